Context: an optimization exercise on an open-source flow, tuned for small area and a short achievable clock period. The choices shown serve that exercise and are no tape-out recipe.
Where RTL was checked, it was by simulation tests only, not by an equivalence proof against the original.
Order is by start time. A run may have started before the one above it ended, and the first run may already hold edits.
Not every run is shown, and edits may drop behaviour that the tests do not exercise.
For runs 1 to 8 and 24, only the layout was checked, not whether the RTL still works.
The clock cells of runs 10 to 20, 22 and 24 to 26 come from the design's own scripts or RTL, not from TritonCTS.
The flow treats the clock pin as an ideal source. Dropping or thinning the clock tree relies on that and would not hold on a real chip.
Power and IR drop assume default switching activity.

**flow/run.sh**
```bash
#!/bin/bash
# synth_recipe.tcl (not shown) runs the flow's synth.tcl, then flattens the netlist and writes it again
# the make line also repeats each setting of config.mk as NAME=value (left out here)
make -C /OpenROAD-flow-scripts/flow DESIGN_CONFIG=/design/flow/config.mk WORK_HOME=/design/flow/orfs CLKGATE_MAP_FILE= SYNTH_SCRIPT=/design/flow/synth_recipe.tcl finish
```
**flow/config.mk**
```make
export PLATFORM = sky130hd
export DESIGN_NAME = router
export DESIGN_NICKNAME = router
export VERILOG_FILES = /design/flow/design.v
export SDC_FILE = /design/flow/constraint.sdc
export NUM_CORES = 4
export LEC_CHECK = 0
export CAP_MARGIN = 20
export CORE_MARGIN = 2
export CORE_UTILIZATION = 40
export SLEW_MARGIN = 20
```
**flow/design.v**
```verilog
package router_pkg;
    typedef logic [81-1:0] flit_t;
    typedef logic [3-1:0] coord_t;
    typedef enum logic [1:0] {
        ROUTE_XPOS  = 2'd0,
        ROUTE_YPOS  = 2'd1,
        ROUTE_EJECT = 2'd2
    } route_dir_e;
    typedef struct packed {
        route_dir_e dir;
        flit_t      flit;
    } routed_flit_t;
endpackage
`timescale 1ns/10ps
module flit_queue #(
    parameter int width = 81,
    parameter int depth = 8
) (
    input  logic             clk,
    input  logic             rst,
    input  logic [width-1:0] wr_data,
    input  logic             wr_en,
    input  logic             rd_en,
    output logic [width-1:0] rd_data,
    output logic             not_empty,
    output logic             full
);
    localparam int ptr_w = (depth > 1) ? $clog2(depth) : 1;
    localparam int cnt_w = $clog2(depth + 1);
    logic [width-1:0] mem [depth];
    logic [ptr_w-1:0] wr_ptr;
    logic [ptr_w-1:0] rd_ptr;
    logic [cnt_w-1:0] count;
    logic             do_wr;
    logic             do_rd;
    function automatic logic [ptr_w-1:0] next_ptr(input logic [ptr_w-1:0] ptr);
        if (ptr == ptr_w'(depth - 1)) begin
            next_ptr = '0;
        end else begin
            next_ptr = ptr + 1'b1;
        end
    endfunction
    assign full      = (count == cnt_w'(depth));
    assign not_empty = (count != '0);
    assign do_wr = wr_en && !full;
    assign do_rd = rd_en && not_empty;
    assign rd_data = mem[rd_ptr];
    always_ff @(posedge clk) begin
        if (do_wr) begin
            mem[wr_ptr] <= wr_data;
        end
    end
    always_ff @(posedge clk) begin
        if (rst) begin
            wr_ptr <= '0;
            rd_ptr <= '0;
            count  <= '0;
        end else begin
            if (do_wr) begin
                wr_ptr <= next_ptr(wr_ptr);
            end
            if (do_rd) begin
                rd_ptr <= next_ptr(rd_ptr);
            end
            case ({do_wr, do_rd})
                2'b10:   count <= count + 1'b1;
                2'b01:   count <= count - 1'b1;
                default: count <= count;
            endcase
        end
    end
endmodule
`timescale 1ns/10ps
module route_comp #(
    parameter router_pkg::coord_t cur_x = '0,
    parameter router_pkg::coord_t cur_y = '0
) (
    input  logic                     clk,
    input  logic                     rst,
    input  router_pkg::flit_t        in_flit,
    input  logic                     in_valid,
    output router_pkg::routed_flit_t out_flit,
    output logic                     out_valid,
    output router_pkg::flit_t        eject_flit,
    output logic                     eject_valid
);
    router_pkg::coord_t     dst_x;
    router_pkg::coord_t     dst_y;
    router_pkg::route_dir_e dir_d;
    router_pkg::route_dir_e dir_q;
    router_pkg::flit_t      flit_q;
    assign dst_x = in_flit[72 +: 3];
    assign dst_y = in_flit[75 +: 3];
    always_comb begin
        if (dst_x == cur_x && dst_y == cur_y) begin
            dir_d = router_pkg::ROUTE_EJECT;
        end else if (dst_x != cur_x) begin
            dir_d = router_pkg::ROUTE_XPOS;
        end else begin
            dir_d = router_pkg::ROUTE_YPOS;
        end
    end
    always_ff @(posedge clk) begin
        if (in_valid) begin
            flit_q <= in_flit;
            dir_q  <= dir_d;
        end
    end
    always_ff @(posedge clk) begin
        if (rst) begin
            out_valid   <= 1'b0;
            eject_valid <= 1'b0;
        end else begin
            out_valid   <= in_valid && (dir_d != router_pkg::ROUTE_EJECT);
            eject_valid <= in_valid && (dir_d == router_pkg::ROUTE_EJECT);
        end
    end
    assign out_flit.dir  = dir_q;
    assign out_flit.flit = flit_q;
    assign eject_flit    = flit_q;
endmodule
`timescale 1ns/10ps
module input_port #(
    parameter router_pkg::coord_t cur_x = '0,
    parameter router_pkg::coord_t cur_y = '0
) (
    input  logic                     clk,
    input  logic                     rst,
    input  router_pkg::flit_t        in_flit,
    input  logic                     in_valid,
    output router_pkg::flit_t        eject_flit,
    output logic                     eject_valid,
    output router_pkg::routed_flit_t sw_head,
    output logic                     sw_head_valid,
    input  logic                     sw_grant
);
    localparam int lvl_w = $clog2(8 + 1);
    router_pkg::flit_t        in_head;
    logic                     in_not_empty;
    logic                     rc_pop;
    router_pkg::routed_flit_t rc_flit;
    logic                     rc_valid;
    logic                     sw_pop;
    logic [lvl_w-1:0]         sw_level;
    flit_queue #(
        .width(81),
        .depth(8)
    ) in_queue (
        .clk       (clk),
        .rst       (rst),
        .wr_data   (in_flit),
        .wr_en     (in_valid),
        .rd_en     (rc_pop),
        .rd_data   (in_head),
        .not_empty (in_not_empty),
        .full      ()
    );
    assign rc_pop = in_not_empty &&
                    ((int'(sw_level) + int'(rc_valid)) < 8);
    route_comp #(
        .cur_x(cur_x),
        .cur_y(cur_y)
    ) rc (
        .clk         (clk),
        .rst         (rst),
        .in_flit     (in_head),
        .in_valid    (rc_pop),
        .out_flit    (rc_flit),
        .out_valid   (rc_valid),
        .eject_flit  (eject_flit),
        .eject_valid (eject_valid)
    );
    flit_queue #(
        .width(81 + 2),
        .depth(8)
    ) sw_queue (
        .clk       (clk),
        .rst       (rst),
        .wr_data   (rc_flit),
        .wr_en     (rc_valid),
        .rd_en     (sw_grant),
        .rd_data   (sw_head),
        .not_empty (sw_head_valid),
        .full      ()
    );
    assign sw_pop = sw_grant && sw_head_valid;
    always_ff @(posedge clk) begin
        if (rst) begin
            sw_level <= '0;
        end else begin
            case ({rc_valid, sw_pop})
                2'b10:   sw_level <= sw_level + lvl_w'(1);
                2'b01:   sw_level <= sw_level - lvl_w'(1);
                default: sw_level <= sw_level;
            endcase
        end
    end
endmodule
`timescale 1ns/10ps
module switch_alloc (
    input  logic                     clk,
    input  logic                     rst,
    input  router_pkg::routed_flit_t xpos_head,
    input  router_pkg::routed_flit_t ypos_head,
    input  logic                     xpos_head_valid,
    input  logic                     ypos_head_valid,
    output logic                     xpos_grant,
    output logic                     ypos_grant,
    input  router_pkg::flit_t        inject_xpos,
    input  router_pkg::flit_t        inject_ypos,
    input  logic                     inject_xpos_valid,
    input  logic                     inject_ypos_valid,
    output router_pkg::flit_t        out_xpos,
    output router_pkg::flit_t        out_ypos,
    output logic                     out_xpos_valid,
    output logic                     out_ypos_valid
);
    router_pkg::flit_t      head_flit [2];
    router_pkg::route_dir_e head_dir [2];
    logic [1:0]             head_valid;
    router_pkg::flit_t      inj_flit [2];
    logic [1:0]             inj_valid;
    logic [1:0]             req [2];
    logic [1:0]             gnt [2];
    logic [1:0]             rr_ptr;
    router_pkg::flit_t      out_flit_q [2];
    logic [1:0]             out_valid_q;
    assign head_flit[0] = xpos_head.flit;
    assign head_flit[1] = ypos_head.flit;
    assign head_dir[0]  = xpos_head.dir;
    assign head_dir[1]  = ypos_head.dir;
    assign head_valid   = {ypos_head_valid, xpos_head_valid};
    assign inj_flit[0]  = inject_xpos;
    assign inj_flit[1]  = inject_ypos;
    assign inj_valid    = {inject_ypos_valid, inject_xpos_valid};
    always_comb begin
        for (int o = 0; o < 2; o++) begin
            for (int i = 0; i < 2; i++) begin
                req[o][i] = head_valid[i] &&
                            (head_dir[i] == ((o == 0) ? router_pkg::ROUTE_XPOS
                                                      : router_pkg::ROUTE_YPOS));
            end
        end
    end
    always_comb begin
        for (int o = 0; o < 2; o++) begin
            gnt[o] = 2'b00;
            if (!inj_valid[o]) begin
                if (req[o] == 2'b11) begin
                    gnt[o] = rr_ptr[o] ? 2'b10 : 2'b01;
                end else begin
                    gnt[o] = req[o];
                end
            end
        end
    end
    assign xpos_grant = gnt[0][0] | gnt[1][0];
    assign ypos_grant = gnt[0][1] | gnt[1][1];
    always_ff @(posedge clk) begin
        for (int o = 0; o < 2; o++) begin
            if (inj_valid[o]) begin
                out_flit_q[o] <= inj_flit[o];
            end else if (gnt[o][1]) begin
                out_flit_q[o] <= head_flit[1];
            end else begin
                out_flit_q[o] <= head_flit[0];
            end
        end
    end
    always_ff @(posedge clk) begin
        if (rst) begin
            out_valid_q <= 2'b00;
            rr_ptr      <= 2'b00;
        end else begin
            for (int o = 0; o < 2; o++) begin
                out_valid_q[o] <= inj_valid[o] | (|gnt[o]);
                if (|gnt[o]) begin
                    rr_ptr[o] <= gnt[o][0];
                end
            end
        end
    end
    assign out_xpos       = out_flit_q[0];
    assign out_ypos       = out_flit_q[1];
    assign out_xpos_valid = out_valid_q[0];
    assign out_ypos_valid = out_valid_q[1];
endmodule
`timescale 1ns/10ps
module router #(
    parameter router_pkg::coord_t cur_x = '0,
    parameter router_pkg::coord_t cur_y = '0
) (
    input  logic              clk,
    input  logic              rst,
    input  router_pkg::flit_t in_xpos,
    input  logic              in_xpos_valid,
    input  router_pkg::flit_t in_ypos,
    input  logic              in_ypos_valid,
    input  router_pkg::flit_t inject_xpos,
    input  logic              inject_xpos_valid,
    input  router_pkg::flit_t inject_ypos,
    input  logic              inject_ypos_valid,
    output router_pkg::flit_t out_xpos,
    output logic              out_xpos_valid,
    output router_pkg::flit_t out_ypos,
    output logic              out_ypos_valid,
    output router_pkg::flit_t eject_xpos,
    output logic              eject_xpos_valid,
    output router_pkg::flit_t eject_ypos,
    output logic              eject_ypos_valid
);
    router_pkg::routed_flit_t xpos_head;
    router_pkg::routed_flit_t ypos_head;
    logic                     xpos_head_valid;
    logic                     ypos_head_valid;
    logic                     xpos_grant;
    logic                     ypos_grant;
    input_port #(
        .cur_x(cur_x),
        .cur_y(cur_y)
    ) xpos_in (
        .clk           (clk),
        .rst           (rst),
        .in_flit       (in_xpos),
        .in_valid      (in_xpos_valid),
        .eject_flit    (eject_xpos),
        .eject_valid   (eject_xpos_valid),
        .sw_head       (xpos_head),
        .sw_head_valid (xpos_head_valid),
        .sw_grant      (xpos_grant)
    );
    input_port #(
        .cur_x(cur_x),
        .cur_y(cur_y)
    ) ypos_in (
        .clk           (clk),
        .rst           (rst),
        .in_flit       (in_ypos),
        .in_valid      (in_ypos_valid),
        .eject_flit    (eject_ypos),
        .eject_valid   (eject_ypos_valid),
        .sw_head       (ypos_head),
        .sw_head_valid (ypos_head_valid),
        .sw_grant      (ypos_grant)
    );
    switch_alloc sa (
        .clk               (clk),
        .rst               (rst),
        .xpos_head         (xpos_head),
        .ypos_head         (ypos_head),
        .xpos_head_valid   (xpos_head_valid),
        .ypos_head_valid   (ypos_head_valid),
        .xpos_grant        (xpos_grant),
        .ypos_grant        (ypos_grant),
        .inject_xpos       (inject_xpos),
        .inject_ypos       (inject_ypos),
        .inject_xpos_valid (inject_xpos_valid),
        .inject_ypos_valid (inject_ypos_valid),
        .out_xpos          (out_xpos),
        .out_ypos          (out_ypos),
        .out_xpos_valid    (out_xpos_valid),
        .out_ypos_valid    (out_ypos_valid)
    );
endmodule
```
**flow/constraint.sdc**
```tcl
create_clock -name core_clock -period 4.5 [get_ports {clk}]
set_input_delay 0.9000 -clock core_clock [delete_from_list [all_inputs] [get_ports {clk}]]
set_output_delay 0.9000 -clock core_clock [all_outputs]
set_load 0.01 [all_outputs]
```
==> summary.md, run 1 <==
| Metric | Value |
|---|---|
| Synth cell count leaders | sky130_fd_sc_hd__edfxtp_1 (2790), sky130_fd_sc_hd__mux4_2 (656), sky130_fd_sc_hd__mux2_2 (252) |
| Number of DRC markers in iteration 0 | 4983 |
| Sum of buffers and inverters on the critical path | 2 |
| Final worst path period share | 0.853 |
| Floorplan die area | roughly 290000 µm² |
| Synthesis Warnings | 11 |
| Maximum net fanout on the critical path | 56 |
| Total of buffers placed on input and output ports | 657 |
| Proportion of layout cells with a drive suffix above 1 | 0.269 |
| Cts bufs inserted | about 320 |
| Sinks on the clock net | a little over 3000 |
| Number of levels the H-tree was split into | 5 |
| Top FF cell, synth | sky130_fd_sc_hd__edfxtp_1 |
| Critical path's largest stage delay | 760 ps |
| Number of setup violations in the final report | 0 |
| RSZ-0062 raised after global routing | false |
| Clock slew seen by the registers of the worst setup and hold paths | ~60 ps |
| Via count of the first global-routing pass | 56000 |
| All-layer global routing usage | 0.205 |
| Filler-free cell count of the finished design | roughly 10000 |
| Number of remaining DRC errors | 0 |
| Met2 track demand over resource in global routing | 0.347 |
| Most repeated cell in the gate-level netlist after synthesis | sky130_fd_sc_hd__edfxtp_1 |
| Via/cell ratio | 5.45 |
| Met3 layer usage reported by global route | 0.0384 |
| Critical path launch point type | flop |
| Proportion of register bits with asynchronous set or reset after synthesis | 0 |
| Upper clock frequency limit | 260 MHz |
| Routed wirelength normalized by instance count | between 20 and 30 µm |
| Total via count after detailed routing | ~55000 |
| Critical Path End Type | flop |
| Number of antenna violations at the first check in global routing | 35 |
| Setup fix buffers added after clock tree synthesis | 0 |
| Max rail drop VDD | 0.000576 V |
| Total wire length | 300 mm |
| Die Y-Extent | 536 µm |
| Pwr dens | 608 nW/µm² |
| Synthesized area per cell | 22.2 µm² |
| Syn-to-layout area delta | 20.2% |
| CTS tree | built |
| Io pins | roughly 660 |
| Sum of net half-perimeters after detailed placement | 187 mm |
| Class of the tightest hold or removal check | in2reg |
| Width of the die | 536 µm |
| GRT busiest layer | met2 |
| GR Util met1 | 0.268 |
| Router iterations before antenna repair | 5 |
| Global placer's final weighted congestion | 0.812 |
| Largest net degree at the start of global routing | around 150 |
| Insertion delay to the later sink of the worst-skew pair | 900 ps |
| Post-synth top area cell | sky130_fd_sc_hd__edfxtp_1 |
| Number of nets in the layout | 6350 |
| Layout Skew | roughly 37 ps |
| Cell family with the largest share of critical-path delay | buffers and inverters |
| Post-route cell area | between 100000 and 150000 µm² |
| Antenna Nets Post-Route | 0 |
| Outcome | no timing/DRC/antenna violations |
| Cell variety after synth | 48 |
| Static leakage | 0.0424 µW |
| Worst hold slack across all endpoints | 422 ps |
| Clock tree root driver cell | sky130_fd_sc_hd__clkbuf_16 |
| Total count of hold-check failures in the final report | 0 |
| Hold bufs inserted after CTS | 0 |
| Share of the synthesized area in the top cell type | 0.739 |
| Site row count | 195 |
| Standard cell with the maximum stage delay on the critical path | sky130_fd_sc_hd__buf_4 |
| Data arrival time of the critical path | 4640 ps |
| Core ar. | ~280000 µm² |
| Least-Margin Pin Slew | 1180 ps |
| Required time of the critical path | 5300 ps |
| Number of instances in the placed design | 9401 |
| Synthesized cell area | 113000 µm² |
| EDFF count, synth | ~2800 |
| Post-synthesis sequential area ratio | 0.780 |
| First-pass GRT wire length | ~420 mm |
| Instance area after placement | 126000 µm² |
| PostCTS Resize Cnt | 0 |
| Total global routing overflow | 0 |
| Count of state elements after synthesis | slightly above 3000 |
| Min Tclk post-route | 3840 ps |
| Max-slew headroom | 0.214 |
| Max-cap viol count | 0 |
| Main area contributors after synthesis | sky130_fd_sc_hd__edfxtp_1 (74%), sky130_fd_sc_hd__mux4_2 (13%), sky130_fd_sc_hd__dfxtp_1 (4.1%) |
| Final slew viol count | 0 |
| Bufs on Longest Clock Path | 4 |
| Initial core utilization | 0.402 |
| Cell count after synthesis | 5098 |
| Post-synth net total | 5464 |
| Path type of the worst setup path | reg2reg |
| Critical Path, Cell by Cell | buf_4, mux2_2, nor3_1, a32oi_1, inv_1, ha_1, xor2_1, ha_1, a21oi_1, xor2_1, or3_1, a21oi_1 |
[cells by family (layout without fill, tap and decap cells)]
| family | count (synthesis) | in the layout | synth area share |
|---|---|---|---|
| buffers and inverters | 279 | 1432 | 0.0112 |
| DFF | 3020 | 3020 | 0.780 |
| adders and majority gates | 36 | 36 | 0.00411 |
| AOI/OAI and AO/OA | 234 | 234 | 0.0179 |
| and+or+nand+nor | 496 | 496 | 0.0204 |
| xor gates and xnor gates | 19 | 19 | 0.00147 |
| muxes | 1014 | 1014 | 0.165 |
| other | 0 | 17 | 0 |
[final timing paths]
| check | slack [ps] | endpoint | startpoint | cells past startpoint |
|---|---|---|---|---|
| setup / recovery | 660 | xpos_in.sw_queue.count[2] | flop | 12 |
| hold / removal | 420 | xpos_in.in_queue.count[1] | rst | 2 |
| setup reg to reg | 660 | xpos_in.sw_queue.count[2] | flop | 12 |
| hold reg to reg | 500 | flop | xpos_in.in_queue.rd_ptr[2] | 2 |
[through the flow]
step,util,power [µW],TNS (ps),worst slack (ps)
global route,0.483,86100,0,375
global placement,0.446,57500,0,672
finish,0.483,82900,0,659
CTS,0.483,84100,0,601
floorplan,-,48200,-785950,-790
detailed placement,0.446,57800,0,629
[layer usage]
layer / share of wire / routed length, µm
met1: 0.40 / 120000
met2: 0.51 / 152000
met3: 0.062 / 18700
met4: 0.029 / 8570
met5: 0.00036 / 108
[power breakdown]
group	total, µW	switching (µW)	internal, µW
combinational	17100	9030	8050
clock	26200	10900	15200
sequential	39700	3640	36000
total	82900	23600	59300
[placed cells by master (no fill, tap or decap), types with 55 or more instances in the layout]
cell type,n
sky130_fd_sc_hd__o211ai_2,79
sky130_fd_sc_hd__clkbuf_16,330
sky130_fd_sc_hd__o211ai_1,82
sky130_fd_sc_hd__clkbuf_1,80
sky130_fd_sc_hd__nand3_1,172
sky130_fd_sc_hd__edfxtp_1,2790
sky130_fd_sc_hd__mux4_2,656
sky130_fd_sc_hd__clkdlybuf4s50_1,654
sky130_fd_sc_hd__buf_12,55
sky130_fd_sc_hd__mux2i_1,103
sky130_fd_sc_hd__nand2_1,185
sky130_fd_sc_hd__dfxtp_1,218
sky130_fd_sc_hd__mux2_2,252
sky130_fd_sc_hd__buf_4,115
[state kept, by name (all words and copies together) (netlist names), 81 cells and up, named ones only]
name / flops
sa.out_flit_q: 162
xpos_in.sw_queue.mem: 664
xpos_in.in_queue.mem: 648
xpos_in.rc.flit_q: 81
ypos_in.sw_queue.mem: 664
ypos_in.rc.flit_q: 81
ypos_in.in_queue.mem: 648
[layout make-up]
cell class,count,area (µm²)
diodes,17,42.5
clock buffers,438,8940
clock inverters,155,1560
flip-flops and latches,3020,88400
inverters,14,55.1
fillers,23000,146000
repair buffers,825,8520
well taps,3743,4680
multi-input cells,1799,24000
==> inputs of run 2 (changes only) <==
==> flow/design.v (replaced) <==
package router_pkg;
    typedef logic [81-1:0] flit_t;
    typedef logic [3-1:0] coord_t;
    typedef enum logic [1:0] {
        ROUTE_XPOS  = 2'd0,
        ROUTE_YPOS  = 2'd1,
        ROUTE_EJECT = 2'd2
    } route_dir_e;
    typedef struct packed {
        route_dir_e dir;
        flit_t      flit;
    } routed_flit_t;
endpackage
`timescale 1ns/10ps
module flit_queue #(
    parameter int width      = 81,
    parameter int depth      = 8,
    parameter bit free_write = 0
) (
    input  logic             clk,
    input  logic             rst,
    input  logic [width-1:0] wr_data,
    input  logic             wr_en,
    input  logic             rd_en,
    output logic [width-1:0] rd_data,
    output logic             not_empty,
    output logic             full,
    output logic             almost_full
);
    localparam int cnt_w = $clog2(depth + 1);
    logic [width-1:0] mem [depth];
    logic [depth-1:0] wr_oh;
    logic [depth-1:0] rd_oh;
    logic [cnt_w-1:0] count;
    logic [cnt_w-1:0] count_d;
    logic             do_wr;
    logic             do_rd;
    logic [depth-1:0] wsel;
    assign do_wr = wr_en && !full;
    assign do_rd = rd_en && not_empty;
    always_comb begin
        case ({do_wr, do_rd})
            2'b10:   count_d = count + 1'b1;
            2'b01:   count_d = count - 1'b1;
            default: count_d = count;
        endcase
    end
    always_ff @(posedge clk) begin
        if (rst) begin
            wr_oh       <= depth'(1);
            rd_oh       <= depth'(1);
            count       <= '0;
            not_empty   <= 1'b0;
            full        <= 1'b0;
            almost_full <= 1'b0;
        end else begin
            if (do_wr) begin
                wr_oh <= {wr_oh[depth-2:0], wr_oh[depth-1]};
            end
            if (do_rd) begin
                rd_oh <= {rd_oh[depth-2:0], rd_oh[depth-1]};
            end
            count       <= count_d;
            not_empty   <= (count_d != '0);
            full        <= (count_d == cnt_w'(depth));
            almost_full <= (count_d == cnt_w'(depth - 1));
        end
    end
    assign wsel = free_write ? (wr_oh & {depth{!full}}) : (wr_oh & {depth{do_wr}});
    for (genvar i = 0; i < depth; i++) begin : g_slot
        always_ff @(posedge clk) begin
            if (wsel[i]) begin
                mem[i] <= wr_data;
            end
        end
    end
    always_comb begin
        rd_data = '0;
        for (int i = 0; i < depth; i++) begin
            rd_data = rd_data | (mem[i] & {width{rd_oh[i]}});
        end
    end
endmodule
`timescale 1ns/10ps
module route_comp #(
    parameter router_pkg::coord_t cur_x = '0,
    parameter router_pkg::coord_t cur_y = '0
) (
    input  logic              clk,
    input  logic              rst,
    input  router_pkg::flit_t in_flit,
    input  logic              in_valid,
    output router_pkg::flit_t out_flit,
    output logic              out_dir_y,
    output logic              out_valid,
    output logic              eject_valid
);
    router_pkg::coord_t dst_x;
    router_pkg::coord_t dst_y;
    logic               is_eject;
    logic               go_y;
    assign dst_x = in_flit[72 +: 3];
    assign dst_y = in_flit[75 +: 3];
    assign is_eject = (dst_x == cur_x) && (dst_y == cur_y);
    assign go_y     = (dst_x == cur_x);
    always_ff @(posedge clk) begin
        out_flit  <= in_flit;
        out_dir_y <= go_y;
    end
    always_ff @(posedge clk) begin
        if (rst) begin
            out_valid   <= 1'b0;
            eject_valid <= 1'b0;
        end else begin
            out_valid   <= in_valid && !is_eject;
            eject_valid <= in_valid && is_eject;
        end
    end
endmodule
`timescale 1ns/10ps
module input_port #(
    parameter router_pkg::coord_t cur_x = '0,
    parameter router_pkg::coord_t cur_y = '0
) (
    input  logic              clk,
    input  logic              rst,
    input  router_pkg::flit_t in_flit,
    input  logic              in_valid,
    output router_pkg::flit_t eject_flit,
    output logic              eject_valid,
    output router_pkg::flit_t sw_head,
    output logic              sw_head_y,
    output logic              sw_head_valid,
    input  logic              sw_grant
);
    router_pkg::flit_t in_head;
    logic              in_not_empty;
    logic              rc_pop;
    router_pkg::flit_t rc_flit;
    logic              rc_dir_y;
    logic              rc_valid;
    logic              sw_full;
    logic              sw_almost_full;
    flit_queue #(
        .width      (81),
        .depth      (8),
        .free_write (1'b1)
    ) in_queue (
        .clk         (clk),
        .rst         (rst),
        .wr_data     (in_flit),
        .wr_en       (in_valid),
        .rd_en       (rc_pop),
        .rd_data     (in_head),
        .not_empty   (in_not_empty),
        .full        (),
        .almost_full ()
    );
    assign rc_pop = in_not_empty && !(sw_full || (sw_almost_full && rc_valid));
    route_comp #(
        .cur_x(cur_x),
        .cur_y(cur_y)
    ) rc (
        .clk         (clk),
        .rst         (rst),
        .in_flit     (in_head),
        .in_valid    (rc_pop),
        .out_flit    (rc_flit),
        .out_dir_y   (rc_dir_y),
        .out_valid   (rc_valid),
        .eject_valid (eject_valid)
    );
    assign eject_flit = rc_flit;
    flit_queue #(
        .width      (81 + 1),
        .depth      (8),
        .free_write (1'b0)
    ) sw_queue (
        .clk         (clk),
        .rst         (rst),
        .wr_data     ({rc_dir_y, rc_flit}),
        .wr_en       (rc_valid),
        .rd_en       (sw_grant),
        .rd_data     ({sw_head_y, sw_head}),
        .not_empty   (sw_head_valid),
        .full        (sw_full),
        .almost_full (sw_almost_full)
    );
endmodule
`timescale 1ns/10ps
module switch_alloc (
    input  logic              clk,
    input  logic              rst,
    input  router_pkg::flit_t xpos_head,
    input  router_pkg::flit_t ypos_head,
    input  logic              xpos_head_y,
    input  logic              ypos_head_y,
    input  logic              xpos_head_valid,
    input  logic              ypos_head_valid,
    output logic              xpos_grant,
    output logic              ypos_grant,
    input  router_pkg::flit_t inject_xpos,
    input  router_pkg::flit_t inject_ypos,
    input  logic              inject_xpos_valid,
    input  logic              inject_ypos_valid,
    output router_pkg::flit_t out_xpos,
    output router_pkg::flit_t out_ypos,
    output logic              out_xpos_valid,
    output logic              out_ypos_valid
);
    router_pkg::flit_t head_flit [2];
    router_pkg::flit_t inj_flit [2];
    logic [1:0]        inj_valid;
    logic [1:0]        req [2];
    logic [1:0]        gnt [2];
    logic [1:0]        pick1;
    logic [1:0]        rr_ptr;
    router_pkg::flit_t out_flit_q [2];
    logic [1:0]        out_valid_q;
    assign head_flit[0] = xpos_head;
    assign head_flit[1] = ypos_head;
    assign inj_flit[0]  = inject_xpos;
    assign inj_flit[1]  = inject_ypos;
    assign inj_valid    = {inject_ypos_valid, inject_xpos_valid};
    assign req[0] = {ypos_head_valid && !ypos_head_y, xpos_head_valid && !xpos_head_y};
    assign req[1] = {ypos_head_valid &&  ypos_head_y, xpos_head_valid &&  xpos_head_y};
    always_comb begin
        for (int o = 0; o < 2; o++) begin
            pick1[o] = req[o][1] && (!req[o][0] || rr_ptr[o]);
            gnt[o]   = inj_valid[o] ? 2'b00 : {pick1[o], req[o][0] && !pick1[o]};
        end
    end
    assign xpos_grant = gnt[0][0] | gnt[1][0];
    assign ypos_grant = gnt[0][1] | gnt[1][1];
    always_ff @(posedge clk) begin
        for (int o = 0; o < 2; o++) begin
            out_flit_q[o] <= inj_valid[o] ? inj_flit[o]
                           : (pick1[o] ? head_flit[1] : head_flit[0]);
        end
    end
    always_ff @(posedge clk) begin
        if (rst) begin
            out_valid_q <= 2'b00;
            rr_ptr      <= 2'b00;
        end else begin
            for (int o = 0; o < 2; o++) begin
                out_valid_q[o] <= inj_valid[o] | (|req[o]);
                if (|gnt[o]) begin
                    rr_ptr[o] <= gnt[o][0];
                end
            end
        end
    end
    assign out_xpos       = out_flit_q[0];
    assign out_ypos       = out_flit_q[1];
    assign out_xpos_valid = out_valid_q[0];
    assign out_ypos_valid = out_valid_q[1];
endmodule
`timescale 1ns/10ps
module router #(
    parameter router_pkg::coord_t cur_x = '0,
    parameter router_pkg::coord_t cur_y = '0
) (
    input  logic              clk,
    input  logic              rst,
    input  router_pkg::flit_t in_xpos,
    input  logic              in_xpos_valid,
    input  router_pkg::flit_t in_ypos,
    input  logic              in_ypos_valid,
    input  router_pkg::flit_t inject_xpos,
    input  logic              inject_xpos_valid,
    input  router_pkg::flit_t inject_ypos,
    input  logic              inject_ypos_valid,
    output router_pkg::flit_t out_xpos,
    output logic              out_xpos_valid,
    output router_pkg::flit_t out_ypos,
    output logic              out_ypos_valid,
    output router_pkg::flit_t eject_xpos,
    output logic              eject_xpos_valid,
    output router_pkg::flit_t eject_ypos,
    output logic              eject_ypos_valid
);
    router_pkg::flit_t        xpos_head;
    router_pkg::flit_t        ypos_head;
    logic                     xpos_head_y;
    logic                     ypos_head_y;
    logic                     xpos_head_valid;
    logic                     ypos_head_valid;
    logic                     xpos_grant;
    logic                     ypos_grant;
    input_port #(
        .cur_x(cur_x),
        .cur_y(cur_y)
    ) xpos_in (
        .clk           (clk),
        .rst           (rst),
        .in_flit       (in_xpos),
        .in_valid      (in_xpos_valid),
        .eject_flit    (eject_xpos),
        .eject_valid   (eject_xpos_valid),
        .sw_head       (xpos_head),
        .sw_head_y     (xpos_head_y),
        .sw_head_valid (xpos_head_valid),
        .sw_grant      (xpos_grant)
    );
    input_port #(
        .cur_x(cur_x),
        .cur_y(cur_y)
    ) ypos_in (
        .clk           (clk),
        .rst           (rst),
        .in_flit       (in_ypos),
        .in_valid      (in_ypos_valid),
        .eject_flit    (eject_ypos),
        .eject_valid   (eject_ypos_valid),
        .sw_head       (ypos_head),
        .sw_head_y     (ypos_head_y),
        .sw_head_valid (ypos_head_valid),
        .sw_grant      (ypos_grant)
    );
    switch_alloc sa (
        .clk               (clk),
        .rst               (rst),
        .xpos_head         (xpos_head),
        .ypos_head         (ypos_head),
        .xpos_head_y       (xpos_head_y),
        .ypos_head_y       (ypos_head_y),
        .xpos_head_valid   (xpos_head_valid),
        .ypos_head_valid   (ypos_head_valid),
        .xpos_grant        (xpos_grant),
        .ypos_grant        (ypos_grant),
        .inject_xpos       (inject_xpos),
        .inject_ypos       (inject_ypos),
        .inject_xpos_valid (inject_xpos_valid),
        .inject_ypos_valid (inject_ypos_valid),
        .out_xpos          (out_xpos),
        .out_ypos          (out_ypos),
        .out_xpos_valid    (out_xpos_valid),
        .out_ypos_valid    (out_ypos_valid)
    );
endmodule
==> run 2 against run 1 <==
Still clean. Hold slack got worse by 89 ps. Die area fell by 6.7%. Utilization about the same. Clock skew grew 37 ps. Via count up 13%. Area after synthesis down 6.7%. Wire length up 14%. Sequential share of layout area up 3.7 points. Global-route usage rose by 4.0 points. Combinational power fell by 27%. Clock power decreased by 3%. Highest routed layer unchanged.
==> summary.md, run 2 <==
| Metric | Value |
|---|---|
| Post-synth top area cell | sky130_fd_sc_hd__edfxtp_1 |
| Die Y-Extent | between 500 and 600 µm |
| Share of the synthesized area in the top cell type | 0.741 |
| Total wire length | about 340 mm |
| Power spent charging and discharging nets | 22000 µW |
| Leading cell types in the layout, fill and taps excluded | sky130_fd_sc_hd__edfxtp_1 (2608), sky130_fd_sc_hd__a22oi_1 (1301), sky130_fd_sc_hd__clkdlybuf4s50_1 (654) |
| Setup total negative slack | 0 ps |
| Width of the die | 518 µm |
| Total area of multi-input combinational cells | around 17000 µm² |
| Cts bufs inserted | approximately 320 |
| EDFF count, synth | 2608 |
| Worst hold slack across all endpoints | 333 ps |
| Number of setup violations in the final report | 0 |
| Outcome | no timing/DRC/antenna violations |
| All-layer global routing usage | 0.245 |
| Register-to-register setup slack | 900 ps |
| Part of the power in the clock network | 0.337 |
| Synthesized area per cell | approximately 18 µm² |
| Syn-to-layout area delta | 20.0% |
| Required time of the critical path | between 5000 and 6000 ps |
| Register-to-Register Path Depth | 12 |
| Clock slew seen by the registers of the worst setup and hold paths | 60 ps |
| Antenna Nets Post-Route | 0 |
| Synthesized cell area | 106000 µm² |
| Setup fix buffers added after clock tree synthesis | 0 |
| Layout Skew | around 75 ps |
| Total via count after detailed routing | 61600 |
| Pwr dens | slightly below 600 nW/µm² |
| Number of levels the H-tree was split into | 5 |
| Switching power share of the total | 0.291 |
| Max-cap viol count | 0 |
| Critical path launch point type | flop |
| Bufs on Longest Clock Path | 4 |
| Proportion of layout cells with a drive suffix above 1 | 0.0934 |
| Initial core utilization | 0.403 |
| Most common cell after layout, fill and taps aside | sky130_fd_sc_hd__edfxtp_1 |
| Static leakage | 0.0404 µW |
| Internal power component | around 54000 µW |
| PostCTS Resize Cnt | 0 |
| Global placer's final weighted congestion | between 0.8 and 0.9 |
| RSZ-0062 raised after global routing | false |
| Hold bufs inserted after CTS | 0 |
| Core ar. | between 200000 and 300000 µm² |
| Met2 track demand over resource in global routing | 0.371 |
| Part of the power in combinational logic | 0.165 |
| Path type of the worst setup path | reg2reg |
| Synthesis Warnings | 11 |
| Most repeated cell in the gate-level netlist after synthesis | sky130_fd_sc_hd__edfxtp_1 |
| Insertion delay to the later sink of the worst-skew pair | 950 ps |
| Post-synth net total | 6331 |
| Synthesized-area fraction occupied by ao, oa, aoi and oai cells | 0.111 |
| GRT busiest layer | met2 |
| Worst r2r src | xpos_in.sw_queue.mem[7][81] |
| Max-slew headroom | 0.187 |
| Least-Margin Pin Slew | 1220 ps |
| Upper clock frequency limit | 278 MHz |
| Proportion of register bits with asynchronous set or reset after synthesis | 0 |
| Cell variety after synth | between 50 and 60 |
| Floorplan die area | 268000 µm² |
| Total count of hold-check failures in the final report | 0 |
| Cell count after synthesis | 5986 |
| Sum of net half-perimeters after detailed placement | 210 mm |
| GR Util met1 | 0.329 |
| Min-Delay Startpoint | inject_xpos_valid |
| Routed wirelength normalized by instance count | 32.5 µm |
| Io pins | between 600 and 700 |
| Number of DRC markers in iteration 0 | 7150 |
| Register area | 86900 µm² |
| Final worst path period share | 0.799 |
| Post-synthesis simple-gate area fraction | 0.0378 |
| Largest net degree at the start of global routing | 106 |
| Post-route cell area | 127000 µm² |
| Worst setup path startpoint | xpos_in.sw_queue.mem[7][81] |
| Post-synthesis sequential area ratio | 0.821 |
| Part of the total power dissipated in sequential elements | 0.498 |
| Share of the synthesized netlist area taken by xor and xnor gates | 0.00112 |
| Count of state elements after synthesis | 3032 |
| Number of nets in the layout | ~7000 |
| Via count of the first global-routing pass | between 50000 and 60000 |
| Router iterations before antenna repair | 5 |
| Class of the tightest hold or removal check | in2reg |
| Total of buffers placed on input and output ports | 657 |
| Worst setup path endpoint | xpos_in.sw_queue.not_empty |
| Min Tclk post-route | 3600 ps |
| Number of remaining DRC errors | 0 |
| Area share of fa/ha/maj cells after synthesis | 0.00199 |
| Met3 layer usage reported by global route | 0.0684 |
| Critical Path End Type | flop |
| Synth cell count leaders | sky130_fd_sc_hd__edfxtp_1 (2608), sky130_fd_sc_hd__a22oi_1 (1301), sky130_fd_sc_hd__dfxtp_1 (424) |
| Max rail drop VDD | 0.000374 V |
| Final slew viol count | 0 |
| Total global routing overflow | 0 |
| Fill cells | 21900 |
| Combinational family with the most area after synthesis | compound AO/OA/AOI/OAI gates |
| Reg2Reg Capture Point | xpos_in.sw_queue.not_empty |
| Maximum net fanout on the critical path | 6 |
| Main area contributors after synthesis | sky130_fd_sc_hd__edfxtp_1 (74%), sky130_fd_sc_hd__a22oi_1 (9.2%), sky130_fd_sc_hd__dfxtp_1 (8.0%) |
| Data arrival time of the critical path | ~4400 ps |
| Site row count | 188 |
| Sinks on the clock net | 3032 |
| Via/cell ratio | 5.88 |
| Number of antenna violations at the first check in global routing | a little under 90 |
| Top FF cell, synth | sky130_fd_sc_hd__edfxtp_1 |
| Instance area after placement | 117000 µm² |
| First-pass GRT wire length | 468 mm |
| CTS tree | built |
| Largest registers | xpos_in.sw_queue.mem (656), ypos_in.sw_queue.mem (656) |
| Clock tree root driver cell | sky130_fd_sc_hd__clkbuf_16 |
| Mux share of post-synthesis cell area | 0.0110 |
## run 2: metal layers
| layer | part of all wire | wire length (µm) |
|---|---|---|
| met1 | 0.40 | 135000 |
| met2 | 0.45 | 154000 |
| met3 | 0.10 | 34500 |
| met4 | 0.049 | 16700 |
| met5 | 0.0015 | 517 |
## run 2: kinds of logic after synthesis
logic type,count (synthesis)
DFF,3032
and+or+nand+nor,765
muxes,116
xor gates and xnor gates,12
adders and majority gates,15
AOI/OAI and AO/OA,1624
buffers and inverters,422
## run 2: metrics by stage
stage	util	setup slack [ps]	total power, µW	cells
2_1_floorplan	-	9.92	41500	5986
5_1_grt	0.483	672	77700	10500
6_report	0.483	903	75600	10500
3_3_place_gp	0.444	563	50400	9884
4_1_cts	0.482	898	75900	10400
3_5_place_dp	0.444	565	50700	9884
## run 2: critical path, cell delays in order (launching register included)
cell	delay [ps]
sky130_fd_sc_hd__edfxtp_1	360
sky130_fd_sc_hd__a22o_1	300
sky130_fd_sc_hd__o41ai_4	500
sky130_fd_sc_hd__nor2_1	120
sky130_fd_sc_hd__a2bb2oi_2	310
sky130_fd_sc_hd__inv_2	160
sky130_fd_sc_hd__ha_1	290
sky130_fd_sc_hd__ha_1	310
sky130_fd_sc_hd__a21o_1	190
sky130_fd_sc_hd__a21oi_1	270
sky130_fd_sc_hd__mux2i_1	260
sky130_fd_sc_hd__xor2_1	250
sky130_fd_sc_hd__a31oi_1	110
## run 2: worst min-delay path by stage
stage                                            to  depth (start not counted)  slack (ps)
final                          sa.out_flit_q[0][36]                          3         330
after global routing           sa.out_flit_q[0][36]                          3         300
after CTS                      sa.out_flit_q[0][32]                          2         260
after detailed placement  xpos_in.sw_queue.wr_oh[1]                          2         450
after global placement    xpos_in.sw_queue.wr_oh[0]                          1         440
after floorplan           xpos_in.sw_queue.wr_oh[7]                          2         430
## run 2: layout make-up
| type | count | share of cell area |
|---|---|---|
| Sequential cell | 3032 | 0.686 |
| Clock inverter | 119 | 0.00918 |
| Antenna cell | 27 | 0.000533 |
| Multi-Input combinational cell | 2532 | 0.137 |
| Timing Repair Buffer | 774 | 0.0611 |
| Inverter | 32 | 0.00123 |
| Tap cell | 3515 | 0.0347 |
| Clock buffer | 441 | 0.0702 |
## run 2: power by group through the flow
stage / clock (µW) / sequential (µW) / combinational, µW
2_1_floorplan: 0 / 37000 / 4440
3_3_place_gp: 0 / 38200 / 12300
3_5_place_dp: 0 / 38300 / 12300
4_1_cts: 25800 / 37700 / 12300
5_1_grt: 26900 / 38000 / 12900
6_report: 25500 / 37700 / 12500
==> inputs of run 3 (changes only) <==
--- a/flow/design.v
+++ b/flow/design.v
@@ -16,2 +16,3 @@
     parameter int width      = 81,
+    parameter int tag_w      = 1,
     parameter int depth      = 8,
@@ -22,2 +23,3 @@
     input  logic [width-1:0] wr_data,
+    input  logic [tag_w-1:0] wr_tag,
     input  logic             wr_en,
@@ -25,2 +27,3 @@
     output logic [width-1:0] rd_data,
+    output logic [tag_w-1:0] head_tag,
     output logic             not_empty,
@@ -29,8 +32,8 @@
 );
-    localparam int cnt_w = $clog2(depth + 1);
     logic [width-1:0] mem [depth];
+    logic [tag_w-1:0] tag [depth];
     logic [depth-1:0] wr_oh;
     logic [depth-1:0] rd_oh;
-    logic [cnt_w-1:0] count;
-    logic [cnt_w-1:0] count_d;
+    logic [depth-1:0] rd_oh_next;
+    logic [depth:0]   occ;
     logic             do_wr;
@@ -38,10 +41,14 @@
     logic [depth-1:0] wsel;
+    logic [tag_w-1:0] next_tag;
     assign do_wr = wr_en && !full;
     assign do_rd = rd_en && not_empty;
+    assign not_empty   = !occ[0];
+    assign full        = occ[depth];
+    assign almost_full = occ[depth-1];
+    assign rd_oh_next = {rd_oh[depth-2:0], rd_oh[depth-1]};
     always_comb begin
-        case ({do_wr, do_rd})
-            2'b10:   count_d = count + 1'b1;
-            2'b01:   count_d = count - 1'b1;
-            default: count_d = count;
-        endcase
+        next_tag = '0;
+        for (int i = 0; i < depth; i++) begin
+            next_tag = next_tag | (tag[i] & {tag_w{rd_oh_next[i]}});
+        end
     end
@@ -49,8 +56,5 @@
         if (rst) begin
-            wr_oh       <= depth'(1);
-            rd_oh       <= depth'(1);
-            count       <= '0;
-            not_empty   <= 1'b0;
-            full        <= 1'b0;
-            almost_full <= 1'b0;
+            wr_oh <= depth'(1);
+            rd_oh <= depth'(1);
+            occ   <= (depth + 1)'(1);
         end else begin
@@ -60,8 +64,16 @@
             if (do_rd) begin
-                rd_oh <= {rd_oh[depth-2:0], rd_oh[depth-1]};
+                rd_oh <= rd_oh_next;
+            end
+            if (do_wr && !do_rd) begin
+                occ <= {occ[depth-1:0], 1'b0};
+            end else if (do_rd && !do_wr) begin
+                occ <= {1'b0, occ[depth:1]};
             end
-            count       <= count_d;
-            not_empty   <= (count_d != '0);
-            full        <= (count_d == cnt_w'(depth));
-            almost_full <= (count_d == cnt_w'(depth - 1));
+        end
+    end
+    always_ff @(posedge clk) begin
+        if (do_wr && (occ[0] || (occ[1] && do_rd))) begin
+            head_tag <= wr_tag;
+        end else if (do_rd) begin
+            head_tag <= next_tag;
         end
@@ -73,2 +85,3 @@
                 mem[i] <= wr_data;
+                tag[i] <= wr_tag;
             end
@@ -88,10 +101,5 @@
 ) (
-    input  logic              clk,
-    input  logic              rst,
-    input  router_pkg::flit_t in_flit,
-    input  logic              in_valid,
-    output router_pkg::flit_t out_flit,
-    output logic              out_dir_y,
-    output logic              out_valid,
-    output logic              eject_valid
+    input  router_pkg::flit_t flit,
+    output logic              is_eject,
+    output logic              go_y
 );
@@ -99,21 +107,6 @@
     router_pkg::coord_t dst_y;
-    logic               is_eject;
-    logic               go_y;
-    assign dst_x = in_flit[72 +: 3];
-    assign dst_y = in_flit[75 +: 3];
+    assign dst_x = flit[72 +: 3];
+    assign dst_y = flit[75 +: 3];
     assign is_eject = (dst_x == cur_x) && (dst_y == cur_y);
     assign go_y     = (dst_x == cur_x);
-    always_ff @(posedge clk) begin
-        out_flit  <= in_flit;
-        out_dir_y <= go_y;
-    end
-    always_ff @(posedge clk) begin
-        if (rst) begin
-            out_valid   <= 1'b0;
-            eject_valid <= 1'b0;
-        end else begin
-            out_valid   <= in_valid && !is_eject;
-            eject_valid <= in_valid && is_eject;
-        end
-    end
 endmodule
@@ -135,3 +128,7 @@
 );
+    logic              in_is_eject;
+    logic              in_go_y;
     router_pkg::flit_t in_head;
+    logic              in_head_eject;
+    logic              in_head_y;
     logic              in_not_empty;
@@ -143,4 +140,13 @@
     logic              sw_almost_full;
+    route_comp #(
+        .cur_x(cur_x),
+        .cur_y(cur_y)
+    ) rc (
+        .flit     (in_flit),
+        .is_eject (in_is_eject),
+        .go_y     (in_go_y)
+    );
     flit_queue #(
         .width      (81),
+        .tag_w      (2),
         .depth      (8),
@@ -151,2 +157,3 @@
         .wr_data     (in_flit),
+        .wr_tag      ({in_is_eject, in_go_y}),
         .wr_en       (in_valid),
@@ -154,2 +161,3 @@
         .rd_data     (in_head),
+        .head_tag    ({in_head_eject, in_head_y}),
         .not_empty   (in_not_empty),
@@ -159,18 +167,19 @@
     assign rc_pop = in_not_empty && !(sw_full || (sw_almost_full && rc_valid));
-    route_comp #(
-        .cur_x(cur_x),
-        .cur_y(cur_y)
-    ) rc (
-        .clk         (clk),
-        .rst         (rst),
-        .in_flit     (in_head),
-        .in_valid    (rc_pop),
-        .out_flit    (rc_flit),
-        .out_dir_y   (rc_dir_y),
-        .out_valid   (rc_valid),
-        .eject_valid (eject_valid)
-    );
+    always_ff @(posedge clk) begin
+        rc_flit  <= in_head;
+        rc_dir_y <= in_head_y;
+    end
+    always_ff @(posedge clk) begin
+        if (rst) begin
+            rc_valid    <= 1'b0;
+            eject_valid <= 1'b0;
+        end else begin
+            rc_valid    <= rc_pop && !in_head_eject;
+            eject_valid <= rc_pop && in_head_eject;
+        end
+    end
     assign eject_flit = rc_flit;
     flit_queue #(
-        .width      (81 + 1),
+        .width      (81),
+        .tag_w      (1),
         .depth      (8),
@@ -180,6 +189,8 @@
         .rst         (rst),
-        .wr_data     ({rc_dir_y, rc_flit}),
+        .wr_data     (rc_flit),
+        .wr_tag      (rc_dir_y),
         .wr_en       (rc_valid),
         .rd_en       (sw_grant),
-        .rd_data     ({sw_head_y, sw_head}),
+        .rd_data     (sw_head),
+        .head_tag    (sw_head_y),
         .not_empty   (sw_head_valid),
--- a/flow/config.mk
+++ b/flow/config.mk
@@ -9,3 +9,6 @@
 export CORE_MARGIN = 2
-export CORE_UTILIZATION = 40
+export CORE_UTILIZATION = 65
+export CTS_CLUSTER_DIAMETER = 100
+export CTS_CLUSTER_SIZE = 30
+export SETUP_SLACK_MARGIN = 2.0
 export SLEW_MARGIN = 20
==> run 3 against run 2 <==
Still clean on timing, DRC and antenna. Via count grew 1.5%. First-iteration DRC count grew 43%. Area after synthesis grew 0.56%. Worst setup slack gained 1100 ps. Flip-flop and latch count grew 48. Hold slack gained 130 ps. Power shrank 33%. Sequential share of layout area grew 5.6 points. Fmax grew 42%. Utilization grew 25 points. Largest power group unchanged.
==> summary.md, run 3 <==
| Metric | Value |
|---|---|
| Post-synth net total | ~6400 |
| Register-to-Register Path Depth | 6 |
| Share of the synthesized area in the top cell type | 0.748 |
| Number of levels the H-tree was split into | 3 |
| Via/cell ratio | 7.03 |
| Top FF cell, synth | sky130_fd_sc_hd__edfxtp_1 |
| Cell family with the largest share of critical-path delay | compound AO/OA/AOI/OAI gates |
| Internal power component | 38800 µW |
| Largest net degree at the start of global routing | 87 |
| Min-Delay Startpoint | ypos_in.sw_queue.wr_oh[2] |
| Count of state elements after synthesis | between 3000 and 4000 |
| Reg2Reg Capture Point | sa.out_flit_q[1][74] |
| Router iterations before antenna repair | 5 |
| Number of cells traversed by the worst hold path | 2 |
| Max-cap viol count | 0 |
| Proportion of register bits with asynchronous set or reset after synthesis | 0 |
| Static leakage | around 0.038 µW |
| Total of buffers placed on input and output ports | 657 |
| First-pass GRT wire length | 447 mm |
| Hold bufs inserted after CTS | 0 |
| Critical Path End Type | flop |
| Switching power share of the total | 0.239 |
| Maximum net fanout on the critical path | 30 |
| Cell count after synthesis | ~6000 |
| CTS tree | built |
| Min Tclk post-route | 2540 ps |
| Total count of hold-check failures in the final report | 0 |
| Number of remaining DRC errors | 0 |
| Max rail drop VDD | 0.000480 V |
| Required time of the critical path | 5200 ps |
| Bufs on Longest Clock Path | 3 |
| Post-synthesis sequential area ratio | 0.830 |
| Standard cell with the maximum stage delay on the critical path | sky130_fd_sc_hd__o21bai_4 |
| Clock tree root driver cell | sky130_fd_sc_hd__clkbuf_16 |
| Part of the total power dissipated in sequential elements | 0.659 |
| Cell type with the highest occurrence count on the critical path | sky130_fd_sc_hd__buf_4 |
| Final slew viol count | 0 |
| Total global routing overflow | 0 |
| Max-slew headroom | 0.272 |
| Total power of the final layout | around 51000 µW |
| Floorplan die area | 167000 µm² |
| Upper clock frequency limit | between 300 and 400 MHz |
| Pwr dens | 425 nW/µm² |
| Cts bufs inserted | around 110 |
| Antenna Nets Post-Route | 0 |
| Post-synth top area cell | sky130_fd_sc_hd__edfxtp_1 |
| Main area contributors after synthesis | sky130_fd_sc_hd__edfxtp_1 (75%), sky130_fd_sc_hd__a22oi_1 (9.3%), sky130_fd_sc_hd__dfxtp_1 (8.2%) |
| Sum of buffers and inverters on the critical path | 2 |
| RSZ-0062 raised after global routing | true |
| Critical path launch point type | flop |
| Proportion of layout cells with a drive suffix above 1 | 0.104 |
| Critical path's largest stage delay | approximately 600 ps |
| Cell variety after synth | 38 |
| Fill cells | 10000 |
| Worst r2r src | xpos_in.sw_queue.head_tag |
| Class of the tightest hold or removal check | reg2reg |
| Worst Hold Endpoint | ypos_in.sw_queue.wr_oh[2] |
| Most repeated cell in the gate-level netlist after synthesis | sky130_fd_sc_hd__edfxtp_1 |
| EDFF count, synth | 2646 |
| Leading cell types in the layout, fill and taps excluded | sky130_fd_sc_hd__edfxtp_1 (2646), sky130_fd_sc_hd__a22oi_1 (1316), sky130_fd_sc_hd__nand4_1 (329) |
| Die Y-Extent | 408 µm |
| Final worst path period share | 0.564 |
| Total via count after detailed routing | 62500 |
| Core ar. | 163000 µm² |
| Synthesis Warnings | 13 |
| Synthesized cell area | between 100000 and 150000 µm² |
| Setup total negative slack | 0 ps |
| Width of the die | slightly above 400 µm |
| Number of DRC markers in iteration 0 | 10200 |
| Layout Skew | ~29 ps |
| Total wire length | 327 mm |
| Outcome | no timing/DRC/antenna violations |
| Part of the power in the clock network | 0.255 |
| Power spent charging and discharging nets | 12200 µW |
| Clock slew seen by the registers of the worst setup and hold paths | 120 ps |
| Routed wirelength normalized by instance count | 36.8 µm |
| Initial core utilization | 0.654 |
| Sum of net half-perimeters after detailed placement | 208 mm |
| Least-Margin Pin Slew | ~1100 ps |
| Insertion delay to the later sink of the worst-skew pair | 800 ps |
| Data arrival time of the critical path | 3240 ps |
| Number of setup violations in the final report | 0 |
| Synthesized area per cell | around 18 µm² |
| Number of antenna violations at the first check in global routing | 87 |
| Io pins | 658 |
| Register-to-register setup slack | between 1500 and 2000 ps |
| Sinks on the clock net | 3080 |
| Number of nets in the layout | between 6000 and 7000 |
| Site row count | 148 |
| Via count of the first global-routing pass | 56200 |
| All-layer global routing usage | 0.385 |
| Most common cell after layout, fill and taps aside | sky130_fd_sc_hd__edfxtp_1 |
| Path type of the worst setup path | reg2reg |
| Part of the power in combinational logic | 0.086 |
| Critical Path, Cell by Cell | nor3b_4, buf_4, o21bai_4, buf_4, o22ai_1, a21oi_1 |
| Global placer's final weighted congestion | 1.07 |
| Syn-to-layout area delta | 12.8% |
| Synth cell count leaders | sky130_fd_sc_hd__edfxtp_1 (2646), sky130_fd_sc_hd__a22oi_1 (1316), sky130_fd_sc_hd__dfxtp_1 (434) |
[run 3: changes by cell type after synthesis, moves of 20 or more]
cell,previous run,this run
sky130_fd_sc_hd__a21oi_1,124,257
sky130_fd_sc_hd__o22ai_1,1,162
sky130_fd_sc_hd__edfxtp_1,2608,2646
sky130_fd_sc_hd__mux2i_1,115,35
sky130_fd_sc_hd__clkbuf_1,318,298
sky130_fd_sc_hd__o21ai_1,33,0
sky130_fd_sc_hd__inv_1,26,183
sky130_fd_sc_hd__nand2_1,233,115
sky130_fd_sc_hd__nor3_1,89,6
sky130_fd_sc_hd__o21ai_0,52,12
sky130_fd_sc_hd__nor2_1,49,83
sky130_fd_sc_hd__o31ai_1,84,0
[run 3: kinds of logic (layout without fill, tap and decap cells)]
family,after synthesis,after routing,share of synthesized area
AOI/OAI and AO/OA,1759,1759,0.116
and+or+nand+nor,580,585,0.0296
muxes,40,40,0.00383
DFF,3080,3080,0.830
buffers and inverters,567,1217,0.0204
adders and majority gates,4,4,0.000471
other,0,29,0
[run 3: final cells by class]
class / instances / area (µm²) / share of cell area
antenna: 29 / 72.6 / 0.000605
clock buffer: 210 / 3260 / 0.0272
clock inverter: 3 / 36.3 / 0.000303
inverter: 186 / 796 / 0.00664
multi-input combinational: 2388 / 16200 / 0.135
sequential: 3080 / 88900 / 0.742
tap: 2175 / 2720 / 0.0227
timing repair buffer: 818 / 7910 / 0.0660
[run 3: power by group through the flow]
stage	logic [µW]	clock network [µW]	registers, µW
4_1_cts	4270	13000	33600
2_1_floorplan	1400	0	33700
5_1_grt	4500	13900	33700
3_3_place_gp	4310	0	34200
6_report	4400	13000	33600
3_5_place_dp	4360	0	34300
[run 3: how the worst max path moves through the flow]
stage / start / to / slack, ps / cells past startpoint
floorplan: xpos_in.in_queue.occ[8] / xpos_in.in_queue.mem[0][0] / 1320 / 2
global placement: in_ypos[73] / ypos_in.in_queue.head_tag[1] / 1020 / 4
detailed placement: in_ypos[73] / ypos_in.in_queue.head_tag[1] / 890 / 4
CTS: xpos_in.sw_queue.occ[8] / xpos_in.sw_queue.mem[7][19] / 1930 / 4
global route: xpos_in.sw_queue.head_tag / ypos_in.sw_queue.occ[4] / 1970 / 8
finish: xpos_in.sw_queue.head_tag / sa.out_flit_q[1][74] / 1960 / 6
[run 3: per-layer routing]
layer  up-vias  track usage  wire length [µm]  part of all wire
met5         -            0               430            0.0013
met4        64        0.173             17000             0.052
met3       509        0.107             47500              0.15
met2      4687        0.552            144000              0.44
met1     31600        0.561            118000              0.36
li1      25600            -                 -                 -
[run 3: metrics by stage]
stage / instance area (µm²) / hold slack [ps] / util / setup WS (ps) / instances
final: 120000 / 463 / 0.737 / 1960 / 8889
after detailed placement: 116000 / 439 / 0.712 / 894 / 8608
after global routing: 120000 / 481 / 0.737 / 1970 / 8869
after global placement: 116000 / 431 / 0.712 / 1020 / 8608
after CTS: 120000 / 463 / 0.736 / 1930 / 8854
after floorplan: 106000 / 323 / - / 1320 / 6030
[run 3: timing repair]
action                                  CTS  global route
endpoints found under the setup margin  712           588
gates cloned                              4             1
pin swaps                                 3             2
setup buffers                            29             5
resized for setup                       892            27
[run 3: worst min-delay path, stage by stage, from the launching register on]
cell and delay [ps]:
sky130_fd_sc_hd__dfxtp_1 330, sky130_fd_sc_hd__nand2_1 50, sky130_fd_sc_hd__a21oi_1 50
==> inputs of run 4 (changes only) <==
--- a/flow/config.mk
+++ b/flow/config.mk
@@ -9,6 +9,3 @@
 export CORE_MARGIN = 2
-export CORE_UTILIZATION = 65
-export CTS_CLUSTER_DIAMETER = 100
-export CTS_CLUSTER_SIZE = 30
-export SETUP_SLACK_MARGIN = 2.0
+export CORE_UTILIZATION = 40
 export SLEW_MARGIN = 20
==> run 4 against run 3 <==
Still clean. Clock skew grew 55 ps. Die area grew 62%. Global-route usage shrank 14 points. Fmax shrank 24%. Clock power grew 100%. Register-to-register slack lost 580 ps. Combinational power shrank 2%. Via count shrank 1.0%. Final area grew 6.8%. Critical endpoint is now eject_xpos[56]. Largest cell class unchanged. Highest routed layer unchanged.
==> summary.md, run 4 <==
| Metric | Value |
|---|---|
| Power spent charging and discharging nets | 14900 µW |
| Worst Hold Endpoint | xpos_in.in_queue.occ[2] |
| Met3 layer usage reported by global route | 0.0606 |
| Floorplan die area | 270000 µm² |
| RSZ-0062 raised after global routing | false |
| Post-synth top area cell | sky130_fd_sc_hd__edfxtp_1 |
| All-layer global routing usage | 0.243 |
| Static leakage | 0.0406 µW |
| Critical path's largest stage delay | 770 ps |
| PostCTS Resize Cnt | 0 |
| Number of setup violations in the final report | 0 |
| Global placer's final weighted congestion | 0.901 |
| Total of buffers placed on input and output ports | between 600 and 700 |
| Maximum net fanout on the critical path | 10 |
| Total count of hold-check failures in the final report | 0 |
| Synthesized area per cell | 17.6 µm² |
| Register-to-register setup slack | 1380 ps |
| Part of the total power dissipated in sequential elements | 0.527 |
| Bufs on Longest Clock Path | 4 |
| Number of levels the H-tree was split into | 5 |
| Max-slew headroom | 0.241 |
| Standard cell with the maximum stage delay on the critical path | sky130_fd_sc_hd__clkdlybuf4s50_1 |
| Min-Delay Startpoint | rst |
| Clock tree root driver cell | sky130_fd_sc_hd__clkbuf_16 |
| Reg2Reg Capture Point | ypos_in.sw_queue.occ[4] |
| Io pins | around 660 |
| EDFF count, synth | approximately 2600 |
| Synthesis Warnings | 13 |
| Part of the power in the clock network | 0.407 |
| Sum of net half-perimeters after detailed placement | 209 mm |
| Sinks on the clock net | 3080 |
| Share of the synthesized area in the top cell type | 0.748 |
| Most common cell after layout, fill and taps aside | sky130_fd_sc_hd__edfxtp_1 |
| Setup fix buffers added after clock tree synthesis | 0 |
| Max-cap viol count | 0 |
| First-pass GRT wire length | 468 mm |
| Number of antenna violations at the first check in global routing | 83 |
| Instance area after placement | between 100000 and 150000 µm² |
| Sum of buffers and inverters on the critical path | 1 |
| Worst hold slack across all endpoints | between 400 and 500 ps |
| Insertion delay to the later sink of the worst-skew pair | 960 ps |
| Min Tclk post-route | 3350 ps |
| Max rail drop VDD | 0.000467 V |
| Die Y-Extent | just over 500 µm |
| Main area contributors after synthesis | sky130_fd_sc_hd__edfxtp_1 (75%), sky130_fd_sc_hd__a22oi_1 (9.3%), sky130_fd_sc_hd__dfxtp_1 (8.2%) |
| Outcome | no timing/DRC/antenna violations |
| Pwr dens | 501 nW/µm² |
| Critical Path End Type | primary output |
| GR Util met1 | 0.321 |
| Synth cell count leaders | sky130_fd_sc_hd__edfxtp_1 (2646), sky130_fd_sc_hd__a22oi_1 (1316), sky130_fd_sc_hd__dfxtp_1 (434) |
| Hold bufs inserted after CTS | 0 |
| Via count of the first global-routing pass | 59400 |
| Class of the tightest hold or removal check | in2reg |
| Total via count after detailed routing | 61800 |
| Clock slew seen by the registers of the worst setup and hold paths | 60 ps |
| CTS tree | built |
| Synthesized cell area | 106000 µm² |
| Proportion of register bits with asynchronous set or reset after synthesis | 0 |
| Critical path launch point type | flop |
| Least-Margin Pin Slew | 1140 ps |
| Most repeated cell in the gate-level netlist after synthesis | sky130_fd_sc_hd__edfxtp_1 |
| Final worst path period share | 0.745 |
| Cell variety after synth | 38 |
| Met2 track demand over resource in global routing | 0.383 |
| Cts bufs inserted | 330 |
| Via/cell ratio | between 5 and 6 |
| Part of the power in combinational logic | 0.067 |
| Site row count | roughly 190 |
| Post-synth net total | around 6400 |
| Critical Path, Cell by Cell | clkdlybuf4s50_1 |
| Largest net degree at the start of global routing | 84 |
| Register-to-Register Path Depth | 9 |
| Router iterations before antenna repair | 6 |
| Path type of the worst setup path | reg2out |
| Layout Skew | 83.2 ps |
| Switching power share of the total | 0.231 |
| Leading cell types in the layout, fill and taps excluded | sky130_fd_sc_hd__edfxtp_1 (2646), sky130_fd_sc_hd__a22oi_1 (1316), sky130_fd_sc_hd__clkdlybuf4s50_1 (654) |
| Internal power component | 49300 µW |
| Count of state elements after synthesis | 3080 |
| Antenna Nets Post-Route | 0 |
| Number of remaining DRC errors | 0 |
| Initial core utilization | 0.402 |
| GRT busiest layer | met2 |
| Total wire length | 340 mm |
| Proportion of layout cells with a drive suffix above 1 | 0.0951 |
| Post-synthesis sequential area ratio | 0.830 |
| Number of cells traversed by the worst hold path | 2 |
| Worst r2r src | xpos_in.sw_queue.head_tag |
| Top FF cell, synth | sky130_fd_sc_hd__edfxtp_1 |
| Cell count after synthesis | between 6000 and 7000 |
| Routed wirelength normalized by instance count | 32.0 µm |
| Required time of the critical path | 3600 ps |
| Data arrival time of the critical path | ~2500 ps |
| Number of nets in the layout | 7102 |
| Final slew viol count | 0 |
| Cell family with the largest share of critical-path delay | buffers and inverters |
| Number of DRC markers in iteration 0 | 7151 |
| Upper clock frequency limit | 298 MHz |
| Width of the die | 519 µm |
| Post-route cell area | 128000 µm² |
| Core ar. | 265000 µm² |
| Total global routing overflow | 0 |
| Syn-to-layout area delta | 20.5% |
| Final core utilization | 0.484 |
run 4: cell counts after synthesis:
No cell type changed its count.
run 4: area by class of cell:
cell class                 count  area, µm²
fill                       21900     137000
sequential                  3080      88300
multi-input combinational   2383      16100
clock buffer                 456       9150
timing repair buffer         787       7970
tap                         3533       4420
clock inverter               131       1190
inverter                     186        726
antenna                       68        170
run 4: worst max path at each step:
| stage | slack, ps | endpoint | start | cells after the start |
|---|---|---|---|---|
| 2_1_floorplan | -180 | xpos_in.in_queue.mem[0][0] | xpos_in.in_queue.occ[8] | 2 |
| 3_3_place_gp | 1120 | ypos_in.in_queue.head_tag[1] | in_ypos[73] | 5 |
| 3_5_place_dp | 970 | ypos_in.in_queue.head_tag[1] | in_ypos[73] | 5 |
| 4_1_cts | 1090 | eject_xpos[8] | xpos_in.rc_flit[8] | 1 |
| 5_1_grt | 1090 | eject_xpos[56] | xpos_in.rc_flit[56] | 1 |
| 6_report | 1150 | eject_xpos[56] | xpos_in.rc_flit[56] | 1 |
run 4: routing by layer:
layer  share of wire  vias to the layer above
met4           0.045                       32
met5         0.00057                        -
li1                -                    26200
met2            0.47                     3060
met3           0.090                      508
met1            0.39                    32100
run 4: logic make-up (layout without fill, tap and decap cells):
logic type               Yosys count  in the layout  share of synthesized area
adder cells (fa/ha/maj)            4              4                   0.000471
flip-flops                      3080           3080                      0.830
buffers and inverters            567           1560                     0.0204
AND/OR/NAND/NOR                  580            580                     0.0296
other                              0             68                          0
AO/OA/AOI/OAI                   1759           1759                      0.116
multiplexers                      40             40                    0.00383
run 4: per-stage QoR:
| stage | setup TNS (ps) | instances | setup WS, ps | power, µW |
|---|---|---|---|---|
| global placement | 0 | 9968 | 1120 | 38600 |
| CTS | 0 | 10600 | 1090 | 64500 |
| floorplan | -243340 | 6030 | -183 | 35100 |
| global route | 0 | 10600 | 1090 | 65900 |
| finish | 0 | 10600 | 1150 | 64200 |
| detailed placement | 0 | 9968 | 965 | 38700 |
run 4: power groups by stage:
stage | logic, µW | registers (µW) | clock network [µW]
4_1_cts | 4290 | 33800 | 26400
6_report | 4290 | 33800 | 26100
5_1_grt | 4480 | 33900 | 27500
2_1_floorplan | 1400 | 33700 | 0
3_3_place_gp | 4240 | 34400 | 0
3_5_place_dp | 4270 | 34400 | 0
==> inputs of run 5 (changes only) <==
--- a/flow/design.v
+++ b/flow/design.v
@@ -25,2 +25,3 @@
     input  logic             wr_en,
+    input  logic             wr_en_next,
     input  logic             rd_en,
@@ -40,5 +41,7 @@
     logic             do_rd;
+    logic [depth-1:0] wr_oh_d;
+    logic [depth:0]   occ_d;
     logic [depth-1:0] wsel;
     logic [tag_w-1:0] next_tag;
-    assign do_wr = wr_en && !full;
+    assign do_wr = free_write ? (wr_en && !full) : wr_en;
     assign do_rd = rd_en && not_empty;
@@ -54,2 +57,12 @@
     end
+    assign wr_oh_d = do_wr ? {wr_oh[depth-2:0], wr_oh[depth-1]} : wr_oh;
+    always_comb begin
+        if (do_wr && !do_rd) begin
+            occ_d = {occ[depth-1:0], 1'b0};
+        end else if (do_rd && !do_wr) begin
+            occ_d = {1'b0, occ[depth:1]};
+        end else begin
+            occ_d = occ;
+        end
+    end
     always_ff @(posedge clk) begin
@@ -59,6 +72,5 @@
             occ   <= (depth + 1)'(1);
+            wsel  <= free_write ? depth'(1) : '0;
         end else begin
-            if (do_wr) begin
-                wr_oh <= {wr_oh[depth-2:0], wr_oh[depth-1]};
-            end
+            wr_oh <= wr_oh_d;
             if (do_rd) begin
@@ -66,7 +78,4 @@
             end
-            if (do_wr && !do_rd) begin
-                occ <= {occ[depth-1:0], 1'b0};
-            end else if (do_rd && !do_wr) begin
-                occ <= {1'b0, occ[depth:1]};
-            end
+            occ   <= occ_d;
+            wsel  <= wr_oh_d & {depth{free_write ? !occ_d[depth] : wr_en_next}};
         end
@@ -80,3 +89,2 @@
     end
-    assign wsel = free_write ? (wr_oh & {depth{!full}}) : (wr_oh & {depth{do_wr}});
     for (genvar i = 0; i < depth; i++) begin : g_slot
@@ -138,2 +146,3 @@
     logic              rc_valid;
+    logic              rc_valid_d;
     logic              sw_full;
@@ -159,2 +168,3 @@
         .wr_en       (in_valid),
+        .wr_en_next  (1'b0),
         .rd_en       (rc_pop),
@@ -167,2 +177,3 @@
     assign rc_pop = in_not_empty && !(sw_full || (sw_almost_full && rc_valid));
+    assign rc_valid_d = rc_pop && !in_head_eject;
     always_ff @(posedge clk) begin
@@ -176,3 +187,3 @@
         end else begin
-            rc_valid    <= rc_pop && !in_head_eject;
+            rc_valid    <= rc_valid_d;
             eject_valid <= rc_pop && in_head_eject;
@@ -192,2 +203,3 @@
         .wr_en       (rc_valid),
+        .wr_en_next  (rc_valid_d),
         .rd_en       (sw_grant),
--- a/flow/config.mk
+++ b/flow/config.mk
@@ -9,3 +9,6 @@
 export CORE_MARGIN = 2
-export CORE_UTILIZATION = 40
+export CORE_UTILIZATION = 65
+export CTS_CLUSTER_DIAMETER = 100
+export CTS_CLUSTER_SIZE = 30
+export SETUP_SLACK_MARGIN = 2.0
 export SLEW_MARGIN = 20
==> run 5 against run 4 <==
Synthesized cell count grew 0.33%. Via count increased by 0.89%. Die area fell by 38%. Largest power group unchanged. Count of clock-buffer cells in the layout shrank 248. Critical endpoint is now eject_xpos[74]. Register-to-register slack improved by 640 ps. Hold slack worse by 6.9 ps. Critical path depth unchanged. Non-clock buffer count up 63. Highest routed layer unchanged. Final cell count fell by 16%. Sequential power barely moved. Wire length shrank 5.9%. Still clean on timing, DRC and antenna. Fmax increased by 35%.
==> summary.md, run 5 <==
| Metric | Value |
|---|---|
| Clock tree root driver cell | sky130_fd_sc_hd__clkbuf_16 |
| Share of the synthesized area in the top cell type | 0.742 |
| Main area contributors after synthesis | sky130_fd_sc_hd__edfxtp_1 (74%), sky130_fd_sc_hd__a22oi_1 (9.3%), sky130_fd_sc_hd__dfxtp_1 (8.7%) |
| CTS tree | built |
| Most common cell after layout, fill and taps aside | sky130_fd_sc_hd__edfxtp_1 |
| Sinks on the clock net | 3112 |
| All-layer global routing usage | 0.375 |
| EDFF count, synth | 2646 |
| Path type of the worst setup path | reg2out |
| Pwr dens | around 420 nW/µm² |
| Post-synthesis sequential area ratio | 0.829 |
| Upper clock frequency limit | 402 MHz |
| Sum of buffers and inverters on the critical path | 1 |
| Synthesis Warnings | 13 |
| Bufs on Longest Clock Path | 3 |
| Number of nets in the layout | 6972 |
| Standard cell with the maximum stage delay on the critical path | sky130_fd_sc_hd__dfxtp_2 |
| Part of the power in combinational logic | 0.080 |
| Cell variety after synth | 47 |
| Setup total negative slack | 0 ps |
| Syn-to-layout area delta | 12.4% |
| Cts bufs inserted | about 110 |
| Insertion delay to the later sink of the worst-skew pair | 800 ps |
| Synthesized area per cell | about 18 µm² |
| Global placer's final weighted congestion | ~0.95 |
| Number of levels the H-tree was split into | 3 |
| Leading cell types in the layout, fill and taps excluded | sky130_fd_sc_hd__edfxtp_1 (2646), sky130_fd_sc_hd__a22oi_1 (1320), sky130_fd_sc_hd__nand4_1 (330) |
| Class of the tightest hold or removal check | reg2reg |
| Max rail drop VDD | 0.000353 V |
| Via/cell ratio | 6.99 |
| Proportion of layout cells with a drive suffix above 1 | 0.102 |
| Total global routing overflow | 0 |
| Width of the die | between 400 and 500 µm |
| Data arrival time of the critical path | 1590 ps |
| Part of the total power dissipated in sequential elements | 0.664 |
| Cell family with the largest share of critical-path delay | flip-flops |
| Number of antenna violations at the first check in global routing | 68 |
| Synthesized cell area | about 110000 µm² |
| Switching power share of the total | 0.236 |
| Via count of the first global-routing pass | 57100 |
| Static leakage | 0.0377 µW |
| Site row count | roughly 150 |
| Hold bufs inserted after CTS | 0 |
| Number of DRC markers in iteration 0 | 9850 |
| Routed wirelength normalized by instance count | around 36 µm |
| Cell count after synthesis | just over 6000 |
| Fill cells | just over 10000 |
| Largest net degree at the start of global routing | between 80 and 90 |
| Maximum net fanout on the critical path | 9 |
| DR WL met3 | 43.1 mm |
| Io pins | around 660 |
| Number of setup violations in the final report | 0 |
| Least-Margin Pin Slew | between 1000 and 1500 ps |
| Number of remaining DRC errors | 0 |
| Core ar. | between 150000 and 200000 µm² |
| Top FF cell, synth | sky130_fd_sc_hd__edfxtp_1 |
| Sum of net half-perimeters after detailed placement | 203 mm |
| Routed length on met2 | 142 mm |
| RSZ-0062 raised after global routing | false |
| Required time of the critical path | 3600 ps |
| Internal power component | 38900 µW |
| Layout Skew | between 20 and 30 ps |
| Post-synth top area cell | sky130_fd_sc_hd__edfxtp_1 |
| Clock slew seen by the registers of the worst setup and hold paths | 120 ps |
| Critical path launch point type | flop |
| Final worst path period share | 0.552 |
| Sum of routed wire segments on met1 | 119 mm |
| Count of state elements after synthesis | 3112 |
| Initial core utilization | 0.657 |
| Final slew viol count | 0 |
| Min Tclk post-route | 2490 ps |
| Critical Path End Type | primary output |
| Max-cap viol count | 0 |
| Most repeated cell in the gate-level netlist after synthesis | sky130_fd_sc_hd__edfxtp_1 |
| Total wire length | 320 mm |
| Highest layer used for signal routing | met5 |
| Part of the power in the clock network | 0.256 |
| Total of buffers placed on input and output ports | 657 |
| Total via count after detailed routing | 62400 |
| Proportion of register bits with asynchronous set or reset after synthesis | 0 |
| Power spent charging and discharging nets | about 12000 µW |
| Total count of hold-check failures in the final report | 0 |
| Outcome | no timing/DRC/antenna violations |
| Critical path's largest stage delay | approximately 430 ps |
| First-pass GRT wire length | 442 mm |
| Synth cell count leaders | sky130_fd_sc_hd__edfxtp_1 (2646), sky130_fd_sc_hd__a22oi_1 (1320), sky130_fd_sc_hd__dfxtp_1 (466) |
| Critical Path, Cell by Cell | clkdlybuf4s15_2 |
| Antenna Nets Post-Route | 0 |
| Router iterations before antenna repair | 9 |
| Post-synth net total | between 6000 and 7000 |
| Die Y-Extent | 410 µm |
| Max-slew headroom | 0.230 |
| Floorplan die area | 168000 µm² |
| Final core utilization | 0.738 |
run 5: worst paths after layout:
check	start	end	slack [ps]	depth (start not counted)
max	xpos_in.rc_flit[74]	eject_xpos[74]	2010	1
min	ypos_in.in_queue.head_tag[0]	ypos_in.rc_dir_y	410	0
max reg2reg	ypos_in.sw_queue.rd_oh[6]	sa.out_flit_q[1][34]	2020	5
min reg2reg	ypos_in.in_queue.head_tag[0]	ypos_in.rc_dir_y	410	0
run 5: area by class of cell:
cell class                 count  area [µm²]  area share
tap                         2175        2720      0.0226
inverter                      89         343     0.00285
clock inverter                 7        83.8    0.000696
multi-input combinational   2470       16500       0.137
clock buffer                 208        3210      0.0266
antenna                       17        42.5    0.000353
sequential                  3112       89700       0.745
timing repair buffer         850        7770      0.0646
run 5: repair_timing:
action,CTS,global route
resized for setup,820,21
gates cloned,2,0
setup endpoints to repair,409,118
setup buffers,59,4
pin swaps,2,2
run 5: per-layer routing:
| metal | GRT usage | vias to the layer above |
|---|---|---|
| met2 | 0.544 | 4386 |
| met4 | 0.162 | 36 |
| met5 | 0 | - |
| met1 | 0.548 | 31800 |
| met3 | 0.0969 | 479 |
| li1 | - | 25700 |
run 5: logic make-up (layout without fill, tap and decap cells):
group | Yosys count | in the layout | share of synthesized area
fa+ha+maj | 6 | 6 | 0.000701
compound gates | 1669 | 1670 | 0.111
other cells | 0 | 17 | 0
buf+inv | 470 | 1154 | 0.0180
mux | 51 | 51 | 0.00484
flops | 3112 | 3112 | 0.829
simple gates | 742 | 743 | 0.0362
run 5: power groups by stage:
| stage | registers (µW) | logic (µW) | clock network, µW |
|---|---|---|---|
| floorplan | 34000 | 1230 | 0 |
| global placement | 34600 | 3810 | 0 |
| detailed placement | 34600 | 3860 | 0 |
| CTS | 33800 | 3970 | 13100 |
| global route | 33900 | 4200 | 14000 |
| finish | 33800 | 4070 | 13100 |
run 5: metrics by stage:
step | total power (µW) | cell area [µm²] | setup slack [ps] | cells | hold slack (ps)
after floorplan | 35300 | 107000 | 2000 | 6050 | 323
after global placement | 38400 | 116000 | 1210 | 8631 | 369
after detailed placement | 38500 | 116000 | 1210 | 8631 | 373
after CTS | 50900 | 120000 | 1790 | 8907 | 398
after global routing | 52200 | 120000 | 2000 | 8920 | 419
final | 51000 | 120000 | 2010 | 8928 | 406
==> inputs of run 6 (changes only) <==
--- a/flow/design.v
+++ b/flow/design.v
@@ -29,2 +29,4 @@
     output logic [tag_w-1:0] head_tag,
+    output logic             not_empty_next,
+    output logic [tag_w-1:0] head_tag_next,
     output logic             not_empty,
@@ -82,9 +84,15 @@
     end
-    always_ff @(posedge clk) begin
+    assign not_empty_next = !rst && !occ_d[0];
+    always_comb begin
         if (do_wr && (occ[0] || (occ[1] && do_rd))) begin
-            head_tag <= wr_tag;
+            head_tag_next = wr_tag;
         end else if (do_rd) begin
-            head_tag <= next_tag;
+            head_tag_next = next_tag;
+        end else begin
+            head_tag_next = head_tag;
         end
     end
+    always_ff @(posedge clk) begin
+        head_tag <= head_tag_next;
+    end
     for (genvar i = 0; i < depth; i++) begin : g_slot
@@ -134,2 +142,4 @@
     output logic              sw_head_valid,
+    output logic              sw_head_y_next,
+    output logic              sw_head_valid_next,
     input  logic              sw_grant
@@ -172,2 +182,4 @@
         .head_tag    ({in_head_eject, in_head_y}),
+        .not_empty_next (),
+        .head_tag_next  (),
         .not_empty   (in_not_empty),
@@ -207,2 +219,4 @@
         .head_tag    (sw_head_y),
+        .not_empty_next (sw_head_valid_next),
+        .head_tag_next  (sw_head_y_next),
         .not_empty   (sw_head_valid),
@@ -222,2 +236,6 @@
     input  logic              ypos_head_valid,
+    input  logic              xpos_head_y_next,
+    input  logic              ypos_head_y_next,
+    input  logic              xpos_head_valid_next,
+    input  logic              ypos_head_valid_next,
     output logic              xpos_grant,
@@ -236,6 +254,9 @@
     logic [1:0]        inj_valid;
-    logic [1:0]        req [2];
+    logic [1:0]        req_q [2];
+    logic [1:0]        req_d [2];
     logic [1:0]        gnt [2];
-    logic [1:0]        pick1;
+    logic [1:0]        pick1_q;
+    logic [1:0]        pick1_d;
     logic [1:0]        rr_ptr;
+    logic [1:0]        rr_d;
     router_pkg::flit_t out_flit_q [2];
@@ -247,8 +268,13 @@
     assign inj_valid    = {inject_ypos_valid, inject_xpos_valid};
-    assign req[0] = {ypos_head_valid && !ypos_head_y, xpos_head_valid && !xpos_head_y};
-    assign req[1] = {ypos_head_valid &&  ypos_head_y, xpos_head_valid &&  xpos_head_y};
     always_comb begin
         for (int o = 0; o < 2; o++) begin
-            pick1[o] = req[o][1] && (!req[o][0] || rr_ptr[o]);
-            gnt[o]   = inj_valid[o] ? 2'b00 : {pick1[o], req[o][0] && !pick1[o]};
+            gnt[o]  = inj_valid[o] ? 2'b00 : {pick1_q[o], req_q[o][0] && !pick1_q[o]};
+            rr_d[o] = (|gnt[o]) ? gnt[o][0] : rr_ptr[o];
+        end
+        req_d[0] = {ypos_head_valid_next && !ypos_head_y_next,
+                    xpos_head_valid_next && !xpos_head_y_next};
+        req_d[1] = {ypos_head_valid_next &&  ypos_head_y_next,
+                    xpos_head_valid_next &&  xpos_head_y_next};
+        for (int o = 0; o < 2; o++) begin
+            pick1_d[o] = req_d[o][1] && (!req_d[o][0] || rr_d[o]);
         end
@@ -260,3 +286,3 @@
             out_flit_q[o] <= inj_valid[o] ? inj_flit[o]
-                           : (pick1[o] ? head_flit[1] : head_flit[0]);
+                           : (pick1_q[o] ? head_flit[1] : head_flit[0]);
         end
@@ -267,9 +293,13 @@
             rr_ptr      <= 2'b00;
+            req_q[0]    <= 2'b00;
+            req_q[1]    <= 2'b00;
+            pick1_q     <= 2'b00;
         end else begin
             for (int o = 0; o < 2; o++) begin
-                out_valid_q[o] <= inj_valid[o] | (|req[o]);
-                if (|gnt[o]) begin
-                    rr_ptr[o] <= gnt[o][0];
-                end
+                out_valid_q[o] <= inj_valid[o] | (|req_q[o]);
             end
+            rr_ptr   <= rr_d;
+            req_q[0] <= req_d[0];
+            req_q[1] <= req_d[1];
+            pick1_q  <= pick1_d;
         end
@@ -308,2 +338,6 @@
     logic                     xpos_head_y;
+    logic                     xpos_head_y_next;
+    logic                     ypos_head_y_next;
+    logic                     xpos_head_valid_next;
+    logic                     ypos_head_valid_next;
     logic                     ypos_head_y;
@@ -325,2 +359,4 @@
         .sw_head_y     (xpos_head_y),
+        .sw_head_y_next     (xpos_head_y_next),
+        .sw_head_valid_next (xpos_head_valid_next),
         .sw_head_valid (xpos_head_valid),
@@ -340,2 +376,4 @@
         .sw_head_y     (ypos_head_y),
+        .sw_head_y_next     (ypos_head_y_next),
+        .sw_head_valid_next (ypos_head_valid_next),
         .sw_head_valid (ypos_head_valid),
@@ -350,2 +388,6 @@
         .ypos_head_y       (ypos_head_y),
+        .xpos_head_y_next     (xpos_head_y_next),
+        .ypos_head_y_next     (ypos_head_y_next),
+        .xpos_head_valid_next (xpos_head_valid_next),
+        .ypos_head_valid_next (ypos_head_valid_next),
         .xpos_head_valid   (xpos_head_valid),
==> flow/flow/run.sh (new file) <==
#!/bin/bash
# Standard ORFS layout with three changes to how it is made:
#  - port buffers are plain buffers rather than the resizer's default pick
#  - clock tree without dummy balancing loads
#  - timing repair may resize a cell to a different footprint
# make's full output (every tool it runs) goes to flow_make.log here; ORFS
# also keeps each step's own log under orfs/logs.
set -euo pipefail
export BUFFER_PORTS_ARGS="-buffer_cell sky130_fd_sc_hd__buf_2"
export CTS_ARGS="-sink_clustering_enable -repair_clock_nets -sink_clustering_size 25 -sink_clustering_max_diameter 100 -dont_use_dummy_load"
bash standard.sh MATCH_CELL_FOOTPRINT=0 finish > flow_make.log 2>&1
==> flow/standard.sh (new file) <==
#!/bin/bash
# synth_recipe.tcl (not shown) runs the flow's synth.tcl, then flattens the netlist and writes it again
# the make line also repeats each setting of config.mk as NAME=value (left out here)
make -C /OpenROAD-flow-scripts/flow DESIGN_CONFIG=/design/flow/config.mk WORK_HOME=/design/flow/orfs CLKGATE_MAP_FILE= SYNTH_SCRIPT=/design/flow/synth_recipe.tcl "${@:-finish}"
--- a/flow/config.mk
+++ b/flow/config.mk
@@ -11,3 +11,3 @@
 export CTS_CLUSTER_DIAMETER = 100
-export CTS_CLUSTER_SIZE = 30
+export CTS_CLUSTER_SIZE = 25
 export SETUP_SLACK_MARGIN = 2.0
removed: flow/run.sh
==> run 6 against run 5 <==
Clock skew down 0.60 ps. Critical endpoint is now sa.out_flit_q[0][6]. Worst setup slack worse by 25 ps. Sequential share of layout area up 1.2 points. Critical path type is now reg2reg. Combinational power down about 20%. Highest routed layer unchanged. Utilization down 2.2 points. Power down 0.12%. Wire length up 3.6%. Largest cell class unchanged. Still clean on timing, DRC and antenna.
==> summary.md, run 6 <==
| Metric | Value |
|---|---|
| Outcome | no timing/DRC/antenna violations |
| Total global routing overflow | 0 |
| Router iterations before antenna repair | 8 |
| Total wire length | 331 mm |
| Synthesized area per cell | 17.3 µm² |
| Top FF cell, synth | sky130_fd_sc_hd__edfxtp_1 |
| Min Tclk post-route | about 2500 ps |
| Required time of the critical path | 5210 ps |
| Sum of net half-perimeters after detailed placement | ~210 mm |
| Sinks on the clock net | 3118 |
| Proportion of layout cells with a drive suffix above 1 | 0.172 |
| First-pass GRT wire length | between 400 and 500 mm |
| Number of setup violations in the final report | 0 |
| Final slew viol count | 0 |
| Upper clock frequency limit | 398 MHz |
| RSZ-0062 raised after global routing | false |
| Number of instances in the placed design | 8824 |
| Synthesized cell area | 108000 µm² |
| Synthesis Warnings | 14 |
| Setup total negative slack | 0 ps |
| Total area of multi-input combinational cells | 17400 µm² |
| Least-Margin Pin Slew | 1110 ps |
| Cts bufs inserted | 142 |
| CTS tree | built |
| Post-synth top area cell | sky130_fd_sc_hd__edfxtp_1 |
| Filler-free cell count of the finished design | approximately 9000 |
| Initial core utilization | 0.654 |
| Io pins | roughly 660 |
| Via count of the first global-routing pass | between 50000 and 60000 |
| Synth cell count leaders | sky130_fd_sc_hd__edfxtp_1 (2644), sky130_fd_sc_hd__a22oi_1 (1320), sky130_fd_sc_hd__dfxtp_1 (474) |
| Via/cell ratio | 7.00 |
| Worst hold slack across all endpoints | 286 ps |
| Fill cells | 10500 |
| Die Y-Extent | 411 µm |
| Register area | 89300 µm² |
| Data arrival time of the critical path | 3220 ps |
| Cell count after synthesis | 6249 |
| Layout Skew | between 20 and 30 ps |
| EDFF count, synth | 2644 |
| Cell type with the highest occurrence count on the critical path | sky130_fd_sc_hd__o21ai_0 |
| Critical Path End Type | flop |
| Pwr dens | 432 nW/µm² |
| Bufs on Longest Clock Path | 3 |
| Number of DRC markers in iteration 0 | 10500 |
| Number of remaining DRC errors | 0 |
| Total count of hold-check failures in the final report | 0 |
| Share of the synthesized area in the top cell type | 0.736 |
| Site row count | 149 |
| Total via count after detailed routing | ~63000 |
| Post-synth net total | 6587 |
| Antenna Nets Post-Route | 0 |
| Path type of the worst setup path | reg2reg |
| Maximum net fanout on the critical path | 47 |
| Insertion delay to the later sink of the worst-skew pair | 820 ps |
| Register-to-Register Path Depth | 5 |
| Critical Path, Cell by Cell | buf_4, a22oi_1, nand4_1, o21ai_0, o21ai_0 |
| Static leakage | 0.0372 µW |
| Max-slew headroom | 0.261 |
| Largest net degree at the start of global routing | 151 |
| Standard cell with the maximum stage delay on the critical path | sky130_fd_sc_hd__dfxtp_4 |
| All-layer global routing usage | 0.381 |
| Final worst path period share | 0.558 |
| Core ar. | 165000 µm² |
| Leading cell types in the layout, fill and taps excluded | sky130_fd_sc_hd__edfxtp_1 (2644), sky130_fd_sc_hd__a22oi_1 (1320), sky130_fd_sc_hd__buf_2 (649) |
| Critical path's largest stage delay | 910 ps |
| Cell variety after synth | slightly above 40 |
| Post-synthesis sequential area ratio | 0.824 |
| Number of nets in the layout | 7139 |
| Number of levels the H-tree was split into | 4 |
| Width of the die | 411 µm |
| Routed wirelength normalized by instance count | 36.7 µm |
| Global placer's final weighted congestion | 1.00 |
| Clock slew seen by the registers of the worst setup and hold paths | 100 ps |
| Count of state elements after synthesis | 3118 |
| Floorplan die area | 169000 µm² |
| Max rail drop VDD | 0.000463 V |
| Proportion of register bits with asynchronous set or reset after synthesis | 0 |
| Most common cell after layout, fill and taps aside | sky130_fd_sc_hd__edfxtp_1 |
| Number of antenna violations at the first check in global routing | 96 |
| Main area contributors after synthesis | sky130_fd_sc_hd__edfxtp_1 (74%), sky130_fd_sc_hd__a22oi_1 (9.2%), sky130_fd_sc_hd__dfxtp_1 (8.8%) |
| Clock tree root driver cell | sky130_fd_sc_hd__clkbuf_16 |
| Number of cells traversed by the worst hold path | 3 |
| Class of the tightest hold or removal check | in2reg |
| Max-cap viol count | 0 |
| Total of buffers placed on input and output ports | 657 |
| Most repeated cell in the gate-level netlist after synthesis | sky130_fd_sc_hd__edfxtp_1 |
| Hold bufs inserted after CTS | 0 |
| Critical path launch point type | flop |
| Syn-to-layout area delta | 9.35% |
## run 6: cell count changes after synthesis, moves of 81 or more
cell                      change
sky130_fd_sc_hd__o22ai_1    -162
sky130_fd_sc_hd__nor2_1     -168
sky130_fd_sc_hd__nand2_1    +337
sky130_fd_sc_hd__nand4_1     -81
sky130_fd_sc_hd__o21ai_0    +324
sky130_fd_sc_hd__and4_1      +81
## run 6: critical path: cells and delay by family, from the launching register on
kind	cells	cell delay, ps
flops	1	910
compound gates	3	550
buf+inv	1	460
simple gates	1	440
## run 6: path summary, 6_finish.rpt
| kind | from | end | slack, ps |
|---|---|---|---|
| worst max-delay path | xpos_in.sw_queue.rd_oh[5] | sa.out_flit_q[0][6] | 1990 |
| worst min-delay path | inject_xpos[28] | sa.out_flit_q[0][28] | 290 |
| worst max register to register | xpos_in.sw_queue.rd_oh[5] | sa.out_flit_q[0][6] | 1990 |
| worst min register to register | ypos_in.in_queue.head_tag[0] | ypos_in.rc_dir_y | 360 |
## run 6: where the power goes
part	switching, µW	leakage [µW]	internal (µW)
clock network	8170	0.00175	5670
registers	1240	0.0281	32600
logic	2350	0.00732	904
## run 6: metrics by stage
stage	utilization	total power, µW	area [µm²]	setup slack (ps)
floorplan	-	35000	108000	1920
global placement	0.690	37400	114000	1490
detailed placement	0.690	37500	114000	1420
CTS	0.713	50800	118000	2000
global route	0.715	52000	118000	1980
finish	0.716	50900	118000	1990
## run 6: routing by layer
layer / part of all wire / GRT usage / vias up
met4: 0.055 / 0.173 / 66
met2: 0.44 / 0.545 / 4440
li1: - / - / 26100
met3: 0.15 / 0.130 / 604
met5: 0.0013 / 0 / -
met1: 0.36 / 0.536 / 31900
## run 6: logic make-up after synthesis
family          Yosys count  share of synthesized area
buf+inv                 413                     0.0147
compound gates         1758                      0.113
flops                  3118                      0.824
simple gates            912                     0.0438
fa+ha+maj                 8                   0.000928
mux                      40                    0.00394
## run 6: what timing repair did
action | in CTS | in global routing
pin swaps | 1 | 1
setup buffers | 7 | 15
endpoints found under the setup margin | 167 | 73
gates resized for setup | 125 | 25
hold endpoints to repair | 0 | 0
## run 6: cell type report
type	count	share of cell area
clock buffers	142	0.0301
well taps	2189	0.0232
repair buffers	810	0.0404
flip-flops and latches	3118	0.757
diodes	37	0.000785
multi-input cells	2718	0.148
inverters	11	0.000382
==> inputs of run 7 (changes only) <==
==> flow/run.sh (new file) <==
#!/bin/bash
# synth_recipe.tcl (not shown) runs the flow's synth.tcl, then flattens the netlist and writes it again
# the make line also repeats each setting of config.mk as NAME=value (left out here)
make -C /OpenROAD-flow-scripts/flow DESIGN_CONFIG=/design/flow/config.mk WORK_HOME=/design/flow/orfs CLKGATE_MAP_FILE= SYNTH_SCRIPT=/design/flow/synth_recipe.tcl finish
removed: flow/flow/run.sh
removed: flow/standard.sh
==> run 7 against run 6 <==
Still clean on timing, DRC and antenna. Largest power group unchanged. Final area increased by 3.4%. Sequential share of layout area decreased by 2.1 points. Critical path depth decreased by 4. Final cell count increased by 1.4%. Via count increased by 0.75%. First-iteration DRC count decreased by 3.1%. Global-route usage decreased by 0.095 points. Wire length decreased by 1.3%. Non-clock buffer count increased by 28. Largest cell class unchanged. Flip-flop and latch count unchanged. Combinational power increased by 14%.
==> summary.md, run 7 <==
| Metric | Value |
|---|---|
| Critical Path, Cell by Cell | clkbuf_2 |
| Power spent charging and discharging nets | 12000 µW |
| Sinks on the clock net | roughly 3100 |
| Max-cap viol count | 0 |
| Post-route cell area | 122000 µm² |
| Cell count after synthesis | 6249 |
| Clock tree root driver cell | sky130_fd_sc_hd__clkbuf_16 |
| Sum of net half-perimeters after detailed placement | 209 mm |
| RSZ-0062 raised after global routing | true |
| Part of the power in combinational logic | 0.071 |
| Outcome | no timing/DRC/antenna violations |
| Via count of the first global-routing pass | 57500 |
| Register-to-register setup slack | approximately 2000 ps |
| Insertion delay to the later sink of the worst-skew pair | around 830 ps |
| Part of the total power dissipated in sequential elements | 0.646 |
| Hold bufs inserted after CTS | 0 |
| Max rail drop VDD | 0.000427 V |
| Least-Margin Pin Slew | 1120 ps |
| Maximum net fanout on the critical path | 9 |
| Critical path's largest stage delay | 510 ps |
| Cell family with the largest share of critical-path delay | flip-flops |
| Part of the power in the clock network | 0.283 |
| Proportion of register bits with asynchronous set or reset after synthesis | 0 |
| Path type of the worst setup path | reg2out |
| Bufs on Longest Clock Path | 3 |
| Total power of the final layout | 52200 µW |
| Synth cell count leaders | sky130_fd_sc_hd__edfxtp_1 (2644), sky130_fd_sc_hd__a22oi_1 (1320), sky130_fd_sc_hd__dfxtp_1 (474) |
| Number of setup violations in the final report | 0 |
| Total count of hold-check failures in the final report | 0 |
| Static leakage | between 0.03 and 0.04 µW |
| Total wire length | 327 mm |
| Upper clock frequency limit | 393 MHz |
| Required time of the critical path | 3600 ps |
| Total global routing overflow | 0 |
| Most common cell after layout, fill and taps aside | sky130_fd_sc_hd__edfxtp_1 |
| Critical Path End Type | primary output |
| Cell variety after synth | 41 |
| Number of levels the H-tree was split into | 4 |
| Share of the synthesized area in the top cell type | 0.736 |
| Router iterations before antenna repair | 6 |
| Die Y-Extent | 411 µm |
| Post-synth top area cell | sky130_fd_sc_hd__edfxtp_1 |
| Core ar. | ~160000 µm² |
| Synthesized cell area | 108000 µm² |
| Floorplan die area | 169000 µm² |
| Max-slew headroom | 0.250 |
| EDFF count, synth | 2644 |
| Main area contributors after synthesis | sky130_fd_sc_hd__edfxtp_1 (74%), sky130_fd_sc_hd__a22oi_1 (9.2%), sky130_fd_sc_hd__dfxtp_1 (8.8%) |
| Cts bufs inserted | 142 |
| Syn-to-layout area delta | 13.1% |
| Count of state elements after synthesis | 3118 |
| Number of DRC markers in iteration 0 | 10200 |
| Largest net degree at the start of global routing | 100 |
| Fill cells | roughly 10000 |
| Synthesis Warnings | 14 |
| Leading cell types in the layout, fill and taps excluded | sky130_fd_sc_hd__edfxtp_1 (2644), sky130_fd_sc_hd__a22oi_1 (1320), sky130_fd_sc_hd__nand2_1 (419) |
| Data arrival time of the critical path | 1640 ps |
| Pwr dens | 428 nW/µm² |
| Switching power share of the total | 0.231 |
| Sum of buffers and inverters on the critical path | 1 |
| Antenna Nets Post-Route | 0 |
| Min Tclk post-route | 2540 ps |
| Global placer's final weighted congestion | 0.980 |
| Critical path launch point type | flop |
| Final slew viol count | 0 |
| Final worst path period share | 0.565 |
| Proportion of layout cells with a drive suffix above 1 | 0.103 |
| Number of remaining DRC errors | 0 |
| Number of antenna violations at the first check in global routing | 89 |
| Via/cell ratio | 6.95 |
| Synthesized area per cell | 17.3 µm² |
| Post-synthesis sequential area ratio | 0.824 |
| Standard cell with the maximum stage delay on the critical path | sky130_fd_sc_hd__dfxtp_2 |
| Layout Skew | 29.9 ps |
| All-layer global routing usage | 0.380 |
| Io pins | 658 |
| Site row count | approximately 150 |
| Number of nets in the layout | 7167 |
| Instance area after placement | 117000 µm² |
| Most repeated cell in the gate-level netlist after synthesis | sky130_fd_sc_hd__edfxtp_1 |
| Post-synth net total | 6587 |
| Routed wirelength normalized by instance count | 35.7 µm |
| Initial core utilization | 0.654 |
| CTS tree | built |
| Width of the die | a little over 400 µm |
| Internal power component | 40200 µW |
| Setup total negative slack | 0 ps |
| Total via count after detailed routing | 63600 |
| First-pass GRT wire length | 446 mm |
| Top FF cell, synth | sky130_fd_sc_hd__edfxtp_1 |
| Total of buffers placed on input and output ports | 657 |
| Clock slew seen by the registers of the worst setup and hold paths | around 100 ps |
| Class of the tightest hold or removal check | reg2reg |
-- run 7: cell counts after synthesis --
Identical to the previous run, type by type.
-- run 7: kinds of logic (layout without fill, tap and decap cells) --
group                    after synthesis  after routing  synth area share
flip-flops                          3118           3118             0.824
adder cells (fa/ha/maj)                8              8          0.000928
AO/OA/AOI/OAI                       1758           1758             0.113
other                                  0             33                 0
AND/OR/NAND/NOR                      912            912            0.0438
multiplexers                          40             40           0.00394
buffers and inverters                413           1096            0.0147
-- run 7: path summary, 6_finish.rpt --
| path | start | end | cells after the start |
|---|---|---|---|
| worst max-delay path | xpos_in.rc_flit[65] | eject_xpos[65] | 1 |
| worst min-delay path | xpos_in.in_queue.head_tag[0] | xpos_in.rc_dir_y | 0 |
| worst max register to register | xpos_in.sw_queue.rd_oh[2] | sa.out_flit_q[0][26] | 5 |
| worst min register to register | xpos_in.in_queue.head_tag[0] | xpos_in.rc_dir_y | 0 |
-- run 7: area by class of cell --
cell class                      count  area [µm²]  share of cell area
Inverter                           11        56.3            0.000462
Antenna cell                       33        82.6            0.000677
Multi-Input combinational cell   2718       17500               0.143
Clock inverter                      5        58.8            0.000482
Tap cell                         2189        2740              0.0225
Clock buffer                      242        4120              0.0338
Sequential cell                  3118       89700               0.736
Timing Repair Buffer              838        7720              0.0633
-- run 7: metal layers --
metal,part of all wire,GRT usage
met4,0.053,0.180
met2,0.44,0.544
met3,0.14,0.114
met5,0.0013,0
met1,0.36,0.542
-- run 7: worst register-to-register path: stages, from the launching register on --
cell                      delay, ps
sky130_fd_sc_hd__dfxtp_4        550
sky130_fd_sc_hd__buf_4          440
sky130_fd_sc_hd__a22oi_1        210
sky130_fd_sc_hd__nand4_1        490
sky130_fd_sc_hd__o21ai_1        500
sky130_fd_sc_hd__o21ai_0        180
-- run 7: power groups by stage --
stage / registers [µW] / clock network [µW] / logic (µW)
6_report: 33700 / 14800 / 3690
5_1_grt: 33800 / 15800 / 3800
4_1_cts: 33700 / 14800 / 3550
3_5_place_dp: 34500 / 0 / 3540
3_3_place_gp: 34400 / 0 / 3500
2_1_floorplan: 34000 / 0 / 1010
-- run 7: per-stage QoR --
stage	instances	setup slack [ps]	utilization	hold slack [ps]
detailed placement	8834	1140	0.710	394
global placement	8834	1200	0.710	394
global route	9130	1920	0.740	427
CTS	9117	1750	0.739	423
floorplan	6249	1900	-	323
finish	9154	1960	0.740	420
-- run 7: what timing repair did --
item,4_1_cts,5_1_grt
gates cloned,0,0
pin swaps,1,0
endpoints found under the setup margin,385,48
resized for setup,869,27
setup buffers,36,4
==> inputs of run 8 (changes only) <==
==> flow/flow/run.sh (new file) <==
#!/bin/bash
# Standard ORFS layout with three changes to how it is made:
#  - port buffers are plain buffers rather than the resizer's default pick
#  - clock tree without dummy balancing loads
#  - timing repair may resize a cell to a different footprint
# make's full output (every tool it runs) goes to flow_make.log here; ORFS
# also keeps each step's own log under orfs/logs.
set -euo pipefail
export BUFFER_PORTS_ARGS="-buffer_cell sky130_fd_sc_hd__buf_2"
export CTS_ARGS="-sink_clustering_enable -repair_clock_nets -sink_clustering_size 25 -sink_clustering_max_diameter 100 -dont_use_dummy_load"
bash standard.sh MATCH_CELL_FOOTPRINT=0 finish > flow_make.log 2>&1
==> flow/standard.sh (new file) <==
#!/bin/bash
# synth_recipe.tcl (not shown) runs the flow's synth.tcl, then flattens the netlist and writes it again
# the make line also repeats each setting of config.mk as NAME=value (left out here)
make -C /OpenROAD-flow-scripts/flow DESIGN_CONFIG=/design/flow/config.mk WORK_HOME=/design/flow/orfs CLKGATE_MAP_FILE= SYNTH_SCRIPT=/design/flow/synth_recipe.tcl "${@:-finish}"
--- a/flow/config.mk
+++ b/flow/config.mk
@@ -10,5 +10,3 @@
 export CORE_UTILIZATION = 65
-export CTS_CLUSTER_DIAMETER = 100
-export CTS_CLUSTER_SIZE = 25
-export SETUP_SLACK_MARGIN = 2.0
+export SETUP_SLACK_MARGIN = 2.7
 export SLEW_MARGIN = 20
removed: flow/run.sh
==> run 8 against run 7 <==
Highest routed layer unchanged. Worst setup slack improved by 210 ps. Critical path depth did not move. Utilization rose by 2.2 points. Clock power fell by 6%. Still clean. Largest cell class unchanged. Non-clock buffer count rose by 381. Fmax rose by 9.2%. Largest power group unchanged. Sequential power barely moved. Die area did not move. Count of clock-buffer cells in the layout fell by 100. Power rose by 0.18%.
==> summary.md, run 8 <==
| Metric | Value |
|---|---|
| Sinks on the clock net | 3118 |
| Synthesized area per cell | 17.3 µm² |
| Cell count after synthesis | 6249 |
| Top FF cell, synth | sky130_fd_sc_hd__edfxtp_1 |
| Total area of multi-input combinational cells | 18100 µm² |
| Post-synthesis sequential area ratio | 0.824 |
| Max-slew headroom | 0.317 |
| Outcome | no timing/DRC/antenna violations |
| Number of antenna violations at the first check in global routing | 95 |
| Instance area after placement | 114000 µm² |
| Post-placement worst setup slack | 1430 ps |
| Required time of the critical path | 3600 ps |
| Number of DRC markers in iteration 0 | about 12000 |
| Critical Path, Cell by Cell | buf_6 |
| Cts bufs inserted | around 140 |
| Post-synth net total | between 6000 and 7000 |
| Number of nets in the layout | 7549 |
| Maximum net fanout on the critical path | 1 |
| Clock slew seen by the registers of the worst setup and hold paths | ~100 ps |
| Setup total negative slack | 0 ps |
| Cell variety after synth | 41 |
| Via/cell ratio | 7.07 |
| Core ar. | 165000 µm² |
| Total via count after detailed routing | 66600 |
| Sum of net half-perimeters after detailed placement | 206 mm |
| Post-synth top area cell | sky130_fd_sc_hd__edfxtp_1 |
| Count of state elements after synthesis | 3118 |
| Total global routing overflow | 0 |
| Proportion of layout cells with a drive suffix above 1 | 0.263 |
| Routed wirelength normalized by instance count | 37.6 µm |
| Total of buffers placed on input and output ports | 657 |
| Upper clock frequency limit | 429 MHz |
| All-layer global routing usage | 0.408 |
| Syn-to-layout area delta | 16.4% |
| Bufs on Longest Clock Path | 3 |
| Synthesized cell area | 108000 µm² |
| EDFF count, synth | between 2000 and 3000 |
| Total wire length | 355 mm |
| Static leakage | 0.0404 µW |
| Io pins | 658 |
| First-pass GRT wire length | 474 mm |
| Total count of hold-check failures in the final report | 0 |
| Router iterations before antenna repair | 6 |
| Critical path's largest stage delay | 470 ps |
| Register area | around 90000 µm² |
| Number of instances in the placed design | 8826 |
| Filler-free cell count of the finished design | approximately 9400 |
| Leading cell types in the layout, fill and taps excluded | sky130_fd_sc_hd__edfxtp_1 (2644), sky130_fd_sc_hd__a22oi_1 (1298), sky130_fd_sc_hd__nand2_1 (417) |
| Number of remaining DRC errors | 0 |
| Final slew viol count | 0 |
| Global placer's final weighted congestion | 0.977 |
| Cell family with the largest share of critical-path delay | flip-flops |
| Class of the tightest hold or removal check | in2reg |
| Max-cap viol count | 0 |
| Main area contributors after synthesis | sky130_fd_sc_hd__edfxtp_1 (74%), sky130_fd_sc_hd__a22oi_1 (9.2%), sky130_fd_sc_hd__dfxtp_1 (8.8%) |
| Register-to-Register Path Depth | 9 |
| Least-Margin Pin Slew | 1020 ps |
| Post-route cell area | ~130000 µm² |
| CTS tree | built |
| Total power of the final layout | 52300 µW |
| Via count of the first global-routing pass | between 50000 and 60000 |
| Final worst path period share | 0.518 |
| Synthesis Warnings | 14 |
| Synth cell count leaders | sky130_fd_sc_hd__edfxtp_1 (2644), sky130_fd_sc_hd__a22oi_1 (1320), sky130_fd_sc_hd__dfxtp_1 (474) |
| Most repeated cell in the gate-level netlist after synthesis | sky130_fd_sc_hd__edfxtp_1 |
| Sum of buffers and inverters on the critical path | 1 |
| Width of the die | 411 µm |
| Die Y-Extent | 411 µm |
| Standard cell with the maximum stage delay on the critical path | sky130_fd_sc_hd__dfxtp_4 |
| Path type of the worst setup path | reg2out |
| RSZ-0062 raised after global routing | true |
| Proportion of register bits with asynchronous set or reset after synthesis | 0 |
| Critical path launch point type | flop |
| Layout Skew | 40.8 ps |
| Most common cell after layout, fill and taps aside | sky130_fd_sc_hd__edfxtp_1 |
| Insertion delay to the later sink of the worst-skew pair | 830 ps |
| Antenna Nets Post-Route | 0 |
| Site row count | approximately 150 |
| Initial core utilization | 0.654 |
| Clock tree root driver cell | sky130_fd_sc_hd__clkbuf_16 |
| Critical Path End Type | primary output |
| Floorplan die area | 169000 µm² |
| Number of setup violations in the final report | 0 |
| Final setup slack of the worst path | about 2200 ps |
| Max rail drop VDD | 0.000446 V |
| Worst path depth | 1 |
| Pwr dens | 417 nW/µm² |
| Number of levels the H-tree was split into | 4 |
| Fill cells | 9484 |
| Data arrival time of the critical path | roughly 1400 ps |
| Hold bufs inserted after CTS | 0 |
| Number of cells traversed by the worst hold path | 3 |
| Share of the synthesized area in the top cell type | 0.736 |
| Min Tclk post-route | around 2300 ps |
| Largest net degree at the start of global routing | approximately 160 |
==> run 8: what timing repair did <==
action / 4_1_cts / 5_1_grt
setup buffers: 335 / 90
gates resized for setup: 1051 / 209
gates cloned: 2 / 3
pin swaps: 58 / 43
setup endpoints to repair: 783 / 625
==> run 8: final cells by class <==
cell class              count  area share
inverters                  11    0.000448
multi-input cells        2719       0.144
well taps                2189      0.0218
flip-flops and latches   3118       0.717
diodes                     35    0.000697
clock buffers             142      0.0283
repair buffers           1219      0.0875
==> run 8: worst min-delay path, delay by kind of cell <==
| kind | cells | cell delay (ps) |
|---|---|---|
| compound gates | 1 | 50 |
| buf+inv | 1 | 80 |
| simple gates | 1 | 40 |
==> run 8: kinds of logic (layout without fill, tap and decap cells) <==
logic type	Yosys count	count (layout)	share of synthesized area
AOI/OAI and AO/OA	1758	1759	0.113
adders and majority gates	8	8	0.000928
buffers and inverters	413	1372	0.0147
DFF	3118	3118	0.824
muxes	40	40	0.00394
other	0	35	0
and+or+nand+nor	912	912	0.0438
==> run 8: per-layer routing <==
layer / GRT usage / share of wire
met1: 0.575 / 0.35
met2: 0.582 / 0.44
met3: 0.123 / 0.15
met4: 0.217 / 0.064
met5: 0 / 0.0010
==> run 8: worst paths after layout <==
check / startpoint / to / slack, ps
min reg2reg: ypos_in.in_queue.head_tag[0] / ypos_in.rc_dir_y / 390
max reg2reg: sa.req_q[0][0] / sa.pick1_q[1] / 2470
max: sa.out_flit_q[1][1] / out_ypos[1] / 2170
min: inject_xpos[0] / sa.out_flit_q[0][0] / 260
==> run 8: power breakdown <==
| group | switching (µW) | internal [µW] | total [µW] |
|---|---|---|---|
| Combinational | 3210 | 1840 | 5050 |
| Sequential | 729 | 32600 | 33400 |
| Clock | 8240 | 5670 | 13900 |
| Total | 12200 | 40100 | 52300 |
==> run 8: stage by stage <==
stage               utilization  hold slack [ps]
floorplan                     -              323
global placement          0.692              337
detailed placement        0.692              341
CTS                       0.752              236
global route              0.762              272
finish                    0.762              263
==> inputs of run 9 (changes only) <==
--- a/flow/design.v
+++ b/flow/design.v
@@ -61,8 +61,6 @@
     always_comb begin
-        if (do_wr && !do_rd) begin
-            occ_d = {occ[depth-1:0], 1'b0};
-        end else if (do_rd && !do_wr) begin
-            occ_d = {1'b0, occ[depth:1]};
+        if (do_rd) begin
+            occ_d = do_wr ? occ : {1'b0, occ[depth:1]};
         end else begin
-            occ_d = occ;
+            occ_d = do_wr ? {occ[depth-1:0], 1'b0} : occ;
         end
@@ -259,2 +257,3 @@
     logic [1:0]        pick1_d;
+    logic [1:0]        pick1;
     logic [1:0]        rr_ptr;
@@ -270,3 +269,4 @@
         for (int o = 0; o < 2; o++) begin
-            gnt[o]  = inj_valid[o] ? 2'b00 : {pick1_q[o], req_q[o][0] && !pick1_q[o]};
+            pick1[o] = req_q[o][1] && (!req_q[o][0] || rr_ptr[o]);
+            gnt[o]   = inj_valid[o] ? 2'b00 : {pick1[o], req_q[o][0] && !pick1[o]};
             rr_d[o] = (|gnt[o]) ? gnt[o][0] : rr_ptr[o];
==> flow/flow/run.sh (replaced) <==
#!/bin/bash
# Standard ORFS layout with a few changes to how it is made:
#  - port buffers are plain buffers rather than the resizer's default pick
#  - the clock tree is a two-level tree built by flow/cts_hook.tcl in place
#    of TritonCTS (four root buffers fed by the clock port, leaf buffers of
#    at most 28 flip-flops each)
#  - timing repair may resize a cell to a different footprint
# make's full output (every tool it runs) goes to flow_make.log here; ORFS
# also keeps each step's own log under orfs/logs.
set -euo pipefail
export BUFFER_PORTS_ARGS="-buffer_cell sky130_fd_sc_hd__buf_2"
export PRE_CTS_TCL="$PWD/flow/cts_hook.tcl"
bash standard.sh MATCH_CELL_FOOTPRINT=0 finish > flow_make.log 2>&1
==> flow/flow/cts_hook.tcl (new file) <==
# Runs in place of TritonCTS inside ORFS's cts step (sourced as PRE_CTS_TCL):
# builds a two-level clock tree by hand, then does the rest of cts.tcl's work
# (legalize, timing repair, write the step's results) and ends the step.
source [file join [file dirname [info script]] manual_cts.tcl]

mcts_build clk 28 4 sky130_fd_sc_hd__clkbuf_16 sky130_fd_sc_hd__clkbuf_16
set_propagated_clock [all_clocks]

estimate_parasitics -placement
set_placement_padding -global \
  -left $::env(CELL_PAD_IN_SITES_DETAIL_PLACEMENT) \
  -right $::env(CELL_PAD_IN_SITES_DETAIL_PLACEMENT)
detailed_placement
estimate_parasitics -placement
report_clock_latency
repair_timing_helper
detailed_placement
check_placement -verbose
report_metrics 4 "cts final"
orfs_write_db $::env(RESULTS_DIR)/4_1_cts.odb
orfs_write_sdc $::env(RESULTS_DIR)/4_cts.sdc
exit
==> flow/flow/manual_cts.tcl (new file) <==
proc mcts_split {pts maxn} {
  # pts: list of {x y payload}; returns ceil(n / maxn) clusters (lists of
  # pts) of near equal size, by recursive bisection across the longer side
  set n [llength $pts]
  set k [expr {($n + $maxn - 1) / $maxn}]
  return [mcts_split_k $pts $k]
}

proc mcts_split_k {pts k} {
  if {$k <= 1} { return [list $pts] }
  set xs [lsort -integer [lmap p $pts {lindex $p 0}]]
  set ys [lsort -integer [lmap p $pts {lindex $p 1}]]
  set dx [expr {[lindex $xs end] - [lindex $xs 0]}]
  set dy [expr {[lindex $ys end] - [lindex $ys 0]}]
  set d [expr {$dx >= $dy ? 0 : 1}]
  set s [lsort -integer -index $d $pts]
  set k1 [expr {$k / 2}]
  set h [expr {([llength $s] * $k1) / $k}]
  return [concat [mcts_split_k [lrange $s 0 [expr {$h - 1}]] $k1] [mcts_split_k [lrange $s $h end] [expr {$k - $k1}]]]
}

proc mcts_split_n {pts n} {
  # split into n groups (n a power of two) by median bisection
  if {$n <= 1} { return [list $pts] }
  set xs [lsort -integer [lmap p $pts {lindex $p 0}]]
  set ys [lsort -integer [lmap p $pts {lindex $p 1}]]
  set dx [expr {[lindex $xs end] - [lindex $xs 0]}]
  set dy [expr {[lindex $ys end] - [lindex $ys 0]}]
  set k [expr {$dx >= $dy ? 0 : 1}]
  set s [lsort -integer -index $k $pts]
  set h [expr {[llength $s] / 2}]
  return [concat [mcts_split_n [lrange $s 0 [expr {$h - 1}]] [expr {$n / 2}]] [mcts_split_n [lrange $s $h end] [expr {$n / 2}]]]
}

proc mcts_centroid {pts} {
  set sx 0; set sy 0
  foreach p $pts { incr sx [lindex $p 0]; incr sy [lindex $p 1] }
  set n [llength $pts]
  return [list [expr {$sx / $n}] [expr {$sy / $n}]]
}

proc mcts_build {clk_port leaf_max nroots bufname {rootname ""}} {
  if {$rootname eq ""} { set rootname $bufname }
  set rmaster [[ord::get_db] findMaster $rootname]
  set block [ord::get_db_block]
  set master [[ord::get_db] findMaster $bufname]
  set clknet [$block findNet $clk_port]
  set sinks {}
  foreach it [$clknet getITerms] {
    set inst [$it getInst]
    set bb [$inst getBBox]
    set x [expr {([$bb xMin] + [$bb xMax]) / 2}]
    set y [expr {([$bb yMin] + [$bb yMax]) / 2}]
    lappend sinks [list $x $y $it]
  }
  puts "manual cts: [llength $sinks] sinks"
  set clusters [mcts_split $sinks $leaf_max]
  puts "manual cts: [llength $clusters] leaf clusters"
  set leaves {}
  set i 0
  foreach c $clusters {
    lassign [mcts_centroid $c] cx cy
    set inst [odb::dbInst_create $block $master "clkbuf_leaf_m_$i"]
    set net [odb::dbNet_create $block "clknet_leaf_m_$i"]
    $net setSigType CLOCK
    $inst setLocation [expr {$cx - [$master getWidth] / 2}] [expr {$cy - [$master getHeight] / 2}]
    $inst setPlacementStatus PLACED
    foreach p $c {
      set it [lindex $p 2]
      $it disconnect
      $it connect $net
    }
    [$inst findITerm X] connect $net
    lappend leaves [list $cx $cy [$inst findITerm A]]
    incr i
  }
  set groups [mcts_split_n $leaves $nroots]
  set j 0
  foreach g $groups {
    lassign [mcts_centroid $g] cx cy
    set inst [odb::dbInst_create $block $rmaster "clkbuf_root_m_$j"]
    set net [odb::dbNet_create $block "clknet_root_m_$j"]
    $net setSigType CLOCK
    $inst setLocation [expr {$cx - [$rmaster getWidth] / 2}] [expr {$cy - [$rmaster getHeight] / 2}]
    $inst setPlacementStatus PLACED
    foreach p $g { [lindex $p 2] connect $net }
    [$inst findITerm X] connect $net
    [$inst findITerm A] connect $clknet
    incr j
  }
  puts "manual cts: $j root buffers"
}
==> run 9 against run 8 <==
First-iteration DRC count grew 3.3%. Synthesized cell count shrank 0.82%. Wire length is essentially flat. Area after synthesis shrank 0.25%. Via count shrank 0.33%. The flow now stops in final report (6_report). Global-route usage shrank 0.38 points.
==> summary.md, run 9 <==
| Metric | Value |
|---|---|
| Error message | [ERROR PSM-0069] Check connectivity failed on VDD. |
| Largest net degree at the start of global routing | 121 |
| Stage where the flow stopped | final report (6_report) |
| Synthesized cell area | 108000 µm² |
| Most repeated cell in the gate-level netlist after synthesis | sky130_fd_sc_hd__edfxtp_1 |
| Proportion of register bits with asynchronous set or reset after synthesis | 0 |
| Global placer's final weighted congestion | 0.966 |
| Total of buffers placed on input and output ports | roughly 660 |
| Post-synthesis sequential area ratio | 0.826 |
| Synthesis Warnings | 14 |
| Number of antenna violations at the first check in global routing | 96 |
| Top FF cell, synth | sky130_fd_sc_hd__edfxtp_1 |
| Site row count | roughly 150 |
| Synthesized area per cell | 17.4 µm² |
| Instance area after placement | 114000 µm² |
| Sum of net half-perimeters after detailed placement | around 200 mm |
| Total wire length | 354 mm |
| Count of state elements after synthesis | 3118 |
| EDFF count, synth | 2644 |
| Share of the synthesized area in the top cell type | 0.738 |
| Main area contributors after synthesis | sky130_fd_sc_hd__edfxtp_1 (74%), sky130_fd_sc_hd__a22oi_1 (9.4%), sky130_fd_sc_hd__dfxtp_1 (8.8%) |
| Initial core utilization | 0.654 |
| Total via count after detailed routing | 66400 |
| First-pass GRT wire length | 472 mm |
| Io pins | 658 |
| Number of DRC markers in iteration 0 | 12100 |
| Type of pin the worst path ends at | top-level output |
| Total global routing overflow | 0 |
| Synth cell count leaders | sky130_fd_sc_hd__edfxtp_1 (2644), sky130_fd_sc_hd__a22oi_1 (1345), sky130_fd_sc_hd__dfxtp_1 (474) |
| Die Y-Extent | approximately 410 µm |
| Cell variety after synth | 44 |
| Outcome | stopped before the end |
| Via count of the first global-routing pass | 59500 |
| Final worst endpoint reported by repair_timing after global routing | out_ypos[29] |
| Cell count after synthesis | 6198 |
| Router iterations before antenna repair | 8 |
| Width of the die | 411 µm |
| Post-synth net total | around 6500 |
| Post-synth top area cell | sky130_fd_sc_hd__edfxtp_1 |
| All-layer global routing usage | 0.404 |
| Antenna Nets Post-Route | 0 |
run 9: worst max-delay path by stage:
stage          cells after the start             end  slack, ps            startpoint
3_3_place_gp                       7  sa.req_q[1][1]       1570     inject_xpos_valid
2_1_floorplan                      7  sa.req_q[1][1]       2250     inject_ypos_valid
4_1_cts                            1  eject_ypos[68]       2360   ypos_in.rc_flit[68]
5_1_grt                            1    out_ypos[29]       2300  sa.out_flit_q[1][29]
3_5_place_dp                       7  sa.req_q[1][1]       1510     inject_xpos_valid
run 9: what timing repair did:
| action | 4_1_cts | 5_1_grt |
|---|---|---|
| gates resized for setup | 994 | 207 |
| endpoints found under the hold margin | 0 | 0 |
| hold buffers | 0 | 0 |
| endpoints found under the setup margin | 1069 | 566 |
| cloned | 6 | 5 |
| setup buffers | 352 | 79 |
| pin swaps | 39 | 38 |
run 9: kinds of logic after synthesis:
kind of cell,Yosys count,synth area share
flip-flops,3118,0.826
AO/OA/AOI/OAI,1762,0.114
AND/OR/NAND/NOR,884,0.0424
buffers and inverters,398,0.0141
multiplexers,35,0.00352
XOR/XNOR,1,0.0000814
run 9: through the flow:
| step | utilization | setup WS, ps | hold WS, ps | instances |
|---|---|---|---|---|
| after floorplan | - | 2250 | 323 | 6198 |
| after global placement | 0.690 | 1570 | 335 | 8785 |
| after detailed placement | 0.690 | 1510 | 335 | 8785 |
| after CTS | 0.748 | 2360 | 360 | 9259 |
| after global routing | 0.757 | 2300 | 384 | 9354 |
run 9: power groups by stage:
stage	clock (µW)	combinational [µW]	sequential, µW
after global routing	13300	4280	33100
after CTS	12400	3900	33100
after detailed placement	0	2620	34100
after global placement	0	2600	34000
after floorplan	0	808	33800
run 9: routing by layer:
layer | global-route usage | up-vias | part of all wire
met2 | 0.579 | 5299 | 0.43
met1 | 0.587 | 33600 | 0.35
met3 | 0.104 | 691 | 0.15
li1 | - | 26800 | -
met4 | 0.200 | 56 | 0.062
met5 | 0 | - | 0.00096
==> inputs of run 10 (changes only) <==
--- a/flow/flow/cts_hook.tcl
+++ b/flow/flow/cts_hook.tcl
@@ -4,2 +4,4 @@
 source [file join [file dirname [info script]] manual_cts.tcl]
+# cts.tcl only sets these after this hook
+set_dont_use $::env(DONT_USE_CELLS)
 
--- a/flow/config.mk
+++ b/flow/config.mk
@@ -9,4 +9,5 @@
 export CORE_MARGIN = 2
-export CORE_UTILIZATION = 65
-export SETUP_SLACK_MARGIN = 2.7
+export CORE_UTILIZATION = 75
+export MAX_ROUTING_LAYER = met4
+export SETUP_SLACK_MARGIN = 2.4
 export SLEW_MARGIN = 20
==> run 10 against run 9 <==
Now clean on timing, DRC and antenna. Via count hardly changed. Area after synthesis is the same. Wire length shrank 5.0%. Global-route usage is 6.0 points higher. Synthesized cell count did not move. First-iteration DRC count rose by 10%. Highest routed layer is now met4.
==> summary.md, run 10 <==
| Metric | Value |
|---|---|
| First-pass GRT wire length | 459 mm |
| Post-placement worst setup slack | 1350 ps |
| Part of the power in combinational logic | 0.075 |
| Total via count after detailed routing | 66400 |
| Most repeated cell in the gate-level netlist after synthesis | sky130_fd_sc_hd__edfxtp_1 |
| Data arrival time of the critical path | between 1000 and 1500 ps |
| Total wire length | 337 mm |
| Max-slew headroom | 0.202 |
| Core ar. | 142000 µm² |
| Setup total negative slack | 0 ps |
| Leading cell types in the layout, fill and taps excluded | sky130_fd_sc_hd__edfxtp_1 (2644), sky130_fd_sc_hd__a22oi_1 (1345), sky130_fd_sc_hd__buf_2 (511) |
| Final slew viol count | 0 |
| Number of cells traversed by the worst hold path | 0 |
| Outcome | no timing/DRC/antenna violations |
| Pwr dens | 410 nW/µm² |
| Clock slew seen by the registers of the worst setup and hold paths | 110 ps |
| Number of remaining DRC errors | 0 |
| Upper clock frequency limit | about 440 MHz |
| Post-route cell area | 120000 µm² |
| Initial core utilization | 0.758 |
| Switching power share of the total | 0.224 |
| Static leakage | 0.0382 µW |
| Synthesis Warnings | 14 |
| Post-synth net total | ~6500 |
| Total global routing overflow | 0 |
| Share of the synthesized area in the top cell type | 0.738 |
| Sum of buffers and inverters on the critical path | 1 |
| Most common cell after layout, fill and taps aside | sky130_fd_sc_hd__edfxtp_1 |
| Max rail drop VDD | 0.000573 V |
| Min Tclk post-route | 2270 ps |
| RSZ-0062 raised after global routing | true |
| Site row count | 138 |
| Floorplan die area | 147000 µm² |
| Filler-free cell count of the finished design | 8907 |
| Worst path depth | 1 |
| All-layer global routing usage | 0.465 |
| Router iterations before antenna repair | 9 |
| Synthesized cell area | ~110000 µm² |
| Main area contributors after synthesis | sky130_fd_sc_hd__edfxtp_1 (74%), sky130_fd_sc_hd__a22oi_1 (9.4%), sky130_fd_sc_hd__dfxtp_1 (8.8%) |
| Critical Path, Cell by Cell | buf_6 |
| Number of nets in the layout | 7264 |
| EDFF count, synth | 2644 |
| Top FF cell, synth | sky130_fd_sc_hd__edfxtp_1 |
| Insertion delay to the later sink of the worst-skew pair | about 690 ps |
| Global placer's final weighted congestion | 0.957 |
| Post-synth top area cell | sky130_fd_sc_hd__edfxtp_1 |
| Cell count after synthesis | 6198 |
| Maximum net fanout on the critical path | 1 |
| Final worst path period share | 0.505 |
| Syn-to-layout area delta | 11.6% |
| Proportion of layout cells with a drive suffix above 1 | 0.213 |
| Via count of the first global-routing pass | between 60000 and 70000 |
| Max-cap viol count | 0 |
| Largest net degree at the start of global routing | 124 |
| Synth cell count leaders | sky130_fd_sc_hd__edfxtp_1 (2644), sky130_fd_sc_hd__a22oi_1 (1345), sky130_fd_sc_hd__dfxtp_1 (474) |
| Number of instances in the placed design | 8479 |
| Io pins | ~660 |
| Total count of hold-check failures in the final report | 0 |
| Synthesized area per cell | roughly 17 µm² |
| Routed wirelength normalized by instance count | 37.8 µm |
| Instance area after placement | 113000 µm² |
| Least-Margin Pin Slew | 1200 ps |
| Antenna Nets Post-Route | 0 |
| Critical path launch point type | flop |
| Path type of the worst setup path | reg2out |
| Fill cells | 6530 |
| Cell family with the largest share of critical-path delay | flip-flops |
| Required time of the critical path | 3600 ps |
| Sum of net half-perimeters after detailed placement | 202 mm |
| Internal power component | about 38000 µW |
| Layout Skew | 42.9 ps |
| Die Y-Extent | about 380 µm |
| Register-to-Register Path Depth | 6 |
| Part of the total power dissipated in sequential elements | 0.674 |
| Count of state elements after synthesis | 3118 |
| Part of the power in the clock network | 0.250 |
| Critical path's largest stage delay | 530 ps |
| Number of antenna violations at the first check in global routing | 111 |
| Number of setup violations in the final report | 0 |
| Number of DRC markers in iteration 0 | approximately 13000 |
| Critical Path End Type | primary output |
| Proportion of register bits with asynchronous set or reset after synthesis | 0 |
| Class of the tightest hold or removal check | reg2reg |
| Total of buffers placed on input and output ports | 657 |
| Cell variety after synth | 44 |
| Via/cell ratio | 7.46 |
| Power spent charging and discharging nets | 11000 µW |
| Final setup slack of the worst path | around 2200 ps |
| Post-synthesis sequential area ratio | 0.826 |
| Standard cell with the maximum stage delay on the critical path | sky130_fd_sc_hd__dfxtp_4 |
| Width of the die | 383 µm |
==> run 10: logic make-up (layout without fill, tap and decap cells) <==
family,after synthesis,in the layout,synth area share
other,0,85,0
XOR/XNOR,1,1,0.0000814
buffers and inverters,398,1132,0.0141
multiplexers,35,35,0.00352
AND/OR/NAND/NOR,884,884,0.0424
AO/OA/AOI/OAI,1762,1762,0.114
flip-flops,3118,3118,0.826
==> run 10: worst paths after layout <==
kind / from / end / slack [ps]
max: sa.out_flit_q[1][24] / out_ypos[24] / 2230
min: ypos_in.in_queue.head_tag[0] / ypos_in.rc_dir_y / 370
max reg2reg: ypos_in.sw_queue.rd_oh[5] / sa.out_flit_q[1][33] / 2280
min reg2reg: ypos_in.in_queue.head_tag[0] / ypos_in.rc_dir_y / 370
==> run 10: repair_timing <==
action,CTS,global route
setup endpoints to repair,428,129
setup buffers,204,22
resized for setup,640,87
hold buffers,0,0
pin swaps,8,3
endpoints found under the hold margin,0,0
==> run 10: power by group through the flow <==
stage	Sequential [µW]	Combinational, µW	Clock [µW]
after floorplan	33800	800	0
after global placement	34000	2500	0
after detailed placement	34100	2540	0
after CTS	33100	3430	12200
after global routing	33200	3780	13100
final	33200	3700	12300
==> run 10: metal layers <==
layer | vias to the layer above | GRT usage | wire length [µm]
met5 | - | - | 0
met4 | 0 | 0.265 | 26800
met3 | 960 | 0.136 | 58800
met2 | 6456 | 0.638 | 145000
met1 | 32500 | 0.632 | 106000
li1 | 26500 | - | -
==> run 10: layout make-up <==
cell class / count / area, µm² / share of cell area
Sequential cell: 3118 / 90000 / 0.749
Multi-Input combinational cell: 2682 / 17300 / 0.144
Timing Repair Buffer: 1012 / 7310 / 0.0609
Buffer: 116 / 2900 / 0.0242
Tap cell: 1890 / 2360 / 0.0197
Antenna cell: 85 / 213 / 0.00177
Inverter: 4 / 15.0 / 0.000125
==> run 10: through the flow <==
| stage | utilization | total power [µW] | hold slack [ps] |
|---|---|---|---|
| 2_1_floorplan | - | 34600 | 323 |
| 3_3_place_gp | 0.797 | 36500 | 344 |
| 3_5_place_dp | 0.797 | 36600 | 343 |
| 4_1_cts | 0.841 | 48700 | 367 |
| 5_1_grt | 0.846 | 50100 | 387 |
| 6_report | 0.846 | 49200 | 367 |
==> inputs of run 11 (changes only) <==
--- a/flow/flow/run.sh
+++ b/flow/flow/run.sh
@@ -6,2 +6,4 @@
 #    at most 28 flip-flops each)
+#  - flip-flops that drive output ports are moved next to their port
+#    buffers after global placement (flow/place_hook.tcl)
 #  - timing repair may resize a cell to a different footprint
@@ -11,2 +13,3 @@
 export BUFFER_PORTS_ARGS="-buffer_cell sky130_fd_sc_hd__buf_2"
+export POST_GLOBAL_PLACE_TCL="$PWD/flow/place_hook.tcl"
 export PRE_CTS_TCL="$PWD/flow/cts_hook.tcl"
==> flow/flow/place_hook.tcl (new file) <==
# Sourced as POST_GLOBAL_PLACE_TCL: moves each flip-flop that drives an
# output port's buffer onto that buffer, next to its pin, so the register to
# output path has a short wire; detailed placement legalizes it afterwards.
set block [ord::get_db_block]
set moved 0
foreach bt [$block getBTerms] {
  if {[$bt getIoType] ne "OUTPUT"} { continue }
  set net [$bt getNet]
  if {$net eq "NULL"} { continue }
  set buf ""
  foreach it [$net getITerms] { if {[$it isOutputSignal]} { set buf [$it getInst] } }
  if {$buf eq ""} { continue }
  set a [$buf findITerm A]
  if {$a eq "NULL" || $a eq ""} { continue }
  set n2 [$a getNet]
  if {$n2 eq "NULL"} { continue }
  set ff ""
  foreach it [$n2 getITerms] { if {[$it isOutputSignal]} { set ff [$it getInst] } }
  if {$ff eq ""} { continue }
  if {![string match "*__df*" [[$ff getMaster] getName]]} { continue }
  set loc [$buf getLocation]
  $ff setLocation [lindex $loc 0] [lindex $loc 1]
  incr moved
}
puts "place_hook: moved $moved output flip-flops next to their port buffers"
--- a/flow/config.mk
+++ b/flow/config.mk
@@ -9,3 +9,3 @@
 export CORE_MARGIN = 2
-export CORE_UTILIZATION = 75
+export CORE_UTILIZATION = 65
 export MAX_ROUTING_LAYER = met4
==> run 11 against run 10 <==
Register-to-register slack hardly changed. Area after synthesis stayed put. Flip-flop and latch count stayed put. Highest routed layer unchanged. Still clean on timing, DRC and antenna. Global-route usage is 5.2 points lower. Hold slack better by 38 ps. Sequential share of layout area is 0.75 points lower. Via count is 1.3% lower. Combinational power is 6.8% higher. First-iteration DRC count is 14% lower. Critical path type is now reg2reg.
==> summary.md, run 11 <==
| Metric | Value |
|---|---|
| Max-cap viol count | 0 |
| Upper clock frequency limit | 448 MHz |
| Antenna Nets Post-Route | 0 |
| Post-synthesis sequential area ratio | 0.826 |
| Final setup slack of the worst path | 2270 ps |
| Most repeated cell in the gate-level netlist after synthesis | sky130_fd_sc_hd__edfxtp_1 |
| Post-route cell area | 121000 µm² |
| Critical path's largest stage delay | 760 ps |
| Via/cell ratio | 7.05 |
| Main area contributors after synthesis | sky130_fd_sc_hd__edfxtp_1 (74%), sky130_fd_sc_hd__a22oi_1 (9.4%), sky130_fd_sc_hd__dfxtp_1 (8.8%) |
| Setup total negative slack | 0 ps |
| Maximum net fanout on the critical path | 19 |
| Post-synth top area cell | sky130_fd_sc_hd__edfxtp_1 |
| Final worst path period share | 0.496 |
| Pwr dens | 407 nW/µm² |
| Number of remaining DRC errors | 0 |
| Proportion of register bits with asynchronous set or reset after synthesis | 0 |
| Hold bufs inserted after CTS | 0 |
| Part of the total power dissipated in sequential elements | 0.667 |
| Clock slew seen by the registers of the worst setup and hold paths | 110 ps |
| Router iterations before antenna repair | 12 |
| Cell count after synthesis | 6198 |
| Critical Path End Type | flop |
| Width of the die | about 400 µm |
| Synthesized cell area | 108000 µm² |
| All-layer global routing usage | 0.412 |
| Outcome | no timing/DRC/antenna violations |
| Post-synth net total | 6528 |
| Largest net degree at the start of global routing | approximately 110 |
| Sum of buffers and inverters on the critical path | 1 |
| Most common cell after layout, fill and taps aside | sky130_fd_sc_hd__edfxtp_1 |
| Floorplan die area | about 170000 µm² |
| Post-placement worst setup slack | 1230 ps |
| Total via count after detailed routing | 65500 |
| RSZ-0062 raised after global routing | true |
| Number of DRC markers in iteration 0 | roughly 11000 |
| Total global routing overflow | 0 |
| Final slew viol count | 0 |
| Met3 layer usage reported by global route | 0.0897 |
| GRT busiest layer | met1 |
| Standard cell with the maximum stage delay on the critical path | sky130_fd_sc_hd__nand4_1 |
| GR Util met1 | 0.585 |
| Number of nets in the layout | approximately 7300 |
| Data arrival time of the critical path | 2480 ps |
| Required time of the critical path | 4750 ps |
| Sum of net half-perimeters after detailed placement | 212 mm |
| Switching power share of the total | 0.227 |
| Path type of the worst setup path | reg2reg |
| Worst hold slack across all endpoints | 405 ps |
| Syn-to-layout area delta | 12.5% |
| Number of antenna violations at the first check in global routing | 121 |
| Internal power component | 38100 µW |
| Critical path launch point type | flop |
| Insertion delay to the later sink of the worst-skew pair | 690 ps |
| Die Y-Extent | 411 µm |
| Part of the power in the clock network | 0.252 |
| Max rail drop VDD | 0.000458 V |
| Part of the power in combinational logic | 0.080 |
| Min Tclk post-route | 2230 ps |
| Top FF cell, synth | sky130_fd_sc_hd__edfxtp_1 |
| Static leakage | 0.0386 µW |
| Total of buffers placed on input and output ports | 657 |
| Via count of the first global-routing pass | around 59000 |
| Initial core utilization | 0.654 |
| Synthesized area per cell | 17.4 µm² |
| Total wire length | 346 mm |
| Leading cell types in the layout, fill and taps excluded | sky130_fd_sc_hd__edfxtp_1 (2644), sky130_fd_sc_hd__a22oi_1 (1345), sky130_fd_sc_hd__buf_2 (586) |
| Cell family with the largest share of critical-path delay | simple AND/OR/NAND/NOR gates |
| Cell variety after synth | 44 |
| Total count of hold-check failures in the final report | 0 |
| First-pass GRT wire length | 467 mm |
| Io pins | 658 |
| Layout Skew | roughly 35 ps |
| Synthesis Warnings | 14 |
| Proportion of layout cells with a drive suffix above 1 | 0.216 |
| Core ar. | 165000 µm² |
| Class of the tightest hold or removal check | in2reg |
| Least-Margin Pin Slew | 1220 ps |
| Instance area after placement | 114000 µm² |
| Critical Path, Cell by Cell | buf_4, a22oi_1, nand4_1 |
| Met2 track demand over resource in global routing | 0.575 |
| Count of state elements after synthesis | 3118 |
| Share of the synthesized area in the top cell type | 0.738 |
| Site row count | 149 |
| Max-slew headroom | 0.187 |
| Number of setup violations in the final report | 0 |
| Routed wirelength normalized by instance count | 37.2 µm |
| EDFF count, synth | approximately 2600 |
| Synth cell count leaders | sky130_fd_sc_hd__edfxtp_1 (2644), sky130_fd_sc_hd__a22oi_1 (1345), sky130_fd_sc_hd__dfxtp_1 (474) |
| Power spent charging and discharging nets | 11200 µW |
-- run 11: cell counts after synthesis --
Identical to the previous run, type by type.
-- run 11: worst paths after layout --
kind                                startpoint              endpoint  slack, ps  cells past startpoint
hold reg to reg   xpos_in.in_queue.head_tag[0]      xpos_in.rc_dir_y        460                      0
hold / removal                 inject_ypos[32]  sa.out_flit_q[1][32]        400                      3
setup reg to reg     ypos_in.in_queue.rd_oh[0]   ypos_in.rc_flit[23]       2270                      3
setup / recovery     ypos_in.in_queue.rd_oh[0]   ypos_in.rc_flit[23]       2270                      3
-- run 11: power groups by stage --
stage / sequential (µW) / combinational, µW / clock [µW]
floorplan: 33800 / 800 / 0
global placement: 34000 / 2560 / 0
detailed placement: 34000 / 2800 / 0
CTS: 32900 / 3750 / 12400
global route: 33000 / 4030 / 13300
finish: 32900 / 3950 / 12400
-- run 11: stage by stage --
| stage | total power (µW) | instances | util |
|---|---|---|---|
| floorplan | 34600 | 6198 | - |
| global placement | 36600 | 8789 | 0.690 |
| detailed placement | 36800 | 8792 | 0.690 |
| CTS | 49000 | 9168 | 0.730 |
| global route | 50300 | 9290 | 0.735 |
| finish | 49300 | 9298 | 0.735 |
-- run 11: worst min-delay path: cells and delay by family --
family / cells / cell delay, ps
AOI/OAI and AO/OA: 1 / 50
buffers and inverters: 1 / 80
and+or+nand+nor: 1 / 40
-- run 11: per-layer routing --
metal	share of wire	vias up
met5	0	-
met4	0.063	0
met3	0.14	604
met2	0.44	5008
met1	0.36	33300
li1	-	26600
-- run 11: cell type report --
| type | instances | area [µm²] |
|---|---|---|
| timing repair buffer | 1094 | 7950 |
| multi-input combinational | 2682 | 17400 |
| fill | 9935 | 43600 |
| buffer | 116 | 2900 |
| antenna | 95 | 238 |
| sequential | 3118 | 89800 |
| inverter | 4 | 15.0 |
| tap | 2189 | 2740 |
-- run 11: what timing repair did --
| item | 4_1_cts | 5_1_grt |
|---|---|---|
| setup endpoints to repair | 413 | 76 |
| pin swaps | 22 | 10 |
| setup buffers | 260 | 35 |
| gates resized for setup | 573 | 57 |
-- run 11: logic make-up (layout without fill, tap and decap cells) --
logic type,after synthesis,count (layout),share of synthesized area
other cells,0,95,0
buf+inv,398,1214,0.0141
xor+xnor,1,1,0.0000814
flops,3118,3118,0.826
simple gates,884,884,0.0424
mux,35,35,0.00352
compound gates,1762,1762,0.114
==> inputs of run 12 (changes only) <==
--- a/flow/flow/run.sh
+++ b/flow/flow/run.sh
@@ -6,4 +6,2 @@
 #    at most 28 flip-flops each)
-#  - flip-flops that drive output ports are moved next to their port
-#    buffers after global placement (flow/place_hook.tcl)
 #  - timing repair may resize a cell to a different footprint
@@ -13,3 +11,2 @@
 export BUFFER_PORTS_ARGS="-buffer_cell sky130_fd_sc_hd__buf_2"
-export POST_GLOBAL_PLACE_TCL="$PWD/flow/place_hook.tcl"
 export PRE_CTS_TCL="$PWD/flow/cts_hook.tcl"
--- a/flow/config.mk
+++ b/flow/config.mk
@@ -10,4 +10,3 @@
 export CORE_UTILIZATION = 65
-export MAX_ROUTING_LAYER = met4
-export SETUP_SLACK_MARGIN = 2.4
+export SETUP_SLACK_MARGIN = 2.7
 export SLEW_MARGIN = 20
removed: flow/flow/place_hook.tcl
==> run 12 against run 11 <==
Global-route usage is 0.78 points lower. Highest routed layer is now met5. Critical endpoint is now out_ypos[29]. Clock skew decreased by 2.7 ps. Die area unchanged. Synthesized cell count unchanged.
==> summary.md, run 12 <==
| Metric | Value |
|---|---|
| Outcome | no timing/DRC/antenna violations |
| Max-cap viol count | 0 |
| Data arrival time of the critical path | 1310 ps |
| Required time of the critical path | 3600 ps |
| Insertion delay to the later sink of the worst-skew pair | slightly below 700 ps |
| Internal power component | roughly 38000 µW |
| Total power of the final layout | 49700 µW |
| Synth cell count leaders | sky130_fd_sc_hd__edfxtp_1 (2644), sky130_fd_sc_hd__a22oi_1 (1345), sky130_fd_sc_hd__dfxtp_1 (474) |
| Final setup slack of the worst path | 2290 ps |
| Register-to-Register Path Depth | 2 |
| Most common cell after layout, fill and taps aside | sky130_fd_sc_hd__edfxtp_1 |
| Worst setup path startpoint | sa.out_flit_q[1][29] |
| Post-synth net total | 6528 |
| Path type of the worst setup path | reg2out |
| Post-placement worst setup slack | 1510 ps |
| Total via count after detailed routing | 66400 |
| Main area contributors after synthesis | sky130_fd_sc_hd__edfxtp_1 (74%), sky130_fd_sc_hd__a22oi_1 (9.4%), sky130_fd_sc_hd__dfxtp_1 (8.8%) |
| Total count of hold-check failures in the final report | 0 |
| Synthesis Warnings | 14 |
| DR WL met3 | between 50 and 60 mm |
| Initial core utilization | 0.654 |
| Sum of routed wire segments on met1 | 124 mm |
| Floorplan die area | 169000 µm² |
| Total of buffers placed on input and output ports | roughly 660 |
| Max rail drop VDD | 0.000494 V |
| Io pins | 658 |
| Upper clock frequency limit | 453 MHz |
| Worst r2r src | ypos_in.in_queue.rd_oh[4] |
| Core ar. | 165000 µm² |
| Number of remaining DRC errors | 0 |
| Via/cell ratio | around 7 |
| Max-slew headroom | 0.310 |
| Total wire length | 353 mm |
| Proportion of layout cells with a drive suffix above 1 | 0.260 |
| Number of nets in the layout | 7488 |
| Sum of net half-perimeters after detailed placement | 204 mm |
| Reg2Reg Capture Point | ypos_in.rc_flit[30] |
| Via count of the first global-routing pass | 59700 |
| Number of DRC markers in iteration 0 | 11700 |
| Layout Skew | 32.7 ps |
| Critical Path End Type | primary output |
| Maximum net fanout on the critical path | 1 |
| Clock slew seen by the registers of the worst setup and hold paths | approximately 110 ps |
| Instance area after placement | 114000 µm² |
| Min Tclk post-route | 2210 ps |
| Routed length on met2 | 154 mm |
| Syn-to-layout area delta | 15.9% |
| RSZ-0062 raised after global routing | true |
| Worst hold slack across all endpoints | about 360 ps |
| Synthesized cell area | 108000 µm² |
| Critical path's largest stage delay | 480 ps |
| Synthesized-area fraction occupied by ao, oa, aoi and oai cells | 0.114 |
| Worst setup path endpoint | out_ypos[29] |
| Number of setup violations in the final report | 0 |
| Register-to-register setup slack | 2620 ps |
| Number of antenna violations at the first check in global routing | 94 |
| Pwr dens | between 300 and 400 nW/µm² |
| Width of the die | about 410 µm |
| Cell count after synthesis | 6198 |
| Worst path depth | 1 |
| Routed wirelength normalized by instance count | 37.7 µm |
| EDFF count, synth | 2644 |
| Global placer's final weighted congestion | between 0.9 and 1 |
| First-pass GRT wire length | 472 mm |
| Proportion of register bits with asynchronous set or reset after synthesis | 0 |
| Total global routing overflow | 0 |
| Leading cell types in the layout, fill and taps excluded | sky130_fd_sc_hd__edfxtp_1 (2644), sky130_fd_sc_hd__a22oi_1 (1316), sky130_fd_sc_hd__nand2_1 (430), sky130_fd_sc_hd__buf_4 (430), sky130_fd_sc_hd__buf_2 (361) |
| Post-route cell area | roughly 120000 µm² |
| Most repeated cell in the gate-level netlist after synthesis | sky130_fd_sc_hd__edfxtp_1 |
| Post-synthesis sequential area ratio | 0.826 |
| Share of the synthesized area in the top cell type | 0.738 |
| Critical Path, Cell by Cell | buf_6 |
| Combinational family with the most area after synthesis | compound AO/OA/AOI/OAI gates |
| Part of the total power dissipated in sequential elements | 0.665 |
| Cell family with the largest share of critical-path delay | flip-flops |
| Share of the synthesized netlist area taken by xor and xnor gates | 0.0000814 |
| Final worst path period share | 0.490 |
| Standard cell with the maximum stage delay on the critical path | sky130_fd_sc_hd__dfxtp_4 |
| Final slew viol count | 0 |
| Part of the power in the clock network | 0.251 |
| Least-Margin Pin Slew | 1040 ps |
| Count of state elements after synthesis | 3118 |
| Cell variety after synth | 44 |
| Router iterations before antenna repair | 8 |
| Site row count | roughly 150 |
| Critical path launch point type | flop |
| Highest layer used for signal routing | met5 |
| Antenna Nets Post-Route | 0 |
| Mux share of post-synthesis cell area | 0.00352 |
| Part of the power in combinational logic | 0.084 |
| Area share of fa/ha/maj cells after synthesis | 0 |
| Die Y-Extent | 411 µm |
| All-layer global routing usage | 0.404 |
| Power spent charging and discharging nets | 11200 µW |
| Post-synth top area cell | sky130_fd_sc_hd__edfxtp_1 |
| Synthesized area per cell | 17.4 µm² |
| Setup total negative slack | 0 ps |
| Fill cells | 9642 |
| Static leakage | 0.0402 µW |
| Switching power share of the total | 0.226 |
| Class of the tightest hold or removal check | reg2reg |
| Top FF cell, synth | sky130_fd_sc_hd__edfxtp_1 |
| Largest net degree at the start of global routing | 121 |
| Sum of buffers and inverters on the critical path | 1 |
| Post-synthesis simple-gate area fraction | 0.0424 |
-- run 12: cell families after synthesis --
logic type	Yosys count
buffers and inverters	398
xor gates and xnor gates	1
AOI/OAI and AO/OA	1762
DFF	3118
and+or+nand+nor	884
muxes	35
-- run 12: layout make-up --
class / count / area (µm²) / area share
sequential: 3118 / 90000 / 0.722
timing repair buffer: 1236 / 11200 / 0.0897
tap: 2189 / 2740 / 0.0220
inverter: 4 / 15.0 / 0.000120
buffer: 116 / 2900 / 0.0233
antenna: 29 / 72.6 / 0.000582
multi-input combinational: 2682 / 17800 / 0.143
-- run 12: worst min path at each step --
| stage | startpoint | to | cells past startpoint |
|---|---|---|---|
| floorplan | xpos_in.in_queue.head_tag[0] | xpos_in.rc_dir_y | 0 |
| global placement | xpos_in.in_queue.head_tag[0] | xpos_in.rc_dir_y | 0 |
| detailed placement | xpos_in.in_queue.head_tag[0] | xpos_in.rc_dir_y | 0 |
| CTS | xpos_in.in_queue.head_tag[0] | xpos_in.rc_dir_y | 0 |
| global route | xpos_in.in_queue.head_tag[0] | xpos_in.rc_dir_y | 0 |
| finish | xpos_in.in_queue.head_tag[0] | xpos_in.rc_dir_y | 0 |
-- run 12: metal layers --
| layer | vias up | GRT usage |
|---|---|---|
| met3 | 649 | 0.109 |
| met4 | 64 | 0.199 |
| met5 | - | 0 |
| met1 | 33600 | 0.584 |
| met2 | 5237 | 0.578 |
| li1 | 26800 | - |
-- run 12: power groups by stage --
stage / registers (µW) / clock network [µW] / logic [µW]
finish: 33100 / 12500 / 4180
global placement: 34000 / 0 / 2600
CTS: 33100 / 12400 / 3900
detailed placement: 34100 / 0 / 2620
floorplan: 33800 / 0 / 808
global route: 33100 / 13300 / 4300
-- run 12: stage by stage --
step | util | std cells
floorplan | - | 6198
global placement | 0.690 | 8785
detailed placement | 0.690 | 8785
CTS | 0.748 | 9263
global route | 0.757 | 9355
finish | 0.758 | 9374
-- run 12: what timing repair did --
item / 4_1_cts / 5_1_grt
setup buffers: 356 / 81
resized for setup: 989 / 219
pin swaps: 39 / 37
hold buffers: 0 / 0
cloned: 6 / 1
setup endpoints to repair: 1069 / 574
==> inputs of run 13 (changes only) <==
--- a/flow/design.v
+++ b/flow/design.v
@@ -144,4 +144,2 @@
 );
-    logic              in_is_eject;
-    logic              in_go_y;
     router_pkg::flit_t in_head;
@@ -157,13 +155,5 @@
     logic              sw_almost_full;
-    route_comp #(
-        .cur_x(cur_x),
-        .cur_y(cur_y)
-    ) rc (
-        .flit     (in_flit),
-        .is_eject (in_is_eject),
-        .go_y     (in_go_y)
-    );
     flit_queue #(
         .width      (81),
-        .tag_w      (2),
+        .tag_w      (1),
         .depth      (8),
@@ -174,3 +164,3 @@
         .wr_data     (in_flit),
-        .wr_tag      ({in_is_eject, in_go_y}),
+        .wr_tag      (1'b0),
         .wr_en       (in_valid),
@@ -179,3 +169,3 @@
         .rd_data     (in_head),
-        .head_tag    ({in_head_eject, in_head_y}),
+        .head_tag    (),
         .not_empty_next (),
@@ -186,2 +176,10 @@
     );
+    route_comp #(
+        .cur_x(cur_x),
+        .cur_y(cur_y)
+    ) rc (
+        .flit     (in_head),
+        .is_eject (in_head_eject),
+        .go_y     (in_head_y)
+    );
     assign rc_pop = in_not_empty && !(sw_full || (sw_almost_full && rc_valid));
--- a/flow/config.mk
+++ b/flow/config.mk
@@ -10,3 +10,4 @@
 export CORE_UTILIZATION = 65
-export SETUP_SLACK_MARGIN = 2.7
+export MAX_ROUTING_LAYER = met4
+export SETUP_SLACK_MARGIN = 2.5
 export SLEW_MARGIN = 20
==> run 13 against run 12 <==
Power down 0.84%. Global-route usage increased by 0.23 points. Final area down 2.3%. Utilization shrank 0.84 points. Fmax decreased by 0.78%. Wire length decreased by 3.4%. Sequential power is essentially flat. Combinational power about the same. Register-to-register slack got worse by 220 ps. Critical path depth stayed put. Clock power is essentially flat. First-iteration DRC count is 3.5% lower.
==> summary.md, run 13 <==
| Metric | Value |
|---|---|
| Critical Path, Cell by Cell | buf_6 |
| Most repeated cell in the gate-level netlist after synthesis | sky130_fd_sc_hd__edfxtp_1 |
| Syn-to-layout area delta | 14.6% |
| Number of antenna violations at the first check in global routing | 99 |
| Number of remaining DRC errors | 0 |
| Worst path depth | 1 |
| Cell variety after synth | 38 |
| Floorplan die area | 167000 µm² |
| Insertion delay to the later sink of the worst-skew pair | 690 ps |
| Largest net degree at the start of global routing | 95 |
| Clock slew seen by the registers of the worst setup and hold paths | 110 ps |
| Critical path's largest stage delay | 480 ps |
| Hold bufs inserted after CTS | 0 |
| Site row count | approximately 150 |
| Post-route cell area | ~120000 µm² |
| Critical path launch point type | flop |
| Critical Path End Type | primary output |
| Total via count after detailed routing | 64500 |
| Synthesis Warnings | 14 |
| Final slew viol count | 0 |
| Max-cap viol count | 0 |
| Standard cell with the maximum stage delay on the critical path | sky130_fd_sc_hd__dfxtp_4 |
| Proportion of layout cells with a drive suffix above 1 | 0.236 |
| Synthesized area per cell | 17.3 µm² |
| Total of buffers placed on input and output ports | 657 |
| Proportion of register bits with asynchronous set or reset after synthesis | 0 |
| Total count of hold-check failures in the final report | 0 |
| Sum of net half-perimeters after detailed placement | 204 mm |
| Register-to-Register Path Depth | 6 |
| Part of the power in the clock network | 0.249 |
| Die Y-Extent | 408 µm |
| Leading cell types in the layout, fill and taps excluded | sky130_fd_sc_hd__edfxtp_1 (2608), sky130_fd_sc_hd__a22oi_1 (1329), sky130_fd_sc_hd__nand2_1 (430) |
| Instance area after placement | around 110000 µm² |
| Post-synth top area cell | sky130_fd_sc_hd__edfxtp_1 |
| Max rail drop VDD | 0.000550 V |
| Reg2Reg Capture Point | sa.out_flit_q[0][79] |
| Post-synth net total | 6461 |
| Antenna Nets Post-Route | 0 |
| Post-placement worst setup slack | 1480 ps |
| Synthesized cell area | 106000 µm² |
| Final worst path period share | 0.494 |
| Total global routing overflow | 0 |
| Initial core utilization | 0.654 |
| Maximum net fanout on the critical path | 1 |
| Upper clock frequency limit | 450 MHz |
| Top FF cell, synth | sky130_fd_sc_hd__edfxtp_1 |
| Number of nets in the layout | ~7300 |
| Synth cell count leaders | sky130_fd_sc_hd__edfxtp_1 (2608), sky130_fd_sc_hd__a22oi_1 (1329), sky130_fd_sc_hd__dfxtp_1 (474) |
| Min Tclk post-route | roughly 2200 ps |
| Worst setup path endpoint | out_xpos[33] |
| Data arrival time of the critical path | 1320 ps |
| Number of setup violations in the final report | 0 |
| Cell count after synthesis | 6131 |
| Main area contributors after synthesis | sky130_fd_sc_hd__edfxtp_1 (74%), sky130_fd_sc_hd__a22oi_1 (9.4%), sky130_fd_sc_hd__dfxtp_1 (8.9%) |
| EDFF count, synth | 2608 |
| Total wire length | 341 mm |
| Switching power share of the total | 0.227 |
| Core ar. | 163000 µm² |
| Most common cell after layout, fill and taps aside | sky130_fd_sc_hd__edfxtp_1 |
| Path type of the worst setup path | reg2out |
| Layout Skew | 58.1 ps |
| Worst setup path startpoint | sa.out_flit_q[0][33] |
| Post-synthesis sequential area ratio | 0.826 |
| Io pins | 658 |
| Cell family with the largest share of critical-path delay | flip-flops |
| Count of state elements after synthesis | 3082 |
| Outcome | no timing/DRC/antenna violations |
| Part of the power in combinational logic | 0.085 |
| Class of the tightest hold or removal check | in2reg |
| Number of DRC markers in iteration 0 | about 11000 |
| Worst r2r src | ypos_in.sw_queue.rd_oh[3] |
| Share of the synthesized area in the top cell type | 0.737 |
| Setup total negative slack | 0 ps |
| First-pass GRT wire length | 460 mm |
| RSZ-0062 raised after global routing | true |
| Via/cell ratio | 7.01 |
| Final core utilization | 0.749 |
| Routed wirelength normalized by instance count | 37.1 µm |
| Global placer's final weighted congestion | 1.01 |
| Least-Margin Pin Slew | 892 ps |
| Pwr dens | between 400 and 500 nW/µm² |
| Sum of buffers and inverters on the critical path | 1 |
| Required time of the critical path | 3600 ps |
| Router iterations before antenna repair | 8 |
| Register-to-register setup slack | 2400 ps |
| Via count of the first global-routing pass | 58400 |
| Power spent charging and discharging nets | approximately 11000 µW |
| Max-slew headroom | 0.405 |
| Internal power component | roughly 38000 µW |
| All-layer global routing usage | 0.407 |
| Width of the die | around 410 µm |
| Static leakage | roughly 0.04 µW |
| Final setup slack of the worst path | 2280 ps |
| Part of the total power dissipated in sequential elements | 0.666 |
==> run 13: cell type report <==
| type | count | area, µm² |
|---|---|---|
| antenna | 78 | 195 |
| buffer | 115 | 2880 |
| fill | 9734 | 40800 |
| inverter | 4 | 15.0 |
| multi-input combinational | 2656 | 17300 |
| sequential | 3082 | 89000 |
| tap | 2175 | 2720 |
| timing repair buffer | 1090 | 9740 |
==> run 13: metal layers <==
metal | global-route usage | vias up | part of all wire | wire length, µm
met1 | 0.572 | 32400 | 0.36 | 121000
li1 | - | 26300 | - | -
met5 | - | - | 0 | 0
met2 | 0.564 | 5108 | 0.44 | 149000
met4 | 0.176 | 0 | 0.056 | 19000
met3 | 0.113 | 572 | 0.15 | 52100
==> run 13: what timing repair did <==
action                                  in CTS  in global routing
pin swaps                                   18                 14
endpoints found under the setup margin     815                505
setup buffers                              257                 38
gates resized for setup                   1066                110
gates cloned                                 0                  4
==> run 13: stage by stage <==
step,total power [µW],hold WS [ps],std cells
floorplan,34300,440,6131
global placement,36400,451,8708
detailed placement,36500,460,8708
CTS,49000,392,9080
global route,50300,417,9189
finish,49300,406,9200
==> run 13: cells by family after synthesis <==
logic type,after synthesis,synth area share
AND/OR/NAND/NOR,874,0.0423
AO/OA/AOI/OAI,1750,0.114
multiplexers,31,0.00303
buffers and inverters,393,0.0142
flip-flops,3082,0.826
XOR/XNOR,1,0.0000824
==> run 13: how the worst min path moves through the flow <==
stage / from / end / slack, ps / cells past startpoint
3_3_place_gp: xpos_in.in_queue.wr_oh[2] / xpos_in.in_queue.wr_oh[3] / 450 / 2
6_report: inject_xpos[25] / sa.out_flit_q[0][25] / 410 / 3
5_1_grt: inject_xpos[2] / sa.out_flit_q[0][2] / 420 / 3
3_5_place_dp: xpos_in.in_queue.mem[6][57] / xpos_in.rc_flit[57] / 460 / 2
4_1_cts: inject_ypos[76] / sa.out_flit_q[1][76] / 390 / 3
2_1_floorplan: xpos_in.in_queue.mem[5][0] / xpos_in.rc_flit[0] / 440 / 2
==> run 13: power groups by stage <==
stage / Combinational [µW] / Sequential (µW) / Clock, µW
2_1_floorplan: 832 / 33400 / 0
5_1_grt: 4330 / 32900 / 13100
3_5_place_dp: 2720 / 33800 / 0
6_report: 4180 / 32800 / 12300
4_1_cts: 3930 / 32800 / 12200
3_3_place_gp: 2700 / 33700 / 0
==> inputs of run 14 (changes only) <==
--- a/flow/flow/run.sh
+++ b/flow/flow/run.sh
@@ -3,5 +3,5 @@
 #  - port buffers are plain buffers rather than the resizer's default pick
-#  - the clock tree is a two-level tree built by flow/cts_hook.tcl in place
-#    of TritonCTS (four root buffers fed by the clock port, leaf buffers of
-#    at most 28 flip-flops each)
+#  - the clock tree is a three-level tree built by flow/cts_hook.tcl in
+#    place of TritonCTS (four root buffers fed by the clock port, sixteen
+#    mid buffers, leaf buffers of at most 26 flip-flops each)
 #  - timing repair may resize a cell to a different footprint
--- a/flow/flow/cts_hook.tcl
+++ b/flow/flow/cts_hook.tcl
@@ -1,3 +1,3 @@
 # Runs in place of TritonCTS inside ORFS's cts step (sourced as PRE_CTS_TCL):
-# builds a two-level clock tree by hand, then does the rest of cts.tcl's work
+# builds a three-level clock tree by hand, then does the rest of cts.tcl's work
 # (legalize, timing repair, write the step's results) and ends the step.
@@ -7,3 +7,3 @@
 
-mcts_build clk 28 4 sky130_fd_sc_hd__clkbuf_16 sky130_fd_sc_hd__clkbuf_16
+mcts_build3 clk 26 16 4 sky130_fd_sc_hd__clkbuf_16 sky130_fd_sc_hd__buf_12 sky130_fd_sc_hd__buf_16
 set_propagated_clock [all_clocks]
--- a/flow/flow/manual_cts.tcl
+++ b/flow/flow/manual_cts.tcl
@@ -92 +92,53 @@
 }
+
+proc mcts_build3 {clk_port leaf_max nmid nroots leafname midname rootname} {
+  # three levels: roots fed by the clock port, mid buffers, leaf buffers
+  set block [ord::get_db_block]
+  set db [ord::get_db]
+  set lm [$db findMaster $leafname]
+  set mm [$db findMaster $midname]
+  set rm [$db findMaster $rootname]
+  set clknet [$block findNet $clk_port]
+  set sinks {}
+  foreach it [$clknet getITerms] {
+    set inst [$it getInst]
+    set bb [$inst getBBox]
+    lappend sinks [list [expr {([$bb xMin] + [$bb xMax]) / 2}] [expr {([$bb yMin] + [$bb yMax]) / 2}] $it]
+  }
+  set level {}
+  set i 0
+  foreach c [mcts_split $sinks $leaf_max] {
+    lappend level [mcts_place_driver $block $lm "clkbuf_leaf_m_$i" "clknet_leaf_m_$i" $c]
+    incr i
+  }
+  set mids {}
+  set i 0
+  foreach g [mcts_split_n $level $nmid] {
+    lappend mids [mcts_place_driver $block $mm "clkbuf_mid_m_$i" "clknet_mid_m_$i" $g]
+    incr i
+  }
+  set i 0
+  foreach g [mcts_split_n $mids $nroots] {
+    set d [mcts_place_driver $block $rm "clkbuf_root_m_$i" "clknet_root_m_$i" $g]
+    [lindex $d 2] connect $clknet
+    incr i
+  }
+  puts "manual cts: [llength $level] leaves, [llength $mids] mids, $i roots"
+}
+
+proc mcts_place_driver {block master iname nname pts} {
+  # a buffer at the centroid of pts driving their pins; returns its input
+  lassign [mcts_centroid $pts] cx cy
+  set inst [odb::dbInst_create $block $master $iname]
+  set net [odb::dbNet_create $block $nname]
+  $net setSigType CLOCK
+  $inst setLocation [expr {$cx - [$master getWidth] / 2}] [expr {$cy - [$master getHeight] / 2}]
+  $inst setPlacementStatus PLACED
+  foreach p $pts {
+    set it [lindex $p 2]
+    if {[$it getNet] ne "NULL"} { $it disconnect }
+    $it connect $net
+  }
+  [$inst findITerm X] connect $net
+  return [list $cx $cy [$inst findITerm A]]
+}
--- a/flow/config.mk
+++ b/flow/config.mk
@@ -11,3 +11,3 @@
 export MAX_ROUTING_LAYER = met4
-export SETUP_SLACK_MARGIN = 2.5
+export SETUP_SLACK_MARGIN = 2.6
 export SLEW_MARGIN = 20
==> run 14 against run 13 <==
Still clean. Via count increased by 1.5%. Wire length increased by 2.2%. Flip-flop and latch count unchanged. Final area increased by 1.0%. Clock skew decreased by 15 ps.
==> summary.md, run 14 <==
| Metric | Value |
|---|---|
| First-pass GRT wire length | ~470 mm |
| Upper clock frequency limit | 478 MHz |
| Antenna Nets Post-Route | 0 |
| Cell count after synthesis | 6131 |
| RSZ-0062 raised after global routing | true |
| Post-route cell area | around 120000 µm² |
| Number of setup violations in the final report | 0 |
| Required time of the critical path | 4660 ps |
| Synthesis Warnings | 14 |
| Path type of the worst setup path | reg2reg |
| Core ar. | 163000 µm² |
| Routed wirelength normalized by instance count | 37.6 µm |
| Post-synth net total | around 6500 |
| Synthesized cell area | 106000 µm² |
| Share of the synthesized area in the top cell type | 0.737 |
| Sum of net half-perimeters after detailed placement | 205 mm |
| Proportion of register bits with asynchronous set or reset after synthesis | 0 |
| Count of state elements after synthesis | 3082 |
| Instance area after placement | between 100000 and 150000 µm² |
| Max rail drop VDD | ~0.00048 V |
| Global placer's final weighted congestion | 0.998 |
| Clock slew seen by the registers of the worst setup and hold paths | 100 ps |
| Critical path launch point type | flop |
| Io pins | 658 |
| Total of buffers placed on input and output ports | 657 |
| Number of remaining DRC errors | 0 |
| Total count of hold-check failures in the final report | 0 |
| Layout Skew | approximately 43 ps |
| Register-to-Register Path Depth | 3 |
| Worst r2r src | xpos_in.in_queue.rd_oh[2] |
| Insertion delay to the later sink of the worst-skew pair | roughly 570 ps |
| Post-synthesis sequential area ratio | 0.826 |
| Outcome | no timing/DRC/antenna violations |
| Most common cell after layout, fill and taps aside | sky130_fd_sc_hd__edfxtp_1 |
| Total power of the final layout | 50800 µW |
| Setup total negative slack | 0 ps |
| Critical Path End Type | flop |
| Largest net degree at the start of global routing | 78 |
| Hold bufs inserted after CTS | 0 |
| Synthesized area per cell | 17.3 µm² |
| Site row count | 148 |
| Router iterations before antenna repair | 6 |
| Maximum net fanout on the critical path | 63 |
| Post-placement worst setup slack | 1430 ps |
| All-layer global routing usage | 0.419 |
| Min-Delay Startpoint | ypos_in.in_queue.wr_oh[3] |
| Post-synth top area cell | sky130_fd_sc_hd__edfxtp_1 |
| Final setup slack of the worst path | 2410 ps |
| Initial core utilization | 0.654 |
| Max-cap viol count | 0 |
| Number of antenna violations at the first check in global routing | 70 |
| Leading cell types in the layout, fill and taps excluded | sky130_fd_sc_hd__edfxtp_1 (2608), sky130_fd_sc_hd__a22oi_1 (1320), sky130_fd_sc_hd__nand2_1 (430) |
| Data arrival time of the critical path | 2250 ps |
| Top FF cell, synth | sky130_fd_sc_hd__edfxtp_1 |
| Least-Margin Pin Slew | 1050 ps |
| Via count of the first global-routing pass | 59100 |
| Max-slew headroom | 0.297 |
| Syn-to-layout area delta | 15.8% |
| Register-to-register setup slack | 2410 ps |
| Most repeated cell in the gate-level netlist after synthesis | sky130_fd_sc_hd__edfxtp_1 |
| Worst setup path endpoint | xpos_in.rc_flit[0] |
| Pwr dens | 413 nW/µm² |
| Main area contributors after synthesis | sky130_fd_sc_hd__edfxtp_1 (74%), sky130_fd_sc_hd__a22oi_1 (9.4%), sky130_fd_sc_hd__dfxtp_1 (8.9%) |
| Number of DRC markers in iteration 0 | ~12000 |
| Min Tclk post-route | ~2100 ps |
| Total global routing overflow | 0 |
| Final worst path period share | 0.465 |
| Standard cell with the maximum stage delay on the critical path | sky130_fd_sc_hd__nand4_1 |
| Reg2Reg Capture Point | xpos_in.rc_flit[0] |
| Total via count after detailed routing | 65400 |
| Synth cell count leaders | sky130_fd_sc_hd__edfxtp_1 (2608), sky130_fd_sc_hd__a22oi_1 (1329), sky130_fd_sc_hd__dfxtp_1 (474) |
| Width of the die | a little over 400 µm |
| Via/cell ratio | 7.06 |
| Final slew viol count | 0 |
| EDFF count, synth | between 2000 and 3000 |
| Static leakage | between 0.03 and 0.04 µW |
| Proportion of layout cells with a drive suffix above 1 | 0.250 |
| Die Y-Extent | 408 µm |
| Floorplan die area | 167000 µm² |
| Class of the tightest hold or removal check | reg2reg |
| Worst setup path startpoint | xpos_in.in_queue.rd_oh[2] |
| Total wire length | 349 mm |
| Number of nets in the layout | 7363 |
| Critical path's largest stage delay | approximately 670 ps |
| Critical Path, Cell by Cell | buf_12, a22oi_1, nand4_1 |
| Cell variety after synth | 38 |
-- run 14: logic make-up after synthesis --
| family | count (synthesis) | synth area share |
|---|---|---|
| buf+inv | 393 | 0.0142 |
| flops | 3082 | 0.826 |
| compound gates | 1750 | 0.114 |
| mux | 31 | 0.00303 |
| xor+xnor | 1 | 0.0000824 |
| simple gates | 874 | 0.0423 |
-- run 14: per-stage QoR --
step           cells  hold slack [ps]  utilization
4_1_cts         9150              470        0.750
3_5_place_dp    8704              456        0.690
3_3_place_gp    8704              454        0.690
6_report        9268              470        0.757
2_1_floorplan   6131              440            -
5_1_grt         9257              495        0.757
-- run 14: how the worst min path moves through the flow --
| stage | end | cells past startpoint |
|---|---|---|
| 3_3_place_gp | xpos_in.rc_flit[48] | 2 |
| 6_report | ypos_in.in_queue.wr_oh[4] | 2 |
| 4_1_cts | ypos_in.in_queue.wr_oh[4] | 2 |
| 5_1_grt | ypos_in.sw_queue.mem[0][41] | 0 |
| 2_1_floorplan | xpos_in.rc_flit[0] | 2 |
| 3_5_place_dp | ypos_in.in_queue.wr_oh[4] | 2 |
-- run 14: what timing repair did --
action,4_1_cts,5_1_grt
setup endpoints to repair,970,443
pin swaps,31,35
setup buffers,301,54
resized for setup,1105,138
gates cloned,6,2
-- run 14: layout make-up --
cell class,count,area [µm²]
Antenna cell,62,155
Buffer,139,3410
Fill cell,9567,39500
Inverter,4,15.0
Multi-Input combinational cell,2656,17400
Sequential cell,3082,89000
Tap cell,2175,2720
Timing Repair Buffer,1150,10300
-- run 14: per-layer routing --
metal	track usage	wire length [µm]	up-vias	part of all wire
met4	0.182	19800	0	0.057
met2	0.586	153000	5269	0.44
met1	0.596	123000	33100	0.35
li1	-	-	26500	-
met5	-	0	-	0
met3	0.102	52700	606	0.15
-- run 14: where the power goes --
part	total (µW)	internal (µW)	switching, µW
clock	13700	5530	8120
combinational	4270	1560	2720
sequential	32900	32100	753
-- run 14: worst max-delay path, delay by kind of cell (launching register included) --
kind	cells	cell delay, ps
DFF	1	470
AOI/OAI and AO/OA	1	230
buffers and inverters	1	280
and+or+nand+nor	1	670
==> inputs of run 15 (changes only) <==
--- a/flow/config.mk
+++ b/flow/config.mk
@@ -11,3 +11,3 @@
 export MAX_ROUTING_LAYER = met4
-export SETUP_SLACK_MARGIN = 2.6
+export SETUP_SLACK_MARGIN = 2.45
 export SLEW_MARGIN = 20
==> run 15 against run 14 <==
Power is 1.5% lower. Utilization decreased by 2.2 points. Final cell count is 1.7% lower. Critical path depth up 2. Worst setup slack worse by 52 ps. Synthesized cell count stayed put. Combinational power is 18% lower. Sequential share of layout area is 2.0 points higher. First-iteration DRC count fell by 6.7%. Area after synthesis unchanged. Register-to-register slack got worse by 50 ps. Critical path type unchanged. Largest power group unchanged.
==> summary.md, run 15 <==
| Metric | Value |
|---|---|
| Number of nets in the layout | 7205 |
| Max-cap viol count | 0 |
| Critical Path, Cell by Cell | buf_12, a22oi_1, nand4_1, o21ai_1, o21ai_0 |
| Critical Path End Type | flop |
| Largest net degree at the start of global routing | 85 |
| Post-synth net total | 6461 |
| Min-Delay Startpoint | ypos_in.in_queue.mem[5][60] |
| Final setup slack of the worst path | roughly 2400 ps |
| Upper clock frequency limit | 466 MHz |
| Core ar. | 163000 µm² |
| Post-synth top area cell | sky130_fd_sc_hd__edfxtp_1 |
| Die Y-Extent | 408 µm |
| Total power of the final layout | 50000 µW |
| Proportion of register bits with asynchronous set or reset after synthesis | 0 |
| Static leakage | 0.0380 µW |
| Data arrival time of the critical path | 2560 ps |
| Max rail drop VDD | approximately 0.00035 V |
| Total via count after detailed routing | 64000 |
| Initial core utilization | 0.654 |
| Cell variety after synth | 38 |
| Count of state elements after synthesis | 3082 |
| Sum of net half-perimeters after detailed placement | slightly above 200 mm |
| Setup total negative slack | 0 ps |
| Register-to-register setup slack | 2360 ps |
| Share of the synthesized area in the top cell type | 0.737 |
| Total wire length | ~340 mm |
| Post-placement worst setup slack | 1570 ps |
| Max-slew headroom | 0.219 |
| Cell count after synthesis | between 6000 and 7000 |
| Layout Skew | 37.8 ps |
| Number of remaining DRC errors | 0 |
| Synth cell count leaders | sky130_fd_sc_hd__edfxtp_1 (2608), sky130_fd_sc_hd__a22oi_1 (1329), sky130_fd_sc_hd__dfxtp_1 (474) |
| Final worst path period share | 0.476 |
| Standard cell with the maximum stage delay on the critical path | sky130_fd_sc_hd__dfxtp_4 |
| Reg2Reg Capture Point | sa.out_flit_q[0][18] |
| RSZ-0062 raised after global routing | true |
| Pwr dens | 419 nW/µm² |
| Outcome | no timing/DRC/antenna violations |
| Worst Hold Endpoint | ypos_in.rc_flit[60] |
| Least-Margin Pin Slew | 1170 ps |
| Number of cells traversed by the worst hold path | 2 |
| Class of the tightest hold or removal check | reg2reg |
| Leading cell types in the layout, fill and taps excluded | sky130_fd_sc_hd__edfxtp_1 (2608), sky130_fd_sc_hd__a22oi_1 (1329), sky130_fd_sc_hd__buf_2 (596) |
| Hold bufs inserted after CTS | 0 |
| Via/cell ratio | between 7 and 8 |
| Total count of hold-check failures in the final report | 0 |
| Total global routing overflow | 0 |
| EDFF count, synth | 2608 |
| Maximum net fanout on the critical path | 26 |
| Final core utilization | 0.735 |
| Router iterations before antenna repair | 9 |
| Insertion delay to the later sink of the worst-skew pair | 550 ps |
| Io pins | 658 |
| Synthesized area per cell | about 17 µm² |
| First-pass GRT wire length | 452 mm |
| Number of setup violations in the final report | 0 |
| Total of buffers placed on input and output ports | 657 |
| Synthesized cell area | 106000 µm² |
| Register-to-Register Path Depth | 5 |
| Number of antenna violations at the first check in global routing | between 90 and 100 |
| Main area contributors after synthesis | sky130_fd_sc_hd__edfxtp_1 (74%), sky130_fd_sc_hd__a22oi_1 (9.4%), sky130_fd_sc_hd__dfxtp_1 (8.9%) |
| Clock slew seen by the registers of the worst setup and hold paths | 100 ps |
| Min Tclk post-route | 2140 ps |
| Antenna Nets Post-Route | 0 |
| Required time of the critical path | 4920 ps |
| Routed wirelength normalized by instance count | 37.0 µm |
| Worst r2r src | xpos_in.sw_queue.rd_oh[7] |
| Number of DRC markers in iteration 0 | 11000 |
| Path type of the worst setup path | reg2reg |
| Site row count | 148 |
| Final slew viol count | 0 |
| Syn-to-layout area delta | 12.4% |
| Synthesis Warnings | 14 |
| Most repeated cell in the gate-level netlist after synthesis | sky130_fd_sc_hd__edfxtp_1 |
| Via count of the first global-routing pass | 57300 |
| Global placer's final weighted congestion | 0.999 |
| Proportion of layout cells with a drive suffix above 1 | 0.214 |
| Top FF cell, synth | sky130_fd_sc_hd__edfxtp_1 |
| All-layer global routing usage | 0.400 |
| Critical path's largest stage delay | 520 ps |
| Critical path launch point type | flop |
| Floorplan die area | roughly 170000 µm² |
| Width of the die | slightly above 400 µm |
| Most common cell after layout, fill and taps aside | sky130_fd_sc_hd__edfxtp_1 |
| Post-synthesis sequential area ratio | 0.826 |
## run 15: cell counts after synthesis
Identical to the previous run, type by type.
## run 15: through the flow
stage	cells	hold WS (ps)	cell area, µm²
after global routing	9101	491	119000
after CTS	8981	477	118000
after global placement	8704	454	112000
after floorplan	6131	440	106000
final	9115	474	120000
after detailed placement	8704	457	112000
## run 15: power by group
part / internal (µW) / switching, µW
Clock: 5540 / 8060
Combinational: 1050 / 2440
Sequential: 32100 / 860
## run 15: timing repair
item	in CTS	in global routing
endpoints found under the setup margin	525	332
resized for setup	579	66
setup buffers	138	65
pin swaps	15	9
gates cloned	0	2
## run 15: how the worst max path moves through the flow
| stage | start | end | slack (ps) | cells past startpoint |
|---|---|---|---|---|
| after floorplan | inject_ypos_valid | sa.req_q[1][1] | 2230 | 7 |
| after global placement | inject_ypos_valid | sa.pick1_q[1] | 1590 | 7 |
| after detailed placement | inject_ypos_valid | sa.pick1_q[1] | 1570 | 7 |
| after CTS | xpos_in.sw_queue.rd_oh[2] | sa.out_flit_q[1][25] | 2380 | 5 |
| final | xpos_in.sw_queue.rd_oh[7] | sa.out_flit_q[0][18] | 2360 | 5 |
| after global routing | ypos_in.in_queue.rd_oh[5] | ypos_in.rc_flit[9] | 2330 | 3 |
## run 15: per-layer routing
layer	vias to the layer above	wire (µm)	track usage
li1	26100	-	-
met1	32400	123000	0.577
met2	4898	147000	0.556
met3	534	49600	0.0942
met4	0	18000	0.167
met5	-	0	-
## run 15: critical path, delay by kind of cell (launching register included)
| family | cells | cell delay [ps] |
|---|---|---|
| flops | 1 | 520 |
| simple gates | 1 | 330 |
| compound gates | 3 | 830 |
| buf+inv | 1 | 270 |
## run 15: final cells by class
class	count	area, µm²
diodes	67	168
fillers	9928	43100
flip-flops and latches	3082	88800
multi-input cells	2656	17200
repair buffers	992	7200
inverters	4	15.0
plain buffers	139	3410
well taps	2175	2720
## run 15: cell families after synthesis
logic type                Yosys count  synth area share
DFF                              3082             0.826
AOI/OAI and AO/OA                1750             0.114
and+or+nand+nor                   874            0.0423
buffers and inverters             393            0.0142
muxes                              31           0.00303
xor gates and xnor gates            1         0.0000824
==> inputs of run 16 (changes only) <==
--- a/flow/flow/run.sh
+++ b/flow/flow/run.sh
@@ -6,2 +6,5 @@
 #    mid buffers, leaf buffers of at most 26 flip-flops each)
+#  - before timing repair at that step, output-port flip-flops get their
+#    other loads split off behind a buffer and their port buffers moved next
+#    to them (flow/split_loads.tcl)
 #  - timing repair may resize a cell to a different footprint
--- a/flow/flow/cts_hook.tcl
+++ b/flow/flow/cts_hook.tcl
@@ -3,3 +3,8 @@
 # (legalize, timing repair, write the step's results) and ends the step.
+# Before the repair it also shortens the paths to the output ports: a
+# flip-flop that drives a port's buffer and other cells gets the other cells
+# behind a buffer of their own, and each port's buffer moves next to its
+# flip-flop so that the buffer drives the wire to the pin.
 source [file join [file dirname [info script]] manual_cts.tcl]
+source [file join [file dirname [info script]] split_loads.tcl]
 # cts.tcl only sets these after this hook
@@ -8,2 +13,4 @@
 mcts_build3 clk 26 16 4 sky130_fd_sc_hd__clkbuf_16 sky130_fd_sc_hd__buf_12 sky130_fd_sc_hd__buf_16
+split_port_flop_loads sky130_fd_sc_hd__buf_2
+pull_port_buffers
 set_propagated_clock [all_clocks]
==> flow/flow/split_loads.tcl (new file) <==
# For each flip-flop that drives an output port's buffer and other cells as
# well, put the other cells behind a buffer of their own, so the flip-flop's
# own load on the path to the port stays small.
proc split_port_flop_loads {bufname} {
  set block [ord::get_db_block]
  set master [[ord::get_db] findMaster $bufname]
  set n 0
  foreach bt [$block getBTerms] {
    if {[$bt getIoType] ne "OUTPUT"} { continue }
    set pnet [$bt getNet]
    if {$pnet eq "NULL"} { continue }
    set obuf ""
    foreach it [$pnet getITerms] { if {[$it isOutputSignal]} { set obuf [$it getInst] } }
    if {$obuf eq ""} { continue }
    set a [$obuf findITerm A]
    if {$a eq "NULL" || $a eq ""} { continue }
    set qnet [$a getNet]
    if {$qnet eq "NULL"} { continue }
    set ff ""
    set others {}
    foreach it [$qnet getITerms] {
      if {[$it isOutputSignal]} { set ff [$it getInst]; continue }
      if {[$it getInst] ne $obuf} { lappend others $it }
    }
    if {$ff eq "" || [llength $others] == 0} { continue }
    if {![string match "*__df*" [[$ff getMaster] getName]]} { continue }
    set inst [odb::dbInst_create $block $master "split_[$ff getId]"]
    set net [odb::dbNet_create $block "splitnet_[$ff getId]"]
    set loc [$ff getLocation]
    $inst setLocation [lindex $loc 0] [lindex $loc 1]
    $inst setPlacementStatus PLACED
    foreach it $others { $it disconnect; $it connect $net }
    [$inst findITerm X] connect $net
    [$inst findITerm A] connect $qnet
    incr n
  }
  puts "split_port_flop_loads: $n flip-flops"
}

# Move each output port's buffer next to the flip-flop that drives it, so
# that the buffer, not the flip-flop, drives the wire to the pin.
proc pull_port_buffers {} {
  set block [ord::get_db_block]
  set n 0
  foreach bt [$block getBTerms] {
    if {[$bt getIoType] ne "OUTPUT"} { continue }
    set pnet [$bt getNet]
    if {$pnet eq "NULL"} { continue }
    set obuf ""
    foreach it [$pnet getITerms] { if {[$it isOutputSignal]} { set obuf [$it getInst] } }
    if {$obuf eq ""} { continue }
    set a [$obuf findITerm A]
    if {$a eq "NULL" || $a eq ""} { continue }
    set qnet [$a getNet]
    if {$qnet eq "NULL"} { continue }
    set ff ""
    foreach it [$qnet getITerms] { if {[$it isOutputSignal]} { set ff [$it getInst] } }
    if {$ff eq ""} { continue }
    if {![string match "*__df*" [[$ff getMaster] getName]]} { continue }
    set loc [$ff getLocation]
    $obuf setLocation [lindex $loc 0] [lindex $loc 1]
    incr n
  }
  puts "pull_port_buffers: $n buffers"
}
--- a/flow/config.mk
+++ b/flow/config.mk
@@ -11,3 +11,3 @@
 export MAX_ROUTING_LAYER = met4
-export SETUP_SLACK_MARGIN = 2.45
+export SETUP_SLACK_MARGIN = 2.5
 export SLEW_MARGIN = 20
==> run 16 against run 15 <==
Still clean. Combinational power rose by 23%. Wire length rose by 5.1%. Clock skew rose by 0.93 ps. Sequential power fell by 2%. Power rose by 0.71%. First-iteration DRC count rose by 3.6%. Highest routed layer unchanged.
==> summary.md, run 16 <==
| Metric | Value |
|---|---|
| Post-synthesis sequential area ratio | 0.826 |
| Count of state elements after synthesis | 3082 |
| Total count of hold-check failures in the final report | 0 |
| Pwr dens | approximately 420 nW/µm² |
| Number of setup violations in the final report | 0 |
| RSZ-0062 raised after global routing | true |
| Insertion delay to the later sink of the worst-skew pair | around 560 ps |
| Final slew viol count | 0 |
| Initial core utilization | 0.654 |
| Max-cap viol count | 0 |
| Required time of the critical path | 4900 ps |
| Maximum net fanout on the critical path | 13 |
| Critical path launch point type | flop |
| Number of nets in the layout | 7316 |
| Most common cell after layout, fill and taps aside | sky130_fd_sc_hd__edfxtp_1 |
| Synth cell count leaders | sky130_fd_sc_hd__edfxtp_1 (2608), sky130_fd_sc_hd__a22oi_1 (1329), sky130_fd_sc_hd__dfxtp_1 (474) |
| Critical Path End Type | flop |
| Max rail drop VDD | 0.000482 V |
| Setup total negative slack | 0 ps |
| Syn-to-layout area delta | 12.8% |
| Path type of the worst setup path | reg2reg |
| Io pins | between 600 and 700 |
| Total via count after detailed routing | 65000 |
| Synthesis Warnings | 14 |
| Number of remaining DRC errors | 0 |
| Main area contributors after synthesis | sky130_fd_sc_hd__edfxtp_1 (74%), sky130_fd_sc_hd__a22oi_1 (9.4%), sky130_fd_sc_hd__dfxtp_1 (8.9%) |
| Leading cell types in the layout, fill and taps excluded | sky130_fd_sc_hd__edfxtp_1 (2608), sky130_fd_sc_hd__a22oi_1 (1326), sky130_fd_sc_hd__buf_2 (706) |
| First-pass GRT wire length | 476 mm |
| Width of the die | 408 µm |
| Share of the synthesized area in the top cell type | 0.737 |
| Total global routing overflow | 0 |
| Combinational family with the most area after synthesis | compound AO/OA/AOI/OAI gates |
| Floorplan die area | 167000 µm² |
| Class of the tightest hold or removal check | reg2reg |
| All-layer global routing usage | 0.424 |
| Number of DRC markers in iteration 0 | 11400 |
| Layout Skew | approximately 39 ps |
| Post-synth top area cell | sky130_fd_sc_hd__edfxtp_1 |
| Core ar. | 163000 µm² |
| Proportion of layout cells with a drive suffix above 1 | 0.205 |
| Largest net degree at the start of global routing | 95 |
| Global placer's final weighted congestion | 1.01 |
| Clock slew seen by the registers of the worst setup and hold paths | 100 ps |
| Max-slew headroom | 0.404 |
| Routed wirelength normalized by instance count | 38.4 µm |
| Mux share of post-synthesis cell area | 0.00303 |
| Final worst path period share | 0.469 |
| Hold bufs inserted after CTS | 0 |
| Total wire length | 354 mm |
| Outcome | no timing/DRC/antenna violations |
| Upper clock frequency limit | between 400 and 500 MHz |
| Post-synth net total | 6461 |
| Share of the synthesized netlist area taken by xor and xnor gates | 0.0000824 |
| Antenna Nets Post-Route | 0 |
| Least-Margin Pin Slew | between 800 and 900 ps |
| Static leakage | 0.0386 µW |
| Post-synthesis simple-gate area fraction | 0.0423 |
| Min Tclk post-route | 2110 ps |
| Via/cell ratio | approximately 7.0 |
| Cell variety after synth | 38 |
| Via count of the first global-routing pass | just under 60000 |
| Proportion of register bits with asynchronous set or reset after synthesis | 0 |
| Data arrival time of the critical path | 2510 ps |
| EDFF count, synth | around 2600 |
| Site row count | about 150 |
| Sum of net half-perimeters after detailed placement | between 200 and 250 mm |
| Most repeated cell in the gate-level netlist after synthesis | sky130_fd_sc_hd__edfxtp_1 |
| Total of buffers placed on input and output ports | 657 |
| Top FF cell, synth | sky130_fd_sc_hd__edfxtp_1 |
| Total power of the final layout | 50400 µW |
| Router iterations before antenna repair | 7 |
| Number of antenna violations at the first check in global routing | 91 |
| Synthesized area per cell | 17.3 µm² |
| Area share of fa/ha/maj cells after synthesis | 0 |
| Synthesized-area fraction occupied by ao, oa, aoi and oai cells | 0.114 |
| Cell count after synthesis | 6131 |
| Register-to-register setup slack | 2390 ps |
| Die Y-Extent | 408 µm |
| Fill cells | 9993 |
| Synthesized cell area | 106000 µm² |
## run 16: cell counts after synthesis
No cell type changed its count.
## run 16: repair_timing
| action | 4_1_cts | 5_1_grt |
|---|---|---|
| pin swaps | 17 | 13 |
| endpoints found under the setup margin | 588 | 181 |
| cloned | 5 | 3 |
| resized for setup | 355 | 157 |
| setup buffers | 79 | 63 |
## run 16: worst paths after layout
check | from | end | depth (start not counted)
setup / recovery | xpos_in.sw_queue.rd_oh[0] | sa.out_flit_q[1][38] | 5
hold / removal | xpos_in.in_queue.mem[7][38] | xpos_in.rc_flit[38] | 2
setup reg to reg | xpos_in.sw_queue.rd_oh[0] | sa.out_flit_q[1][38] | 5
hold reg to reg | xpos_in.in_queue.mem[7][38] | xpos_in.rc_flit[38] | 2
## run 16: kinds of logic (layout without fill, tap and decap cells)
group,Yosys count,in the layout
buffers and inverters,393,1246
other,0,74
muxes,31,31
and+or+nand+nor,874,874
xor gates and xnor gates,1,1
DFF,3082,3082
AOI/OAI and AO/OA,1750,1750
## run 16: power by group
| part | leakage [µW] | total, µW | switching, µW | internal, µW |
|---|---|---|---|---|
| registers | 0.0278 | 32500 | 445 | 32000 |
| clock network | 0.00167 | 13600 | 8090 | 5530 |
| logic | 0.00919 | 4300 | 3140 | 1160 |
| total | 0.0386 | 50400 | 11700 | 38700 |
## run 16: routing by layer
| layer | vias up | GRT usage | share of wire |
|---|---|---|---|
| met1 | 32900 | 0.594 | 0.35 |
| met2 | 5159 | 0.567 | 0.42 |
| met4 | 0 | 0.179 | 0.056 |
| met3 | 585 | 0.150 | 0.17 |
| li1 | 26400 | - | - |
| met5 | - | - | 0 |
## run 16: worst max-delay path, cell delays in order, from the launching register on
cell and delay (ps):
sky130_fd_sc_hd__dfxtp_4 490, sky130_fd_sc_hd__buf_4 250, sky130_fd_sc_hd__a22oi_1 170, sky130_fd_sc_hd__nand4_1 510
sky130_fd_sc_hd__o21ai_2 410, sky130_fd_sc_hd__o21ai_0 110
## run 16: layout make-up
class | count | area, µm² | share of cell area
Inverter | 4 | 15.0 | 0.000125
Multi-Input combinational cell | 2656 | 17300 | 0.145
Timing Repair Buffer | 941 | 7340 | 0.0612
Buffer | 301 | 4220 | 0.0352
Sequential cell | 3082 | 88100 | 0.735
Antenna cell | 74 | 185 | 0.00154
Tap cell | 2175 | 2720 | 0.0227
## run 16: stage by stage
stage | setup WS, ps | cells | util | instance area (µm²) | hold slack, ps
after floorplan | 2230 | 6131 | - | 106000 | 440
after global placement | 1510 | 8708 | 0.690 | 112000 | 451
after detailed placement | 1480 | 8708 | 0.690 | 112000 | 460
after CTS | 2360 | 9093 | 0.729 | 119000 | 475
after global routing | 2380 | 9221 | 0.737 | 120000 | 496
final | 2390 | 9233 | 0.738 | 120000 | 475
==> inputs of run 17 (changes only) <==
--- a/flow/config.mk
+++ b/flow/config.mk
@@ -11,3 +11,3 @@
 export MAX_ROUTING_LAYER = met4
-export SETUP_SLACK_MARGIN = 2.5
+export SETUP_SLACK_MARGIN = 2.75
 export SLEW_MARGIN = 20
==> run 17 against run 16 <==
Area after synthesis is the same. Combinational power rose by about 20%. Hold slack got worse by 23 ps. Final cell count is 3.1% higher. Utilization rose by 4.7 points. Still clean on timing, DRC and antenna. Critical path depth is 1 higher. Worst setup slack better by 58 ps. Flip-flop and latch count is the same.
==> summary.md, run 17 <==
| Metric | Value |
|---|---|
| Standard cell with the maximum stage delay on the critical path | sky130_fd_sc_hd__dfxtp_4 |
| Number of DRC markers in iteration 0 | 13300 |
| Critical Path End Type | flop |
| Total area of multi-input combinational cells | about 19000 µm² |
| Synthesized cell area | 106000 µm² |
| Initial core utilization | 0.654 |
| Static leakage | 0.0415 µW |
| Number of setup violations in the final report | 0 |
| Post-synth top area cell | sky130_fd_sc_hd__edfxtp_1 |
| Register-to-register setup slack | ~2400 ps |
| Most repeated cell in the gate-level netlist after synthesis | sky130_fd_sc_hd__edfxtp_1 |
| Reg2Reg Capture Point | sa.pick1_q[0] |
| First-pass GRT wire length | 504 mm |
| Number of remaining DRC errors | 0 |
| Main area contributors after synthesis | sky130_fd_sc_hd__edfxtp_1 (74%), sky130_fd_sc_hd__a22oi_1 (9.4%), sky130_fd_sc_hd__dfxtp_1 (8.9%) |
| Antenna Nets Post-Route | 0 |
| Total global routing overflow | 0 |
| Worst hold slack across all endpoints | 451 ps |
| Maximum net fanout on the critical path | 20 |
| Max-slew headroom | 0.274 |
| Width of the die | 408 µm |
| Insertion delay to the later sink of the worst-skew pair | about 570 ps |
| Floorplan die area | 167000 µm² |
| Least-Margin Pin Slew | 1080 ps |
| Required time of the critical path | 4970 ps |
| Io pins | between 600 and 700 |
| Path type of the worst setup path | reg2reg |
| Total wire length | 387 mm |
| Post-route cell area | 128000 µm² |
| Max rail drop VDD | 0.000375 V |
| Routed wirelength normalized by instance count | 40.7 µm |
| Post-synth net total | 6461 |
| Register area | between 80000 and 90000 µm² |
| Final slew viol count | 0 |
| Sum of net half-perimeters after detailed placement | 209 mm |
| RSZ-0062 raised after global routing | true |
| Global placer's final weighted congestion | 0.976 |
| Met3 layer usage reported by global route | 0.165 |
| Worst setup path startpoint | ypos_in.sw_queue.rd_oh[2] |
| Syn-to-layout area delta | 20.0% |
| Total of buffers placed on input and output ports | 657 |
| Worst setup path endpoint | sa.pick1_q[0] |
| Clock slew seen by the registers of the worst setup and hold paths | 110 ps |
| Post-synthesis sequential area ratio | 0.826 |
| Via count of the first global-routing pass | 61300 |
| Min Tclk post-route | 2050 ps |
| Final worst path period share | 0.456 |
| Share of the synthesized area in the top cell type | 0.737 |
| EDFF count, synth | 2608 |
| Class of the tightest hold or removal check | reg2reg |
| Router iterations before antenna repair | 8 |
| Most common cell after layout, fill and taps aside | sky130_fd_sc_hd__edfxtp_1 |
| Cell variety after synth | 38 |
| Fill cells | 8895 |
| Upper clock frequency limit | approximately 500 MHz |
| Data arrival time of the critical path | ~2500 ps |
| Proportion of register bits with asynchronous set or reset after synthesis | 0 |
| Instance area after placement | 112000 µm² |
| Worst r2r src | ypos_in.sw_queue.rd_oh[2] |
| Total count of hold-check failures in the final report | 0 |
| Site row count | 148 |
| Total via count after detailed routing | 68400 |
| Count of state elements after synthesis | 3082 |
| Register-to-Register Path Depth | 6 |
| Number of antenna violations at the first check in global routing | 92 |
| Leading cell types in the layout, fill and taps excluded | sky130_fd_sc_hd__edfxtp_1 (2608), sky130_fd_sc_hd__a22oi_1 (1087), sky130_fd_sc_hd__buf_2 (505) |
| GR Util met1 | 0.617 |
| Critical Path, Cell by Cell | buf_16, a22oi_1, nand4_1, mux2_4, mux2_4, a311oi_2 |
| Cell count after synthesis | 6131 |
| Outcome | no timing/DRC/antenna violations |
| Pwr dens | 405 nW/µm² |
| Synthesis Warnings | 14 |
| Met2 track demand over resource in global routing | 0.612 |
| Die Y-Extent | 408 µm |
| Final core utilization | 0.784 |
| Core ar. | 163000 µm² |
| Synthesized area per cell | 17.3 µm² |
| Largest net degree at the start of global routing | slightly below 90 |
| Min-Delay Startpoint | xpos_in.in_queue.wr_oh[1] |
| Proportion of layout cells with a drive suffix above 1 | 0.328 |
| Critical path's largest stage delay | 400 ps |
| Max-cap viol count | 0 |
| Layout Skew | between 40 and 50 ps |
| All-layer global routing usage | 0.453 |
| Number of nets in the layout | 7605 |
| Top FF cell, synth | sky130_fd_sc_hd__edfxtp_1 |
| GRT busiest layer | met1 |
| Critical path launch point type | flop |
| Setup total negative slack | 0 ps |
| Cell type with the highest occurrence count on the critical path | sky130_fd_sc_hd__mux2_4 |
| Via/cell ratio | 7.19 |
| Hold bufs inserted after CTS | 0 |
| Synth cell count leaders | sky130_fd_sc_hd__edfxtp_1 (2608), sky130_fd_sc_hd__a22oi_1 (1329), sky130_fd_sc_hd__dfxtp_1 (474) |
-- run 17: per-layer routing --
layer	routed length, µm	share of wire	vias to the layer above
li1	-	-	27000
met1	129000	0.33	34400
met2	163000	0.42	6152
met3	68700	0.18	871
met4	25900	0.067	0
met5	0	0	-
-- run 17: worst min-delay path by stage --
stage,endpoint,slack [ps],cells past startpoint
2_1_floorplan,xpos_in.rc_flit[0],440,2
3_3_place_gp,xpos_in.in_queue.wr_oh[2],450,2
3_5_place_dp,xpos_in.rc_flit[55],460,2
4_1_cts,xpos_in.in_queue.wr_oh[2],450,2
5_1_grt,xpos_in.in_queue.wr_oh[3],490,2
6_report,xpos_in.in_queue.wr_oh[2],450,2
-- run 17: kinds of logic (layout without fill, tap and decap cells) --
kind of cell	after synthesis	after routing	share of synthesized area
DFF	3082	3082	0.826
AOI/OAI and AO/OA	1750	1750	0.114
and+or+nand+nor	874	874	0.0423
buffers and inverters	393	1535	0.0142
muxes	31	31	0.00303
xor gates and xnor gates	1	1	0.0000824
other	0	72	0
-- run 17: worst max-delay path, delay by kind of cell, from the launching register on --
family | cells | cell delay, ps
mux | 2 | 640
compound gates | 2 | 440
flops | 1 | 400
simple gates | 1 | 280
buf+inv | 1 | 190
-- run 17: repair_timing --
item                                    4_1_cts  5_1_grt
gates resized for setup                    1320      689
pin swaps                                    83      182
cloned                                       12       35
setup buffers                               283      103
endpoints found under the setup margin     1266      683
-- run 17: layout make-up --
| class | instances | share of cell area |
|---|---|---|
| sequential | 3082 | 0.694 |
| multi-input combinational | 2656 | 0.151 |
| timing repair buffer | 1230 | 0.0996 |
| buffer | 301 | 0.0331 |
| tap | 2175 | 0.0213 |
| antenna | 72 | 0.00141 |
| inverter | 4 | 0.000118 |
-- run 17: metrics by stage --
step / cells / total power (µW) / setup slack (ps)
final: 9520 / 51600 / 2450
after global routing: 9514 / 52400 / 2460
after CTS: 9310 / 50700 / 2500
after detailed placement: 8714 / 36500 / 1650
after global placement: 8714 / 36400 / 1710
after floorplan: 6131 / 34300 / 2230
-- run 17: power breakdown --
| group | internal (µW) | total, µW | switching, µW |
|---|---|---|---|
| registers | 32100 | 32600 | 523 |
| logic | 1740 | 5160 | 3420 |
| clock network | 5540 | 13800 | 8260 |
| total | 39400 | 51600 | 12200 |
==> inputs of run 18 (changes only) <==
--- a/flow/config.mk
+++ b/flow/config.mk
@@ -11,3 +11,3 @@
 export MAX_ROUTING_LAYER = met4
-export SETUP_SLACK_MARGIN = 2.75
+export SETUP_SLACK_MARGIN = 2.6
 export SLEW_MARGIN = 20
==> run 18 against run 17 <==
Hold slack improved by 20 ps. Global-route usage decreased by 2.2 points. Synthesized cell count stayed put. Register-to-register slack gained 60 ps. First-iteration DRC count shrank 4.7%. Sequential power about the same. Power decreased by 1.2%. Clock skew down 11 ps. Clock power is essentially flat. Flip-flop and latch count unchanged. Final area is 3.9% lower. Largest cell class unchanged.
==> summary.md, run 18 <==
| Metric | Value |
|---|---|
| Most repeated cell in the gate-level netlist after synthesis | sky130_fd_sc_hd__edfxtp_1 |
| Min Tclk post-route | 2000 ps |
| Part of the total power dissipated in sequential elements | 0.640 |
| Internal power component | a little under 40000 µW |
| Filler-free cell count of the finished design | 9273 |
| Antenna Nets Post-Route | 0 |
| GRT busiest layer | met1 |
| Total wire length | 360 mm |
| Register area | ~88000 µm² |
| Io pins | ~660 |
| Min-Delay Startpoint | ypos_in.in_queue.wr_oh[3] |
| Cell variety after synth | 38 |
| Total via count after detailed routing | ~66000 |
| Worst r2r src | ypos_in.in_queue.rd_oh[4] |
| Total of buffers placed on input and output ports | 657 |
| Top FF cell, synth | sky130_fd_sc_hd__edfxtp_1 |
| Max-cap viol count | 0 |
| Met3 layer usage reported by global route | 0.130 |
| Number of instances in the placed design | between 8000 and 9000 |
| Synthesis Warnings | 14 |
| Final worst path period share | 0.443 |
| Part of the power in the clock network | 0.268 |
| Total power of the final layout | 51000 µW |
| Largest net degree at the start of global routing | just under 80 |
| Initial core utilization | 0.654 |
| Count of state elements after synthesis | 3082 |
| Main area contributors after synthesis | sky130_fd_sc_hd__edfxtp_1 (74%), sky130_fd_sc_hd__a22oi_1 (9.4%), sky130_fd_sc_hd__dfxtp_1 (8.9%) |
| Insertion delay to the later sink of the worst-skew pair | 550 ps |
| Post-synthesis sequential area ratio | 0.826 |
| Router iterations before antenna repair | 8 |
| Syn-to-layout area delta | 15.3% |
| Post-placement worst setup slack | between 1000 and 1500 ps |
| Total area of multi-input combinational cells | 17400 µm² |
| Class of the tightest hold or removal check | reg2reg |
| Core ar. | 163000 µm² |
| Switching power share of the total | 0.232 |
| Upper clock frequency limit | 501 MHz |
| Number of DRC markers in iteration 0 | between 10000 and 15000 |
| Width of the die | ~400 µm |
| Synth cell count leaders | sky130_fd_sc_hd__edfxtp_1 (2608), sky130_fd_sc_hd__a22oi_1 (1329), sky130_fd_sc_hd__dfxtp_1 (474) |
| Number of setup violations in the final report | 0 |
| Critical Path End Type | flop |
| Data arrival time of the critical path | approximately 2100 ps |
| Register-to-Register Path Depth | 4 |
| EDFF count, synth | 2608 |
| Reg2Reg Capture Point | ypos_in.rc_flit[1] |
| Via count of the first global-routing pass | 59100 |
| Floorplan die area | 167000 µm² |
| First-pass GRT wire length | just under 500 mm |
| Proportion of layout cells with a drive suffix above 1 | 0.252 |
| All-layer global routing usage | 0.431 |
| Max-slew headroom | 0.287 |
| Total global routing overflow | 0 |
| Worst Hold Endpoint | ypos_in.in_queue.wr_oh[4] |
| Final setup slack of the worst path | 2500 ps |
| Fill cells | 9619 |
| Critical path launch point type | flop |
| GR Util met1 | 0.606 |
| Site row count | around 150 |
| Cell count after synthesis | between 6000 and 7000 |
| Required time of the critical path | 4640 ps |
| Static leakage | approximately 0.039 µW |
| RSZ-0062 raised after global routing | true |
| Worst hold slack across all endpoints | between 400 and 500 ps |
| Share of the synthesized area in the top cell type | 0.737 |
| Least-Margin Pin Slew | 1070 ps |
| Leading cell types in the layout, fill and taps excluded | sky130_fd_sc_hd__edfxtp_1 (2608), sky130_fd_sc_hd__a22oi_1 (1322), sky130_fd_sc_hd__buf_2 (502) |
| Setup total negative slack | 0 ps |
| Proportion of register bits with asynchronous set or reset after synthesis | 0 |
| Die Y-Extent | about 400 µm |
| Pwr dens | slightly above 400 nW/µm² |
| Part of the power in combinational logic | 0.091 |
| Routed wirelength normalized by instance count | 38.8 µm |
| Number of remaining DRC errors | 0 |
| Global placer's final weighted congestion | 0.998 |
| Number of nets in the layout | 7372 |
| Maximum net fanout on the critical path | 22 |
| Synthesized cell area | 106000 µm² |
| Layout Skew | 38.6 ps |
| Via/cell ratio | 7.11 |
| Synthesized area per cell | 17.3 µm² |
| Total count of hold-check failures in the final report | 0 |
| Number of cells traversed by the worst hold path | 2 |
| Clock slew seen by the registers of the worst setup and hold paths | approximately 100 ps |
| Sum of net half-perimeters after detailed placement | 205 mm |
| Outcome | no timing/DRC/antenna violations |
| Max rail drop VDD | 0.000492 V |
| Most common cell after layout, fill and taps aside | sky130_fd_sc_hd__edfxtp_1 |
| Register-to-register setup slack | 2500 ps |
| Post-synth net total | 6461 |
| Power spent charging and discharging nets | 11800 µW |
| Final slew viol count | 0 |
| Number of antenna violations at the first check in global routing | 80 |
| Path type of the worst setup path | reg2reg |
| Met2 track demand over resource in global routing | 0.587 |
| Post-synth top area cell | sky130_fd_sc_hd__edfxtp_1 |
-- run 18: cell count changes in the layout (fill, tap and decap cells not counted), moves of 28 or more --
cell                      previous run  this run
sky130_fd_sc_hd__a22oi_1          1087      1322
sky130_fd_sc_hd__buf_6             383       294
sky130_fd_sc_hd__o21ai_1            78        25
sky130_fd_sc_hd__and4_4             69         4
sky130_fd_sc_hd__buf_4             289       218
sky130_fd_sc_hd__o21ai_0           179       277
sky130_fd_sc_hd__a22oi_2           243         8
sky130_fd_sc_hd__o21ai_2            49        21
sky130_fd_sc_hd__and4_1              7        59
sky130_fd_sc_hd__buf_12            114        79
-- run 18: critical path, stage by stage (launching register included) --
cell                      delay [ps]
sky130_fd_sc_hd__dfxtp_4         400
sky130_fd_sc_hd__buf_12          150
sky130_fd_sc_hd__buf_16          170
sky130_fd_sc_hd__a22oi_1         180
sky130_fd_sc_hd__nand4_1         650
-- run 18: cell families (layout without fill, tap and decap cells) --
logic type | after synthesis | after routing | synth area share
flops | 3082 | 3082 | 0.826
compound gates | 1750 | 1750 | 0.114
simple gates | 874 | 874 | 0.0423
buf+inv | 393 | 1302 | 0.0142
mux | 31 | 31 | 0.00303
xor+xnor | 1 | 1 | 0.0000824
other cells | 0 | 58 | 0
-- run 18: power groups by stage --
| stage | logic [µW] | clock network (µW) | registers, µW |
|---|---|---|---|
| after global placement | 2690 | 0 | 33700 |
| final | 4660 | 13700 | 32600 |
| after CTS | 4310 | 13600 | 32600 |
| after global routing | 4710 | 14500 | 32700 |
| after floorplan | 834 | 0 | 33400 |
| after detailed placement | 2710 | 0 | 33800 |
-- run 18: cell type report --
cell class	count	area share
Multi-Input combinational cell	2656	0.142
Buffer	301	0.0344
Sequential cell	3082	0.722
Timing Repair Buffer	997	0.0780
Antenna cell	58	0.00118
Inverter	4	0.000123
Tap cell	2175	0.0222
-- run 18: worst max-delay path by stage --
stage | start | endpoint
after floorplan | inject_ypos_valid | sa.req_q[1][1]
after global placement | inject_xpos_valid | sa.req_q[1][1]
after detailed placement | inject_xpos_valid | sa.pick1_q[1]
after CTS | ypos_in.rc_flit[44] | eject_ypos[44]
after global routing | xpos_in.rc_flit[74] | eject_xpos[74]
final | ypos_in.in_queue.rd_oh[4] | ypos_in.rc_flit[1]
-- run 18: repair_timing --
action | CTS | global route
pin swaps | 36 | 31
resized for setup | 1123 | 175
setup buffers | 127 | 71
cloned | 6 | 6
hold buffers | 0 | 0
setup endpoints to repair | 988 | 401
-- run 18: layer usage --
layer / share of wire / vias up
met5: 0 / -
met1: 0.35 / 33200
met3: 0.17 / 672
li1: - / 26500
met4: 0.058 / 0
met2: 0.43 / 5559
-- run 18: stage by stage --
step	utilization	cell area (µm²)
3_3_place_gp	0.690	112000
2_1_floorplan	-	106000
4_1_cts	0.744	121000
6_report	0.754	123000
5_1_grt	0.754	123000
3_5_place_dp	0.690	112000
==> inputs of run 19 (changes only) <==
--- a/flow/flow/run.sh
+++ b/flow/flow/run.sh
@@ -13,3 +13,3 @@
 set -euo pipefail
-export BUFFER_PORTS_ARGS="-buffer_cell sky130_fd_sc_hd__buf_2"
+export BUFFER_PORTS_ARGS="-buffer_cell sky130_fd_sc_hd__buf_1"
 export PRE_CTS_TCL="$PWD/flow/cts_hook.tcl"
==> run 19 against run 18 <==
Now fails the layout checks on antenna violations. Synthesized cell count is the same. Final cell count shrank 0.46%. Fmax grew 0.42%. Flip-flop and latch count is the same. Utilization shrank 0.45 points. Hold slack gained 2.4 ps.
==> summary.md, run 19 <==
| Metric | Value |
|---|---|
| Final setup slack of the worst path | around 2500 ps |
| Share of the synthesized netlist area taken by xor and xnor gates | 0.0000824 |
| Most repeated cell in the gate-level netlist after synthesis | sky130_fd_sc_hd__edfxtp_1 |
| Number of remaining DRC errors | 0 |
| Share of the synthesized area in the top cell type | 0.737 |
| Failing layout criteria | antenna violations |
| Upper clock frequency limit | 503 MHz |
| Total global routing overflow | 0 |
| Post-placement worst setup slack | 1500 ps |
| Max-cap viol count | 0 |
| Area share of fa/ha/maj cells after synthesis | 0 |
| Maximum net fanout on the critical path | 2 |
| Cell variety after synth | 38 |
| Standard cell with the maximum stage delay on the critical path | sky130_fd_sc_hd__dfxtp_2 |
| Critical Path, Cell by Cell | buf_12 |
| Switching power share of the total | 0.232 |
| Max-slew headroom | 0.363 |
| Max rail drop VDD | 0.000404 V |
| Floorplan die area | 167000 µm² |
| Most common cell after layout, fill and taps aside | sky130_fd_sc_hd__edfxtp_1 |
| Final core utilization | 0.749 |
| Path type of the worst setup path | reg2out |
| Clock slew seen by the registers of the worst setup and hold paths | 100 ps |
| Proportion of register bits with asynchronous set or reset after synthesis | 0 |
| Part of the total power dissipated in sequential elements | 0.641 |
| Cell count after synthesis | 6131 |
| Antenna Nets Post-Route | 1 |
| RSZ-0062 raised after global routing | true |
| Least-Margin Pin Slew | 955 ps |
| Syn-to-layout area delta | 14.6% |
| Synth cell count leaders | sky130_fd_sc_hd__edfxtp_1 (2608), sky130_fd_sc_hd__a22oi_1 (1329), sky130_fd_sc_hd__dfxtp_1 (474) |
| Class of the tightest hold or removal check | reg2reg |
| Leading cell types in the layout, fill and taps excluded | sky130_fd_sc_hd__edfxtp_1 (2608), sky130_fd_sc_hd__a22oi_1 (1320), sky130_fd_sc_hd__nand2_1 (430) |
| Synthesized area per cell | between 15 and 20 µm² |
| Combinational family with the most area after synthesis | compound AO/OA/AOI/OAI gates |
| Width of the die | about 400 µm |
| Internal power component | between 30000 and 40000 µW |
| Post-synthesis sequential area ratio | 0.826 |
| Io pins | 658 |
| Total via count after detailed routing | 65500 |
| Pwr dens | 418 nW/µm² |
| Layout Skew | 42.7 ps |
| Site row count | 148 |
| Post-synth net total | 6461 |
| Core ar. | 163000 µm² |
| Top FF cell, synth | sky130_fd_sc_hd__edfxtp_1 |
| Sum of buffers and inverters on the critical path | 1 |
| Synthesis Warnings | 14 |
| Total count of hold-check failures in the final report | 0 |
| Main area contributors after synthesis | sky130_fd_sc_hd__edfxtp_1 (74%), sky130_fd_sc_hd__a22oi_1 (9.4%), sky130_fd_sc_hd__dfxtp_1 (8.9%) |
| Worst setup path startpoint | ypos_in.rc_flit[46] |
| Number of setup violations in the final report | 0 |
| First-pass GRT wire length | 482 mm |
| Critical path launch point type | flop |
| Critical Path End Type | primary output |
| Synthesized cell area | 106000 µm² |
| Synthesized-area fraction occupied by ao, oa, aoi and oai cells | 0.114 |
| Static leakage | 0.0384 µW |
| Fill cells | 9703 |
| Final worst path period share | 0.442 |
| Post-synth top area cell | sky130_fd_sc_hd__edfxtp_1 |
| Final slew viol count | 0 |
| Number of nets in the layout | about 7300 |
| Via/cell ratio | approximately 7.1 |
| Proportion of layout cells with a drive suffix above 1 | 0.203 |
| Insertion delay to the later sink of the worst-skew pair | 570 ps |
| Part of the power in the clock network | 0.269 |
| Count of state elements after synthesis | 3082 |
| Min-Delay Startpoint | xpos_in.in_queue.mem[6][44] |
| Die Y-Extent | slightly above 400 µm |
| EDFF count, synth | 2608 |
| Post-synthesis simple-gate area fraction | 0.0423 |
| Min Tclk post-route | 1990 ps |
| Worst hold slack across all endpoints | 473 ps |
| Router iterations before antenna repair | 6 |
| Part of the power in combinational logic | 0.090 |
| Largest net degree at the start of global routing | ~140 |
| Cell family with the largest share of critical-path delay | flip-flops |
| Global placer's final weighted congestion | 1.00 |
| Routed wirelength normalized by instance count | 38.6 µm |
| Worst r2r src | xpos_in.sw_queue.rd_oh[3] |
| Number of antenna violations at the first check in global routing | a little under 80 |
| Via count of the first global-routing pass | 59200 |
| Total wire length | 356 mm |
| Critical path's largest stage delay | 370 ps |
| Data arrival time of the critical path | approximately 1100 ps |
| All-layer global routing usage | 0.429 |
| Outcome | failed layout checks |
| Power spent charging and discharging nets | 11800 µW |
| Mux share of post-synthesis cell area | 0.00303 |
| Initial core utilization | 0.654 |
| Setup total negative slack | 0 ps |
| Number of DRC markers in iteration 0 | 11800 |
| Sum of net half-perimeters after detailed placement | 202 mm |
| Required time of the critical path | between 3000 and 4000 ps |
| Total of buffers placed on input and output ports | roughly 660 |
[run 19: changes by cell type in the layout (fill, tap and decap cells not counted), sizes merged]
cell	delta
clkbuf	-1
diode	-9
buf	-33
[run 19: path summary, 6_finish.rpt]
kind                                             end  slack [ps]  cells past startpoint
worst max-delay path                  eject_ypos[46]        2510                      1
worst min-delay path             xpos_in.rc_flit[44]         470                      2
worst max register to register  sa.out_flit_q[1][41]        2540                      5
worst min register to register   xpos_in.rc_flit[44]         470                      2
[run 19: power by group through the flow]
| stage | combinational [µW] | sequential [µW] | clock [µW] |
|---|---|---|---|
| 2_1_floorplan | 834 | 33400 | 0 |
| 3_3_place_gp | 2520 | 33800 | 0 |
| 3_5_place_dp | 2550 | 33800 | 0 |
| 4_1_cts | 4230 | 32600 | 13600 |
| 5_1_grt | 4630 | 32700 | 14600 |
| 6_report | 4570 | 32600 | 13700 |
[run 19: what timing repair did]
| action | CTS | global route |
|---|---|---|
| resized for setup | 1718 | 206 |
| setup buffers | 135 | 51 |
| pin swaps | 38 | 22 |
| endpoints found under the setup margin | 976 | 411 |
| hold buffers | 0 | 0 |
| gates cloned | 2 | 3 |
[run 19: logic make-up after synthesis]
logic type / after synthesis
simple gates: 874
compound gates: 1750
xor+xnor: 1
mux: 31
buf+inv: 393
flops: 3082
[run 19: cell type report]
cell class / count / area (µm²) / share of cell area
Antenna cell: 49 / 123 / 0.00101
Buffer: 301 / 4220 / 0.0346
Inverter: 4 / 15.0 / 0.000123
Multi-Input combinational cell: 2656 / 17500 / 0.144
Sequential cell: 3082 / 88500 / 0.726
Tap cell: 2175 / 2720 / 0.0223
Timing Repair Buffer: 963 / 8790 / 0.0722
[run 19: through the flow]
stage	cells	area, µm²	power [µW]
CTS	9127	120000	50400
global route	9222	122000	51900
floorplan	6131	106000	34300
detailed placement	8689	111000	36400
finish	9230	122000	50900
global placement	8688	111000	36300
[run 19: per-layer routing]
metal	wire (µm)	up-vias	GRT usage
met5	0	-	-
met2	151000	5201	0.584
met3	58100	658	0.128
met1	125000	33200	0.607
met4	21300	0	0.190
li1	-	26400	-
==> inputs of run 20 (changes only) <==
--- a/flow/design.v
+++ b/flow/design.v
@@ -40,2 +40,4 @@
     logic [depth-1:0] rd_oh_next;
+    logic [depth-1:0] rd_oh_d;
+    logic [depth-1:0] rd_oh_m;
     logic [depth:0]   occ;
@@ -59,2 +61,3 @@
     end
+    assign rd_oh_d = do_rd ? rd_oh_next : rd_oh;
     assign wr_oh_d = do_wr ? {wr_oh[depth-2:0], wr_oh[depth-1]} : wr_oh;
@@ -70,3 +73,4 @@
             wr_oh <= depth'(1);
-            rd_oh <= depth'(1);
+            rd_oh   <= depth'(1);
+            rd_oh_m <= '0;
             occ   <= (depth + 1)'(1);
@@ -75,5 +79,4 @@
             wr_oh <= wr_oh_d;
-            if (do_rd) begin
-                rd_oh <= rd_oh_next;
-            end
+            rd_oh   <= rd_oh_d;
+            rd_oh_m <= rd_oh_d & {depth{!occ_d[0]}};
             occ   <= occ_d;
@@ -103,2 +106,3 @@
     end
+    localparam int lo_w = width / 2;
     always_comb begin
@@ -106,3 +110,6 @@
         for (int i = 0; i < depth; i++) begin
-            rd_data = rd_data | (mem[i] & {width{rd_oh[i]}});
+            rd_data[lo_w-1:0] = rd_data[lo_w-1:0] |
+                                (mem[i][lo_w-1:0] & {lo_w{rd_oh[i]}});
+            rd_data[width-1:lo_w] = rd_data[width-1:lo_w] |
+                                    (mem[i][width-1:lo_w] & {(width-lo_w){rd_oh_m[i]}});
         end
==> run 20 against run 19 <==
Register-to-register slack is essentially flat. Sequential power is essentially flat. Global-route usage shrank 5.0 points. Wire length shrank 9.9%. Flip-flop and latch count grew 32. Power shrank 0.50%. Worst setup slack gained 12 ps. Highest routed layer unchanged. Combinational power shrank 13%. The run now finishes clean.
==> summary.md, run 20 <==
| Metric | Value |
|---|---|
| Clock slew seen by the registers of the worst setup and hold paths | 100 ps |
| Routed wirelength normalized by instance count | 34.6 µm |
| Max-cap viol count | 0 |
| Total count of hold-check failures in the final report | 0 |
| All-layer global routing usage | 0.379 |
| Cell count after synthesis | 6209 |
| Initial core utilization | 0.652 |
| Number of remaining DRC errors | 0 |
| Max-slew headroom | 0.282 |
| Critical path's largest stage delay | ~360 ps |
| Floorplan die area | around 170000 µm² |
| Number of DRC markers in iteration 0 | 10500 |
| Post-synthesis sequential area ratio | 0.825 |
| Synthesis Warnings | 14 |
| Site row count | 149 |
| Total via count after detailed routing | 64100 |
| Width of the die | 410 µm |
| Proportion of register bits with asynchronous set or reset after synthesis | 0 |
| Via/cell ratio | 6.90 |
| Max rail drop VDD | 0.000467 V |
| Share of the synthesized area in the top cell type | 0.731 |
| Most repeated cell in the gate-level netlist after synthesis | sky130_fd_sc_hd__edfxtp_1 |
| Total power of the final layout | 50600 µW |
| Number of setup violations in the final report | 0 |
| Number of antenna violations at the first check in global routing | 60 |
| Count of state elements after synthesis | between 3000 and 4000 |
| Io pins | between 600 and 700 |
| Cell family with the largest share of critical-path delay | flip-flops |
| Die Y-Extent | 410 µm |
| Critical Path End Type | primary output |
| Outcome | no timing/DRC/antenna violations |
| Insertion delay to the later sink of the worst-skew pair | approximately 560 ps |
| Hold bufs inserted after CTS | 0 |
| Cell variety after synth | 39 |
| Data arrival time of the critical path | approximately 1100 ps |
| Class of the tightest hold or removal check | reg2reg |
| Least-Margin Pin Slew | 1080 ps |
| Leading cell types in the layout, fill and taps excluded | sky130_fd_sc_hd__edfxtp_1 (2608), sky130_fd_sc_hd__a22oi_1 (1319), sky130_fd_sc_hd__nand2_1 (419) |
| Via count of the first global-routing pass | 58600 |
| Register-to-register setup slack | 2540 ps |
| Main area contributors after synthesis | sky130_fd_sc_hd__edfxtp_1 (73%), sky130_fd_sc_hd__dfxtp_1 (9.5%), sky130_fd_sc_hd__a22oi_1 (9.3%) |
| Maximum net fanout on the critical path | 1 |
| Post-synth top area cell | sky130_fd_sc_hd__edfxtp_1 |
| Number of nets in the layout | approximately 7400 |
| Synthesized area per cell | between 15 and 20 µm² |
| Upper clock frequency limit | between 500 and 600 MHz |
| Largest net degree at the start of global routing | about 100 |
| Path type of the worst setup path | reg2out |
| Most common cell after layout, fill and taps aside | sky130_fd_sc_hd__edfxtp_1 |
| Final slew viol count | 0 |
| Static leakage | 0.0383 µW |
| Sum of net half-perimeters after detailed placement | 190 mm |
| Standard cell with the maximum stage delay on the critical path | sky130_fd_sc_hd__dfxtp_2 |
| Critical Path, Cell by Cell | buf_12 |
| Setup total negative slack | 0 ps |
| Antenna Nets Post-Route | 0 |
| Total of buffers placed on input and output ports | 657 |
| Pwr dens | ~420 nW/µm² |
| Global placer's final weighted congestion | 0.894 |
| Critical path launch point type | flop |
| Top FF cell, synth | sky130_fd_sc_hd__edfxtp_1 |
| Synth cell count leaders | sky130_fd_sc_hd__edfxtp_1 (2608), sky130_fd_sc_hd__a22oi_1 (1330), sky130_fd_sc_hd__dfxtp_1 (506) |
| Total wire length | 321 mm |
| Core ar. | 164000 µm² |
| Synthesized cell area | 107000 µm² |
| Sum of buffers and inverters on the critical path | 1 |
| Min Tclk post-route | 1970 ps |
| Final worst path period share | 0.439 |
| Layout Skew | 46.5 ps |
| Syn-to-layout area delta | 13.3% |
| Required time of the critical path | between 3000 and 4000 ps |
| RSZ-0062 raised after global routing | true |
| Proportion of layout cells with a drive suffix above 1 | 0.197 |
| Fill cells | 10100 |
| EDFF count, synth | roughly 2600 |
| Post-synth net total | 6539 |
| Total global routing overflow | 0 |
| Router iterations before antenna repair | 6 |
| First-pass GRT wire length | roughly 440 mm |
## run 20: path summary, 6_finish.rpt
kind                               startpoint              endpoint  cells past startpoint
hold reg to reg   xpos_in.in_queue.mem[5][40]   xpos_in.rc_flit[40]                      2
setup / recovery         sa.out_flit_q[0][49]          out_xpos[49]                      1
hold / removal    xpos_in.in_queue.mem[5][40]   xpos_in.rc_flit[40]                      2
setup reg to reg  ypos_in.sw_queue.rd_oh_m[2]  sa.out_flit_q[1][45]                      6
## run 20: logic make-up (layout without fill, tap and decap cells)
kind of cell / after synthesis / in the layout / synth area share
compound gates: 1733 / 1733 / 0.112
flops: 3114 / 3114 / 0.825
other cells: 0 / 73 / 0
mux: 40 / 40 / 0.00396
simple gates: 912 / 912 / 0.0439
buf+inv: 410 / 1224 / 0.0146
## run 20: cell type report
class / instances / area, µm² / area share
sequential: 3114 / 89100 / 0.734
antenna: 73 / 183 / 0.00150
inverter: 7 / 26.3 / 0.000216
buffer: 302 / 4240 / 0.0350
tap: 2189 / 2740 / 0.0226
timing repair buffer: 915 / 7430 / 0.0612
multi-input combinational: 2685 / 17600 / 0.145
## run 20: repair_timing
item / CTS / global route
gates cloned: 0 / 7
endpoints found under the setup margin: 838 / 434
setup buffers: 69 / 50
pin swaps: 46 / 32
gates resized for setup: 1563 / 247
## run 20: through the flow
step                      worst slack, ps  hold slack (ps)  utilization  area, µm²  cells
after detailed placement             1690              455        0.682     112000   8784
after global routing                 2410              491        0.738     121000   9277
after CTS                            2500              458        0.728     120000   9155
final                                2530              463        0.738     121000   9285
after floorplan                      2190              440            -     107000   6209
after global placement               1680              448        0.682     112000   8784
## run 20: layer usage
metal	routed length [µm]	track usage	vias up
met5	0	-	-
met2	146000	0.553	4476
met4	8340	0.0763	0
met3	43200	0.0928	368
met1	123000	0.555	32700
li1	-	-	26500
## run 20: worst register-to-register path, delay by kind of cell (launching register included)
kind / cells / cell delay, ps
and+or+nand+nor: 2 / 430
AOI/OAI and AO/OA: 3 / 660
buffers and inverters: 1 / 300
DFF: 1 / 410
## run 20: where the power goes
part / switching (µW) / total, µW / internal [µW]
sequential: 565 / 32900 / 32300
combinational: 2660 / 3990 / 1330
clock: 8180 / 13800 / 5580
total: 11400 / 50600 / 39200
==> inputs of run 21 (changes only) <==
--- a/flow/config.mk
+++ b/flow/config.mk
@@ -9,3 +9,3 @@
 export CORE_MARGIN = 2
-export CORE_UTILIZATION = 65
+export CORE_UTILIZATION = 70
 export MAX_ROUTING_LAYER = met4
==> run 21 against run 20 <==
The run now fails in detailed routing (5_2_route). Area after synthesis is the same. Global-route usage grew 2.6 points. Synthesized cell count is the same.
==> summary.md, run 21 <==
| Metric | Value |
|---|---|
| Outcome | stopped before the end |
| Stage where the flow stopped | detailed routing (5_2_route) |
| Error message | [ERROR DRT-0255] Maze Route cannot find path of net inject_ypos[23] in worker of routeBox ( 386400 193200 ) ( 395300 241500 ). |
| Post-synth top area cell | sky130_fd_sc_hd__edfxtp_1 |
| Post-synthesis sequential area ratio | 0.825 |
| Synth cell count leaders | sky130_fd_sc_hd__edfxtp_1 (2608), sky130_fd_sc_hd__a22oi_1 (1330), sky130_fd_sc_hd__dfxtp_1 (506) |
| Hold bufs inserted after CTS | 0 |
| Sum of net half-perimeters after detailed placement | between 150 and 200 mm |
| Width of the die | 395 µm |
| Count of state elements after synthesis | 3114 |
| Number of antenna violations at the first check in global routing | 59 |
| Top FF cell, synth | sky130_fd_sc_hd__edfxtp_1 |
| EDFF count, synth | 2608 |
| Synthesis Warnings | 14 |
| Global placer's final weighted congestion | 0.919 |
| Share of the synthesized area in the top cell type | 0.731 |
| Cell variety after synth | 39 |
| Site row count | 143 |
| Die Y-Extent | 395 µm |
| Proportion of register bits with asynchronous set or reset after synthesis | 0 |
| Number of instances in the placed design | 8623 |
| Post-synth net total | 6539 |
| Cell count after synthesis | 6209 |
| Initial core utilization | 0.705 |
| Total global routing overflow | 0 |
| First-pass GRT wire length | about 440 mm |
| All-layer global routing usage | 0.405 |
| Final worst endpoint reported by repair_timing after global routing | eject_ypos[42] |
| Synthesized cell area | approximately 110000 µm² |
| Io pins | 658 |
| Synthesized area per cell | about 17 µm² |
| Most repeated cell in the gate-level netlist after synthesis | sky130_fd_sc_hd__edfxtp_1 |
| Largest net degree at the start of global routing | 77 |
| Main area contributors after synthesis | sky130_fd_sc_hd__edfxtp_1 (73%), sky130_fd_sc_hd__dfxtp_1 (9.5%), sky130_fd_sc_hd__a22oi_1 (9.3%) |
| Type of pin the worst path ends at | top-level output |
| Total of buffers placed on input and output ports | 657 |
| Via count of the first global-routing pass | 59100 |
run 21: how the worst max path moves through the flow:
| stage | end | cells after the start | slack, ps |
|---|---|---|---|
| floorplan | sa.pick1_q[0] | 7 | 2190 |
| CTS | eject_ypos[42] | 1 | 2530 |
| global route | xpos_in.rc_flit[13] | 3 | 2510 |
| global placement | sa.pick1_q[0] | 7 | 1570 |
| detailed placement | sa.pick1_q[0] | 7 | 1570 |
run 21: metal layers:
metal / track usage
met3: 0.114
met1: 0.574
met4: 0.126
met5: -
met2: 0.582
run 21: per-stage QoR:
step / total power, µW / hold WS, ps / instance area, µm² / setup WS (ps)
2_1_floorplan: 34500 / 440 / 107000 / 2190
3_3_place_gp: 36300 / 448 / 112000 / 1570
3_5_place_dp: 36300 / 455 / 112000 / 1570
4_1_cts: 50100 / 473 / 120000 / 2530
5_1_grt: 51700 / 485 / 121000 / 2510
run 21: cell families after synthesis:
group,synth area share
AND/OR/NAND/NOR,0.0439
AO/OA/AOI/OAI,0.112
flip-flops,0.825
multiplexers,0.00396
buffers and inverters,0.0146
run 21: power by group through the flow:
stage / sequential (µW) / clock, µW / combinational [µW]
floorplan: 33600 / 0 / 891
global placement: 34000 / 0 / 2300
detailed placement: 34000 / 0 / 2330
CTS: 32800 / 13600 / 3730
global route: 32900 / 14600 / 4180
run 21: timing repair:
item | in CTS | in global routing
setup buffers | 73 | 71
gates cloned | 3 | 6
endpoints found under the setup margin | 1009 | 459
resized for setup | 1496 | 296
pin swaps | 37 | 37
==> inputs of run 22 (changes only) <==
--- a/flow/flow/run.sh
+++ b/flow/flow/run.sh
@@ -13,3 +13,3 @@
 set -euo pipefail
-export BUFFER_PORTS_ARGS="-buffer_cell sky130_fd_sc_hd__buf_1"
+export BUFFER_PORTS_ARGS="-buffer_cell sky130_fd_sc_hd__buf_2"
 export PRE_CTS_TCL="$PWD/flow/cts_hook.tcl"
--- a/flow/config.mk
+++ b/flow/config.mk
@@ -9,3 +9,3 @@
 export CORE_MARGIN = 2
-export CORE_UTILIZATION = 70
+export CORE_UTILIZATION = 65
 export MAX_ROUTING_LAYER = met4
==> run 22 against run 21 <==
The run now finishes clean. Synthesized cell count is the same. Global-route usage shrank 2.6 points. Area after synthesis is the same.
==> summary.md, run 22 <==
| Metric | Value |
|---|---|
| Number of setup violations in the final report | 0 |
| Pwr dens | 416 nW/µm² |
| Outcome | no timing/DRC/antenna violations |
| Layout Skew | between 40 and 50 ps |
| Critical path launch point type | flop |
| Site row count | 149 |
| Instance area after placement | 113000 µm² |
| Register area | 89100 µm² |
| Io pins | between 600 and 700 |
| Path type of the worst setup path | reg2out |
| Cell family with the largest share of critical-path delay | flip-flops |
| Post-synthesis sequential area ratio | 0.825 |
| Insertion delay to the later sink of the worst-skew pair | 560 ps |
| Upper clock frequency limit | 508 MHz |
| Share of the synthesized area in the top cell type | 0.731 |
| Number of DRC markers in iteration 0 | about 9600 |
| Number of nets in the layout | 7356 |
| Sum of net half-perimeters after detailed placement | 189 mm |
| Cell count after synthesis | a little over 6000 |
| Core ar. | 164000 µm² |
| Post-synth net total | 6539 |
| Register-to-register setup slack | 2540 ps |
| Worst setup path endpoint | eject_ypos[2] |
| Total global routing overflow | 0 |
| Fill cells | 9981 |
| EDFF count, synth | around 2600 |
| Required time of the critical path | ~3600 ps |
| Max-cap viol count | 0 |
| Least-Margin Pin Slew | 1140 ps |
| Synthesis Warnings | 14 |
| Cell variety after synth | 39 |
| Syn-to-layout area delta | 13.5% |
| Number of remaining DRC errors | 0 |
| Critical Path End Type | primary output |
| Main area contributors after synthesis | sky130_fd_sc_hd__edfxtp_1 (73%), sky130_fd_sc_hd__dfxtp_1 (9.5%), sky130_fd_sc_hd__a22oi_1 (9.3%) |
| Total area of multi-input combinational cells | 17500 µm² |
| Total power of the final layout | 50600 µW |
| Hold bufs inserted after CTS | 0 |
| Worst r2r src | xpos_in.in_queue.rd_oh[2] |
| Routed wirelength normalized by instance count | 34.5 µm |
| Worst hold slack across all endpoints | ~460 ps |
| Antenna Nets Post-Route | 0 |
| Number of antenna violations at the first check in global routing | 54 |
| Die Y-Extent | 410 µm |
| Register-to-Register Path Depth | 3 |
| First-pass GRT wire length | between 400 and 500 mm |
| Floorplan die area | about 170000 µm² |
| Total count of hold-check failures in the final report | 0 |
| Maximum net fanout on the critical path | 2 |
| Final worst path period share | 0.437 |
| Worst path depth | 1 |
| Synthesized area per cell | about 17 µm² |
| Proportion of layout cells with a drive suffix above 1 | 0.240 |
| Global placer's final weighted congestion | 0.892 |
| Max-slew headroom | 0.242 |
| Synthesized cell area | roughly 110000 µm² |
| All-layer global routing usage | 0.379 |
| Router iterations before antenna repair | 6 |
| Synth cell count leaders | sky130_fd_sc_hd__edfxtp_1 (2608), sky130_fd_sc_hd__a22oi_1 (1330), sky130_fd_sc_hd__dfxtp_1 (506) |
| Count of state elements after synthesis | ~3100 |
| Critical path's largest stage delay | 350 ps |
| Via count of the first global-routing pass | approximately 59000 |
| Via/cell ratio | 6.88 |
| Max rail drop VDD | 0.000503 V |
| Post-synth top area cell | sky130_fd_sc_hd__edfxtp_1 |
| Reg2Reg Capture Point | xpos_in.rc_flit[1] |
| Worst setup path startpoint | ypos_in.rc_flit[2] |
| Static leakage | 0.0392 µW |
| Largest net degree at the start of global routing | ~100 |
| Width of the die | 410 µm |
| Data arrival time of the critical path | 1070 ps |
| Most common cell after layout, fill and taps aside | sky130_fd_sc_hd__edfxtp_1 |
| Critical Path, Cell by Cell | buf_6 |
| RSZ-0062 raised after global routing | true |
| Clock slew seen by the registers of the worst setup and hold paths | 100 ps |
| Sum of buffers and inverters on the critical path | 1 |
| Total via count after detailed routing | 63800 |
| Setup total negative slack | 0 ps |
| Total wire length | between 300 and 400 mm |
| Standard cell with the maximum stage delay on the critical path | sky130_fd_sc_hd__dfxtp_2 |
| Most repeated cell in the gate-level netlist after synthesis | sky130_fd_sc_hd__edfxtp_1 |
| Initial core utilization | 0.652 |
| Min Tclk post-route | around 2000 ps |
| Proportion of register bits with asynchronous set or reset after synthesis | 0 |
| Total of buffers placed on input and output ports | 657 |
| Top FF cell, synth | sky130_fd_sc_hd__edfxtp_1 |
| Class of the tightest hold or removal check | reg2reg |
| Post-route cell area | 122000 µm² |
| Leading cell types in the layout, fill and taps excluded | sky130_fd_sc_hd__edfxtp_1 (2608), sky130_fd_sc_hd__a22oi_1 (1324), sky130_fd_sc_hd__buf_2 (524) |
| Final slew viol count | 0 |
[run 22: cell counts after synthesis]
Identical to the previous run, type by type.
[run 22: cells by family (layout without fill, tap and decap cells)]
family | Yosys count | count (layout) | share of synthesized area
and+or+nand+nor | 912 | 912 | 0.0439
muxes | 40 | 40 | 0.00396
buffers and inverters | 410 | 1225 | 0.0146
DFF | 3114 | 3114 | 0.825
other | 0 | 66 | 0
AOI/OAI and AO/OA | 1733 | 1733 | 0.112
[run 22: layer usage]
layer  global-route usage  wire (µm)  up-vias
met4               0.0760       8970        0
met3               0.0900      43700      399
met2                0.549     145000     4265
met5                    -          0        -
li1                     -          -    26500
met1                0.560     123000    32700
[run 22: where the power goes]
group	leakage, µW	internal, µW	switching, µW
sequential	0.0281	32300	525
clock	0.00168	5580	8130
combinational	0.00938	1370	2670
[run 22: layout make-up]
| class | count | area share |
|---|---|---|
| Sequential cell | 3114 | 0.733 |
| Inverter | 7 | 0.000216 |
| Buffer | 302 | 0.0349 |
| Antenna cell | 66 | 0.00136 |
| Tap cell | 2189 | 0.0225 |
| Multi-Input combinational cell | 2685 | 0.144 |
| Timing Repair Buffer | 916 | 0.0642 |
[run 22: what timing repair did]
action / in CTS / in global routing
pin swaps: 53 / 24
setup buffers: 64 / 55
setup endpoints to repair: 754 / 432
gates cloned: 4 / 2
gates resized for setup: 944 / 163
[run 22: worst min-delay path by stage]
stage                                startpoint                        end  slack, ps  cells past startpoint
floorplan            xpos_in.in_queue.mem[6][0]         xpos_in.rc_flit[0]        440                      2
global placement    xpos_in.in_queue.mem[6][48]        xpos_in.rc_flit[48]        450                      2
detailed placement  ypos_in.in_queue.mem[5][16]        ypos_in.rc_flit[16]        450                      2
CTS                 ypos_in.in_queue.mem[6][52]        ypos_in.rc_flit[52]        470                      2
global route          ypos_in.in_queue.wr_oh[1]  ypos_in.in_queue.wr_oh[2]        480                      2
finish                ypos_in.in_queue.wr_oh[2]  ypos_in.in_queue.wr_oh[3]        460                      2
[run 22: stage by stage]
stage	utilization	setup WS [ps]	instances
after CTS	0.732	2520	9156
final	0.740	2530	9279
after global placement	0.687	1660	8785
after detailed placement	0.687	1640	8786
after floorplan	-	2190	6209
after global routing	0.740	2480	9270
==> inputs of run 23 (changes only) <==
--- a/flow/config.mk
+++ b/flow/config.mk
@@ -9,3 +9,3 @@
 export CORE_MARGIN = 2
-export CORE_UTILIZATION = 65
+export CORE_UTILIZATION = 70
 export MAX_ROUTING_LAYER = met4
==> run 23 against run 22 <==
The run now fails in detailed routing (5_2_route). Area after synthesis stayed put. Synthesized cell count unchanged. Global-route usage is 3.1 points higher.
==> summary.md, run 23 <==
| Metric | Value |
|---|---|
| Share of the synthesized area in the top cell type | 0.731 |
| First-pass GRT wire length | 443 mm |
| Main area contributors after synthesis | sky130_fd_sc_hd__edfxtp_1 (73%), sky130_fd_sc_hd__dfxtp_1 (9.5%), sky130_fd_sc_hd__a22oi_1 (9.3%) |
| Post-synthesis sequential area ratio | 0.825 |
| Total global routing overflow | 0 |
| Die Y-Extent | a little under 400 µm |
| Initial core utilization | 0.705 |
| Post-synth top area cell | sky130_fd_sc_hd__edfxtp_1 |
| Type of pin the worst path ends at | register input |
| Width of the die | approximately 400 µm |
| Sum of net half-perimeters after detailed placement | between 150 and 200 mm |
| Proportion of register bits with asynchronous set or reset after synthesis | 0 |
| Post-synth net total | 6539 |
| Synth cell count leaders | sky130_fd_sc_hd__edfxtp_1 (2608), sky130_fd_sc_hd__a22oi_1 (1330), sky130_fd_sc_hd__dfxtp_1 (506) |
| Site row count | around 140 |
| Hold bufs inserted after CTS | 0 |
| All-layer global routing usage | 0.410 |
| Number of antenna violations at the first check in global routing | 67 |
| Outcome | stopped before the end |
| Cell count after synthesis | 6209 |
| Via count of the first global-routing pass | 59300 |
| Final worst endpoint reported by repair_timing after global routing | sa.pick1_q[1]$_SDFF_PP0_/D |
| Cell variety after synth | 39 |
| Global placer's final weighted congestion | 0.946 |
| Synthesized cell area | approximately 110000 µm² |
| Total of buffers placed on input and output ports | between 600 and 700 |
| Synthesis Warnings | 14 |
| Error message | [ERROR DRT-0255] Maze Route cannot find path of net inject_ypos[20] in worker of routeBox ( 386400 0 ) ( 395300 48300 ). |
| Count of state elements after synthesis | between 3000 and 4000 |
| Most repeated cell in the gate-level netlist after synthesis | sky130_fd_sc_hd__edfxtp_1 |
| Largest net degree at the start of global routing | 85 |
| EDFF count, synth | 2608 |
| Io pins | 658 |
| Synthesized area per cell | approximately 17 µm² |
| Stage where the flow stopped | detailed routing (5_2_route) |
| Top FF cell, synth | sky130_fd_sc_hd__edfxtp_1 |
## run 23: cell counts after synthesis
Identical to the previous run, type by type.
## run 23: how the worst min path moves through the flow
| stage | cells after the start | endpoint | slack (ps) |
|---|---|---|---|
| floorplan | 2 | xpos_in.rc_flit[0] | 440 |
| global placement | 2 | ypos_in.rc_flit[61] | 450 |
| CTS | 2 | ypos_in.rc_flit[57] | 480 |
| detailed placement | 2 | xpos_in.rc_flit[65] | 450 |
| global route | 2 | ypos_in.in_queue.wr_oh[1] | 490 |
## run 23: power groups by stage
stage               logic, µW  clock network, µW  registers (µW)
global route             4160              14500           32900
CTS                      3770              13600           32800
detailed placement       2410                  0           34000
global placement         2370                  0           34000
floorplan                 891                  0           33600
## run 23: logic make-up after synthesis
group	after synthesis	synth area share
buffers and inverters	410	0.0146
AO/OA/AOI/OAI	1733	0.112
flip-flops	3114	0.825
multiplexers	40	0.00396
AND/OR/NAND/NOR	912	0.0439
## run 23: routing by layer
| layer | track usage |
|---|---|
| met4 | 0.116 |
| met2 | 0.596 |
| met5 | - |
| met1 | 0.587 |
| met3 | 0.106 |
## run 23: timing repair
item | CTS | global route
setup buffers | 86 | 65
gates cloned | 1 | 9
resized for setup | 925 | 196
pin swaps | 44 | 34
endpoints found under the setup margin | 990 | 388
## run 23: through the flow
stage | cell area, µm² | util | hold slack [ps] | worst slack, ps | cells
global route | 122000 | 0.802 | 493 | 2440 | 9149
CTS | 120000 | 0.791 | 475 | 2530 | 9006
detailed placement | 113000 | 0.741 | 453 | 1570 | 8617
global placement | 113000 | 0.741 | 450 | 1590 | 8617
floorplan | 107000 | - | 440 | 2190 | 6209
==> inputs of run 24 (changes only) <==
--- a/flow/design.v
+++ b/flow/design.v
@@ -42,2 +42,3 @@
     logic [depth-1:0] rd_oh_m;
+    logic [depth-1:0] rd_oh_w;
     logic [depth:0]   occ;
@@ -75,2 +76,3 @@
             rd_oh_m <= '0;
+            rd_oh_w <= '0;
             occ   <= (depth + 1)'(1);
@@ -81,2 +83,3 @@
             rd_oh_m <= rd_oh_d & {depth{!occ_d[0]}};
+            rd_oh_w <= rd_oh_d & {depth{!occ_d[0] || wr_en}};
             occ   <= occ_d;
@@ -106,3 +109,4 @@
     end
-    localparam int lo_w = width / 2;
+    localparam int w1 = width / 3;
+    localparam int w2 = (2 * width) / 3;
     always_comb begin
@@ -110,6 +114,8 @@
         for (int i = 0; i < depth; i++) begin
-            rd_data[lo_w-1:0] = rd_data[lo_w-1:0] |
-                                (mem[i][lo_w-1:0] & {lo_w{rd_oh[i]}});
-            rd_data[width-1:lo_w] = rd_data[width-1:lo_w] |
-                                    (mem[i][width-1:lo_w] & {(width-lo_w){rd_oh_m[i]}});
+            rd_data[w1-1:0] = rd_data[w1-1:0] |
+                              (mem[i][w1-1:0] & {w1{rd_oh[i]}});
+            rd_data[w2-1:w1] = rd_data[w2-1:w1] |
+                               (mem[i][w2-1:w1] & {(w2-w1){rd_oh_m[i]}});
+            rd_data[width-1:w2] = rd_data[width-1:w2] |
+                                  (mem[i][width-1:w2] & {(width-w2){rd_oh_w[i]}});
         end
--- a/flow/config.mk
+++ b/flow/config.mk
@@ -9,3 +9,3 @@
 export CORE_MARGIN = 2
-export CORE_UTILIZATION = 70
+export CORE_UTILIZATION = 65
 export MAX_ROUTING_LAYER = met4
==> run 24 against run 23 <==
Now clean on timing, DRC and antenna. Area after synthesis grew 0.79%. Synthesized cell count grew 0.89%. Global-route usage shrank 4.8 points.
==> summary.md, run 24 <==
| Metric | Value |
|---|---|
| Insertion delay to the later sink of the worst-skew pair | ~560 ps |
| Data arrival time of the critical path | 1060 ps |
| Post-synth top area cell | sky130_fd_sc_hd__edfxtp_1 |
| Total via count after detailed routing | approximately 63000 |
| Initial core utilization | 0.655 |
| Setup total negative slack | 0 ps |
| Min Tclk post-route | slightly below 2000 ps |
| Leading cell types in the layout, fill and taps excluded | sky130_fd_sc_hd__edfxtp_1 (2608), sky130_fd_sc_hd__a22oi_1 (1308), sky130_fd_sc_hd__buf_2 (540) |
| Routed wirelength normalized by instance count | 33.0 µm |
| Required time of the critical path | 3600 ps |
| Number of setup violations in the final report | 0 |
| Part of the power in the clock network | 0.272 |
| Power spent charging and discharging nets | 11100 µW |
| Total area of multi-input combinational cells | 17900 µm² |
| Final worst path period share | 0.435 |
| Final slew viol count | 0 |
| Cell variety after synth | 43 |
| Proportion of layout cells with a drive suffix above 1 | 0.241 |
| Via count of the first global-routing pass | about 59000 |
| Top FF cell, synth | sky130_fd_sc_hd__edfxtp_1 |
| Critical path's largest stage delay | 360 ps |
| First-pass GRT wire length | 429 mm |
| Pwr dens | 413 nW/µm² |
| Max-slew headroom | 0.311 |
| Cell family with the largest share of critical-path delay | flip-flops |
| Filler-free cell count of the finished design | 9296 |
| Number of cells traversed by the worst hold path | 2 |
| Number of antenna violations at the first check in global routing | 48 |
| Register-to-register setup slack | 2550 ps |
| Static leakage | around 0.04 µW |
| Clock slew seen by the registers of the worst setup and hold paths | 90 ps |
| Hold bufs inserted after CTS | 0 |
| Worst Hold Endpoint | ypos_in.rc_flit[24] |
| Cell count after synthesis | 6264 |
| Most repeated cell in the gate-level netlist after synthesis | sky130_fd_sc_hd__edfxtp_1 |
| Total wire length | 307 mm |
| Min-Delay Startpoint | ypos_in.in_queue.mem[6][24] |
| Internal power component | 39500 µW |
| Total global routing overflow | 0 |
| Worst r2r src | ypos_in.in_queue.rd_oh_w[3] |
| Number of instances in the placed design | 8844 |
| Instance area after placement | 114000 µm² |
| Largest net degree at the start of global routing | 87 |
| Width of the die | 412 µm |
| RSZ-0062 raised after global routing | true |
| Part of the total power dissipated in sequential elements | 0.655 |
| EDFF count, synth | 2608 |
| Reg2Reg Capture Point | ypos_in.sw_queue.wsel[0] |
| Register-to-Register Path Depth | 7 |
| All-layer global routing usage | 0.363 |
| Layout Skew | slightly above 40 ps |
| Proportion of register bits with asynchronous set or reset after synthesis | 0 |
| Share of the synthesized area in the top cell type | 0.725 |
| Most common cell after layout, fill and taps aside | sky130_fd_sc_hd__edfxtp_1 |
| Post-synth net total | 6594 |
| Die Y-Extent | 412 µm |
| Post-synthesis sequential area ratio | 0.825 |
| Synthesized cell area | 108000 µm² |
| Antenna Nets Post-Route | 0 |
| Io pins | 658 |
| Router iterations before antenna repair | 7 |
| Count of state elements after synthesis | around 3100 |
| Fill cells | 9952 |
| Path type of the worst setup path | reg2out |
| Total of buffers placed on input and output ports | around 660 |
| Critical path launch point type | flop |
| Switching power share of the total | 0.220 |
| Core ar. | about 160000 µm² |
| Synthesized area per cell | 17.2 µm² |
| Number of DRC markers in iteration 0 | approximately 8300 |
| Critical Path End Type | primary output |
| Outcome | no timing/DRC/antenna violations |
| Number of nets in the layout | 7401 |
| Syn-to-layout area delta | 13.3% |
| Standard cell with the maximum stage delay on the critical path | sky130_fd_sc_hd__dfxtp_2 |
| Sum of net half-perimeters after detailed placement | 179 mm |
| Global placer's final weighted congestion | 0.875 |
| Via/cell ratio | 6.77 |
| Number of remaining DRC errors | 0 |
| Synth cell count leaders | sky130_fd_sc_hd__edfxtp_1 (2608), sky130_fd_sc_hd__a22oi_1 (1329), sky130_fd_sc_hd__dfxtp_1 (538) |
| Sum of buffers and inverters on the critical path | 1 |
| Class of the tightest hold or removal check | reg2reg |
| Site row count | around 150 |
| Maximum net fanout on the critical path | 2 |
| Part of the power in combinational logic | 0.073 |
| Floorplan die area | 169000 µm² |
| Least-Margin Pin Slew | 1030 ps |
| Main area contributors after synthesis | sky130_fd_sc_hd__edfxtp_1 (72%), sky130_fd_sc_hd__dfxtp_1 (10%), sky130_fd_sc_hd__a22oi_1 (9.2%) |
| Upper clock frequency limit | 511 MHz |
| Synthesis Warnings | 14 |
| Max rail drop VDD | 0.000304 V |
| Critical Path, Cell by Cell | buf_8 |
| Register area | ~90000 µm² |
| Total count of hold-check failures in the final report | 0 |
| Max-cap viol count | 0 |
| Post-route cell area | approximately 120000 µm² |
==> run 24: changes by cell type after synthesis, sizes merged, moves of 5 or more <==
| cell | before | now |
|---|---|---|
| dfxtp | 506 | 538 |
| nor3 | 27 | 45 |
| nand2 | 420 | 426 |
| clkbuf | 343 | 300 |
| nor2b | 37 | 52 |
| nor2 | 60 | 65 |
| buf | 60 | 91 |
==> run 24: logic make-up after synthesis <==
family / count (synthesis) / share of synthesized area
multiplexers: 39 / 0.00378
buffers and inverters: 395 / 0.0140
AND/OR/NAND/NOR: 951 / 0.0458
AO/OA/AOI/OAI: 1733 / 0.112
flip-flops: 3146 / 0.825
==> run 24: through the flow <==
| step | power, µW | util | worst slack (ps) | hold WS, ps |
|---|---|---|---|---|
| finish | 50600 | 0.742 | 2540 | 473 |
| global route | 51800 | 0.741 | 2510 | 492 |
| CTS | 50400 | 0.735 | 2510 | 472 |
| detailed placement | 36500 | 0.690 | 1550 | 454 |
| global placement | 36400 | 0.690 | 1550 | 447 |
| floorplan | 34700 | - | 2340 | 440 |
==> run 24: area by class of cell <==
cell class | count | area share
sequential | 3146 | 0.734
multi-input combinational | 2723 | 0.146
timing repair buffer | 893 | 0.0619
buffer | 303 | 0.0349
tap | 2189 | 0.0224
antenna | 38 | 0.000777
inverter | 4 | 0.000123
==> run 24: routing by layer <==
layer	track usage	vias to the layer above	wire length [µm]	share of wire
met5	-	-	0	0
met4	0.113	0	11700	0.038
met3	0.0756	391	36500	0.12
met2	0.527	3747	139000	0.45
met1	0.524	32200	119000	0.39
li1	-	26600	-	-
==> run 24: worst max path at each step <==
stage | startpoint | endpoint | slack (ps) | depth (start not counted)
CTS | xpos_in.sw_queue.rd_oh[4] | sa.out_flit_q[1][23] | 2510 | 5
floorplan | inject_xpos_valid | sa.pick1_q[0] | 2340 | 6
detailed placement | inject_ypos_valid | sa.pick1_q[0] | 1550 | 8
finish | xpos_in.rc_flit[2] | eject_xpos[2] | 2540 | 1
global route | xpos_in.in_queue.rd_oh_w[0] | xpos_in.sw_queue.wsel[0] | 2510 | 8
global placement | inject_ypos_valid | sa.pick1_q[0] | 1550 | 8
==> run 24: power by group through the flow <==
stage          clock network [µW]  logic [µW]  registers, µW
6_report                    13800        3690          33100
5_1_grt                     14800        3850          33200
4_1_cts                     13800        3510          33100
3_5_place_dp                    0        2320          34200
3_3_place_gp                    0        2290          34100
2_1_floorplan                   0         866          33900
==> run 24: what timing repair did <==
item | in CTS | in global routing
setup buffers | 76 | 22
gates resized for setup | 891 | 203
endpoints found under the setup margin | 760 | 411
cloned | 11 | 2
pin swaps | 42 | 22
==> run 24: worst reg2reg max path, delay by kind of cell, from the launching register on <==
kind | cells | cell delay, ps
and+or+nand+nor | 4 | 1010
DFF | 1 | 370
AOI/OAI and AO/OA | 2 | 310
buffers and inverters | 1 | 140
==> inputs of run 25 (changes only) <==
--- a/flow/design.v
+++ b/flow/design.v
@@ -42,3 +42,2 @@
     logic [depth-1:0] rd_oh_m;
-    logic [depth-1:0] rd_oh_w;
     logic [depth:0]   occ;
@@ -76,3 +75,2 @@
             rd_oh_m <= '0;
-            rd_oh_w <= '0;
             occ   <= (depth + 1)'(1);
@@ -83,3 +81,2 @@
             rd_oh_m <= rd_oh_d & {depth{!occ_d[0]}};
-            rd_oh_w <= rd_oh_d & {depth{!occ_d[0] || wr_en}};
             occ   <= occ_d;
@@ -109,4 +106,3 @@
     end
-    localparam int w1 = width / 3;
-    localparam int w2 = (2 * width) / 3;
+    localparam int lo_w = width / 2;
     always_comb begin
@@ -114,8 +110,6 @@
         for (int i = 0; i < depth; i++) begin
-            rd_data[w1-1:0] = rd_data[w1-1:0] |
-                              (mem[i][w1-1:0] & {w1{rd_oh[i]}});
-            rd_data[w2-1:w1] = rd_data[w2-1:w1] |
-                               (mem[i][w2-1:w1] & {(w2-w1){rd_oh_m[i]}});
-            rd_data[width-1:w2] = rd_data[width-1:w2] |
-                                  (mem[i][width-1:w2] & {(width-w2){rd_oh_w[i]}});
+            rd_data[lo_w-1:0] = rd_data[lo_w-1:0] |
+                                (mem[i][lo_w-1:0] & {lo_w{rd_oh[i]}});
+            rd_data[width-1:lo_w] = rd_data[width-1:lo_w] |
+                                    (mem[i][width-1:lo_w] & {(width-lo_w){rd_oh_m[i]}});
         end
--- a/flow/config.mk
+++ b/flow/config.mk
@@ -11,3 +11,3 @@
 export MAX_ROUTING_LAYER = met4
-export SETUP_SLACK_MARGIN = 2.6
+export SETUP_SLACK_MARGIN = 2.65
 export SLEW_MARGIN = 20
==> run 25 against run 24 <==
Clock power barely moved. Wire length rose by 6.4%. Worst setup slack got worse by 0.83 ps. Utilization rose by 0.25 points. First-iteration DRC count rose by 33%. Power rose by 0.29%. Combinational power rose by 12%. Via count rose by 2.8%. Synthesized cell count fell by 0.88%.
==> summary.md, run 25 <==
| Metric | Value |
|---|---|
| Largest net degree at the start of global routing | between 80 and 90 |
| Share of the synthesized area in the top cell type | 0.731 |
| Least-Margin Pin Slew | 1070 ps |
| Static leakage | 0.0395 µW |
| Class of the tightest hold or removal check | reg2reg |
| Setup total negative slack | 0 ps |
| Global placer's final weighted congestion | between 0.8 and 0.9 |
| All-layer global routing usage | 0.386 |
| Total global routing overflow | 0 |
| Syn-to-layout area delta | 14.1% |
| First-pass GRT wire length | approximately 450 mm |
| Critical path launch point type | flop |
| Reg2Reg Capture Point | xpos_in.sw_queue.wsel[0] |
| Synthesized cell area | 107000 µm² |
| Outcome | no timing/DRC/antenna violations |
| Switching power share of the total | 0.225 |
| Clock slew seen by the registers of the worst setup and hold paths | around 90 ps |
| Final slew viol count | 0 |
| Die Y-Extent | between 400 and 500 µm |
| RSZ-0062 raised after global routing | true |
| Via/cell ratio | 6.95 |
| Via count of the first global-routing pass | 59100 |
| Leading cell types in the layout, fill and taps excluded | sky130_fd_sc_hd__edfxtp_1 (2608), sky130_fd_sc_hd__a22oi_1 (1319), sky130_fd_sc_hd__buf_2 (514) |
| Post-synth top area cell | sky130_fd_sc_hd__edfxtp_1 |
| Router iterations before antenna repair | 6 |
| Core ar. | 164000 µm² |
| Final worst path period share | 0.435 |
| Total power of the final layout | 50700 µW |
| Total wire length | 326 mm |
| Critical Path End Type | flop |
| Post-synth net total | 6539 |
| Synthesis Warnings | 14 |
| Post-synthesis sequential area ratio | 0.825 |
| Maximum net fanout on the critical path | 8 |
| Total via count after detailed routing | 64700 |
| Proportion of layout cells with a drive suffix above 1 | 0.250 |
| Main area contributors after synthesis | sky130_fd_sc_hd__edfxtp_1 (73%), sky130_fd_sc_hd__dfxtp_1 (9.5%), sky130_fd_sc_hd__a22oi_1 (9.3%) |
| Io pins | 658 |
| Sum of net half-perimeters after detailed placement | 190 mm |
| Most common cell after layout, fill and taps aside | sky130_fd_sc_hd__edfxtp_1 |
| Synthesized area per cell | 17.3 µm² |
| Floorplan die area | 168000 µm² |
| Max rail drop VDD | 0.000400 V |
| Cell variety after synth | 39 |
| Number of remaining DRC errors | 0 |
| Pwr dens | 415 nW/µm² |
| Part of the power in the clock network | 0.271 |
| Register-to-register setup slack | 2540 ps |
| Path type of the worst setup path | reg2reg |
| Width of the die | approximately 410 µm |
| Layout Skew | 41.8 ps |
| Power spent charging and discharging nets | 11400 µW |
| Number of nets in the layout | 7406 |
| Upper clock frequency limit | 511 MHz |
| Initial core utilization | 0.652 |
| Cell count after synthesis | 6209 |
| Required time of the critical path | between 4000 and 5000 ps |
| Data arrival time of the critical path | 2380 ps |
| Proportion of register bits with asynchronous set or reset after synthesis | 0 |
| Total of buffers placed on input and output ports | 657 |
| Antenna Nets Post-Route | 0 |
| EDFF count, synth | 2608 |
| Count of state elements after synthesis | 3114 |
| Number of antenna violations at the first check in global routing | 53 |
| Worst setup path endpoint | xpos_in.sw_queue.wsel[0] |
| Top FF cell, synth | sky130_fd_sc_hd__edfxtp_1 |
| Most repeated cell in the gate-level netlist after synthesis | sky130_fd_sc_hd__edfxtp_1 |
| Synth cell count leaders | sky130_fd_sc_hd__edfxtp_1 (2608), sky130_fd_sc_hd__a22oi_1 (1330), sky130_fd_sc_hd__dfxtp_1 (506) |
| Min Tclk post-route | 1960 ps |
| Routed wirelength normalized by instance count | 35.1 µm |
| Worst r2r src | xpos_in.in_queue.rd_oh_m[2] |
| Site row count | 149 |
| Number of setup violations in the final report | 0 |
| Insertion delay to the later sink of the worst-skew pair | 560 ps |
| Part of the total power dissipated in sequential elements | 0.647 |
| Register-to-Register Path Depth | 7 |
| Internal power component | ~39000 µW |
| Worst setup path startpoint | xpos_in.in_queue.rd_oh_m[2] |
| Number of DRC markers in iteration 0 | roughly 11000 |
| Total count of hold-check failures in the final report | 0 |
| Part of the power in combinational logic | 0.081 |
| Max-slew headroom | 0.286 |
| Post-placement worst setup slack | around 1700 ps |
| Max-cap viol count | 0 |
| Final setup slack of the worst path | 2540 ps |
run 25: cell families (layout without fill, tap and decap cells):
kind of cell	Yosys count	after routing	share of synthesized area
AOI/OAI and AO/OA	1733	1733	0.112
buffers and inverters	410	1275	0.0146
DFF	3114	3114	0.825
muxes	40	40	0.00396
other	0	46	0
and+or+nand+nor	912	912	0.0439
run 25: layout make-up:
| type | instances | area, µm² |
|---|---|---|
| Tap cell | 2189 | 2740 |
| Timing Repair Buffer | 966 | 8390 |
| Inverter | 7 | 26.3 |
| Sequential cell | 3114 | 89200 |
| Antenna cell | 46 | 115 |
| Multi-Input combinational cell | 2685 | 17700 |
| Fill cell | 9878 | 42100 |
| Buffer | 302 | 4240 |
run 25: power by group through the flow:
| stage | clock network [µW] | logic, µW | registers (µW) |
|---|---|---|---|
| after floorplan | 0 | 894 | 33600 |
| after global placement | 0 | 2460 | 34000 |
| after detailed placement | 0 | 2490 | 34000 |
| after CTS | 13800 | 3880 | 32800 |
| after global routing | 14700 | 4260 | 32900 |
| final | 13800 | 4130 | 32800 |
run 25: through the flow:
| stage | cells | util | cell area (µm²) | hold WS, ps |
|---|---|---|---|---|
| after floorplan | 6209 | - | 107000 | 440 |
| final | 9309 | 0.744 | 122000 | 473 |
| after detailed placement | 8792 | 0.687 | 113000 | 456 |
| after global placement | 8792 | 0.687 | 113000 | 449 |
| after global routing | 9305 | 0.744 | 122000 | 495 |
| after CTS | 9207 | 0.734 | 121000 | 474 |
run 25: repair_timing:
item	4_1_cts	5_1_grt
pin swaps	54	25
endpoints found under the hold margin	0	0
cloned	1	4
resized for setup	926	245
hold buffers	0	0
setup endpoints to repair	895	492
setup buffers	112	52
run 25: critical path: stages, from the launching register on:
cell                      delay, ps
sky130_fd_sc_hd__dfxtp_4        400
sky130_fd_sc_hd__buf_4          170
sky130_fd_sc_hd__a22oi_1        200
sky130_fd_sc_hd__nand4_1        250
sky130_fd_sc_hd__nor3_4         360
sky130_fd_sc_hd__a21oi_4        140
sky130_fd_sc_hd__nor2b_1        160
sky130_fd_sc_hd__nor2b_1        160
run 25: how the worst min path moves through the flow:
| stage | from | end | slack, ps | depth (start not counted) |
|---|---|---|---|---|
| 3_3_place_gp | ypos_in.in_queue.mem[5][23] | ypos_in.rc_flit[23] | 450 | 2 |
| 6_report | ypos_in.in_queue.mem[6][57] | ypos_in.rc_flit[57] | 470 | 2 |
| 3_5_place_dp | xpos_in.in_queue.mem[4][36] | xpos_in.rc_flit[36] | 460 | 2 |
| 4_1_cts | ypos_in.in_queue.wr_oh[1] | ypos_in.in_queue.wr_oh[2] | 470 | 2 |
| 5_1_grt | ypos_in.in_queue.mem[4][68] | ypos_in.rc_flit[68] | 490 | 2 |
| 2_1_floorplan | xpos_in.in_queue.mem[6][0] | xpos_in.rc_flit[0] | 440 | 2 |
run 25: layer usage:
layer | track usage | wire length (µm) | share of wire | vias to the layer above
met5 | - | 0 | 0 | -
li1 | - | - | - | 26600
met4 | 0.0815 | 9250 | 0.028 | 0
met2 | 0.559 | 147000 | 0.45 | 4749
met3 | 0.0742 | 42800 | 0.13 | 426
met1 | 0.584 | 127000 | 0.39 | 33000
==> inputs of run 26 (changes only) <==
--- a/flow/flow/run.sh
+++ b/flow/flow/run.sh
@@ -5,3 +5,3 @@
 #    place of TritonCTS (four root buffers fed by the clock port, sixteen
-#    mid buffers, leaf buffers of at most 26 flip-flops each)
+#    mid buffers, leaf buffers of at most 22 flip-flops each)
 #  - before timing repair at that step, output-port flip-flops get their
--- a/flow/flow/cts_hook.tcl
+++ b/flow/flow/cts_hook.tcl
@@ -12,3 +12,3 @@
 
-mcts_build3 clk 26 16 4 sky130_fd_sc_hd__clkbuf_16 sky130_fd_sc_hd__buf_12 sky130_fd_sc_hd__buf_16
+mcts_build3 clk 22 16 4 sky130_fd_sc_hd__clkbuf_16 sky130_fd_sc_hd__buf_12 sky130_fd_sc_hd__buf_16
 split_port_flop_loads sky130_fd_sc_hd__buf_2
--- a/flow/config.mk
+++ b/flow/config.mk
@@ -11,3 +11,3 @@
 export MAX_ROUTING_LAYER = met4
-export SETUP_SLACK_MARGIN = 2.65
+export SETUP_SLACK_MARGIN = 2.6
 export SLEW_MARGIN = 20
==> run 26 against run 25 <==
Power grew 1.7%. Flip-flop and latch count is the same. Clock skew shrank 5.2 ps. Worst setup slack lost 19 ps. Area after synthesis is the same. Critical path depth shrank 6. Wire length shrank 1.7%. Final cell count grew 0.16%. Still clean on timing, DRC and antenna. Final area grew 0.21%. Critical path type is now reg2out. Fmax shrank 0.96%.
==> summary.md, run 26 <==
| Metric | Value |
|---|---|
| Outcome | no timing/DRC/antenna violations |
| Post-synth top area cell | sky130_fd_sc_hd__edfxtp_1 |
| Io pins | 658 |
| Total power of the final layout | 51600 µW |
| Least-Margin Pin Slew | 1130 ps |
| Initial core utilization | 0.652 |
| Top FF cell, synth | sky130_fd_sc_hd__edfxtp_1 |
| Number of nets in the layout | 7404 |
| EDFF count, synth | 2608 |
| Critical Path End Type | primary output |
| Post-synth net total | 6539 |
| Largest net degree at the start of global routing | 102 |
| Leading cell types in the layout, fill and taps excluded | sky130_fd_sc_hd__edfxtp_1 (2608), sky130_fd_sc_hd__a22oi_1 (1317), sky130_fd_sc_hd__buf_2 (517) |
| Required time of the critical path | 3600 ps |
| Syn-to-layout area delta | 14.4% |
| Data arrival time of the critical path | 1080 ps |
| Fill cells | 9888 |
| Synthesis Warnings | 14 |
| Path type of the worst setup path | reg2out |
| Proportion of register bits with asynchronous set or reset after synthesis | 0 |
| Total global routing overflow | 0 |
| Count of state elements after synthesis | about 3100 |
| Max rail drop VDD | 0.000447 V |
| Pwr dens | 421 nW/µm² |
| Total of buffers placed on input and output ports | 657 |
| Cell variety after synth | 39 |
| Number of DRC markers in iteration 0 | 9685 |
| Min Tclk post-route | 1980 ps |
| Total count of hold-check failures in the final report | 0 |
| Standard cell with the maximum stage delay on the critical path | sky130_fd_sc_hd__dfxtp_2 |
| Via count of the first global-routing pass | 58800 |
| First-pass GRT wire length | 440 mm |
| Global placer's final weighted congestion | just under 0.9 |
| Most repeated cell in the gate-level netlist after synthesis | sky130_fd_sc_hd__edfxtp_1 |
| Final setup slack of the worst path | around 2500 ps |
| Routed wirelength normalized by instance count | 34.4 µm |
| Post-placement worst setup slack | 1640 ps |
| Sum of buffers and inverters on the critical path | 1 |
| Synth cell count leaders | sky130_fd_sc_hd__edfxtp_1 (2608), sky130_fd_sc_hd__a22oi_1 (1330), sky130_fd_sc_hd__dfxtp_1 (506) |
| Final slew viol count | 0 |
| Critical Path, Cell by Cell | buf_6 |
| Width of the die | 410 µm |
| Most common cell after layout, fill and taps aside | sky130_fd_sc_hd__edfxtp_1 |
| Critical path's largest stage delay | approximately 370 ps |
| Max-slew headroom | 0.245 |
| Layout Skew | 36.7 ps |
| Total wire length | about 320 mm |
| Post-synthesis sequential area ratio | 0.825 |
| Synthesized cell area | 107000 µm² |
| Floorplan die area | 168000 µm² |
| Share of the synthesized area in the top cell type | 0.731 |
| Final worst path period share | 0.439 |
| Via/cell ratio | 6.85 |
| Sum of net half-perimeters after detailed placement | 189 mm |
| Router iterations before antenna repair | 5 |
| Antenna Nets Post-Route | 0 |
| Setup total negative slack | 0 ps |
| Number of antenna violations at the first check in global routing | 56 |
| All-layer global routing usage | 0.378 |
| Class of the tightest hold or removal check | reg2reg |
| Synthesized area per cell | 17.3 µm² |
| Site row count | 149 |
| Clock slew seen by the registers of the worst setup and hold paths | 80 ps |
| Insertion delay to the later sink of the worst-skew pair | roughly 560 ps |
| Max-cap viol count | 0 |
| Die Y-Extent | roughly 410 µm |
| RSZ-0062 raised after global routing | true |
| Proportion of layout cells with a drive suffix above 1 | 0.247 |
| Critical path launch point type | flop |
| Cell family with the largest share of critical-path delay | flip-flops |
| Maximum net fanout on the critical path | 2 |
| Static leakage | between 0.03 and 0.04 µW |
| Total via count after detailed routing | 63900 |
| Core ar. | 164000 µm² |
| Cell count after synthesis | 6209 |
| Hold bufs inserted after CTS | 0 |
| Upper clock frequency limit | just over 500 MHz |
| Number of remaining DRC errors | 0 |
| Number of setup violations in the final report | 0 |
| Main area contributors after synthesis | sky130_fd_sc_hd__edfxtp_1 (73%), sky130_fd_sc_hd__dfxtp_1 (9.5%), sky130_fd_sc_hd__a22oi_1 (9.3%) |
## run 26: worst register-to-register path: stages, from the launching register on
cell,delay [ps]
sky130_fd_sc_hd__dfxtp_4,410
sky130_fd_sc_hd__buf_12,210
sky130_fd_sc_hd__a22oi_1,180
sky130_fd_sc_hd__nand4_1,220
sky130_fd_sc_hd__nor3_4,340
sky130_fd_sc_hd__a21oi_4,150
sky130_fd_sc_hd__nor2b_1,160
sky130_fd_sc_hd__nor2b_1,180
## run 26: layout make-up
cell class	count	area, µm²	share of cell area
repair buffers	942	8180	0.0667
plain buffers	324	4790	0.0391
multi-input cells	2685	17600	0.143
well taps	2189	2740	0.0223
inverters	7	26.3	0.000214
flip-flops and latches	3114	89100	0.727
diodes	63	158	0.00129
## run 26: final timing paths
check,startpoint,to,slack [ps],cells past startpoint
setup / recovery,ypos_in.rc_flit[39],eject_ypos[39],2520,1
hold reg to reg,ypos_in.in_queue.mem[6][52],ypos_in.rc_flit[52],450,2
setup reg to reg,ypos_in.in_queue.rd_oh_m[5],ypos_in.sw_queue.wsel[0],2540,7
hold / removal,ypos_in.in_queue.mem[6][52],ypos_in.rc_flit[52],450,2
## run 26: power by group
| group | internal, µW | switching, µW |
|---|---|---|
| combinational | 1390 | 2670 |
| clock | 6400 | 8300 |
| sequential | 32300 | 527 |
| total | 40100 | 11500 |
## run 26: metal layers
metal  wire length [µm]  vias up  GRT usage
li1                   -    26600          -
met1             125000    32600      0.557
met2             145000     4283      0.546
met3              43000      383     0.0923
met4               8380        0     0.0811
met5                  0        -          -
## run 26: through the flow
step / cell area (µm²) / instances / hold WS [ps] / utilization
global route: 123000 / 9316 / 482 / 0.746
floorplan: 107000 / 6209 / 440 / -
CTS: 121000 / 9179 / 452 / 0.735
finish: 123000 / 9324 / 450 / 0.746
global placement: 113000 / 8785 / 449 / 0.687
detailed placement: 113000 / 8786 / 453 / 0.687
## run 26: what timing repair did
| item | 4_1_cts | 5_1_grt |
|---|---|---|
| gates cloned | 4 | 6 |
| resized for setup | 939 | 204 |
| hold endpoints to repair | 0 | 0 |
| endpoints found under the setup margin | 751 | 452 |
| setup buffers | 65 | 76 |
| pin swaps | 49 | 29 |
## run 26: cells by family after synthesis
kind of cell | synth area share
simple gates | 0.0439
buf+inv | 0.0146
mux | 0.00396
flops | 0.825
compound gates | 0.112

==> afterwards: timing with drivers on the ports <==
The flow's constraints put no driver on any port. The routed layouts listed below were extracted and timed again, unchanged, in two steps.
Step 1 (the two cells are an assumption about what drives the block):
set clk [get_ports {clk}]
set_driving_cell -lib_cell sky130_fd_sc_hd__clkbuf_16 $clk
set_driving_cell -lib_cell sky130_fd_sc_hd__buf_2 [delete_from_list [all_inputs] $clk]
Step 2 times the ports against the registers' clock, not the clock port: input delays grow and output delays shrink by t, the midpoint of the rising clock arrivals with the driver on.
a / b / c = no drivers / after step 1 / after step 2; a / b = the first two.
run	t (ns)	setup slack, ns	worst setup path after step 2
run 1	0.968	0.659 / 0.659 / 0.659	register to register
run 2	1.005	0.903 / 0.903 / 0.424	input to register
run 3	0.874	1.962 / 1.921 / 1.056	input to register
run 4	1.018	1.145 / 1.053 / 1.213	input to register
run 5	0.885	2.015 / 1.919 / 1.445	input to register
run 6	0.901	1.990 / 1.934 / 1.598	input to register
run 7	0.900	1.957 / 1.868 / 1.299	input to register
run 8	0.903	2.171 / 2.081 / 1.566	input to register
run 10	0.859	2.226 / 2.034 / 1.698	input to register
run 11	0.863	2.268 / 2.189 / 1.776	input to register
run 12	0.867	2.294 / 2.100 / 1.867	input to register
run 13	0.853	2.276 / 2.084 / 1.709	input to register
run 14	0.752	2.409 / 2.218 / 1.795	input to register
run 15	0.742	2.356 / 2.197 / 1.766	input to register
run 16	0.742	2.390 / 2.282 / 1.588	input to register
run 17	0.749	2.448 / 2.288 / 1.650	input to register
run 18	0.750	2.505 / 2.292 / 1.813	input to register
run 19	0.744	2.513 / 2.308 / 1.708	input to register
run 20	0.732	2.525 / 2.329 / 1.926	input to register
run 22	0.742	2.532 / 2.329 / 1.777	input to register
run 24	0.735	2.542 / 2.343 / 1.651	input to register
run 25	0.732	2.541 / 2.347 / 1.879	input to register
run 26	0.744	2.522 / 2.320 / 1.787	input to register
For run 3, which loses most, drivers alone change the setup slack by -0.041 ns; drivers and shift together by -0.906 ns.
